Background: an optimization exercise with open tools, aiming at small area and a short achievable clock period. Do not read the settings as production practice.
In this exercise RTL edits were held to simulation tests only and were not proved equivalent to the original.
Runs are listed by start time; runs that overlapped did not see each other's results, and the first one shown may already differ from the original design.
The series may have gaps, and a smaller design here may also do less where the tests do not look.
No activity file was given, so power comes from the tool's default toggle rates.

### run.sh
#!/bin/bash
# synth_recipe.tcl (not shown) runs the flow's synth.tcl, then flattens the netlist and writes it again
# the make line also repeats each setting of config.mk as NAME=value (left out here)
make -C /OpenROAD-flow-scripts/flow DESIGN_CONFIG=/design/flow/config.mk WORK_HOME=/design/flow/orfs CLKGATE_MAP_FILE= SYNTH_SCRIPT=/design/flow/synth_recipe.tcl finish
### config.mk
export PLATFORM = sky130hd
export DESIGN_NAME = aq_reduce_ctrl
export DESIGN_NICKNAME = aq_reduce_ctrl
export VERILOG_FILES = /design/flow/design.v
export SDC_FILE = /design/flow/constraint.sdc
export NUM_CORES = 4
export LEC_CHECK = 0
export CAP_MARGIN = 20
export CORE_MARGIN = 2
export CORE_UTILIZATION = 40
export SLEW_MARGIN = 20
### constraint.sdc
create_clock -name core_clock -period 8.0 [get_ports {CLK}]
set_input_delay 1.6000 -clock core_clock [delete_from_list [all_inputs] [get_ports {CLK}]]
set_output_delay 1.6000 -clock core_clock [all_outputs]
set_load 0.01 [all_outputs]
### design.v
module aq_reduce_ctrl #(
  parameter  int unsigned DRAIN_TO = 64,
  localparam int unsigned GW       = 16,
  localparam int unsigned DW       = 32,
  localparam int unsigned CW       = 32
) (
  input  logic          RST_N,
  input  logic          CLK,
  input  logic [GW-1:0] CFG_ORG_X,
  input  logic [GW-1:0] CFG_ORG_Y,
  input  logic [GW-1:0] CFG_CNV_X,
  input  logic [GW-1:0] CFG_CNV_Y,
  input  logic          START,
  input  logic          ABORT,
  input  logic          S_TVALID,
  input  logic [DW-1:0] S_TDATA,
  output logic          S_TREADY,
  output logic [GW-1:0] ORG_X,
  output logic [GW-1:0] ORG_Y,
  output logic [GW-1:0] CNV_X,
  output logic [GW-1:0] CNV_Y,
  output logic          DIN_WE,
  output logic          DIN_FSYNC,
  output logic [DW-1:0] DIN,
  input  logic          DOUT_OE,
  input  logic          DOUT_LAST,
  output logic          BUSY,
  output logic          DONE,
  output logic          ERR,
  output logic [CW-1:0] OUT_CNT
);
  localparam int unsigned TW = (DRAIN_TO > 1) ? $clog2(DRAIN_TO) : 1;
  typedef enum logic [2:0] {ST_IDLE, ST_SYNC, ST_FEED, ST_DRAIN, ST_FIN} state_t;
  state_t        r_state, w_state_nxt;
  logic          r_sync_ph, w_sync_ph_nxt;
  logic [CW-1:0] r_in_cnt, w_in_cnt_nxt;
  logic [CW-1:0] r_in_total, w_in_total_nxt;
  logic [CW-1:0] r_cnv_total, w_cnv_total_nxt;
  logic [TW-1:0] r_to_cnt, w_to_cnt_nxt;
  logic [CW-1:0] r_out_cnt, w_out_cnt_nxt;
  logic          r_err, w_err_nxt;
  logic          r_done, w_done_nxt;
  logic          r_fsync, w_fsync_nxt;
  logic          r_din_we, w_din_we_nxt;
  logic [DW-1:0] r_din, w_din_nxt;
  logic          r_tready, w_tready_nxt;
  logic          r_busy, w_busy_nxt;
  logic [GW-1:0] r_org_x, r_org_y, r_cnv_x, r_cnv_y;
  logic [GW-1:0] w_org_x_nxt, w_org_y_nxt, w_cnv_x_nxt, w_cnv_y_nxt;
  logic          w_cfg_ok, w_hs, w_last_px, w_oe_en, w_drain_to, w_abort;
  logic [CW-1:0] w_out_inc;
  assign w_cfg_ok   = (CFG_CNV_X != '0) && (CFG_CNV_X <= CFG_ORG_X) &&
                      (CFG_CNV_Y != '0) && (CFG_CNV_Y <= CFG_ORG_Y);
  assign w_hs       = S_TVALID && r_tready;
  assign w_last_px  = (r_in_cnt + CW'(1)) == r_in_total;
  assign w_oe_en    = DOUT_OE && ((r_state == ST_SYNC) || (r_state == ST_FEED) ||
                                  (r_state == ST_DRAIN));
  assign w_out_inc  = r_out_cnt + CW'(w_oe_en);
  assign w_drain_to = r_to_cnt == TW'(DRAIN_TO - 1);
  assign w_abort    = ABORT && (r_state != ST_IDLE);
  always_ff @(posedge CLK or negedge RST_N) begin
    if (!RST_N) r_state <= ST_IDLE;
    else        r_state <= w_state_nxt;
  end
  always_comb begin
    w_state_nxt = r_state;
    if (w_abort) begin
      w_state_nxt = ST_IDLE;
    end else begin
      case (r_state)
        ST_IDLE:  if (START && w_cfg_ok) w_state_nxt = ST_SYNC;
        ST_SYNC:  if (r_sync_ph) w_state_nxt = ST_FEED;
        ST_FEED:  if (w_hs && w_last_px) w_state_nxt = ST_DRAIN;
        ST_DRAIN: if (DOUT_LAST || w_drain_to) w_state_nxt = ST_FIN;
        ST_FIN:   w_state_nxt = ST_IDLE;
        default:  w_state_nxt = ST_IDLE;
      endcase
    end
  end
  always_comb begin
    w_sync_ph_nxt   = r_sync_ph;
    w_in_cnt_nxt    = r_in_cnt;
    w_in_total_nxt  = r_in_total;
    w_cnv_total_nxt = r_cnv_total;
    w_to_cnt_nxt    = r_to_cnt;
    w_out_cnt_nxt   = w_out_inc;
    w_err_nxt       = r_err;
    w_done_nxt      = 1'b0;
    w_fsync_nxt     = 1'b0;
    w_din_we_nxt    = 1'b0;
    w_din_nxt       = r_din;
    w_tready_nxt    = 1'b0;
    w_busy_nxt      = w_state_nxt != ST_IDLE;
    w_org_x_nxt     = r_org_x;
    w_org_y_nxt     = r_org_y;
    w_cnv_x_nxt     = r_cnv_x;
    w_cnv_y_nxt     = r_cnv_y;
    if (w_abort) begin
      w_err_nxt = 1'b1;
    end else begin
      case (r_state)
        ST_IDLE: begin
          w_out_cnt_nxt = r_out_cnt;
          if (START) begin
            if (w_cfg_ok) begin
              w_org_x_nxt   = CFG_ORG_X;
              w_org_y_nxt   = CFG_ORG_Y;
              w_cnv_x_nxt   = CFG_CNV_X;
              w_cnv_y_nxt   = CFG_CNV_Y;
              w_err_nxt     = 1'b0;
              w_out_cnt_nxt = '0;
              w_in_cnt_nxt  = '0;
              w_sync_ph_nxt = 1'b0;
              w_fsync_nxt   = 1'b1;
            end else begin
              w_err_nxt  = 1'b1;
              w_done_nxt = 1'b1;
            end
          end
        end
        ST_SYNC: begin
          w_sync_ph_nxt = 1'b1;
          if (!r_sync_ph) begin
            w_in_total_nxt  = CW'(r_org_x) * CW'(r_org_y);
            w_cnv_total_nxt = CW'(r_cnv_x) * CW'(r_cnv_y);
          end else begin
            w_tready_nxt = 1'b1;
          end
        end
        ST_FEED: begin
          w_tready_nxt = 1'b1;
          if (w_hs) begin
            w_din_nxt    = S_TDATA;
            w_din_we_nxt = 1'b1;
            w_in_cnt_nxt = r_in_cnt + CW'(1);
            if (w_last_px) begin
              w_tready_nxt = 1'b0;
              w_to_cnt_nxt = '0;
            end
          end
        end
        ST_DRAIN: begin
          w_to_cnt_nxt = r_to_cnt + TW'(1);
          if (DOUT_LAST) begin
            w_done_nxt = 1'b1;
            if (w_out_inc != r_cnv_total) w_err_nxt = 1'b1;
          end else if (w_drain_to) begin
            w_done_nxt = 1'b1;
            w_err_nxt  = 1'b1;
          end
        end
        ST_FIN: w_out_cnt_nxt = r_out_cnt;
        default: ;
      endcase
    end
  end
  always_ff @(posedge CLK or negedge RST_N) begin
    if (!RST_N) begin
      r_sync_ph   <= 1'b0;
      r_in_cnt    <= '0;
      r_in_total  <= '0;
      r_cnv_total <= '0;
      r_to_cnt    <= '0;
      r_out_cnt   <= '0;
      r_err       <= 1'b0;
      r_done      <= 1'b0;
      r_fsync     <= 1'b0;
      r_din_we    <= 1'b0;
      r_din       <= '0;
      r_tready    <= 1'b0;
      r_busy      <= 1'b0;
      r_org_x     <= '0;
      r_org_y     <= '0;
      r_cnv_x     <= '0;
      r_cnv_y     <= '0;
    end else begin
      r_sync_ph   <= w_sync_ph_nxt;
      r_in_cnt    <= w_in_cnt_nxt;
      r_in_total  <= w_in_total_nxt;
      r_cnv_total <= w_cnv_total_nxt;
      r_to_cnt    <= w_to_cnt_nxt;
      r_out_cnt   <= w_out_cnt_nxt;
      r_err       <= w_err_nxt;
      r_done      <= w_done_nxt;
      r_fsync     <= w_fsync_nxt;
      r_din_we    <= w_din_we_nxt;
      r_din       <= w_din_nxt;
      r_tready    <= w_tready_nxt;
      r_busy      <= w_busy_nxt;
      r_org_x     <= w_org_x_nxt;
      r_org_y     <= w_org_y_nxt;
      r_cnv_x     <= w_cnv_x_nxt;
      r_cnv_y     <= w_cnv_y_nxt;
    end
  end
  assign S_TREADY  = r_tready;
  assign ORG_X     = r_org_x;
  assign ORG_Y     = r_org_y;
  assign CNV_X     = r_cnv_x;
  assign CNV_Y     = r_cnv_y;
  assign DIN_WE    = r_din_we;
  assign DIN_FSYNC = r_fsync;
  assign DIN       = r_din;
  assign BUSY      = r_busy;
  assign DONE      = r_done;
  assign ERR       = r_err;
  assign OUT_CNT   = r_out_cnt;
endmodule
==> notes.md, run 1 <==
status no timing/DRC/antenna violations; period utilisation layout 87.7%; area of the mapped netlist 29400 µm²; Tot GR Track Use 21.7%; Max-Slew Margin vs Limit 28.4%; CTS buffer count 31; Setup CP Type reg2reg; Critical Path AT 7500 ps; hpwl dp 63.0 mm; max-cap violations 0; largest net degree at the start of global routing 111; CTS root buffer clkbuf_16; Warnings, synthesis 1; Worst-path clk slew 60 ps; starting density of the core 40.3%; Main synth FF type dfrtp_1; DR vias/cell 5.07; wire length per cell 17.8 µm; first-pass GRT wire length 130 mm; die extent in y 275 µm; EDFF count, synth 0; Synth Register Bits 240; share of layout cells above drive strength 1 3.33%; Routed WL 81.2 mm; # Post-CTS Setup Buffers 0; Routability Congestion 0.941; initial antenna violation count 0; top cell type's share of synthesized area 26.4%; die width 275 µm; Cell variety after synth 72; RSZ-0062 raised after global routing false; net count reported at finish 4309; Final Setup Violations 0; total grt overflow 0; DR DRC count 0; minimum clock period 7010 ps; worst min path class reg2reg; CTS max path bufs 3; max frequency 143 MHz; IO buf count 236; H-tree depth 1; DRT Pass-1 Iters 5; crit path max fanout 18; post-cts hold buffer count 0; number of global-route vias before repair 23100; Post-Syn Instances 3420; Post-DRT Antenna Nets 0; synthesized area per cell 8.61 µm²; Fill cells 7139; clock skew 23.4 ps; num rows 99; max-slew violations 0; register area share after synthesis 20.4%; syn nets 4155; Die ar. 75800 µm²; Worst-Skew Late Latency 610 ps; Starting DRT DRC Count 1579; cell taking the most area after synthesis fa_1; Startpoint Class flip-flop; final hold slack 472 ps; Final Hold Viols 0; Syn-to-layout area delta 15.0%; CTS tree built; routed vias 23100; required time worst endpoint 8490 ps; top post-synthesis cells by count 678 x nand2_1, 502 x inv_1, 388 x fa_1; post-route setup TNS 0 ps; Core Box Area 73000 µm²; asr flop ratio synth 100%; clk sinks 240; Setup crit end kind flip-flop; post-CTS sizing 0; Ports 237; ANT cells 0; Slew @ Worst Pin 1070 ps; top cells by area, synth fa_1 26%, dfrtp_1 20%, ha_1 10%; most numerous cell in the Yosys netlist nand2_1
## routing by layer
layer	GRT usage [%]	wire length, µm
met1	32.9	40500
met5	0	0
met2	33.4	34800
met4	3.40	1200
met3	2.99	4680
## path summary, 6_finish.rpt
check	from	to	slack [ps]	cells after the start
hold / removal	r_din[14]	r_din[14]	470	2
setup / recovery	r_cnv_x[7]	r_cnv_total[29]	990	21
min in group asynchronous	RST_N	r_out_cnt[14]	930	1
max in group asynchronous	RST_N	r_org_y[1]	5660	2
setup reg to reg	r_cnv_x[7]	r_cnv_total[29]	990	21
hold reg to reg	r_din[14]	r_din[14]	470	2
## registers in the layout, indices dropped and copies added (netlist names), 3 cells and up
signal       count
r_org_y         16
r_out_cnt       32
r_in_total      32
r_in_cnt        32
r_cnv_total     32
r_state          3
r_din           32
r_to_cnt         6
r_cnv_x         16
r_cnv_y         16
r_org_x         16
## worst max-delay path: stages (launching register included)
cell and delay (ps):
dfrtp_1 670, and2_1 330, fa_1 540, inv_1 50
fa_1 470, fa_1 500, fa_1 540, inv_1 50
fa_1 470, inv_1 50, fa_1 480, inv_1 50
ha_1 330, and3_1 230, a31oi_1 220, a21oi_1 120
o21ai_0 420, a31oi_1 220, o31ai_1 430, nand2_1 100
a311o_1 360, mux2_2 260
## area by class of cell
type / instances / area (µm²) / area share [%]
repair buffers: 273 / 2650 / 7.81
clock inverters: 16 / 224 / 0.662
well taps: 959 / 1200 / 3.54
flip-flops and latches: 240 / 6010 / 17.7
inverters: 504 / 1890 / 5.59
clock buffers: 42 / 907 / 2.68
multi-input cells: 2524 / 21000 / 62.0
## layout by cell type, fill, tap and decap left out, types with 4 or more instances in the layout
| cell | instances |
|---|---|
| o211ai_1 | 4 |
| or4_1 | 6 |
| or3_1 | 8 |
| mux2i_1 | 5 |
| xnor2_1 | 94 |
| nand2b_1 | 12 |
| o31ai_1 | 36 |
| nor4_1 | 22 |
| dfrtp_1 | 240 |
| o21bai_1 | 7 |
| a21oi_1 | 93 |
| buf_4 | 37 |
| inv_1 | 502 |
| clkdlybuf4s50_1 | 235 |
| a211oi_1 | 15 |
| xor2_1 | 53 |
| clkbuf_16 | 31 |
| fa_1 | 388 |
| nand4_1 | 31 |
| nand3_1 | 45 |
| a21o_1 | 33 |
| bufinv_16 | 4 |
| or2_2 | 7 |
| and2_1 | 252 |
| a21boi_0 | 4 |
| o21ai_0 | 216 |
| nor3b_1 | 5 |
| and3_1 | 24 |
| and4_1 | 11 |
| nor2_1 | 105 |
| nand2_1 | 678 |
| nor3_1 | 22 |
| ha_1 | 244 |
| clkbuf_8 | 9 |
| nor2b_1 | 13 |
| o41ai_1 | 4 |
| a31oi_1 | 22 |
| o21a_1 | 13 |
## kinds of logic (layout without fill, tap and decap cells)
family	count (synthesis)	in the layout	share of synthesized area, %
buffers and inverters	656	835	8.42
AOI/OAI and AO/OA	479	479	9.62
adders and majority gates	632	632	36.8
and+or+nand+nor	1260	1260	20.2
muxes	6	6	0.208
DFF	240	240	20.4
xor gates and xnor gates	147	147	4.37
## through the flow
stage | worst slack [ps] | instance area (µm²) | util (%) | std cells
after floorplan | 1500 | 29400 | - | 3420
after global placement | 1080 | 32700 | 44.9 | 4500
after detailed placement | 985 | 32700 | 44.9 | 4500
after CTS | 988 | 33900 | 46.4 | 4558
after global routing | 636 | 33900 | 46.4 | 4558
final | 986 | 33900 | 46.4 | 4558
Power of run 1 is left out: the tool's default activity adds up to more than one toggle a clock period on the data nets, which glitch-free logic cannot reach.
==> run 2, diff against run 1 <==
==> design.v (replaced) <==
module aq_reduce_ctrl #(
  parameter  int unsigned DRAIN_TO = 64,
  localparam int unsigned GW       = 16,
  localparam int unsigned DW       = 32,
  localparam int unsigned CW       = 32
) (
  input  logic          RST_N,
  input  logic          CLK,
  input  logic [GW-1:0] CFG_ORG_X,
  input  logic [GW-1:0] CFG_ORG_Y,
  input  logic [GW-1:0] CFG_CNV_X,
  input  logic [GW-1:0] CFG_CNV_Y,
  input  logic          START,
  input  logic          ABORT,
  input  logic          S_TVALID,
  input  logic [DW-1:0] S_TDATA,
  output logic          S_TREADY,
  output logic [GW-1:0] ORG_X,
  output logic [GW-1:0] ORG_Y,
  output logic [GW-1:0] CNV_X,
  output logic [GW-1:0] CNV_Y,
  output logic          DIN_WE,
  output logic          DIN_FSYNC,
  output logic [DW-1:0] DIN,
  input  logic          DOUT_OE,
  input  logic          DOUT_LAST,
  output logic          BUSY,
  output logic          DONE,
  output logic          ERR,
  output logic [CW-1:0] OUT_CNT
);
  logic          r_busy, r_fsync, r_tready, r_drain, r_done;
  logic          r_err, r_din_we;
  logic [DW-1:0] r_din;
  logic [CW-1:0] r_out_cnt;
  logic [GW-1:0] r_org_x, r_org_y, r_cnv_x, r_cnv_y;
  logic [GW-1:0] r_px_x, r_px_y;
  logic [GW-1:0] r_oc_x, r_oc_y;
  logic          r_oc_over;
  logic          w_cfg_ok, w_start_ok, w_fin, w_sync1, w_hs, w_px_row, w_last_px;
  logic          w_drain_to, w_oe_en, w_wrap, w_oc_row, w_oc_load, w_cnt_eq;
  logic [CW:0]   w_out_inc;
  logic [GW-1:0] w_org_x_nxt, w_org_y_nxt, w_cnv_x_nxt, w_cnv_y_nxt;
  assign w_cfg_ok   = (CFG_CNV_X != '0) && (CFG_CNV_X <= CFG_ORG_X) &&
                      (CFG_CNV_Y != '0) && (CFG_CNV_Y <= CFG_ORG_Y);
  assign w_start_ok = !r_busy && START && w_cfg_ok;
  assign w_fin      = r_busy && r_done;
  assign w_sync1    = r_busy && !r_fsync && !r_tready && !r_drain && !r_done;
  assign w_hs       = r_tready && S_TVALID;
  assign w_px_row   = r_px_x == GW'(1);
  assign w_last_px  = w_px_row && (r_px_y == GW'(1));
  assign w_drain_to = r_px_y[5:0] == 6'(1 - DRAIN_TO);
  assign w_oe_en    = DOUT_OE && r_busy && !r_done;
  assign w_out_inc  = {1'b0, r_out_cnt} + (CW+1)'(w_oe_en);
  assign w_wrap     = w_out_inc[CW];
  assign w_oc_row   = w_oe_en && (r_oc_x == GW'(1));
  assign w_oc_load  = w_start_ok || w_wrap;
  assign w_cnt_eq   = !r_oc_over && (w_oe_en ? (w_oc_row && (r_oc_y == GW'(1)))
                                             : (r_oc_y == '0));
  assign w_org_x_nxt = w_start_ok ? CFG_ORG_X : r_org_x;
  assign w_org_y_nxt = w_start_ok ? CFG_ORG_Y : r_org_y;
  assign w_cnv_x_nxt = w_start_ok ? CFG_CNV_X : r_cnv_x;
  assign w_cnv_y_nxt = w_start_ok ? CFG_CNV_Y : r_cnv_y;
  always_ff @(posedge CLK or negedge RST_N) begin
    if (!RST_N) begin
      r_busy    <= 1'b0;
      r_fsync   <= 1'b0;
      r_tready  <= 1'b0;
      r_drain   <= 1'b0;
      r_done    <= 1'b0;
      r_err     <= 1'b0;
      r_din_we  <= 1'b0;
      r_din     <= '0;
      r_out_cnt <= '0;
      r_org_x   <= '0;
      r_org_y   <= '0;
      r_cnv_x   <= '0;
      r_cnv_y   <= '0;
      r_px_x    <= '0;
      r_px_y    <= '0;
      r_oc_x    <= '0;
      r_oc_y    <= '0;
      r_oc_over <= 1'b0;
    end else begin
      r_busy   <= r_busy ? (!ABORT && !r_done) : (START && w_cfg_ok);
      r_fsync  <= w_start_ok;
      r_tready <= !ABORT && (w_sync1 || (r_tready && !(w_hs && w_last_px)));
      r_drain  <= !ABORT && ((w_hs && w_last_px) || (r_drain && !DOUT_LAST && !w_drain_to));
      r_done   <= (!r_busy && START && !w_cfg_ok) ||
                  (r_drain && !ABORT && (DOUT_LAST || w_drain_to));
      if (r_busy && ABORT)                r_err <= 1'b1;
      else if (!r_busy && START)          r_err <= !w_cfg_ok;
      else if (r_drain && DOUT_LAST)      r_err <= r_err || !w_cnt_eq;
      else if (r_drain && w_drain_to)     r_err <= 1'b1;
      r_din_we <= w_hs && !ABORT;
      if (w_hs && !ABORT) r_din <= S_TDATA;
      r_out_cnt <= w_start_ok ? '0 : w_out_inc[CW-1:0];
      r_org_x   <= w_org_x_nxt;
      r_org_y   <= w_org_y_nxt;
      r_cnv_x   <= w_cnv_x_nxt;
      r_cnv_y   <= w_cnv_y_nxt;
      r_px_x <= (r_fsync || (w_hs && w_px_row)) ? r_org_x : r_px_x - GW'(w_hs);
      r_px_y <= r_fsync ? r_org_y : r_px_y - GW'((w_hs && w_px_row) || r_drain);
      r_oc_x    <= (w_oc_load || w_oc_row) ? w_cnv_x_nxt : r_oc_x - GW'(w_oe_en);
      r_oc_y    <= w_oc_load ? w_cnv_y_nxt : r_oc_y - GW'(w_oc_row);
      r_oc_over <= !w_oc_load && (r_oc_over || (w_oe_en && r_oc_y == '0));
    end
  end
  assign S_TREADY  = r_tready;
  assign ORG_X     = r_org_x;
  assign ORG_Y     = r_org_y;
  assign CNV_X     = r_cnv_x;
  assign CNV_Y     = r_cnv_y;
  assign DIN_WE    = r_din_we;
  assign DIN_FSYNC = r_fsync;
  assign DIN       = r_din;
  assign BUSY      = r_busy;
  assign DONE      = r_done;
  assign ERR       = r_err;
  assign OUT_CNT   = r_out_cnt;
endmodule
==> notes.md, run 2 <==
status no timing/DRC/antenna violations; Cell variety after synth 54; Leak Pwr 5.90 nW; most numerous cell in the Yosys netlist dfrtp_1; Starting DRT DRC Count 388; Setup crit end kind flip-flop; Die ar. 26500 µm²; post-CTS sizing 0; largest net degree at the start of global routing 82; IO buf count 236; Worst-path clk slew 90 ps; max frequency 201 MHz; Slew @ Worst Pin 1110 ps; Ports 237; EDFF count, synth 0; biggest regs r_din: 32 flops, r_out_cnt: 32 flops; net count reported at finish 1386; syn nets 1161; placed cells 1551; Tot GR Track Use 20.5%; initial antenna violation count 1; Psw 0.00126 W; DR vias/cell 4.98; die extent in y 163 µm; starting density of the core 40.4%; CTS max path bufs 2; Clock Power Share 22.9%; num rows 58; top cell type's share of synthesized area 49.6%; share of layout cells above drive strength 1 9.89%; post-cts hold buffer count 0; Comb pwr share 33.1%; Worst-Skew Late Latency 440 ps; Non-Filler Instances 1584; total grt overflow 0; top cells by area, synth dfrtp_1 50%, mux2_2 8.6%, nand2_1 6.3%; Final Hold Viols 0; Warnings, synthesis 1; worst min path class reg2reg; Max-Slew Margin vs Limit 26.2%; crit path max fanout 51; Buf/Inv on CP 3; Routability Congestion 0.835; register area share after synthesis 49.6%; required time worst endpoint 8310 ps; H-tree depth 4; Worst path slowest cell nor4_2; final hold slack 482 ps; number of global-route vias before repair 8009; post-route setup TNS 0 ps; Post-Route Utilization 53.5%; clock skew 15.8 ps; Core Box Area 25000 µm²; Post-DRT Antenna Nets 0; # Post-CTS Setup Buffers 0; max-slew violations 0; first-pass GRT wire length 42.9 mm; clk sinks 200; Fill cells 2300; cell taking the most area after synthesis dfrtp_1; RSZ-0062 raised after global routing false; Main synth FF type dfrtp_1; top post-synthesis cells by count 200 x dfrtp_1, 168 x nand2_1, 78 x nor2_1; period utilisation layout 62.2%; wire length per cell 17.0 µm; CTS root buffer clkbuf_16; die width 163 µm; asr flop ratio synth 100%; DRT Pass-1 Iters 6; Worst path max stage delay 910 ps; most frequent cells in the layout 235 x clkdlybuf4s50_1, 200 x dfrtp_1, 168 x nand2_1, 78 x nor2_1, 77 x mux2_2; crit-path cells clkdlybuf4s50_1 > inv_1 > ha_1 > nand4_1 > nor4_1 > or3_1 > a21oi_1 > nor4_2 > nand2_4 > inv_2 > mux2_2; hpwl dp 19.3 mm; synthesized area per cell 9.93 µm²; routed vias 7893; Largest delay share family, worst path simple AND/OR/NAND/NOR gates; ANT cells 0; CTS buffer count 17; Post-Syn Instances 1016; max-cap violations 0; CTS tree built; Routed WL 26.9 mm; area of the mapped netlist 10100 µm²; Critical Path AT 5290 ps; Synth Register Bits 200; Int Pwr 0.00252 W; Startpoint Class input pin; part of the power in registers 44.0%; DR DRC count 0; switch share 33.4%; peak supply drop 0.168 mV; pwr/cell area 283 nW/µm²; Final Setup Violations 0; Setup CP Type in2reg; commonest non-fill, non-tap cell in the layout clkdlybuf4s50_1; Syn-to-layout area delta 32.5%; minimum clock period 4970 ps
run 2: worst paths after layout:
kind | cells past startpoint | start | slack [ps] | to
min in group asynchronous | 1 | RST_N | 1120 | r_out_cnt[18]
hold / removal | 2 | r_din[6] | 480 | r_din[6]
setup reg to reg | 11 | r_busy | 4550 | r_oc_x[14]
hold reg to reg | 2 | r_din[6] | 480 | r_din[6]
max in group asynchronous | 2 | RST_N | 5570 | r_cnv_y[6]
setup / recovery | 11 | CFG_ORG_Y[14] | 3030 | r_org_x[2]
run 2: through the flow:
stage          area (µm²)  setup slack, ps  total power (W)
2_1_floorplan       10100             4390          0.00225
5_1_grt             13400             2780          0.00404
3_5_place_dp        12700             2590          0.00295
4_1_cts             13300             3020          0.00383
3_3_place_gp        12700             2630          0.00292
6_report            13400             3030          0.00379
run 2: final cells by class:
cell class	instances	area [µm²]	area share, %
Inverter	61	229	1.71
Clock buffer	18	439	3.29
Clock inverter	14	151	1.13
Sequential cell	200	5000	37.4
Tap cell	330	413	3.09
Multi-Input combinational cell	718	4690	35.1
Timing Repair Buffer	243	2440	18.2
run 2: kinds of logic after synthesis:
logic type / share of synthesized area, %
simple gates: 18.6
flops: 49.6
compound gates: 6.20
buf+inv: 3.94
mux: 9.39
xor+xnor: 7.03
fa+ha+maj: 5.21
run 2: power groups by stage:
stage               clock, W  sequential, W  combinational, W
floorplan                  0        0.00172          0.000531
global placement           0        0.00167           0.00125
detailed placement         0        0.00168           0.00126
CTS                 0.000894        0.00167           0.00127
global route        0.000933        0.00172           0.00139
finish              0.000868        0.00167           0.00125
run 2: worst min-delay path, stage by stage (launching register included):
cell and delay (ps):
dfrtp_1 350, nand2_1 50, nand2_1 50
run 2: routing by layer:
metal	vias up	share of wire [%]	GRT usage, %
li1	3886	-	-
met1	3807	47	28.4
met2	176	46	32.1
met3	22	6.3	5.70
met4	2	1.0	4.51
met5	-	0.048	0
==> run 3, diff against run 2 <==
--- a/design.v
+++ b/design.v
@@ -55,5 +55,5 @@
   assign w_wrap     = w_out_inc[CW];
   assign w_oc_row   = w_oe_en && (r_oc_x == GW'(1));
-  assign w_oc_load  = w_start_ok || w_wrap;
+  assign w_oc_load  = w_wrap;
   assign w_cnt_eq   = !r_oc_over && (w_oe_en ? (w_oc_row && (r_oc_y == GW'(1)))
                                              : (r_oc_y == '0));
@@ -102,7 +102,13 @@
       r_px_x <= (r_fsync || (w_hs && w_px_row)) ? r_org_x : r_px_x - GW'(w_hs);
       r_px_y <= r_fsync ? r_org_y : r_px_y - GW'((w_hs && w_px_row) || r_drain);
-      r_oc_x    <= (w_oc_load || w_oc_row) ? w_cnv_x_nxt : r_oc_x - GW'(w_oe_en);
-      r_oc_y    <= w_oc_load ? w_cnv_y_nxt : r_oc_y - GW'(w_oc_row);
-      r_oc_over <= !w_oc_load && (r_oc_over || (w_oe_en && r_oc_y == '0));
+      if (!r_busy) begin
+        r_oc_x    <= CFG_CNV_X;
+        r_oc_y    <= CFG_CNV_Y;
+        r_oc_over <= 1'b0;
+      end else begin
+        r_oc_x    <= (w_oc_load || w_oc_row) ? r_cnv_x : r_oc_x - GW'(w_oe_en);
+        r_oc_y    <= w_oc_load ? r_cnv_y : r_oc_y - GW'(w_oc_row);
+        r_oc_over <= !w_oc_load && (r_oc_over || (w_oe_en && r_oc_y == '0));
+      end
     end
   end
==> flow/run.sh (new file) <==
#!/bin/bash
# Standard ORFS layout, but the port buffers are buf_1 cells.
set -euo pipefail
export BUFFER_PORTS_ARGS="-buffer_cell sky130_fd_sc_hd__buf_1"
bash standard.sh > standard.log 2>&1
==> standard.sh (new file) <==
#!/bin/bash
# synth_recipe.tcl (not shown) runs the flow's synth.tcl, then flattens the netlist and writes it again
# the make line also repeats each setting of config.mk as NAME=value (left out here)
make -C /OpenROAD-flow-scripts/flow DESIGN_CONFIG=/design/flow/config.mk WORK_HOME=/design/flow/orfs CLKGATE_MAP_FILE= SYNTH_SCRIPT=/design/flow/synth_recipe.tcl "${@:-finish}"
removed: run.sh
==> notes.md, run 3 <==
Routed WL 25.8 mm; top cells by area, synth dfrtp_1 49%, mux2_2 13%, nand2_1 6.4%; Post-Syn Instances 976; max-slew violations 0; Warnings, synthesis 1; fin area 12000 µm²; largest net degree at the start of global routing 65; RSZ-0062 raised after global routing false; Final Hold Viols 0; most numerous cell in the Yosys netlist dfrtp_1; DP Worst Slack 3010 ps; hpwl dp 19.1 mm; Largest delay share family, worst path buffers and inverters; clock skew 10.6 ps; ANT cells 0; period utilisation layout 56.6%; Final Setup Violations 0; first-pass GRT wire length 40.6 mm; Worst-path clk slew 70 ps; Setup crit end kind flip-flop; Worst Setup Slack, final 3470 ps; Setup CP Type in2reg; area of the mapped netlist 10200 µm²; DRT Pass-1 Iters 4; top post-synthesis cells by count 200 x dfrtp_1, 174 x nand2_1, 117 x mux2_2; placed cell areas 11400 µm²; Synth Register Bits 200; EDFF count, synth 0; initial antenna violation count 0; wire length per cell 16.7 µm; Main synth FF type dfrtp_1; Ports 237; starting density of the core 40.6%; Syn-to-layout area delta 17.7%; Critical Path AT 4840 ps; Routability Congestion 0.809; crit path max fanout 42; CTS max path bufs 2; net count reported at finish 1353; post-route setup TNS 0 ps; register area share after synthesis 49.3%; clk sinks 200; DR vias/cell 5.00; peak supply drop 0.150 mV; die width 163 µm; Core Box Area 25000 µm²; routed vias 7743; # Post-CTS Setup Buffers 0; max frequency 221 MHz; Buf/Inv on CP 3; Starting DRT DRC Count 453; crit-path cells buf_1 > ha_1 > a21oi_1 > o21ai_0 > a221o_1 > a211oi_1 > a21oi_1 > or3_1 > clkinv_2 > buf_4 > mux2_2; total grt overflow 0; DR DRC count 0; CTS root buffer clkbuf_16; biggest regs r_din: 32 flops, r_out_cnt: 32 flops; H-tree depth 4; post-cts hold buffer count 0; CTS buffer count 17; most frequent cells in the layout 235 x buf_1, 200 x dfrtp_1, 174 x nand2_1, 117 x mux2_2, 75 x nor2_1; Worst path slowest cell or3_1; Post-DRT Antenna Nets 0; num rows 58; IO buf count 236; Worst-Skew Late Latency 420 ps; most used cell, CP a21oi_1; required time worst endpoint 8310 ps; Tot GR Track Use 19.6%; CTS tree built; synthesized area per cell 10.4 µm²; Fill cells 2451; Leak Pwr 5.27 nW; cell taking the most area after synthesis dfrtp_1; commonest non-fill, non-tap cell in the layout buf_1; Worst path max stage delay 740 ps; worst min path class reg2reg; Startpoint Class input pin; die extent in y 163 µm; Cell variety after synth 50; minimum clock period 4530 ps; Max-Slew Margin vs Limit 33.6%; post-CTS sizing 0; max-cap violations 0; number of global-route vias before repair 7475; top cell type's share of synthesized area 49.3%; pwr/cell area 279 nW/µm²; asr flop ratio synth 100%; syn nets 1122; Slew @ Worst Pin 996 ps; share of layout cells above drive strength 1 14.5%; status no timing/DRC/antenna violations; Die ar. 26700 µm²
==> run 3: changes by cell type after synthesis, moves of 10 or more <==
cell,previous run,this run
a21oi_1,38,28
inv_1,60,48
mux2_2,77,117
nand3_1,26,14
o21ai_0,55,37
xnor2_1,44,33
xor2_1,37,48
==> run 3: cell families after synthesis <==
group | Yosys count | synth area share (%)
flops | 200 | 49.3
buf+inv | 80 | 3.28
xor+xnor | 81 | 6.98
compound gates | 81 | 4.63
mux | 121 | 13.4
simple gates | 370 | 17.1
fa+ha+maj | 43 | 5.30
==> run 3: metrics by stage <==
step | util [%] | total power, W | cells | hold slack, ps
floorplan | - | 0.00210 | 976 | 514
global route | 47.8 | 0.00355 | 1550 | 493
CTS | 47.8 | 0.00338 | 1550 | 477
detailed placement | 45.4 | 0.00248 | 1518 | 461
global placement | 45.4 | 0.00246 | 1518 | 457
finish | 47.8 | 0.00334 | 1550 | 476
==> run 3: layout make-up <==
class / count / area, µm² / area share [%]
Multi-Input combinational cell: 696 / 4820 / 40.3
Tap cell: 330 / 413 / 3.45
Clock inverter: 12 / 138 / 1.15
Sequential cell: 200 / 5000 / 41.8
Inverter: 49 / 185 / 1.55
Clock buffer: 20 / 457 / 3.82
Timing Repair Buffer: 243 / 942 / 7.88
==> run 3: report_power, final <==
group / total (W) / internal (W) / switching (W)
registers: 0.00158 / 0.00133 / 0.000258
logic: 0.000868 / 0.000388 / 0.000480
clock network: 0.000882 / 0.000484 / 0.000399
==> run 3: worst min-delay path, cell delays in order, from the launching register on <==
cell and delay, ps:
dfrtp_1 340, nand2_1 50, nand2_1 60
==> run 3: layer usage <==
| layer | track usage [%] | wire, µm | share of wire (%) |
|---|---|---|---|
| met3 | 4.72 | 1490 | 5.8 |
| met2 | 30.9 | 12000 | 47 |
| met4 | 4.06 | 259 | 1.0 |
| met1 | 27.4 | 12100 | 47 |
| met5 | 0 | 0 | 0 |
==> run 3: final timing paths <==
path,from,to,slack (ps),cells after the start
worst max-delay path,CFG_CNV_X[5],r_cnv_y[1],3470,11
worst min-delay path,r_din[22],r_din[22],480,2
worst max register to register,r_done,r_oc_x[9],4130,10
worst min register to register,r_din[22],r_din[22],480,2
max in group asynchronous,RST_N,r_din[6],5440,2
min in group asynchronous,RST_N,r_px_y[3],1310,1
==> run 4, diff against run 3 <==
--- a/design.v
+++ b/design.v
@@ -41,4 +41,5 @@
   logic          w_drain_to, w_oe_en, w_wrap, w_oc_row, w_oc_load, w_cnt_eq;
   logic [CW:0]   w_out_inc;
+  logic [CW-1:0] w_out_cnt;
   logic [GW-1:0] w_org_x_nxt, w_org_y_nxt, w_cnv_x_nxt, w_cnv_y_nxt;
   assign w_cfg_ok   = (CFG_CNV_X != '0) && (CFG_CNV_X <= CFG_ORG_X) &&
@@ -52,5 +53,6 @@
   assign w_drain_to = r_px_y[5:0] == 6'(1 - DRAIN_TO);
   assign w_oe_en    = DOUT_OE && r_busy && !r_done;
-  assign w_out_inc  = {1'b0, r_out_cnt} + (CW+1)'(w_oe_en);
+  assign w_out_cnt  = r_fsync ? '0 : r_out_cnt;
+  assign w_out_inc  = {1'b0, w_out_cnt} + (CW+1)'(w_oe_en);
   assign w_wrap     = w_out_inc[CW];
   assign w_oc_row   = w_oe_en && (r_oc_x == GW'(1));
@@ -95,5 +97,5 @@
       r_din_we <= w_hs && !ABORT;
       if (w_hs && !ABORT) r_din <= S_TDATA;
-      r_out_cnt <= w_start_ok ? '0 : w_out_inc[CW-1:0];
+      r_out_cnt <= w_out_inc[CW-1:0];
       r_org_x   <= w_org_x_nxt;
       r_org_y   <= w_org_y_nxt;
@@ -124,4 +126,4 @@
   assign DONE      = r_done;
   assign ERR       = r_err;
-  assign OUT_CNT   = r_out_cnt;
+  assign OUT_CNT   = w_out_cnt;
 endmodule
==> notes.md, run 4 <==
Pwr Total 0.00337 W; starting density of the core 41.0%; clk sinks 200; DRT Pass-1 Iters 6; IO buf count 236; cell taking the most area after synthesis dfrtp_1; post-route setup TNS 0 ps; max-slew violations 0; Max-Slew Margin vs Limit 33.2%; most numerous cell in the Yosys netlist dfrtp_1; H-tree depth 4; Setup CP Type in2reg; RSZ-0062 raised after global routing false; part of the power in registers 47.4%; top cell type's share of synthesized area 48.4%; largest net degree at the start of global routing 74; DR DRC count 0; Psw 0.00121 W; num rows 58; post-CTS sizing 0; crit path max fanout 37; CTS tree built; Final Hold Viols 0; Starting DRT DRC Count 603; Ports 237; top cells by area, synth dfrtp_1 48%, nand2_1 6.5%, ha_1 5.2%; Slew @ Worst Pin 1000 ps; switch share 36.0%; # Post-CTS Setup Buffers 0; Worst-Skew Late Latency 450 ps; Warnings, synthesis 1; max-cap violations 0; Routed WL 27.2 mm; Syn-to-layout area delta 17.5%; Core Box Area 25300 µm²; Die ar. 27200 µm²; Final Setup Violations 0; Comb pwr share 26.2%; Post-Syn Instances 1054; routed vias 8170; register area share after synthesis 48.4%; first-pass GRT wire length 42.3 mm; Tot GR Track Use 20.1%; die width 165 µm; total grt overflow 0; number of global-route vias before repair 7820; CTS root buffer clkbuf_16; die extent in y 165 µm; Post-Route Utilization 48.1%; Critical Path AT 4290 ps; DR vias/cell 5.04; synthesized area per cell 9.81 µm²; hpwl dp 19.8 mm; status no timing/DRC/antenna violations; initial antenna violation count 2; Int Pwr 0.00216 W; Setup crit end kind flip-flop; CTS buffer count 17; post-cts hold buffer count 0; share of layout cells above drive strength 1 8.91%; required time worst endpoint 8320 ps; area of the mapped netlist 10300 µm²; peak supply drop 0.144 mV; Synth Register Bits 200; biggest regs r_din: 32 flops, r_out_cnt: 32 flops; period utilisation layout 49.6%; asr flop ratio synth 100%; max frequency 252 MHz; minimum clock period 3970 ps; ANT cells 0; Leak Pwr 5.59 nW; Routability Congestion 0.839; clock skew 18.8 ps; Clock Power Share 26.5%; pwr/cell area 277 nW/µm²; net count reported at finish 1424; EDFF count, synth 0; wire length per cell 16.8 µm; Post-DRT Antenna Nets 0; top post-synthesis cells by count 200 x dfrtp_1, 178 x nand2_1, 81 x inv_1; Worst-path clk slew 90 ps; Cell variety after synth 52; worst min path class reg2reg; CTS max path bufs 2; Main synth FF type dfrtp_1; syn nets 1200; commonest non-fill, non-tap cell in the layout buf_1; most frequent cells in the layout 235 x buf_1, 198 x dfrtp_1, 178 x nand2_1, 81 x inv_1, 68 x nor2_1; Startpoint Class input pin
## run 4: metrics by stage
stage	cells	setup WS [ps]	hold slack, ps	instance area, µm²
2_1_floorplan	1054	4200	514	10300
3_3_place_gp	1588	3410	457	11500
3_5_place_dp	1588	3390	460	11500
4_1_cts	1620	3850	480	12100
5_1_grt	1621	3840	508	12200
6_report	1621	4030	476	12200
## run 4: critical path, stage by stage
cell and delay [ps]:
buf_1 130, nor4_1 610, nand4_1 260, nand2_1 150, nor2_1 50, a41oi_1 280
or3_4 500, buf_16 320, mux2_2 370
## run 4: path summary, 6_finish.rpt
check	end	cells past startpoint	slack (ps)	startpoint
max	r_cnv_y[4]	9	4030	CFG_CNV_Y[11]
max reg2reg	r_oc_x[15]	12	4340	r_busy
min reg2reg	r_din[28]	2	480	r_din[28]
min in group asynchronous	r_out_cnt[7]	1	1260	RST_N
max in group asynchronous	r_cnv_x[15]	2	5210	RST_N
min	r_din[28]	2	480	r_din[28]
## run 4: cells by family after synthesis
group	after synthesis	share of synthesized area (%)
simple gates	407	18.7
flops	200	48.4
compound gates	134	7.62
buf+inv	121	4.92
xor+xnor	82	6.94
mux	67	8.19
fa+ha+maj	43	5.20
## run 4: routing by layer
layer	routed length (µm)	vias up	GRT usage, %
met5	25	-	0
met3	1650	26	4.62
li1	-	4000	-
met1	12400	3905	27.5
met4	403	4	4.82
met2	12700	235	32.5
## run 4: final cells by class
type | count | area (µm²)
Clock buffer | 18 | 439
Multi-Input combinational cell | 733 | 4840
Fill cell | 2512 | 13100
Clock inverter | 14 | 171
Timing Repair Buffer | 245 | 977
Sequential cell | 200 | 5010
Inverter | 81 | 304
Tap cell | 330 | 413
## run 4: power groups by stage
stage                     Sequential, W  Combinational (W)  Clock [W]
after floorplan                 0.00164           0.000485          0
after global placement          0.00161           0.000870          0
after detailed placement        0.00161           0.000890          0
after CTS                       0.00160           0.000894   0.000915
after global routing            0.00165           0.000989   0.000953
final                           0.00160           0.000882   0.000891
==> run 5, diff against run 4 <==
--- a/config.mk
+++ b/config.mk
@@ -9,3 +9,4 @@
 export CORE_MARGIN = 2
 export CORE_UTILIZATION = 40
+export SETUP_SLACK_MARGIN = 4.5
 export SLEW_MARGIN = 20
==> notes.md, run 5 <==
starting density of the core 41.0%; max-slew violations 0; DR vias/cell 5.09; total grt overflow 0; Max-Slew Margin vs Limit 33.5%; CTS max path bufs 2; Tot GR Track Use 20.5%; Post-Syn Instances 1054; DR DRC count 0; Max Used Layer met4; met2 wire length 13.1 mm; RSZ-0062 raised after global routing true; clock skew 13.8 ps; Synth Register Bits 200; minimum clock period 3610 ps; top cell type's share of synthesized area 48.4%; Core Box Area 25300 µm²; met3 WL 1.50 mm; Setup CP Type in2reg; Warnings, synthesis 1; register area share after synthesis 48.4%; Startpoint Class input pin; Routed WL 28.1 mm; most numerous cell in the Yosys netlist dfrtp_1; Fill cells 2336; number of global-route vias before repair 8059; period utilisation layout 45.1%; most frequent cells in the layout 206 x buf_1, 198 x dfrtp_1, 176 x nand2_1, 66 x nor2_1, 65 x inv_1; ANT cells 0; routed vias 8425; cell taking the most area after synthesis dfrtp_1; Slew @ Worst Pin 996 ps; crit path max fanout 6; CTS buffer count 17; placed cell areas 11700 µm²; CTS root buffer clkbuf_16; pwr/cell area 264 nW/µm²; Main synth FF type dfrtp_1; largest net degree at the start of global routing 75; asr flop ratio synth 100%; status no timing/DRC/antenna violations; post-route setup TNS 0 ps; Post-DRT Antenna Nets 0; Worst-Skew Late Latency 440 ps; Reg area 5010 µm²; biggest regs r_din: 32 flops, r_out_cnt: 32 flops; die width 165 µm; Syn-to-layout area delta 26.8%; synthesized area per cell 9.81 µm²; IO buf count 236; peak supply drop 0.148 mV; DRT Pass-1 Iters 4; max frequency 277 MHz; required time worst endpoint 8320 ps; M1 WL 13.1 mm; commonest non-fill, non-tap cell in the layout buf_1; Setup crit end kind flip-flop; hpwl dp 18.8 mm; Critical Path AT 3940 ps; Multi-input gate area 5290 µm²; clk sinks 200; Final Hold Viols 0; Final Setup Violations 0; max-cap violations 0; top post-synthesis cells by count 200 x dfrtp_1, 178 x nand2_1, 81 x inv_1; Leak Pwr 5.96 nW; area of the mapped netlist 10300 µm²; wire length per cell 17.0 µm; fin area 13100 µm²; worst min path class reg2reg; syn nets 1200; Ports 237; Routability Congestion 0.810; top cells by area, synth dfrtp_1 48%, nand2_1 6.5%, ha_1 5.2%; CTS tree built; H-tree depth 4; num rows 58; Worst-path clk slew 80 ps; Die ar. 27200 µm²; share of layout cells above drive strength 1 18.0%; net count reported at finish 1458; die extent in y 165 µm; first-pass GRT wire length 43.0 mm; EDFF count, synth 0; Starting DRT DRC Count 494; Cell variety after synth 52; initial antenna violation count 0
run 5: cell counts after synthesis:
No cell type changed its count.
run 5: cells by family after synthesis:
family                   Yosys count  synth area share, %
AO/OA/AOI/OAI                    134                 7.62
AND/OR/NAND/NOR                  407                 18.7
adder cells (fa/ha/maj)           43                 5.20
XOR/XNOR                          82                 6.94
flip-flops                       200                 48.4
multiplexers                      67                 8.19
buffers and inverters            121                 4.92
run 5: final timing paths:
kind	start	endpoint	slack (ps)	cells after the start
setup / recovery	CFG_ORG_X[15]	r_cnv_y[13]	4390	11
hold / removal	r_din[10]	r_din[10]	480	2
setup reg to reg	r_px_x[7]	r_px_y[15]	4720	12
hold reg to reg	r_din[10]	r_din[10]	480	2
max in group asynchronous	RST_N	r_org_x[0]	5190	2
min in group asynchronous	RST_N	r_out_cnt[22]	1300	1
run 5: final cells by class:
class / instances / share of cell area, %
inverter: 81 / 2.41
multi-input combinational: 737 / 40.3
clock buffer: 18 / 3.35
clock inverter: 14 / 1.35
tap: 330 / 3.15
timing repair buffer: 275 / 11.2
sequential: 200 / 38.2
run 5: power breakdown:
part	switching, W	total [W]	internal (W)
clock network	0.000429	0.000914	0.000485
registers	0.000271	0.00160	0.00133
logic	0.000504	0.000944	0.000440
run 5: what timing repair did:
| item | in CTS | in global routing |
|---|---|---|
| setup buffers | 18 | 9 |
| resized for setup | 40 | 77 |
| hold buffers | 0 | 0 |
| cloned | 4 | 4 |
| setup endpoints to repair | 104 | 113 |
| pin swaps | 13 | 19 |
| endpoints found under the hold margin | 0 | 0 |
run 5: per-stage QoR:
step                      power, W  hold slack [ps]  utilization (%)  setup WS [ps]  cells
after floorplan            0.00213              514                -           4260   1054
after global placement     0.00247              458             46.4           3210   1588
after detailed placement   0.00250              461             46.4           3220   1588
after CTS                  0.00346              484             50.3           4490   1642
after global routing       0.00368              500             51.9           4370   1655
final                      0.00346              480             51.9           4390   1655
run 5: metal layers:
layer,track usage [%],up-vias
met5,0,-
met4,5.81,0
met3,4.47,31
met2,32.4,232
met1,28.6,4080
li1,-,4082
run 5: worst max-delay path, cell delays in order:
cell and delay, ps:
buf_8 80, inv_4 30, ha_4 260, and4_1 210
nand4_1 240, nor4_4 390, a41oi_4 60, buf_12 170
or3_4 390, clkbuf_16 190, mux2_4 290
==> run 6, diff against run 5 <==
--- a/config.mk
+++ b/config.mk
@@ -6,7 +6,9 @@
 export NUM_CORES = 4
 export LEC_CHECK = 0
+export ABC_CLOCK_PERIOD_IN_PS = 3000
 export CAP_MARGIN = 20
 export CORE_MARGIN = 2
 export CORE_UTILIZATION = 40
+export CTS_BUF_LIST = sky130_fd_sc_hd__clkbuf_8
 export SETUP_SLACK_MARGIN = 4.5
 export SLEW_MARGIN = 20
==> notes.md, run 6 <==
status no timing/DRC/antenna violations; cell taking the most area after synthesis dfrtp_1; starting density of the core 41.0%; max-cap violations 0; Setup CP Type in2reg; Worst path slowest cell or3_4; net count reported at finish 1446; Psw 0.00117 W; top cells by area, synth dfrtp_1 48%, nand2_1 6.5%, ha_1 5.2%; CTS buffer count 17; Slew @ Worst Pin 989 ps; initial antenna violation count 0; Startpoint Class input pin; Setup crit end kind flip-flop; first-pass GRT wire length 42.8 mm; wire length per cell 16.7 µm; placed cell areas 11700 µm²; Post-DRT Antenna Nets 0; fin area 12700 µm²; Fill cells 2408; Cell variety after synth 52; die extent in y 165 µm; total grt overflow 0; required time worst endpoint 8370 ps; IO buf count 236; DP Worst Slack 3220 ps; crit path max fanout 7; Routed WL 27.5 mm; CTS root buffer clkbuf_8; Post-Syn Instances 1054; largest net degree at the start of global routing 75; Largest delay share family, worst path simple AND/OR/NAND/NOR gates; H-tree depth 4; Int Pwr 0.00206 W; area of the mapped netlist 10300 µm²; worst min path class reg2reg; asr flop ratio synth 100%; most numerous cell in the Yosys netlist dfrtp_1; Routability Congestion 0.810; most used cell, CP buf_6; period utilisation layout 44.7%; hpwl dp 18.8 mm; top cell type's share of synthesized area 48.4%; RSZ-0062 raised after global routing true; peak supply drop 0.147 mV; Final Hold Viols 0; register area share after synthesis 48.4%; DR vias/cell 5.01; number of global-route vias before repair 7981; DRT Pass-1 Iters 5; DR DRC count 0; share of layout cells above drive strength 1 17.1%; CTS tree built; EDFF count, synth 0; clk sinks 200; Die ar. 27200 µm²; Clock Power Share 21.8%; Core Box Area 25300 µm²; post-route setup TNS 0 ps; num rows 58; Final Setup Violations 0; synthesized area per cell 9.81 µm²; switch share 36.3%; R2R setup slack 4770 ps; crit-path cells buf_6 > ha_4 > and4_4 > nand4_1 > nor4_4 > a41oi_4 > buf_6 > or3_4 > mux2_4; Tot GR Track Use 20.4%; Worst path max stage delay 480 ps; part of the power in registers 49.4%; Leak Pwr 5.76 nW; Synth Register Bits 200; post-cts hold buffer count 0; die width 165 µm; clock skew 21.5 ps; Critical Path AT 3950 ps; pwr/cell area 253 nW/µm²; Comb pwr share 28.8%; ANT cells 0; routed vias 8237; max frequency 279 MHz; Buf/Inv on CP 2; Syn-to-layout area delta 23.2%; Main synth FF type dfrtp_1; Warnings, synthesis 1; biggest regs r_din: 32 flops, r_out_cnt: 32 flops; top post-synthesis cells by count 200 x dfrtp_1, 178 x nand2_1, 81 x inv_1; Worst Setup Slack, final 4420 ps; max-slew violations 0; minimum clock period 3580 ps; most frequent cells in the layout 209 x buf_1, 198 x dfrtp_1, 177 x nand2_1, 66 x nor2_1, 64 x inv_1; Worst-Skew Late Latency 480 ps; CTS max path bufs 2; Max-Slew Margin vs Limit 34.0%; Worst-path clk slew 120 ps; Ports 237; syn nets 1200; Starting DRT DRC Count 515; commonest non-fill, non-tap cell in the layout buf_1
## run 6: cell types whose count changed in the layout (fill, tap and decap cells not counted), sizes merged
cell / change
buf: -10
clkbuf: -2
## run 6: logic make-up after synthesis
group | share of synthesized area, %
AND/OR/NAND/NOR | 18.7
flip-flops | 48.4
AO/OA/AOI/OAI | 7.62
buffers and inverters | 4.92
XOR/XNOR | 6.94
multiplexers | 8.19
adder cells (fa/ha/maj) | 5.20
## run 6: final timing paths
check,end,cells past startpoint,start
max in group asynchronous,r_cnv_x[0],2,RST_N
max,r_org_y[11],9,CFG_CNV_X[15]
min in group asynchronous,r_out_cnt[22],1,RST_N
min,r_din[10],2,r_din[10]
min reg2reg,r_din[10],2,r_din[10]
max reg2reg,r_oc_y[13],11,r_oc_x[12]
## run 6: worst min-delay path: stages (launching register included)
cell and delay, ps:
dfrtp_1 360, nand2_1 50, nand2_1 50
## run 6: area by class of cell
class | count | area [µm²] | share of cell area (%)
repair buffers | 263 | 1280 | 10.0
inverters | 81 | 317 | 2.48
multi-input cells | 737 | 5300 | 41.6
flip-flops and latches | 200 | 5010 | 39.3
clock inverters | 14 | 176 | 1.38
well taps | 330 | 413 | 3.24
clock buffers | 18 | 248 | 1.94
## run 6: layer usage
| layer | track usage, % | wire length (µm) |
|---|---|---|
| met4 | 5.45 | 428 |
| met1 | 28.5 | 12900 |
| met3 | 4.95 | 1540 |
| met5 | 0 | 0 |
| met2 | 31.7 | 12600 |
## run 6: power by group through the flow
stage / combinational (W) / sequential [W] / clock [W]
global route: 0.00105 / 0.00164 / 0.000766
CTS: 0.000925 / 0.00159 / 0.000729
global placement: 0.000869 / 0.00160 / 0
finish: 0.000929 / 0.00160 / 0.000704
detailed placement: 0.000892 / 0.00161 / 0
floorplan: 0.000490 / 0.00164 / 0
## run 6: metrics by stage
step,total power [W],cells,util (%),hold WS [ps]
2_1_floorplan,0.00213,1054,-,514
3_3_place_gp,0.00247,1588,46.4,458
3_5_place_dp,0.00250,1588,46.4,461
4_1_cts,0.00325,1635,49.2,493
5_1_grt,0.00346,1643,50.5,509
6_report,0.00323,1643,50.5,489
## run 6: repair_timing
action / in CTS / in global routing
endpoints found under the hold margin: 0 / 0
gates cloned: 4 / 0
resized for setup: 36 / 69
endpoints found under the setup margin: 104 / 113
pin swaps: 10 / 16
setup buffers: 11 / 8
==> run 7, diff against run 6 <==
--- a/design.v
+++ b/design.v
@@ -38,11 +38,43 @@
   logic [GW-1:0] r_oc_x, r_oc_y;
   logic          r_oc_over;
+  function automatic logic [GW-1:0] f_dec(input logic [GW-1:0] a, input logic en);
+    logic [GW-1:0] m;
+    for (int i = 0; i < GW; i++) begin
+      m = '0;
+      for (int j = 0; j < i; j++) m[j] = 1'b1;
+      f_dec[i] = a[i] ^ (en && ((a & m) == '0));
+    end
+  endfunction
+  function automatic logic [CW:0] f_inc(input logic [CW-1:0] a, input logic en);
+    logic [CW:0] x, m;
+    x = {1'b0, a};
+    for (int i = 0; i <= CW; i++) begin
+      m = '0;
+      for (int j = 0; j < i; j++) m[j] = 1'b1;
+      f_inc[i] = x[i] ^ (en && ((x & m) == m));
+    end
+  endfunction
+  function automatic logic f_le(input logic [GW-1:0] a, input logic [GW-1:0] b);
+    logic [GW-1:0] gt, lt;
+    logic          g, l;
+    for (int i = 0; i < GW; i++) begin
+      gt[i] = a[i] && !b[i];
+      lt[i] = !a[i] && b[i];
+    end
+    for (int s = 1; s < GW; s = s * 2)
+      for (int i = 0; i + s < GW; i += 2 * s) begin
+        g = gt[i + 2 * s - 1] || (!lt[i + 2 * s - 1] && gt[i + s - 1]);
+        l = lt[i + 2 * s - 1] || (!gt[i + 2 * s - 1] && lt[i + s - 1]);
+        gt[i + 2 * s - 1] = g;
+        lt[i + 2 * s - 1] = l;
+      end
+    f_le = !gt[GW-1];
+  endfunction
   logic          w_cfg_ok, w_start_ok, w_fin, w_sync1, w_hs, w_px_row, w_last_px;
   logic          w_drain_to, w_oe_en, w_wrap, w_oc_row, w_oc_load, w_cnt_eq;
   logic [CW:0]   w_out_inc;
-  logic [CW-1:0] w_out_cnt;
   logic [GW-1:0] w_org_x_nxt, w_org_y_nxt, w_cnv_x_nxt, w_cnv_y_nxt;
-  assign w_cfg_ok   = (CFG_CNV_X != '0) && (CFG_CNV_X <= CFG_ORG_X) &&
-                      (CFG_CNV_Y != '0) && (CFG_CNV_Y <= CFG_ORG_Y);
+  assign w_cfg_ok   = (CFG_CNV_X != '0) && f_le(CFG_CNV_X, CFG_ORG_X) &&
+                      (CFG_CNV_Y != '0) && f_le(CFG_CNV_Y, CFG_ORG_Y);
   assign w_start_ok = !r_busy && START && w_cfg_ok;
   assign w_fin      = r_busy && r_done;
@@ -53,6 +85,5 @@
   assign w_drain_to = r_px_y[5:0] == 6'(1 - DRAIN_TO);
   assign w_oe_en    = DOUT_OE && r_busy && !r_done;
-  assign w_out_cnt  = r_fsync ? '0 : r_out_cnt;
-  assign w_out_inc  = {1'b0, w_out_cnt} + (CW+1)'(w_oe_en);
+  assign w_out_inc  = f_inc(r_out_cnt, w_oe_en);
   assign w_wrap     = w_out_inc[CW];
   assign w_oc_row   = w_oe_en && (r_oc_x == GW'(1));
@@ -97,11 +128,11 @@
       r_din_we <= w_hs && !ABORT;
       if (w_hs && !ABORT) r_din <= S_TDATA;
-      r_out_cnt <= w_out_inc[CW-1:0];
+      r_out_cnt <= w_start_ok ? '0 : w_out_inc[CW-1:0];
       r_org_x   <= w_org_x_nxt;
       r_org_y   <= w_org_y_nxt;
       r_cnv_x   <= w_cnv_x_nxt;
       r_cnv_y   <= w_cnv_y_nxt;
-      r_px_x <= (r_fsync || (w_hs && w_px_row)) ? r_org_x : r_px_x - GW'(w_hs);
-      r_px_y <= r_fsync ? r_org_y : r_px_y - GW'((w_hs && w_px_row) || r_drain);
+      r_px_x <= (r_fsync || (w_hs && w_px_row)) ? r_org_x : f_dec(r_px_x, w_hs);
+      r_px_y <= r_fsync ? r_org_y : f_dec(r_px_y, (w_hs && w_px_row) || r_drain);
       if (!r_busy) begin
         r_oc_x    <= CFG_CNV_X;
@@ -109,6 +140,6 @@
         r_oc_over <= 1'b0;
       end else begin
-        r_oc_x    <= (w_oc_load || w_oc_row) ? r_cnv_x : r_oc_x - GW'(w_oe_en);
-        r_oc_y    <= w_oc_load ? r_cnv_y : r_oc_y - GW'(w_oc_row);
+        r_oc_x    <= (w_oc_load || w_oc_row) ? r_cnv_x : f_dec(r_oc_x, w_oe_en);
+        r_oc_y    <= w_oc_load ? r_cnv_y : f_dec(r_oc_y, w_oc_row);
         r_oc_over <= !w_oc_load && (r_oc_over || (w_oe_en && r_oc_y == '0));
       end
@@ -126,4 +157,4 @@
   assign DONE      = r_done;
   assign ERR       = r_err;
-  assign OUT_CNT   = w_out_cnt;
+  assign OUT_CNT   = r_out_cnt;
 endmodule
--- a/config.mk
+++ b/config.mk
@@ -6,9 +6,7 @@
 export NUM_CORES = 4
 export LEC_CHECK = 0
-export ABC_CLOCK_PERIOD_IN_PS = 3000
 export CAP_MARGIN = 20
 export CORE_MARGIN = 2
 export CORE_UTILIZATION = 40
-export CTS_BUF_LIST = sky130_fd_sc_hd__clkbuf_8
-export SETUP_SLACK_MARGIN = 4.5
+export SETUP_SLACK_MARGIN = 5.0
 export SLEW_MARGIN = 20
==> notes.md, run 7 <==
status no timing/DRC/antenna violations; top cells by area, synth dfrtp_1 50%, mux2_2 7.5%, nand2_1 5.7%; area of the mapped netlist 9950 µm²; Buf/Inv on CP 5; reg2reg start r_oc_x[5]; die extent in y 162 µm; Final Setup Violations 0; worst min path class reg2reg; critical path depth 12; Setup CP Type in2reg; top cell type's share of synthesized area 50.3%; starting density of the core 40.8%; CTS buffer count 17; Slew @ Worst Pin 980 ps; Worst Setup EP r_org_x[0]; initial antenna violation count 0; Largest delay share family, worst path adder cells; reg-to-reg critical path endpoint r_oc_x[12]; DR DRC count 0; minimum clock period 3680 ps; Non-Filler Instances 1599; max-slew violations 0; Leak Pwr 5.53 nW; Fill cells 2297; Worst-path clk slew 90 ps; Worst path slowest cell maj3_1; crit-path cells buf_1 > nand2b_1 > maj3_1 > maj3_1 > maj3_2 > o32ai_4 > nor3_4 > buf_12 > buf_4 > buf_12 > buf_16 > mux2_4; H-tree depth 4; synthesized area per cell 9.95 µm²; post-route setup TNS 0 ps; Die ar. 26200 µm²; Post-Syn Instances 1000; number of global-route vias before repair 8470; top post-synthesis cells by count 200 x dfrtp_1, 150 x nand2_1, 91 x nor2_1; wire length per cell 18.5 µm; cell taking the most area after synthesis dfrtp_1; CTS root buffer clkbuf_16; most numerous cell in the Yosys netlist dfrtp_1; DP Worst Slack 3410 ps; Main synth FF type dfrtp_1; max-cap violations 0; Cell variety after synth 72; Max-Slew Margin vs Limit 34.6%; commonest non-fill, non-tap cell in the layout buf_1; DR vias/cell 5.27; Routability Congestion 0.854; crit path max fanout 8; clk sinks 200; required time worst endpoint 8320 ps; peak supply drop 0.136 mV; first-pass GRT wire length 46.5 mm; pwr/cell area 271 nW/µm²; period utilisation layout 45.9%; EDFF count, synth 0; Startpoint Class input pin; Routed WL 29.7 mm; placed cells 1525; Multi-input gate area 5030 µm²; total grt overflow 0; num rows 57; Post-DRT Antenna Nets 0; syn nets 1108; routed vias 8419; clock skew 16.1 ps; Starting DRT DRC Count 542; CTS max path bufs 2; IO buf count 236; Worst path max stage delay 360 ps; ANT cells 0; die width 162 µm; CTS tree built; Worst Reg-to-Reg Cells 7; Final Hold Viols 0; Worst Setup Slack, final 4320 ps; DRT Pass-1 Iters 5; Syn-to-layout area delta 29.1%; RSZ-0062 raised after global routing true; asr flop ratio synth 100%; hpwl dp 20.0 mm; biggest regs r_din: 32 flops, r_out_cnt: 32 flops; largest net degree at the start of global routing 137; post-cts hold buffer count 0; Tot GR Track Use 22.9%; max frequency 272 MHz; register area share after synthesis 50.3%; critical path launch point CFG_ORG_Y[8]; R2R setup slack 5260 ps; Worst-Skew Late Latency 450 ps; Critical Path AT 4000 ps; Synth Register Bits 200; share of layout cells above drive strength 1 16.9%; Reg area 5010 µm²; Warnings, synthesis 1; net count reported at finish 1370; Setup crit end kind flip-flop; Core Box Area 24400 µm²; most frequent cells in the layout 226 x buf_1, 199 x dfrtp_1, 150 x nand2_1, 85 x nor2_1, 42 x inv_1; Post-Route Utilization 52.7%; Ports 237
run 7: cell types whose count changed in the layout (fill, tap and decap cells not counted), moves of 16 or more:
| cell | previous run | this run |
|---|---|---|
| nand2_1 | 177 | 150 |
| buf_1 | 209 | 226 |
| ha_1 | 25 | 5 |
| clkbuf_8 | 18 | 0 |
| ha_4 | 16 | 0 |
| o21ai_0 | 52 | 10 |
| inv_1 | 64 | 42 |
| o21ai_1 | 3 | 34 |
| nor2_1 | 66 | 85 |
| clkbuf_16 | 0 | 18 |
run 7: worst min path at each step:
stage,startpoint,endpoint,slack (ps),cells past startpoint
after floorplan,r_din[0],r_din[0],510,2
after global routing,r_din[22],r_din[22],500,2
after detailed placement,r_din[23],r_din[23],460,2
final,r_din[23],r_din[23],480,2
after CTS,r_din[23],r_din[23],480,2
after global placement,r_din[24],r_din[24],460,2
run 7: timing repair:
action	4_1_cts	5_1_grt
pin swaps	24	11
endpoints found under the setup margin	167	138
gates resized for setup	82	23
gates cloned	10	1
setup buffers	25	6
run 7: kinds of logic (layout without fill, tap and decap cells):
kind of cell | Yosys count | after routing | share of synthesized area (%)
AOI/OAI and AO/OA | 146 | 146 | 9.12
xor gates and xnor gates | 74 | 74 | 6.51
adders and majority gates | 19 | 19 | 2.04
buffers and inverters | 84 | 357 | 3.43
DFF | 200 | 200 | 50.3
muxes | 71 | 71 | 8.02
and+or+nand+nor | 406 | 408 | 20.6
run 7: metrics by stage:
stage | total power, W | area, µm² | hold slack, ps
after global routing | 0.00369 | 12800 | 498
final | 0.00349 | 12800 | 478
after floorplan | 0.00212 | 10200 | 512
after CTS | 0.00351 | 12700 | 483
after detailed placement | 0.00251 | 11200 | 461
after global placement | 0.00249 | 11200 | 458
run 7: worst min-delay path, delay by kind of cell (launching register included):
kind             cells  cell delay (ps)
AND/OR/NAND/NOR      2              100
flip-flops           1              350
run 7: cell type report:
class | count | share of cell area (%)
inverters | 42 | 1.23
clock inverters | 15 | 1.51
repair buffers | 283 | 12.6
clock buffers | 17 | 3.31
flip-flops and latches | 200 | 39.0
multi-input cells | 718 | 39.2
well taps | 324 | 3.16
run 7: where the power goes:
group	switching, W	total, W	internal (W)
registers	0.000321	0.00165	0.00133
clock network	0.000468	0.000899	0.000431
logic	0.000484	0.000936	0.000452
total	0.00127	0.00349	0.00221
run 7: layer usage:
layer  track usage [%]  part of all wire [%]  vias to the layer above
li1                  -                     -                     3982
met1              30.5                    44                     4154
met2              37.2                    48                      231
met3              5.11                   5.1                       52
met4              7.68                   2.5                        0
met5                 0                     0                        -
==> run 8, diff against run 7 <==
--- a/config.mk
+++ b/config.mk
@@ -6,4 +6,5 @@
 export NUM_CORES = 4
 export LEC_CHECK = 0
+export ABC_CLOCK_PERIOD_IN_PS = 2500
 export CAP_MARGIN = 20
 export CORE_MARGIN = 2
==> notes.md, run 8 <==
Tot GR Track Use 22.9%; most numerous cell in the Yosys netlist dfrtp_1; syn nets 1108; required time worst endpoint 8320 ps; clk sinks 200; grt met2 use 37.2%; die extent in y 162 µm; num rows 57; cell taking the most area after synthesis dfrtp_1; pwr/cell area 271 nW/µm²; clock skew 16.1 ps; top cells by area, synth dfrtp_1 50%, mux2_2 7.5%, nand2_1 5.7%; Worst Setup Slack, final 4320 ps; post-route setup TNS 0 ps; period utilisation layout 45.9%; Routability Congestion 0.854; Reg area 5010 µm²; fin area 12800 µm²; Critical Path AT 4000 ps; Multi-input gate area 5030 µm²; net count reported at finish 1370; CTS buffer count 17; Routed WL 29.7 mm; DR vias/cell 5.27; number of global-route vias before repair 8470; first-pass GRT wire length 46.5 mm; status no timing/DRC/antenna violations; area of the mapped netlist 9950 µm²; Worst-path clk slew 90 ps; Worst-Skew Late Latency 450 ps; Core Box Area 24400 µm²; EDFF count, synth 0; Post-DRT Antenna Nets 0; biggest regs r_din: 32 flops, r_out_cnt: 32 flops; crit-path cells buf_1 > nand2b_1 > maj3_1 > maj3_1 > maj3_2 > o32ai_4 > nor3_4 > buf_12 > buf_4 > buf_12 > buf_16 > mux2_4; Post-Syn Instances 1000; H-tree depth 4; CTS tree built; Setup CP Type in2reg; IO buf count 236; max-slew violations 0; DP Worst Slack 3410 ps; starting density of the core 40.8%; post-cts hold buffer count 0; met3 Use GR 5.11%; Slew @ Worst Pin 980 ps; Starting DRT DRC Count 542; Die ar. 26200 µm²; CTS root buffer clkbuf_16; met1 Usage GRT 30.5%; Syn-to-layout area delta 29.1%; placed cell areas 11200 µm²; commonest non-fill, non-tap cell in the layout buf_1; Final Setup Violations 0; Worst path max stage delay 360 ps; asr flop ratio synth 100%; Final Hold Viols 0; total grt overflow 0; Post-Route Utilization 52.7%; Fill cells 2297; crit path max fanout 8; Ports 237; routed vias 8419; Warnings, synthesis 1; Main synth FF type dfrtp_1; Startpoint Class input pin; synthesized area per cell 9.95 µm²; max frequency 272 MHz; Buf/Inv on CP 5; DR DRC count 0; peak supply drop 0.136 mV; RSZ-0062 raised after global routing true; CTS max path bufs 2; Setup crit end kind flip-flop; wire length per cell 18.5 µm; placed cells 1525; Cell variety after synth 72; Max-Slew Margin vs Limit 34.6%; initial antenna violation count 0; DRT Pass-1 Iters 5; die width 162 µm; ANT cells 0; hpwl dp 20.0 mm; register area share after synthesis 50.3%; most frequent cells in the layout 226 x buf_1, 199 x dfrtp_1, 150 x nand2_1, 85 x nor2_1, 42 x inv_1; top cell type's share of synthesized area 50.3%; GRT busiest layer met2; Worst path slowest cell maj3_1; top post-synthesis cells by count 200 x dfrtp_1, 150 x nand2_1, 91 x nor2_1; minimum clock period 3680 ps; Leak Pwr 5.53 nW; max-cap violations 0; largest net degree at the start of global routing 137; Non-Filler Instances 1599; Largest delay share family, worst path adder cells; worst min path class reg2reg; Synth Register Bits 200; share of layout cells above drive strength 1 16.9%
-- run 8: cell counts in the layout (fill, tap and decap cells not counted) --
No cell type changed its count.
-- run 8: metal layers --
metal | up-vias | routed length (µm)
li1 | 3982 | -
met1 | 4154 | 13100
met2 | 231 | 14300
met3 | 52 | 1500
met4 | 0 | 755
met5 | - | 0
-- run 8: timing repair --
| action | 4_1_cts | 5_1_grt |
|---|---|---|
| setup buffers | 25 | 6 |
| gates cloned | 10 | 1 |
| endpoints found under the setup margin | 167 | 138 |
| resized for setup | 82 | 23 |
| pin swaps | 24 | 11 |
-- run 8: cells by family (layout without fill, tap and decap cells) --
kind of cell               Yosys count  after routing  synth area share (%)
adders and majority gates           19             19                  2.04
DFF                                200            200                  50.3
buffers and inverters               84            357                  3.43
AOI/OAI and AO/OA                  146            146                  9.12
xor gates and xnor gates            74             74                  6.51
and+or+nand+nor                    406            408                  20.6
muxes                               71             71                  8.02
-- run 8: area by class of cell --
cell class              count  share of cell area [%]
clock buffers              17                    3.31
clock inverters            15                    1.51
repair buffers            283                    12.6
inverters                  42                    1.23
flip-flops and latches    200                    39.0
well taps                 324                    3.16
multi-input cells         718                    39.2
-- run 8: where the power goes --
group	internal (W)	switching (W)	leakage (nW)
clock	0.000431	0.000468	0.300
sequential	0.00133	0.000321	2.50
combinational	0.000452	0.000484	2.73
total	0.00221	0.00127	5.53
-- run 8: stage by stage --
stage / hold slack (ps) / total power (W)
after floorplan: 512 / 0.00212
after global placement: 458 / 0.00249
after detailed placement: 461 / 0.00251
after CTS: 483 / 0.00351
after global routing: 498 / 0.00369
final: 478 / 0.00349
-- run 8: path summary, 6_finish.rpt --
path	depth (start not counted)	from	slack [ps]	to
max	12	CFG_ORG_Y[8]	4320	r_org_x[0]
max reg2reg	7	r_oc_x[5]	5260	r_oc_x[12]
max in group asynchronous	2	RST_N	5390	r_busy
min in group asynchronous	1	RST_N	1300	r_out_cnt[11]
min	2	r_din[23]	480	r_din[23]
min reg2reg	2	r_din[23]	480	r_din[23]
-- run 8: worst reg2reg max path, cell delays in order (launching register included) --
cell     delay [ps]
dfrtp_1         430
or4_1           610
or4_4           500
or3_4           420
nor3_1          200
xnor2_1         140
a21oi_1          70
mux2_2          250
==> run 9, diff against run 8 <==
--- a/config.mk
+++ b/config.mk
@@ -6,8 +6,7 @@
 export NUM_CORES = 4
 export LEC_CHECK = 0
-export ABC_CLOCK_PERIOD_IN_PS = 2500
 export CAP_MARGIN = 20
 export CORE_MARGIN = 2
-export CORE_UTILIZATION = 40
-export SETUP_SLACK_MARGIN = 5.0
+export CORE_UTILIZATION = 55
+export SETUP_SLACK_MARGIN = 4.5
 export SLEW_MARGIN = 20
==> notes.md, run 9 <==
status no timing/DRC/antenna violations; Final Hold Viols 0; IO buf count 236; die extent in y 139 µm; Startpoint Class input pin; wire length per cell 18.1 µm; Post-DRT Antenna Nets 0; Warnings, synthesis 1; Routed WL 26.9 mm; Synth Register Bits 200; CTS buffer count 17; cell taking the most area after synthesis dfrtp_1; total grt overflow 0; crit path max fanout 7; DR vias/cell 5.56; peak supply drop 0.170 mV; initial antenna violation count 1; num rows 49; R2R setup slack 4900 ps; Routability Congestion 0.857; Leak Pwr 5.33 nW; Post-Route Utilization 69.1%; worst min path class reg2reg; Max-Slew Margin vs Limit 33.2%; Setup CP Type in2reg; Syn-to-layout area delta 23.9%; Main synth FF type dfrtp_1; most frequent cells in the layout 229 x buf_1, 199 x dfrtp_1, 149 x nand2_1, 89 x nor2_1, 42 x inv_1; share of layout cells above drive strength 1 14.3%; pwr/cell area 275 nW/µm²; area of the mapped netlist 9950 µm²; hpwl dp 17.8 mm; Worst-path clk slew 80 ps; Critical Path AT 3970 ps; Worst path slowest cell maj3_1; largest net degree at the start of global routing 74; Setup crit end kind flip-flop; net count reported at finish 1355; Worst path max stage delay 420 ps; Starting DRT DRC Count 545; final hold slack 476 ps; die width 139 µm; synthesized area per cell 9.95 µm²; CTS root buffer clkbuf_16; routed vias 8282; Die ar. 19200 µm²; crit-path cells buf_1 > inv_1 > maj3_1 > a21oi_1 > o32ai_4 > o211ai_1 > nor3_4 > buf_6 > buf_4 > buf_16 > mux2_4; Fill cells 1454; commonest non-fill, non-tap cell in the layout buf_1; max-cap violations 0; Slew @ Worst Pin 1000 ps; max frequency 275 MHz; syn nets 1108; post-route setup TNS 0 ps; Cell variety after synth 72; asr flop ratio synth 100%; Worst-Skew Late Latency 440 ps; Worst Setup EP r_cnv_x[10]; register area share after synthesis 50.3%; CTS max path bufs 2; Ports 237; clock skew 11.9 ps; Final Setup Violations 0; critical path launch point CFG_CNV_X[1]; starting density of the core 55.8%; minimum clock period 3640 ps; most numerous cell in the Yosys netlist dfrtp_1; H-tree depth 4; Tot GR Track Use 28.0%; CTS tree built; Post-Syn Instances 1000; required time worst endpoint 8330 ps; top cell type's share of synthesized area 50.3%; EDFF count, synth 0; period utilisation layout 45.5%; first-pass GRT wire length 42.8 mm; biggest regs r_din: 32 flops, r_out_cnt: 32 flops; number of global-route vias before repair 7981; RSZ-0062 raised after global routing true; DR DRC count 0; reg2reg start r_busy; reg-to-reg critical path endpoint r_oc_y[4]; Core Box Area 17800 µm²; max-slew violations 0; top cells by area, synth dfrtp_1 50%, mux2_2 7.5%, nand2_1 5.7%; top post-synthesis cells by count 200 x dfrtp_1, 150 x nand2_1, 91 x nor2_1; clk sinks 200; DRT Pass-1 Iters 4; Worst Reg-to-Reg Cells 8
==> run 9: cells by family after synthesis <==
group / synth area share [%]
AOI/OAI and AO/OA: 9.12
adders and majority gates: 2.04
buffers and inverters: 3.43
DFF: 50.3
and+or+nand+nor: 20.6
xor gates and xnor gates: 6.51
muxes: 8.02
==> run 9: worst max-delay path, delay by kind of cell <==
family	cells	cell delay, ps
adders and majority gates	1	420
buffers and inverters	5	810
AOI/OAI and AO/OA	3	750
and+or+nand+nor	1	70
muxes	1	300
==> run 9: final cells by class <==
type                       instances  area, µm²  share of cell area (%)
antenna                            1       2.50                  0.0203
sequential                       200       5010                    40.6
tap                              229        287                    2.32
inverter                          42        158                    1.28
multi-input combinational        717       4900                    39.8
clock buffer                      17        425                    3.45
timing repair buffer             269       1400                    11.3
clock inverter                    15        156                    1.27
==> run 9: report_power, final <==
part	internal, W	switching, W
combinational	0.000446	0.000474
sequential	0.00133	0.000294
clock	0.000417	0.000431
total	0.00219	0.00120
==> run 9: worst min path at each step <==
stage | startpoint | end | depth (start not counted)
after CTS | r_din[25] | r_din[25] | 2
after floorplan | r_din[0] | r_din[0] | 2
final | r_din[25] | r_din[25] | 2
after global placement | r_din[31] | r_din[31] | 2
after global routing | r_din[7] | r_din[7] | 2
after detailed placement | r_din[25] | r_din[25] | 2
==> run 9: timing repair <==
item,in CTS,in global routing
gates cloned,8,1
setup buffers,17,1
setup endpoints to repair,129,126
hold buffers,0,0
resized for setup,63,13
pin swaps,8,5
hold endpoints to repair,0,0
==> run 9: metal layers <==
metal	up-vias	wire (µm)	GRT usage, %
li1	3966	-	-
met1	4029	12000	38.9
met2	247	12600	43.9
met3	40	1680	6.96
met4	0	582	8.49
met5	-	0	0
==> run 9: through the flow <==
step | setup slack, ps | area, µm² | power (W) | std cells
floorplan | 4270 | 10100 | 0.00211 | 1000
global placement | 3540 | 11100 | 0.00245 | 1430
detailed placement | 3490 | 11100 | 0.00247 | 1430
CTS | 4370 | 12300 | 0.00340 | 1487
global route | 4310 | 12300 | 0.00358 | 1489
finish | 4360 | 12300 | 0.00339 | 1490
==> run 10, diff against run 9 <==
--- a/design.v
+++ b/design.v
@@ -74,4 +74,5 @@
   logic          w_drain_to, w_oe_en, w_wrap, w_oc_row, w_oc_load, w_cnt_eq;
   logic [CW:0]   w_out_inc;
+  logic [CW-1:0] w_out_cnt;
   logic [GW-1:0] w_org_x_nxt, w_org_y_nxt, w_cnv_x_nxt, w_cnv_y_nxt;
   assign w_cfg_ok   = (CFG_CNV_X != '0) && f_le(CFG_CNV_X, CFG_ORG_X) &&
@@ -85,5 +86,6 @@
   assign w_drain_to = r_px_y[5:0] == 6'(1 - DRAIN_TO);
   assign w_oe_en    = DOUT_OE && r_busy && !r_done;
-  assign w_out_inc  = f_inc(r_out_cnt, w_oe_en);
+  assign w_out_cnt  = r_fsync ? '0 : r_out_cnt;
+  assign w_out_inc  = f_inc(w_out_cnt, w_oe_en);
   assign w_wrap     = w_out_inc[CW];
   assign w_oc_row   = w_oe_en && (r_oc_x == GW'(1));
@@ -128,5 +130,5 @@
       r_din_we <= w_hs && !ABORT;
       if (w_hs && !ABORT) r_din <= S_TDATA;
-      r_out_cnt <= w_start_ok ? '0 : w_out_inc[CW-1:0];
+      r_out_cnt <= w_out_inc[CW-1:0];
       r_org_x   <= w_org_x_nxt;
       r_org_y   <= w_org_y_nxt;
@@ -157,4 +159,4 @@
   assign DONE      = r_done;
   assign ERR       = r_err;
-  assign OUT_CNT   = r_out_cnt;
+  assign OUT_CNT   = w_out_cnt;
 endmodule
==> notes.md, run 10 <==
Startpoint Class input pin; Synth Register Bits 200; EDFF count, synth 0; starting density of the core 56.4%; pwr/cell area 282 nW/µm²; commonest non-fill, non-tap cell in the layout buf_1; switch share 34.2%; status no timing/DRC/antenna violations; hold path depth 2; DR vias/cell 5.55; top cells by area, synth dfrtp_1 49%, nand2_1 5.2%, mux2_4 4.4%; Ports 237; Worst path slowest cell mux2_2; crit-path cells buf_1 > nor2b_1 > maj3_2 > maj3_2 > maj3_2 > o221a_4 > o211ai_4 > buf_12 > buf_16 > mux2_2; Clock Power Share 26.2%; cell taking the most area after synthesis dfrtp_1; biggest regs r_din: 32 flops, r_out_cnt: 32 flops; Worst-path clk slew 80 ps; asr flop ratio synth 100%; most numerous cell in the Yosys netlist dfrtp_1; post-cts hold buffer count 0; DRT Pass-1 Iters 5; first-pass GRT wire length 42.3 mm; share of layout cells above drive strength 1 14.3%; most frequent cells in the layout 223 x buf_1, 198 x dfrtp_1, 139 x nand2_1, 81 x nor2_1, 53 x o21ai_0; Worst Reg-to-Reg Cells 8; Worst-Skew Late Latency 440 ps; Psw 0.00118 W; die width 140 µm; DP Worst Slack 3010 ps; top cell type's share of synthesized area 49.2%; clock skew 10.9 ps; max-slew violations 0; minimum clock period 3450 ps; max frequency 289 MHz; syn nets 1125; synthesized area per cell 9.99 µm²; Slew @ Worst Pin 978 ps; crit path max fanout 6; Core Box Area 18000 µm²; required time worst endpoint 8330 ps; Routed WL 26.9 mm; num rows 49; period utilisation layout 43.2%; Starting DRT DRC Count 552; Comb pwr share 26.9%; DR DRC count 0; Leak Pwr 5.53 nW; total grt overflow 0; area of the mapped netlist 10200 µm²; Syn-to-layout area delta 20.2%; CTS buffer count 17; Multi-input gate area 4860 µm²; Die ar. 19600 µm²; max-cap violations 0; Reg area 5010 µm²; Int Pwr 0.00227 W; Warnings, synthesis 1; IO buf count 236; most used cell, CP maj3_2; Max-Slew Margin vs Limit 34.8%; top post-synthesis cells by count 200 x dfrtp_1, 140 x nand2_1, 82 x nor2_1; largest net degree at the start of global routing 70; Main synth FF type dfrtp_1; Setup crit end kind flip-flop; Worst path max stage delay 330 ps; Final Hold Viols 0; net count reported at finish 1365; CTS max path bufs 2; part of the power in registers 46.9%; routed vias 8321; Post-DRT Antenna Nets 0; initial antenna violation count 1; RSZ-0062 raised after global routing false; number of global-route vias before repair 8046; Worst Setup Slack, final 4550 ps; Cell variety after synth 67; die extent in y 140 µm; wire length per cell 17.9 µm; Tot GR Track Use 27.1%; Setup CP Type in2reg; H-tree depth 4; Fill cells 1519; peak supply drop 0.199 mV; worst min path class reg2reg; register area share after synthesis 49.2%; Critical Path AT 3780 ps; CTS tree built; clk sinks 200; Final Setup Violations 0; hpwl dp 18.0 mm; post-route setup TNS 0 ps; CTS root buffer clkbuf_16; Post-Syn Instances 1017; Routability Congestion 0.845
[run 10: final cells by class]
type,count,area share (%)
Antenna cell,1,0.0205
Clock buffer,18,3.59
Clock inverter,14,1.46
Inverter,51,1.57
Multi-Input combinational cell,723,39.8
Sequential cell,200,41.0
Tap cell,229,2.34
Timing Repair Buffer,264,10.3
[run 10: kinds of logic after synthesis]
logic type / count (synthesis) / share of synthesized area (%)
simple gates: 409 / 19.9
fa+ha+maj: 17 / 1.86
compound gates: 152 / 9.25
flops: 200 / 49.2
buf+inv: 96 / 4.43
xor+xnor: 66 / 5.69
mux: 77 / 9.60
[run 10: layer usage]
metal | part of all wire (%) | global-route usage [%] | wire (µm)
met1 | 45 | 38.6 | 12100
met2 | 47 | 42.5 | 12500
met3 | 6.6 | 5.71 | 1780
met4 | 1.6 | 7.16 | 439
met5 | 0 | 0 | 0
[run 10: through the flow]
stage / power [W] / cell area, µm² / hold WS, ps / utilization (%) / instances
global route: 0.00364 / 12200 / 502 / 67.8 / 1500
detailed placement: 0.00253 / 11200 / 460 / 62.1 / 1444
global placement: 0.00250 / 11200 / 456 / 62.1 / 1444
floorplan: 0.00216 / 10200 / 485 / - / 1017
finish: 0.00345 / 12200 / 473 / 67.8 / 1500
CTS: 0.00345 / 12000 / 480 / 66.6 / 1487
[run 10: worst max-delay path, delay by kind of cell]
kind	cells	cell delay [ps]
AOI/OAI and AO/OA	2	360
adders and majority gates	3	910
buffers and inverters	3	420
muxes	1	330
and+or+nand+nor	1	140
[run 10: worst paths after layout]
kind / start / end / slack [ps]
max: CFG_ORG_X[4] / r_cnv_y[15] / 4550
min: r_din[5] / r_din[5] / 470
max reg2reg: r_fsync / r_oc_x[6] / 4770
min reg2reg: r_din[5] / r_din[5] / 470
max in group asynchronous: RST_N / r_cnv_y[13] / 5260
min in group asynchronous: RST_N / r_out_cnt[10] / 1310
[run 10: timing repair]
action                                  in CTS  in global routing
setup buffers                                7                  7
endpoints found under the setup margin     123                 92
gates cloned                                 4                  4
resized for setup                           24                 16
pin swaps                                    5                  8
[run 10: power by group through the flow]
stage	Clock [W]	Sequential, W	Combinational (W)
after floorplan	0	0.00167	0.000494
after global placement	0	0.00162	0.000882
after detailed placement	0	0.00163	0.000902
after CTS	0.000913	0.00161	0.000923
after global routing	0.000956	0.00166	0.00102
final	0.000903	0.00162	0.000928
==> run 11, diff against run 10 <==
--- a/config.mk
+++ b/config.mk
@@ -9,4 +9,6 @@
 export CORE_MARGIN = 2
 export CORE_UTILIZATION = 55
+export CTS_BUF_LIST = sky130_fd_sc_hd__clkbuf_8
+export CTS_CLUSTER_SIZE = 10
 export SETUP_SLACK_MARGIN = 4.5
 export SLEW_MARGIN = 20
==> notes.md, run 11 <==
CTS buffer count 17; Routability Congestion 0.845; Post-Route Utilization 66.1%; Cell variety after synth 67; peak supply drop 0.176 mV; Post-DRT Antenna Nets 0; clock skew 16.2 ps; max frequency 287 MHz; syn nets 1125; Final Hold Viols 0; Warnings, synthesis 1; routed vias 8236; starting density of the core 56.4%; fin area 11900 µm²; max-slew violations 0; Syn-to-layout area delta 17.2%; period utilisation layout 43.5%; die width 140 µm; share of layout cells above drive strength 1 13.5%; max-cap violations 0; num rows 49; clk sinks 200; Leak Pwr 5.38 nW; register area share after synthesis 49.2%; area of the mapped netlist 10200 µm²; Post-Syn Instances 1017; biggest regs r_din: 32 flops, r_out_cnt: 32 flops; number of global-route vias before repair 7935; Worst Setup Slack, final 4520 ps; EDFF count, synth 0; Worst-path clk slew 110 ps; DR DRC count 0; cell taking the most area after synthesis dfrtp_1; Worst-Skew Late Latency 480 ps; Slew @ Worst Pin 1060 ps; first-pass GRT wire length 41.6 mm; CTS tree built; most frequent cells in the layout 224 x buf_1, 198 x dfrtp_1, 139 x nand2_1, 81 x nor2_1, 54 x o21ai_0; required time worst endpoint 8380 ps; status no timing/DRC/antenna violations; Tot GR Track Use 26.7%; minimum clock period 3480 ps; Core Box Area 18000 µm²; Max-Slew Margin vs Limit 28.9%; Starting DRT DRC Count 496; Final Setup Violations 0; CTS max path bufs 2; crit path max fanout 11; Ports 237; hpwl dp 18.0 mm; Critical Path AT 3860 ps; Die ar. 19600 µm²; top cells by area, synth dfrtp_1 49%, nand2_1 5.2%, mux2_4 4.4%; post-cts hold buffer count 0; wire length per cell 17.6 µm; worst min path class reg2reg; die extent in y 140 µm; pwr/cell area 271 nW/µm²; asr flop ratio synth 100%; ANT cells 0; Setup crit end kind flip-flop; H-tree depth 4; IO buf count 236; most numerous cell in the Yosys netlist dfrtp_1; grt met2 use 41.7%; GRT busiest layer met2; top post-synthesis cells by count 200 x dfrtp_1, 140 x nand2_1, 82 x nor2_1; DP Worst Slack 3010 ps; largest net degree at the start of global routing 70; DRT Pass-1 Iters 5; total grt overflow 0; Routed WL 26.2 mm; met1 Usage GRT 38.3%; Startpoint Class input pin; RSZ-0062 raised after global routing true; commonest non-fill, non-tap cell in the layout buf_1; top cell type's share of synthesized area 49.2%; met3 Use GR 5.78%; CTS root buffer clkbuf_8; post-route setup TNS 0 ps; Main synth FF type dfrtp_1; initial antenna violation count 0; DR vias/cell 5.52; Synth Register Bits 200; net count reported at finish 1359; placed cell areas 11200 µm²; Setup CP Type in2reg; synthesized area per cell 9.99 µm²
[run 11: cell counts after synthesis]
No cell type changed its count.
[run 11: report_power, final]
group          internal [W]  switching [W]
sequential          0.00134       0.000281
clock              0.000301       0.000394
combinational      0.000444       0.000475
[run 11: logic make-up after synthesis]
group,Yosys count,synth area share (%)
flip-flops,200,49.2
adder cells (fa/ha/maj),17,1.86
AO/OA/AOI/OAI,152,9.25
multiplexers,77,9.60
AND/OR/NAND/NOR,409,19.9
buffers and inverters,96,4.43
XOR/XNOR,66,5.69
[run 11: timing repair]
item	4_1_cts	5_1_grt
hold endpoints to repair	0	0
pin swaps	5	4
cloned	3	2
gates resized for setup	18	17
setup endpoints to repair	129	93
setup buffers	7	4
[run 11: worst max-delay path, stage by stage]
cell and delay [ps]:
buf_1 100, nand2b_1 160, maj3_1 370, nand2_1 80
a311oi_1 50, o41a_4 550, o211ai_4 230, buf_4 210
clkbuf_16 200, mux2_4 300
[run 11: layout make-up]
class / instances / area [µm²]
inverter: 51 / 191
clock inverter: 14 / 179
multi-input combinational: 723 / 4840
fill: 1560 / 6110
sequential: 200 / 5010
timing repair buffer: 258 / 1160
tap: 229 / 287
clock buffer: 18 / 248
[run 11: final timing paths]
| path | start | endpoint | slack, ps | cells after the start |
|---|---|---|---|---|
| worst max register to register | r_fsync | r_oc_x[6] | 4740 | 8 |
| min in group asynchronous | RST_N | r_out_cnt[10] | 1260 | 1 |
| worst min-delay path | r_din[5] | r_din[5] | 480 | 2 |
| max in group asynchronous | RST_N | r_oc_y[8] | 5330 | 2 |
| worst min register to register | r_din[5] | r_din[5] | 480 | 2 |
| worst max-delay path | CFG_ORG_Y[4] | r_cnv_x[13] | 4520 | 10 |
[run 11: through the flow]
stage	cells	power (W)	hold slack [ps]
global route	1493	0.00342	511
finish	1493	0.00323	481
CTS	1486	0.00323	487
global placement	1444	0.00250	456
detailed placement	1444	0.00253	460
floorplan	1017	0.00216	485
[run 11: per-layer routing]
metal | routed length (µm) | part of all wire [%] | vias up
met5 | 0 | 0 | -
met4 | 401 | 1.5 | 0
met3 | 1580 | 6.0 | 27
met2 | 12200 | 46 | 276
met1 | 12100 | 46 | 3972
li1 | - | - | 3961
==> run 12, diff against run 11 <==
--- a/config.mk
+++ b/config.mk
@@ -9,6 +9,4 @@
 export CORE_MARGIN = 2
 export CORE_UTILIZATION = 55
-export CTS_BUF_LIST = sky130_fd_sc_hd__clkbuf_8
-export CTS_CLUSTER_SIZE = 10
-export SETUP_SLACK_MARGIN = 4.5
+export SETUP_SLACK_MARGIN = 4.8
 export SLEW_MARGIN = 20
==> notes.md, run 12 <==
Leak Pwr 5.60 nW; first-pass GRT wire length 42.5 mm; post-cts hold buffer count 0; die extent in y 140 µm; cell taking the most area after synthesis dfrtp_1; DR vias/cell 5.55; most frequent cells in the layout 222 x buf_1, 198 x dfrtp_1, 139 x nand2_1, 78 x nor2_1; initial antenna violation count 0; Int Pwr 0.00229 W; Tot GR Track Use 27.3%; ANT cells 0; RSZ-0062 raised after global routing true; post-route setup TNS 0 ps; CTS root buffer clkbuf_16; Post-Route Utilization 68.8%; Fill cells 1498; Syn-to-layout area delta 22.0%; CTS max path bufs 2; H-tree depth 4; reg2reg start r_fsync; status no timing/DRC/antenna violations; clock skew 9.31 ps; Psw 0.00117 W; top cells by area, synth dfrtp_1 49%, nand2_1 5.2%, mux2_4 4.4%; IO buf count 236; asr flop ratio synth 100%; hold path depth 2; syn nets 1125; Core Box Area 18000 µm²; minimum clock period 3440 ps; switch share 33.9%; top cell type's share of synthesized area 49.2%; Buf/Inv on CP 4; routed vias 8311; EDFF count, synth 0; max-slew violations 0; Post-Syn Instances 1017; Final Hold Viols 0; Warnings, synthesis 1; biggest regs r_din: 32 flops, r_out_cnt: 32 flops; Die ar. 19600 µm²; period utilisation layout 43.0%; num rows 49; area of the mapped netlist 10200 µm²; Max-Slew Margin vs Limit 31.9%; max frequency 291 MHz; total grt overflow 0; max-cap violations 0; Largest delay share family, worst path adder cells; Worst-path clk slew 70 ps; Final Setup Violations 0; CTS buffer count 17; DRT Pass-1 Iters 5; Hold EP r_din[22]; reg-to-reg critical path endpoint r_oc_x[6]; peak supply drop 0.176 mV; Worst Hold Launch r_din[22]; Worst-Skew Late Latency 440 ps; number of global-route vias before repair 7957; Ports 237; Setup crit end kind flip-flop; Starting DRT DRC Count 617; Worst Reg-to-Reg Cells 9; net count reported at finish 1364; DR DRC count 0; pwr/cell area 279 nW/µm²; wire length per cell 18.4 µm; Slew @ Worst Pin 1020 ps; Worst path slowest cell mux2_2; part of the power in registers 47.0%; synthesized area per cell 9.99 µm²; Comb pwr share 27.3%; Routed WL 27.5 mm; most numerous cell in the Yosys netlist dfrtp_1; Routability Congestion 0.816; crit path max fanout 8; commonest non-fill, non-tap cell in the layout buf_1; Main synth FF type dfrtp_1; most used cell, CP maj3_2; top post-synthesis cells by count 200 x dfrtp_1, 140 x nand2_1, 82 x nor2_1; worst min path class reg2reg; Cell variety after synth 67; Synth Register Bits 200; Setup CP Type in2reg; clk sinks 200; R2R setup slack 5110 ps; starting density of the core 56.4%; required time worst endpoint 8320 ps; largest net degree at the start of global routing 86; share of layout cells above drive strength 1 16.1%; die width 140 µm; crit-path cells buf_2 > inv_1 > maj3_2 > maj3_2 > maj3_2 > o221a_4 > o211ai_4 > buf_8 > clkbuf_16 > mux2_2; Worst path max stage delay 330 ps; Post-DRT Antenna Nets 0; register area share after synthesis 49.2%; Critical Path AT 3760 ps; CTS tree built; Clock Power Share 25.7%; hpwl dp 18.1 mm; Startpoint Class input pin
==> run 12: cell counts after synthesis <==
Identical to the previous run, type by type.
==> run 12: through the flow <==
stage	hold slack [ps]	instances	worst slack (ps)	cell area (µm²)	power, W
2_1_floorplan	485	1017	4360	10300	0.00217
3_3_place_gp	456	1445	3500	11300	0.00251
6_report	472	1498	4560	12400	0.00346
3_5_place_dp	460	1445	3410	11300	0.00254
5_1_grt	497	1498	4550	12400	0.00365
4_1_cts	478	1489	4580	12200	0.00345
==> run 12: worst min-delay path, stage by stage, from the launching register on <==
cell and delay [ps]:
dfrtp_1 340, nand2_1 50, nand2_1 50
==> run 12: per-layer routing <==
layer / up-vias / global-route usage, % / share of wire, %
met1: 4014 / 38.9 / 45
met5: - / 0 / 0
met3: 27 / 6.70 / 6.6
li1: 3984 / - / -
met2: 286 / 43.0 / 47
met4: 0 / 5.89 / 1.2
==> run 12: layout make-up <==
type | instances | area (µm²) | share of cell area [%]
Clock inverter | 11 | 138 | 1.11
Clock buffer | 21 | 460 | 3.71
Tap cell | 229 | 287 | 2.31
Multi-Input combinational cell | 722 | 4970 | 40.1
Sequential cell | 200 | 5010 | 40.4
Inverter | 51 | 191 | 1.54
Timing Repair Buffer | 264 | 1340 | 10.8
==> run 12: logic make-up (layout without fill, tap and decap cells) <==
logic type	count (synthesis)	in the layout	share of synthesized area, %
AOI/OAI and AO/OA	152	152	9.25
DFF	200	200	49.2
adders and majority gates	17	17	1.86
xor gates and xnor gates	66	66	5.69
muxes	77	77	9.60
and+or+nand+nor	409	410	19.9
buffers and inverters	96	347	4.43
==> run 12: worst max-delay path by stage <==
stage	startpoint	end	slack (ps)	cells after the start
floorplan	CFG_ORG_X[4]	r_cnv_x[10]	4360	9
global placement	DOUT_OE	r_oc_x[6]	3500	9
detailed placement	DOUT_OE	r_oc_x[6]	3410	9
CTS	CFG_ORG_Y[8]	r_cnv_y[5]	4580	10
global route	CFG_ORG_Y[8]	r_cnv_y[14]	4550	10
finish	CFG_CNV_X[5]	r_org_y[3]	4560	10
==> run 12: power by group through the flow <==
stage / registers (W) / clock network (W) / logic [W]
after floorplan: 0.00167 / 0 / 0.000500
after global placement: 0.00163 / 0 / 0.000882
after detailed placement: 0.00164 / 0 / 0.000903
after CTS: 0.00163 / 0.000900 / 0.000927
after global routing: 0.00168 / 0.000940 / 0.00104
final: 0.00163 / 0.000888 / 0.000946
==> run 12: what timing repair did <==
item / CTS / global route
gates resized for setup: 53 / 23
setup buffers: 8 / 6
gates cloned: 4 / 3
pin swaps: 6 / 3
setup endpoints to repair: 150 / 112
==> run 13, diff against run 12 <==
==> flow/run.sh (replaced) <==
#!/bin/bash
# Standard ORFS layout with two changes: the port buffers are buf_1 cells, and
# synthesis maps the logic with flow/abc_speed.script (a delay-driven ABC map)
# in place of ORFS's own abc_speed.script. Everything else is ORFS's scripts.
set -euo pipefail
rm -rf myscripts
cp -r "$FLOW_HOME/scripts" myscripts
cp flow/abc_speed.script myscripts/abc_speed.script
export SCRIPTS_DIR="$PWD/myscripts"
export BUFFER_PORTS_ARGS="-buffer_cell sky130_fd_sc_hd__buf_1"
bash standard.sh > standard.log 2>&1
==> flow/abc_speed.script (new file) <==
strash
balance
dch
map -D 100
topo
stime -c
buffer -c
upsize -c
dnsize -c
--- a/config.mk
+++ b/config.mk
@@ -9,4 +9,6 @@
 export CORE_MARGIN = 2
 export CORE_UTILIZATION = 55
-export SETUP_SLACK_MARGIN = 4.8
+export CTS_BUF_LIST = sky130_fd_sc_hd__clkbuf_8
+export CTS_CLUSTER_SIZE = 10
+export SETUP_SLACK_MARGIN = 5.0
 export SLEW_MARGIN = 20
==> notes.md, run 13 <==
Slew @ Worst Pin 844 ps; Largest delay share family, worst path flip-flops; Post-Syn Instances 1364; Warnings, synthesis 1; most numerous cell in the Yosys netlist nand2_1; CTS root buffer clkbuf_8; DRT Pass-1 Iters 5; max frequency 319 MHz; Leak Pwr 6.35 nW; Main synth FF type dfrtp_1; routed vias 10600; Setup CP Type reg2out; crit-path cells clkinv_8 > nand2_4 > clkinv_4 > buf_1; DR DRC count 0; top cells by area, synth dfrtp_1 46%, nand2_1 13%, nand4_1 5.6%; initial antenna violation count 0; met1 Usage GRT 44.2%; syn nets 1472; RSZ-0062 raised after global routing true; Worst path max stage delay 500 ps; Starting DRT DRC Count 1124; Post-DRT Antenna Nets 0; total grt overflow 0; pwr/cell area 252 nW/µm²; peak supply drop 0.141 mV; Non-Filler Instances 1883; number of global-route vias before repair 9529; biggest regs r_din: 32 flops, r_out_cnt: 32 flops; period utilisation layout 39.2%; DR vias/cell 5.64; Core Box Area 19400 µm²; IO buf count 236; CTS tree built; max-cap violations 0; worst min path class reg2reg; Setup crit end kind output pin; CTS max path bufs 2; starting density of the core 56.0%; Buf/Inv on CP 3; required time worst endpoint 6400 ps; Die ar. 20900 µm²; top cell type's share of synthesized area 46.1%; Synth Register Bits 200; Fill cells 1714; ANT cells 0; area of the mapped netlist 10900 µm²; post-cts hold buffer count 0; CTS buffer count 17; net count reported at finish 1713; most frequent cells in the layout 364 x nand2_1, 205 x buf_1, 198 x dfrtp_1, 135 x inv_1, 128 x nor2_1; Worst-Skew Late Latency 500 ps; minimum clock period 3140 ps; grt met2 use 47.3%; top post-synthesis cells by count 367 x nand2_1, 200 x dfrtp_1, 145 x nor2_1; register area share after synthesis 46.1%; GRT busiest layer met2; Routed WL 33.1 mm; crit path max fanout 20; Routability Congestion 0.908; Syn-to-layout area delta 19.7%; Ports 237; met3 Use GR 4.14%; placed cells 1822; Final Hold Viols 0; Critical Path AT 1540 ps; cell taking the most area after synthesis dfrtp_1; max-slew violations 0; clock skew 19.2 ps; Startpoint Class flip-flop; die width 145 µm; Tot GR Track Use 30.6%; Max-Slew Margin vs Limit 43.8%; Cell variety after synth 55; wire length per cell 17.6 µm; asr flop ratio synth 100%; largest net degree at the start of global routing 69; num rows 51; share of layout cells above drive strength 1 12.9%; clk sinks 200; hpwl dp 22.3 mm; synthesized area per cell 7.97 µm²; commonest non-fill, non-tap cell in the layout nand2_1; EDFF count, synth 0; first-pass GRT wire length 49.7 mm; H-tree depth 4; Worst path slowest cell dfrtp_2; post-route setup TNS 0 ps; status no timing/DRC/antenna violations; die extent in y 145 µm; Worst-path clk slew 120 ps; Final Setup Violations 0
## run 13: area by class of cell
cell class | count | area, µm² | share of cell area, %
tap | 265 | 332 | 2.55
clock buffer | 17 | 234 | 1.80
timing repair buffer | 275 | 1400 | 10.8
multi-input combinational | 969 | 5280 | 40.6
sequential | 200 | 5010 | 38.5
clock inverter | 15 | 196 | 1.51
inverter | 141 | 551 | 4.23
timing repair inverter | 1 | 8.76 | 0.0673
## run 13: path summary, 6_finish.rpt
kind	to	start	slack [ps]	cells past startpoint
hold reg to reg	r_out_cnt[25]	r_out_cnt[25]	490	1
min in group asynchronous	r_out_cnt[13]	RST_N	1090	1
setup reg to reg	r_oc_y[10]	r_fsync	5200	8
max in group asynchronous	r_org_x[10]	RST_N	5640	2
hold / removal	r_out_cnt[25]	r_out_cnt[25]	490	1
setup / recovery	OUT_CNT[31]	r_fsync	4860	4
## run 13: per-layer routing
| metal | share of wire [%] | wire length (µm) | vias up |
|---|---|---|---|
| met5 | 0 | 0 | - |
| met4 | 2.7 | 879 | 0 |
| met3 | 7.6 | 2520 | 73 |
| met2 | 46 | 15200 | 485 |
| met1 | 44 | 14400 | 5011 |
| li1 | - | - | 5060 |
## run 13: logic make-up (layout without fill, tap and decap cells)
| kind of cell | after synthesis | after routing | share of synthesized area, % |
|---|---|---|---|
| adder cells (fa/ha/maj) | 5 | 5 | 0.576 |
| AND/OR/NAND/NOR | 742 | 744 | 31.2 |
| XOR/XNOR | 29 | 29 | 2.34 |
| AO/OA/AOI/OAI | 159 | 159 | 9.05 |
| buffers and inverters | 197 | 449 | 7.48 |
| multiplexers | 32 | 32 | 3.32 |
| flip-flops | 200 | 200 | 46.1 |
## run 13: worst register-to-register path, stage by stage (launching register included)
cell and delay, ps:
dfrtp_2 500, buf_12 160, buf_16 120, buf_4 190, nor4_2 470, nand4_4 330
nor3_4 510, a41oi_1 220, o2bb2ai_1 190
## run 13: power by group
| group | leakage [nW] | switching [W] | internal (W) | total (W) |
|---|---|---|---|---|
| Sequential | 2.53 | 0.000284 | 0.00133 | 0.00162 |
| Combinational | 3.61 | 0.000606 | 0.000367 | 0.000973 |
| Clock | 0.212 | 0.000441 | 0.000246 | 0.000687 |
## run 13: repair_timing
item | CTS | global route
setup buffers | 12 | 10
endpoints found under the setup margin | 142 | 124
pin swaps | 5 | 7
resized for setup | 73 | 32
gates cloned | 3 | 4
## run 13: stage by stage
stage	worst slack [ps]	utilization [%]	hold slack [ps]	area (µm²)	power, W
after floorplan	4930	-	440	10900	0.00214
after global placement	3680	61.5	466	11900	0.00254
after detailed placement	3640	61.5	466	11900	0.00256
after CTS	4850	65.7	483	12700	0.00326
after global routing	4810	67.1	512	13000	0.00349
final	4860	67.1	486	13000	0.00328
==> run 14, diff against run 13 <==
==> flow/abc_speed.script (replaced) <==
strash
balance
dch
map -D 100
topo
==> notes.md, run 14 <==
Worst Setup Slack, final 4760 ps; Final Setup Violations 0; Setup CP Type reg2out; CTS tree built; IO buf count 236; H-tree depth 4; Post-DRT Antenna Nets 0; Slew @ Worst Pin 876 ps; clk sinks 200; Warnings, synthesis 1; wire length per cell 18.9 µm; top post-synthesis cells by count 370 x nand2_1, 200 x dfrtp_1, 153 x nor2_1; Tot GR Track Use 32.1%; Cell variety after synth 34; reg2reg start r_fsync; net count reported at finish 1758; Die ar. 20100 µm²; Multi-input gate area 5450 µm²; DP Worst Slack 3850 ps; Synth Register Bits 200; CTS buffer count 17; initial antenna violation count 1; crit-path cells buf_12 > buf_12 > clkinv_8 > nand2_8 > clkinv_4 > buf_6; asr flop ratio synth 100%; period utilisation layout 40.5%; required time worst endpoint 6400 ps; Startpoint Class flip-flop; Core Box Area 18600 µm²; Starting DRT DRC Count 867; RSZ-0062 raised after global routing true; Final Hold Viols 0; EDFF count, synth 0; post-cts hold buffer count 0; Largest delay share family, worst path flip-flops; Fill cells 1412; most frequent cells in the layout 348 x nand2_1, 199 x dfrtp_1, 181 x buf_1, 129 x nor2_1, 119 x clkinv_1; critical path depth 6; Worst Hold Launch r_org_y[8]; Syn-to-layout area delta 33.1%; minimum clock period 3240 ps; peak supply drop 0.144 mV; max frequency 308 MHz; Worst path slowest cell dfrtp_4; Buf/Inv on CP 5; starting density of the core 55.9%; Worst-path clk slew 110 ps; Worst-Skew Late Latency 500 ps; status no timing/DRC/antenna violations; share of layout cells above drive strength 1 18.6%; Critical Path AT 1640 ps; Non-Filler Instances 1898; routed vias 11200; total grt overflow 0; crit path max fanout 6; CTS root buffer clkbuf_8; syn nets 1416; largest net degree at the start of global routing 80; worst min path class reg2reg; die extent in y 142 µm; critical path launch point r_fsync; top cell type's share of synthesized area 48.0%; hpwl dp 21.8 mm; die width 142 µm; placed cells 1787; max-slew violations 0; CTS max path bufs 2; most numerous cell in the Yosys netlist nand2_1; synthesized area per cell 7.97 µm²; register area share after synthesis 48.0%; cell taking the most area after synthesis dfrtp_1; most used cell, CP buf_12; biggest regs r_din: 32 flops, r_out_cnt: 32 flops; clock skew 18.1 ps; DR vias/cell 5.89; Ports 237; DRT Pass-1 Iters 5; Reg area 5010 µm²; Setup crit end kind output pin; hold path depth 2; Routability Congestion 0.912; number of global-route vias before repair 9905; num rows 50; pwr/cell area 241 nW/µm²; DR DRC count 0; Worst Reg-to-Reg Cells 10; Routed WL 35.9 mm; max-cap violations 0; top cells by area, synth dfrtp_1 48%, nand2_1 13%, nand4_1 6.1%; Post-Syn Instances 1308; commonest non-fill, non-tap cell in the layout nand2_1; Max-Slew Margin vs Limit 41.5%; post-route setup TNS 0 ps; area of the mapped netlist 10400 µm²; Worst path max stage delay 560 ps; first-pass GRT wire length 50.7 mm; Leak Pwr 6.26 nW; Main synth FF type dfrtp_1
## run 14: path summary, 6_finish.rpt
kind	end	slack (ps)
max	OUT_CNT[30]	4760
min	r_org_y[8]	500
min reg2reg	r_org_y[8]	500
max in group asynchronous	r_din[25]	5610
max reg2reg	r_oc_y[14]	4820
min in group asynchronous	r_out_cnt[28]	1200
## run 14: cells by family after synthesis
logic type               Yosys count  share of synthesized area (%)
multiplexers                      32                           3.46
XOR/XNOR                          29                           2.44
flip-flops                       200                           48.0
buffers and inverters            141                           5.08
adder cells (fa/ha/maj)            5                          0.600
AO/OA/AOI/OAI                    159                           9.24
AND/OR/NAND/NOR                  742                           31.2
## run 14: layout make-up
class | count | area share [%]
Tap cell | 234 | 2.11
Clock inverter | 15 | 1.24
Sequential cell | 200 | 36.1
Multi-Input combinational cell | 970 | 39.3
Inverter | 141 | 4.74
Timing Repair inverter | 3 | 0.298
Timing Repair Buffer | 317 | 14.5
Clock buffer | 17 | 1.69
Antenna cell | 1 | 0.0180
## run 14: power by group
group	total [W]	internal [W]	switching, W
sequential	0.00161	0.00133	0.000282
combinational	0.00105	0.000412	0.000642
clock	0.000675	0.000242	0.000433
total	0.00334	0.00199	0.00136
## run 14: what timing repair did
item	in CTS	in global routing
setup buffers	26	37
pin swaps	9	16
gates resized for setup	136	87
cloned	6	9
setup endpoints to repair	140	144
## run 14: metal layers
metal / share of wire, % / global-route usage (%)
met1: 40 / 44.0
met2: 47 / 51.7
met3: 9.3 / 5.37
met4: 3.9 / 11.9
met5: 0 / 0
## run 14: tightest hold or removal path: stages, from the launching register on
cell,delay [ps]
dfrtp_1,380
nand2_1,50
nand2_1,50
## run 14: metrics by stage
| step | util [%] | total power, W | hold WS [ps] | instance area (µm²) |
|---|---|---|---|---|
| floorplan | - | 0.00213 | 447 | 10600 |
| global placement | 63.7 | 0.00250 | 469 | 11900 |
| detailed placement | 63.7 | 0.00254 | 479 | 11900 |
| CTS | 69.9 | 0.00325 | 500 | 13000 |
| global route | 74.4 | 0.00354 | 533 | 13900 |
| finish | 74.4 | 0.00334 | 502 | 13900 |
==> run 15, diff against run 14 <==
==> flow/abc_speed.script (replaced) <==
strash
dch
map -D 1200
topo
stime -c
buffer -c
upsize -c
dnsize -c
--- a/config.mk
+++ b/config.mk
@@ -10,5 +10,5 @@
 export CORE_UTILIZATION = 55
 export CTS_BUF_LIST = sky130_fd_sc_hd__clkbuf_8
-export CTS_CLUSTER_SIZE = 10
+export CTS_CLUSTER_SIZE = 8
 export SETUP_SLACK_MARGIN = 5.0
 export SLEW_MARGIN = 20
==> notes.md, run 15 <==
status no timing/DRC/antenna violations; RSZ-0062 raised after global routing true; minimum clock period 3120 ps; Routability Congestion 0.901; routed vias 9711; Routed WL 32.0 mm; worst min path class reg2reg; net count reported at finish 1579; Worst Hold Launch r_out_cnt[2]; Comb pwr share 29.3%; Startpoint Class input pin; syn nets 1278; Post-DRT Antenna Nets 0; CTS tree built; ANT cells 0; R2R setup slack 5270 ps; Psw 0.00121 W; wire length per cell 18.7 µm; Leak Pwr 6.17 nW; starting density of the core 55.9%; synthesized area per cell 8.55 µm²; H-tree depth 4; top post-synthesis cells by count 205 x nand2_1, 200 x dfrtp_1, 162 x nor2_1; CTS max path bufs 2; Starting DRT DRC Count 832; die width 139 µm; Worst path max stage delay 520 ps; crit path max fanout 7; EDFF count, synth 0; Main synth FF type dfrtp_1; number of global-route vias before repair 9133; most frequent cells in the layout 198 x dfrtp_1, 186 x buf_1, 175 x nand2_1, 133 x nor2_1, 109 x inv_1; Die ar. 19300 µm²; Warnings, synthesis 1; DRT Pass-1 Iters 5; Final Hold Viols 0; required time worst endpoint 8390 ps; CTS root buffer clkbuf_8; Syn-to-layout area delta 32.3%; Max-Slew Margin vs Limit 40.4%; die extent in y 139 µm; initial antenna violation count 1; biggest regs r_din: 32 flops, r_out_cnt: 32 flops; Setup crit end kind flip-flop; Cell variety after synth 54; total grt overflow 0; Final Setup Violations 0; Clock Power Share 21.0%; Slew @ Worst Pin 894 ps; Worst-path clk slew 120 ps; DR DRC count 0; Post-Syn Instances 1170; Ports 237; Hold EP r_out_cnt[2]; share of layout cells above drive strength 1 25.2%; Synth Register Bits 200; switch share 38.3%; first-pass GRT wire length 47.9 mm; Tot GR Track Use 31.4%; Fill cells 1393; area of the mapped netlist 10000 µm²; clk sinks 200; top cells by area, synth dfrtp_1 50%, nand2_1 7.7%, nor2_1 6.1%; part of the power in registers 49.7%; period utilisation layout 39.0%; commonest non-fill, non-tap cell in the layout dfrtp_1; Worst path slowest cell nor4_1; largest net degree at the start of global routing 141; most numerous cell in the Yosys netlist nand2_1; post-route setup TNS 0 ps; most used cell, CP nand2_1; Worst-Skew Late Latency 500 ps; final hold slack 448 ps; reg2reg start r_fsync; register area share after synthesis 50.0%; cell taking the most area after synthesis dfrtp_1; IO buf count 236; hold path depth 1; Critical Path AT 3510 ps; peak supply drop 0.149 mV; Core Box Area 17900 µm²; CTS buffer count 17; reg-to-reg critical path endpoint r_oc_x[14]; clock skew 18.8 ps; pwr/cell area 239 nW/µm²; top cell type's share of synthesized area 50.0%; Worst Reg-to-Reg Cells 12; max-cap violations 0; num rows 49; max-slew violations 0; hpwl dp 19.9 mm; DR vias/cell 5.67; max frequency 320 MHz; Int Pwr 0.00195 W; crit-path cells clkbuf_2 > nor4_1 > nand4_1 > nand3_1 > nor2_1 > o311a_4 > nand3_4 > buf_12 > buf_16 > inv_8 > nand2_1 > nand2_1; Setup CP Type in2reg; asr flop ratio synth 100%
[run 15: cell count changes after synthesis, moves of 17 or more]
| cell | delta |
|---|---|
| clkinv_1 | -140 |
| o21ai_1 | +36 |
| inv_1 | +140 |
| nand4_1 | -88 |
| nand2_1 | -165 |
| o21ai_0 | +17 |
| nand3_1 | -36 |
[run 15: worst max-delay path by stage]
| stage | startpoint | end | depth (start not counted) |
|---|---|---|---|
| global route | r_fsync | OUT_CNT[2] | 3 |
| detailed placement | CFG_CNV_Y[1] | r_org_y[1] | 13 |
| finish | CFG_CNV_Y[11] | r_org_y[13] | 12 |
| global placement | CFG_CNV_Y[1] | r_org_y[1] | 13 |
| floorplan | DOUT_OE | r_oc_y[15] | 11 |
| CTS | r_fsync | OUT_CNT[1] | 5 |
[run 15: what timing repair did]
action                                  CTS  global route
pin swaps                                17            32
hold endpoints to repair                  0             0
cloned                                   14             6
hold buffers                              0             0
endpoints found under the setup margin  150           143
setup buffers                            30            28
resized for setup                       111           158
[run 15: through the flow]
step	cell area [µm²]	worst slack, ps	instances	power, W	util, %
2_1_floorplan	10200	4880	1170	0.00202	-
3_3_place_gp	11200	3440	1603	0.00235	62.4
3_5_place_dp	11200	3370	1603	0.00237	62.4
4_1_cts	12400	4880	1678	0.00308	69.5
5_1_grt	13200	4830	1712	0.00334	73.9
6_report	13200	4880	1712	0.00317	73.9
[run 15: cell families (layout without fill, tap and decap cells)]
| logic type | count (synthesis) | in the layout | synth area share (%) |
|---|---|---|---|
| XOR/XNOR | 20 | 20 | 1.75 |
| adder cells (fa/ha/maj) | 5 | 5 | 0.625 |
| buffers and inverters | 184 | 489 | 7.41 |
| AND/OR/NAND/NOR | 488 | 496 | 21.9 |
| AO/OA/AOI/OAI | 241 | 241 | 14.7 |
| flip-flops | 200 | 200 | 50.0 |
| multiplexers | 32 | 32 | 3.60 |
[run 15: routing by layer]
layer	GRT usage [%]	vias to the layer above	share of wire [%]
li1	-	4509	-
met1	42.1	4662	41
met2	51.2	457	48
met3	6.73	81	7.8
met4	11.1	2	3.2
met5	0	-	0.041
[run 15: worst max-delay path: cells and delay by family]
family	cells	cell delay (ps)
and+or+nand+nor	7	1220
buffers and inverters	4	540
AOI/OAI and AO/OA	1	130
[run 15: cell type report]
type / count / area [µm²] / area share [%]
clock buffers: 17 / 234 / 1.77
clock inverters: 14 / 154 / 1.16
inverters: 145 / 631 / 4.77
multi-input cells: 794 / 4960 / 37.5
flip-flops and latches: 200 / 5010 / 37.9
well taps: 229 / 287 / 2.17
repair buffers: 310 / 1920 / 14.5
repair inverters: 3 / 33.8 / 0.255
[run 15: power groups by stage]
stage	Sequential, W	Clock (W)	Combinational, W
after CTS	0.00156	0.000670	0.000857
after floorplan	0.00161	0	0.000414
after global placement	0.00157	0	0.000784
after global routing	0.00161	0.000711	0.00102
after detailed placement	0.00157	0	0.000801
final	0.00157	0.000663	0.000927
==> run 16, diff against run 15 <==
--- a/design.v
+++ b/design.v
@@ -74,5 +74,4 @@
   logic          w_drain_to, w_oe_en, w_wrap, w_oc_row, w_oc_load, w_cnt_eq;
   logic [CW:0]   w_out_inc;
-  logic [CW-1:0] w_out_cnt;
   logic [GW-1:0] w_org_x_nxt, w_org_y_nxt, w_cnv_x_nxt, w_cnv_y_nxt;
   assign w_cfg_ok   = (CFG_CNV_X != '0) && f_le(CFG_CNV_X, CFG_ORG_X) &&
@@ -86,6 +85,5 @@
   assign w_drain_to = r_px_y[5:0] == 6'(1 - DRAIN_TO);
   assign w_oe_en    = DOUT_OE && r_busy && !r_done;
-  assign w_out_cnt  = r_fsync ? '0 : r_out_cnt;
-  assign w_out_inc  = f_inc(w_out_cnt, w_oe_en);
+  assign w_out_inc  = f_inc(r_out_cnt, w_oe_en);
   assign w_wrap     = w_out_inc[CW];
   assign w_oc_row   = w_oe_en && (r_oc_x == GW'(1));
@@ -130,5 +128,5 @@
       r_din_we <= w_hs && !ABORT;
       if (w_hs && !ABORT) r_din <= S_TDATA;
-      r_out_cnt <= w_out_inc[CW-1:0];
+      r_out_cnt <= w_start_ok ? '0 : w_out_inc[CW-1:0];
       r_org_x   <= w_org_x_nxt;
       r_org_y   <= w_org_y_nxt;
@@ -159,4 +157,4 @@
   assign DONE      = r_done;
   assign ERR       = r_err;
-  assign OUT_CNT   = w_out_cnt;
+  assign OUT_CNT   = r_out_cnt;
 endmodule
==> notes.md, run 16 <==
required time worst endpoint 8360 ps; Syn-to-layout area delta 26.6%; Worst Setup Slack, final 4990 ps; DR vias/cell 5.61; most numerous cell in the Yosys netlist nand2_1; wire length per cell 17.7 µm; worst min path class reg2reg; period utilisation layout 37.6%; top cells by area, synth dfrtp_1 50%, nand2_1 7.9%, nor2_1 4.3%; share of layout cells above drive strength 1 21.2%; crit path max fanout 8; final hold slack 513 ps; register area share after synthesis 50.1%; number of global-route vias before repair 8669; num rows 49; Post-Syn Instances 1139; top post-synthesis cells by count 211 x nand2_1, 200 x dfrtp_1, 114 x nor2_1; minimum clock period 3010 ps; synthesized area per cell 8.77 µm²; Final Hold Viols 0; Critical Path AT 3370 ps; RSZ-0062 raised after global routing true; Main synth FF type dfrtp_1; max-slew violations 0; post-synthesis adder-cell area fraction 0.626%; Worst path slowest cell a31oi_4; CTS buffer count 17; H-tree depth 4; CTS root buffer clkbuf_8; syn nets 1247; DR DRC count 0; fraction of synthesized area in multiplexers 3.61%; placed cell areas 11100 µm²; crit-path cells buf_2 > nand2_4 > a31oi_4 > buf_6 > buf_4 > nand3_1 > nand3_1 > nand4_1 > buf_6 > nor2_4 > buf_12 > nand2_8 > clkbuf_16 > nand2_2 > o21ai_1; largest family of logic cells by synthesized area simple AND/OR/NAND/NOR gates; most frequent cells in the layout 221 x buf_1, 198 x dfrtp_1, 164 x nand2_1, 107 x nor2_1, 105 x inv_1; Startpoint Class input pin; Core Box Area 17900 µm²; initial antenna violation count 0; CTS max path bufs 2; Ports 237; XOR/XNOR share of the synthesized area 1.84%; total grt overflow 0; Routed WL 29.2 mm; status no timing/DRC/antenna violations; ANT cells 0; die extent in y 139 µm; clock skew 15.6 ps; Die ar. 19300 µm²; fin area 12600 µm²; Setup CP Type in2reg; Worst-Skew Late Latency 480 ps; clk sinks 200; Post-DRT Antenna Nets 0; hpwl dp 18.9 mm; max-cap violations 0; EDFF count, synth 0; Simple-Gate Fraction of Synth Area 22.7%; Worst path max stage delay 220 ps; max frequency 332 MHz; Leak Pwr 5.68 nW; net count reported at finish 1515; Slew @ Worst Pin 873 ps; Fill cells 1519; Synth Register Bits 200; post-route setup TNS 0 ps; IO buf count 236; peak supply drop 0.190 mV; Max-Slew Margin vs Limit 41.8%; biggest regs r_din: 32 flops, r_out_cnt: 32 flops; Cell variety after synth 56; routed vias 9258; asr flop ratio synth 100%; commonest non-fill, non-tap cell in the layout buf_1; Tot GR Track Use 29.0%; pwr/cell area 265 nW/µm²; Compound-Gate Fraction of Synth Area 14.3%; Starting DRT DRC Count 582; top cell type's share of synthesized area 50.1%; cell taking the most area after synthesis dfrtp_1; CTS tree built; DRT Pass-1 Iters 5; DP Worst Slack 3370 ps; Final Setup Violations 0; post-cts hold buffer count 0; largest net degree at the start of global routing 141; area of the mapped netlist 9990 µm²; Routability Congestion 0.883; die width 139 µm; Warnings, synthesis 1; first-pass GRT wire length 44.7 mm; Setup crit end kind flip-flop; Worst-path clk slew 100 ps; starting density of the core 55.8%
run 16: cell count changes in the layout (fill, tap and decap cells not counted), sizes merged, moves of 8 or more:
cell,delta
o21ai,+28
nand2,+17
or2,+8
nor2,-46
buf,-30
inv,-28
a21oi,-14
o22ai,-13
run 16: timing repair:
action | 4_1_cts | 5_1_grt
cloned | 9 | 8
setup buffers | 11 | 16
endpoints found under the setup margin | 132 | 131
gates resized for setup | 31 | 147
pin swaps | 7 | 25
run 16: worst paths after layout:
check	start	end	slack [ps]	cells after the start
min reg2reg	r_org_y[2]	r_org_y[2]	510	2
min	r_org_y[2]	r_org_y[2]	510	2
max in group asynchronous	RST_N	r_fsync	5460	2
max	CFG_ORG_X[15]	r_cnv_y[1]	4990	15
max reg2reg	r_busy	r_oc_y[14]	5270	13
min in group asynchronous	RST_N	r_out_cnt[10]	1230	1
run 16: final cells by class:
class	instances	area (µm²)	share of cell area (%)
Clock buffer	19	262	2.07
Inverter	122	487	3.85
Multi-Input combinational cell	787	4930	39.0
Timing Repair inverter	1	5.00	0.0396
Tap cell	229	287	2.27
Clock inverter	13	114	0.901
Timing Repair Buffer	278	1540	12.2
Sequential cell	200	5010	39.6
run 16: logic make-up (layout without fill, tap and decap cells):
family	count (synthesis)	in the layout
multiplexers	32	32
buffers and inverters	159	433
XOR/XNOR	21	21
adder cells (fa/ha/maj)	5	5
flip-flops	200	200
AO/OA/AOI/OAI	245	245
AND/OR/NAND/NOR	477	484
run 16: worst max-delay path, delay by kind of cell:
| family | cells | cell delay (ps) |
|---|---|---|
| AO/OA/AOI/OAI | 2 | 280 |
| AND/OR/NAND/NOR | 7 | 590 |
| buffers and inverters | 6 | 910 |
run 16: per-layer routing:
metal | track usage, % | vias to the layer above | wire, µm
li1 | - | 4396 | -
met5 | 0 | - | 0
met2 | 46.6 | 362 | 13800
met4 | 9.57 | 0 | 692
met1 | 39.8 | 4455 | 12700
met3 | 6.11 | 45 | 2090
run 16: per-stage QoR:
step | power, W | cells | util (%)
after floorplan | 0.00218 | 1139 | -
after global placement | 0.00256 | 1573 | 61.9
after detailed placement | 0.00258 | 1573 | 61.9
after CTS | 0.00323 | 1625 | 66.1
after global routing | 0.00356 | 1649 | 70.6
final | 0.00335 | 1649 | 70.6
run 16: report_power, final:
group	internal [W]	total [W]	switching, W
logic	0.000442	0.00105	0.000609
clock network	0.000241	0.000628	0.000387
registers	0.00135	0.00168	0.000328
==> run 17, diff against run 16 <==
==> flow/run.sh (replaced) <==
#!/bin/bash
# Standard ORFS layout with two changes: the port buffers are buf_1 cells, and
# synthesis maps the logic with flow/abc_speed.script (a delay-driven ABC map)
# in place of ORFS's own abc_speed.script; repair aims at the setup slack margin set
# below. Everything else is ORFS's scripts.
set -euo pipefail
rm -rf myscripts
cp -r "$FLOW_HOME/scripts" myscripts
cp flow/abc_speed.script myscripts/abc_speed.script
export SCRIPTS_DIR="$PWD/myscripts"
export SETUP_SLACK_MARGIN=5.3
export BUFFER_PORTS_ARGS="-buffer_cell sky130_fd_sc_hd__buf_1"
bash standard.sh > standard.log 2>&1
--- a/config.mk
+++ b/config.mk
@@ -11,4 +11,3 @@
 export CTS_BUF_LIST = sky130_fd_sc_hd__clkbuf_8
 export CTS_CLUSTER_SIZE = 8
-export SETUP_SLACK_MARGIN = 5.0
 export SLEW_MARGIN = 20
==> notes.md, run 17 <==
status no timing/DRC/antenna violations; Psw 0.00143 W; max-slew violations 0; Startpoint Class input pin; Worst Reg-to-Reg Cells 10; starting density of the core 55.8%; Worst-path clk slew 110 ps; first-pass GRT wire length 48.2 mm; Tot GR Track Use 31.5%; Int Pwr 0.00223 W; die width 139 µm; DR vias/cell 5.71; Syn-to-layout area delta 43.6%; Routability Congestion 0.889; Largest delay share family, worst path simple AND/OR/NAND/NOR gates; register area share after synthesis 50.1%; hold path depth 1; switch share 39.1%; DR DRC count 0; largest net degree at the start of global routing 137; Fill cells 1198; Pwr Total 0.00367 W; Post-Route Utilization 80.1%; Worst-Skew Late Latency 500 ps; most numerous cell in the Yosys netlist nand2_1; CTS buffer count 17; CTS root buffer clkbuf_8; clock skew 16.5 ps; Synth Register Bits 200; worst min path class reg2reg; max-cap violations 0; post-cts hold buffer count 0; Final Setup Violations 0; top cells by area, synth dfrtp_1 50%, nand2_1 7.9%, nor2_1 4.3%; post-route setup TNS 0 ps; Final Hold Viols 0; biggest regs r_din: 32 flops, r_out_cnt: 32 flops; ANT cells 0; share of layout cells above drive strength 1 36.4%; hpwl dp 19.0 mm; required time worst endpoint 8380 ps; Ports 237; crit path max fanout 8; Post-Syn Instances 1139; clk sinks 200; Die ar. 19300 µm²; initial antenna violation count 0; number of global-route vias before repair 9236; area of the mapped netlist 9990 µm²; Setup crit end kind flip-flop; top cell type's share of synthesized area 50.1%; pwr/cell area 256 nW/µm²; Main synth FF type dfrtp_1; die extent in y 139 µm; total grt overflow 0; Max-Slew Margin vs Limit 39.5%; DRT Pass-1 Iters 7; routed vias 10100; cell taking the most area after synthesis dfrtp_1; Setup CP Type in2reg; EDFF count, synth 0; minimum clock period 3070 ps; peak supply drop 0.179 mV; IO buf count 236; synthesized area per cell 8.77 µm²; crit-path cells buf_8 > inv_8 > nor2_4 > nor3_2 > a21oi_2 > nand3_1 > nand2_1 > nand3_2 > nand3_2 > nand4_1 > buf_4 > nor2_4 > nand2_8 > buf_6 > buf_16 > nand2_4 > o21ai_2; Post-DRT Antenna Nets 0; critical path depth 17; Leak Pwr 6.57 nW; commonest non-fill, non-tap cell in the layout dfrtp_1; Critical Path AT 3450 ps; net count reported at finish 1632; Worst path max stage delay 180 ps; wire length per cell 19.1 µm; Buf/Inv on CP 5; Routed WL 33.7 mm; syn nets 1247; RSZ-0062 raised after global routing true; num rows 49; Starting DRT DRC Count 592; Slew @ Worst Pin 907 ps; Warnings, synthesis 1; most frequent cells in the layout 187 x dfrtp_1, 173 x buf_1, 164 x nand2_1, 104 x buf_4, 96 x inv_1; period utilisation layout 38.4%; CTS max path bufs 2; Comb pwr share 38.6%; Core Box Area 17900 µm²; Cell variety after synth 56; CTS tree built; Clock Power Share 16.7%; asr flop ratio synth 100%; Worst path slowest cell buf_4; part of the power in registers 44.8%; H-tree depth 4; max frequency 326 MHz; top post-synthesis cells by count 211 x nand2_1, 200 x dfrtp_1, 114 x nor2_1
==> run 17: cell counts after synthesis <==
Identical to the previous run, type by type.
==> run 17: path summary, 6_finish.rpt <==
path,from,to,slack (ps)
max reg2reg,r_busy,r_cnv_y[7],5220
min in group asynchronous,RST_N,r_out_cnt[8],1080
max,CFG_ORG_X[11],r_cnv_y[7],4930
max in group asynchronous,RST_N,r_org_x[0],5700
min,r_din[18],r_din[18],510
min reg2reg,r_din[18],r_din[18],510
==> run 17: power by group through the flow <==
| stage | registers (W) | logic, W | clock network, W |
|---|---|---|---|
| floorplan | 0.00171 | 0.000489 | 0 |
| global placement | 0.00167 | 0.000911 | 0 |
| detailed placement | 0.00167 | 0.000938 | 0 |
| CTS | 0.00164 | 0.00109 | 0.000613 |
| global route | 0.00168 | 0.00154 | 0.000659 |
| finish | 0.00164 | 0.00142 | 0.000611 |
==> run 17: layout make-up <==
type / count / area (µm²) / area share (%)
clock buffers: 17 / 234 / 1.63
clock inverters: 14 / 114 / 0.794
inverters: 122 / 504 / 3.52
multi-input cells: 787 / 5370 / 37.4
flip-flops and latches: 200 / 5020 / 35.0
well taps: 229 / 287 / 2.00
repair buffers: 396 / 2810 / 19.6
==> run 17: timing repair <==
| item | CTS | global route |
|---|---|---|
| setup buffers | 74 | 65 |
| pin swaps | 35 | 57 |
| gates cloned | 15 | 8 |
| setup endpoints to repair | 169 | 282 |
| gates resized for setup | 110 | 259 |
==> run 17: per-stage QoR <==
stage	setup WS [ps]	instances	hold slack, ps	area [µm²]
3_5_place_dp	3380	1572	493	11200
3_3_place_gp	3440	1572	487	11200
2_1_floorplan	4930	1139	512	10200
6_report	4930	1765	515	14300
5_1_grt	4830	1765	527	14300
4_1_cts	5080	1692	518	12800
==> run 17: cells by family (layout without fill, tap and decap cells) <==
kind of cell | after synthesis | count (layout) | synth area share (%)
mux | 32 | 32 | 3.61
buf+inv | 159 | 549 | 6.80
compound gates | 245 | 245 | 14.3
simple gates | 477 | 484 | 22.7
fa+ha+maj | 5 | 5 | 0.626
flops | 200 | 200 | 50.1
xor+xnor | 21 | 21 | 1.84
==> run 17: worst reg2reg max path: stages (launching register included) <==
cell	delay, ps
dfrtp_2	450
buf_4	150
buf_4	150
clkinvlp_4	410
nand2_1	270
inv_1	620
nand2_8	180
buf_6	180
buf_16	150
nand2_4	70
o21ai_2	50
==> run 17: per-layer routing <==
metal / GRT usage [%] / vias up / part of all wire (%)
met4: 11.6 / 0 / 4.6
met3: 5.56 / 121 / 6.9
met1: 41.7 / 4870 / 39
met5: 0 / - / 0
met2: 52.5 / 458 / 49
li1: - / 4634 / -
==> run 18, diff against run 17 <==
==> flow/run.sh (replaced) <==
#!/bin/bash
# Standard ORFS layout with two changes: the port buffers are buf_1 cells, and
# synthesis maps the logic with flow/abc_speed.script (a delay-driven ABC map)
# in place of ORFS's own abc_speed.script. Everything else is ORFS's scripts.
set -euo pipefail
rm -rf myscripts
cp -r "$FLOW_HOME/scripts" myscripts
cp flow/abc_speed.script myscripts/abc_speed.script
export SCRIPTS_DIR="$PWD/myscripts"
export BUFFER_PORTS_ARGS="-buffer_cell sky130_fd_sc_hd__buf_1"
bash standard.sh > standard.log 2>&1
--- a/config.mk
+++ b/config.mk
@@ -11,3 +11,4 @@
 export CTS_BUF_LIST = sky130_fd_sc_hd__clkbuf_8
 export CTS_CLUSTER_SIZE = 8
+export SETUP_SLACK_MARGIN = 4.7
 export SLEW_MARGIN = 20
==> notes.md, run 18 <==
share of layout cells above drive strength 1 11.0%; CTS max path bufs 2; clock skew 18.5 ps; Fill cells 1593; Largest delay share family, worst path simple AND/OR/NAND/NOR gates; EDFF count, synth 0; die width 139 µm; Final Hold Viols 0; syn nets 1247; Worst Reg-to-Reg Cells 12; reg2reg start r_out_cnt[8]; most numerous cell in the Yosys netlist nand2_1; pwr/cell area 282 nW/µm²; period utilisation layout 39.5%; asr flop ratio synth 100%; placed cells 1574; max frequency 316 MHz; critical path launch point DOUT_OE; area of the mapped netlist 9990 µm²; crit-path cells buf_1 > nand3_4 > nor2_1 > nand4_1 > nor2_4 > nand3_4 > nand2_4 > inv_2 > a31oi_1 > o21ai_1 > o21ai_1; Setup CP Type in2reg; Die ar. 19300 µm²; DR DRC count 0; worst min path class reg2reg; H-tree depth 4; Non-Filler Instances 1618; first-pass GRT wire length 43.6 mm; commonest non-fill, non-tap cell in the layout buf_1; Final Setup Violations 0; Max-Slew Margin vs Limit 39.4%; Worst path slowest cell a31oi_1; Warnings, synthesis 1; net count reported at finish 1484; DRT Pass-1 Iters 5; max-cap violations 0; cell taking the most area after synthesis dfrtp_1; Syn-to-layout area delta 16.5%; total grt overflow 0; post-route setup TNS 0 ps; Startpoint Class input pin; Worst Setup EP r_oc_x[7]; largest net degree at the start of global routing 80; RSZ-0062 raised after global routing false; Routability Congestion 0.927; CTS tree built; Cell variety after synth 56; Synth Register Bits 200; Worst path max stage delay 230 ps; peak supply drop 0.160 mV; initial antenna violation count 2; Buf/Inv on CP 2; Worst Hold Launch r_din[7]; max-slew violations 0; ANT cells 0; number of global-route vias before repair 8587; most frequent cells in the layout 235 x buf_1, 211 x nand2_1, 200 x dfrtp_1, 114 x inv_1, 112 x nor2_1; Starting DRT DRC Count 560; met1 Usage GRT 38.2%; Worst-path clk slew 110 ps; hpwl dp 20.2 mm; required time worst endpoint 8410 ps; IO buf count 236; Core Box Area 17900 µm²; Ports 237; Tot GR Track Use 28.2%; status no timing/DRC/antenna violations; reg-to-reg critical path endpoint r_oc_x[7]; Post-Syn Instances 1139; Slew @ Worst Pin 907 ps; Worst-Skew Late Latency 480 ps; critical path depth 11; top cells by area, synth dfrtp_1 50%, nand2_1 7.9%, nor2_1 4.3%; CTS root buffer clkbuf_8; Critical Path AT 3570 ps; top post-synthesis cells by count 211 x nand2_1, 200 x dfrtp_1, 114 x nor2_1; biggest regs r_din: 32 flops, r_out_cnt: 32 flops; top cell type's share of synthesized area 50.1%; clk sinks 200; wire length per cell 17.3 µm; Leak Pwr 5.33 nW; Setup crit end kind flip-flop; DR vias/cell 5.57; Main synth FF type dfrtp_1; register area share after synthesis 50.1%; routed vias 9006; crit path max fanout 25; Pwr Total 0.00328 W; GRT busiest layer met2; minimum clock period 3160 ps; grt met2 use 45.4%; starting density of the core 55.8%; num rows 49; Post-DRT Antenna Nets 0; met3 Use GR 6.28%; CTS buffer count 17; Routed WL 28.0 mm; synthesized area per cell 8.77 µm²; die extent in y 139 µm; R2R setup slack 5500 ps
[run 18: cell type report]
| type | count | area [µm²] | share of cell area (%) |
|---|---|---|---|
| timing repair buffer | 252 | 1070 | 9.22 |
| clock inverter | 15 | 194 | 1.67 |
| sequential | 200 | 5000 | 43.0 |
| multi-input combinational | 783 | 4380 | 37.7 |
| clock buffer | 17 | 234 | 2.01 |
| tap | 229 | 287 | 2.46 |
| inverter | 122 | 458 | 3.94 |
[run 18: kinds of logic (layout without fill, tap and decap cells)]
logic type | count (synthesis) | count (layout) | share of synthesized area [%]
multiplexers | 32 | 32 | 3.61
XOR/XNOR | 21 | 21 | 1.84
AO/OA/AOI/OAI | 245 | 245 | 14.3
flip-flops | 200 | 200 | 50.1
buffers and inverters | 159 | 406 | 6.80
adder cells (fa/ha/maj) | 5 | 5 | 0.626
AND/OR/NAND/NOR | 477 | 480 | 22.7
[run 18: worst min-delay path by stage]
stage | to | depth (start not counted)
finish | r_din[7] | 1
global route | r_din[22] | 1
CTS | r_din[2] | 1
detailed placement | r_din[2] | 1
global placement | r_din[5] | 1
floorplan | r_px_x[9] | 2
[run 18: power by group]
group / internal (W) / leakage [nW] / switching, W
registers: 0.00135 / 2.53 / 0.000317
logic: 0.000362 / 2.59 / 0.000550
clock network: 0.000316 / 0.213 / 0.000381
total: 0.00203 / 5.33 / 0.00125
[run 18: timing repair]
item / CTS / global route
setup endpoints to repair: 53 / 89
gates resized for setup: 6 / 4
cloned: 0 / 6
hold buffers: 0 / 0
pin swaps: 0 / 5
setup buffers: 0 / 6
[run 18: metal layers]
| layer | part of all wire (%) | vias up | wire, µm |
|---|---|---|---|
| met5 | 0.078 | - | 22 |
| met4 | 2.6 | 4 | 740 |
| met3 | 7.7 | 57 | 2170 |
| met2 | 46 | 322 | 12900 |
| met1 | 43 | 4310 | 12200 |
| li1 | - | 4313 | - |
[run 18: metrics by stage]
step / setup WS [ps] / cell area, µm² / hold WS (ps) / utilization, %
finish: 4840 / 11600 / 512 / 65.0
global route: 4710 / 11600 / 530 / 65.0
CTS: 4700 / 11500 / 519 / 64.1
detailed placement: 3750 / 11000 / 493 / 61.5
global placement: 3830 / 11000 / 487 / 61.5
floorplan: 4880 / 9990 / 512 / -
==> run 19, diff against run 18 <==
--- a/config.mk
+++ b/config.mk
@@ -8,7 +8,7 @@
 export CAP_MARGIN = 20
 export CORE_MARGIN = 2
-export CORE_UTILIZATION = 55
+export CORE_UTILIZATION = 70
 export CTS_BUF_LIST = sky130_fd_sc_hd__clkbuf_8
 export CTS_CLUSTER_SIZE = 8
-export SETUP_SLACK_MARGIN = 4.7
+export SETUP_SLACK_MARGIN = 5.0
 export SLEW_MARGIN = 20
==> notes.md, run 19 <==
status no timing/DRC/antenna violations; Slew @ Worst Pin 924 ps; Worst-path clk slew 100 ps; top post-synthesis cells by count 211 x nand2_1, 200 x dfrtp_1, 114 x nor2_1; Main synth FF type dfrtp_1; cell taking the most area after synthesis dfrtp_1; Ports 237; num rows 43; CTS root buffer clkbuf_8; Worst Setup Slack, final 4850 ps; Setup CP Type in2reg; RSZ-0062 raised after global routing true; register area share after synthesis 50.1%; commonest non-fill, non-tap cell in the layout buf_1; top cell type's share of synthesized area 50.1%; DRT Pass-1 Iters 7; crit-path cells buf_1 > inv_1 > nand2_1 > o21ai_0 > a31oi_1 > o22ai_1 > nand3_2 > nand3_4 > nor2_4 > nand2_8 > buf_12 > clkbuf_16 > o21ai_1; Post-DRT Antenna Nets 0; wire length per cell 19.7 µm; most numerous cell in the Yosys netlist nand2_1; Synth Register Bits 200; net count reported at finish 1507; Starting DRT DRC Count 1198; starting density of the core 71.7%; Largest delay share family, worst path simple AND/OR/NAND/NOR gates; Die ar. 15200 µm²; CTS max path bufs 2; EDFF count, synth 0; Core Box Area 13900 µm²; share of layout cells above drive strength 1 17.5%; Worst path slowest cell a31oi_1; Leak Pwr 5.59 nW; Worst path max stage delay 200 ps; Critical Path AT 3540 ps; total grt overflow 0; post-route setup TNS 0 ps; Routability Congestion 0.994; max-slew violations 0; required time worst endpoint 8390 ps; hpwl dp 19.2 mm; largest net degree at the start of global routing 72; most frequent cells in the layout 224 x buf_1, 199 x dfrtp_1, 192 x nand2_1, 108 x nor2_1, 105 x inv_1; Tot GR Track Use 39.2%; first-pass GRT wire length 45.3 mm; CTS tree built; syn nets 1247; DP Worst Slack 3530 ps; Max-Slew Margin vs Limit 38.4%; area of the mapped netlist 9990 µm²; biggest regs r_din: 32 flops, r_out_cnt: 32 flops; crit path max fanout 5; DR DRC count 0; post-cts hold buffer count 0; max frequency 317 MHz; Post-Syn Instances 1139; pwr/cell area 277 nW/µm²; Setup crit end kind flip-flop; number of global-route vias before repair 8962; Final Hold Viols 0; CTS buffer count 17; IO buf count 236; H-tree depth 4; ANT cells 0; die extent in y 123 µm; asr flop ratio synth 100%; clock skew 8.53 ps; routed vias 9965; clk sinks 200; Worst-Skew Late Latency 480 ps; Routed WL 31.4 mm; initial antenna violation count 0; minimum clock period 3150 ps; die width 123 µm; peak supply drop 0.207 mV; Syn-to-layout area delta 22.2%; Startpoint Class input pin; synthesized area per cell 8.77 µm²; max-cap violations 0; Final Setup Violations 0; Cell variety after synth 56; worst min path class reg2reg; period utilisation layout 39.4%; Warnings, synthesis 1; DR vias/cell 6.26; top cells by area, synth dfrtp_1 50%, nand2_1 7.9%, nor2_1 4.3%; Buf/Inv on CP 4
-- run 19: worst reg2reg max path: cells and delay by family (launching register included) --
family                 cells  cell delay, ps
and+or+nand+nor            2             500
DFF                        1             420
AOI/OAI and AO/OA          1             190
buffers and inverters      5            1600
-- run 19: path summary, 6_finish.rpt --
check / slack, ps / endpoint / cells past startpoint / startpoint
worst min register to register: 520 / r_din[25] / 1 / r_din[25]
worst max-delay path: 4850 / r_org_x[5] / 13 / CFG_ORG_Y[5]
min in group asynchronous: 1220 / r_out_cnt[13] / 1 / RST_N
max in group asynchronous: 5310 / r_fsync / 2 / RST_N
worst max register to register: 5190 / r_org_x[5] / 8 / r_busy
worst min-delay path: 520 / r_din[25] / 1 / r_din[25]
-- run 19: cells by family after synthesis --
family | count (synthesis) | synth area share (%)
AND/OR/NAND/NOR | 477 | 22.7
AO/OA/AOI/OAI | 245 | 14.3
flip-flops | 200 | 50.1
buffers and inverters | 159 | 6.80
multiplexers | 32 | 3.61
XOR/XNOR | 21 | 1.84
adder cells (fa/ha/maj) | 5 | 0.626
-- run 19: report_power, final --
| group | internal [W] | switching, W |
|---|---|---|
| combinational | 0.000404 | 0.000627 |
| clock | 0.000285 | 0.000389 |
| sequential | 0.00135 | 0.000330 |
-- run 19: metal layers --
metal,part of all wire [%],vias to the layer above,GRT usage [%]
li1,-,4374,-
met1,37,4746,52.2
met2,47,715,61.6
met3,12,130,8.03
met4,4.5,0,19.2
met5,0,-,0
-- run 19: repair_timing --
| item | CTS | global route |
|---|---|---|
| resized for setup | 29 | 71 |
| setup buffers | 15 | 9 |
| endpoints found under the setup margin | 124 | 130 |
| gates cloned | 8 | 3 |
| pin swaps | 8 | 21 |
-- run 19: stage by stage --
stage / std cells / utilization [%] / hold WS (ps) / cell area (µm²) / power, W
global placement: 1525 / 79.0 / 484 / 11000 / 0.00253
detailed placement: 1525 / 79.0 / 485 / 11000 / 0.00259
CTS: 1580 / 84.9 / 508 / 11800 / 0.00328
floorplan: 1139 / - / 512 / 10100 / 0.00218
finish: 1592 / 87.5 / 517 / 12200 / 0.00338
global route: 1592 / 87.5 / 529 / 12200 / 0.00357
-- run 19: final cells by class --
cell class              count  area (µm²)
clock buffers              17         234
well taps                 180         225
repair buffers            275        1470
flip-flops and latches    200        5010
fillers                   706        1740
inverters                 122         479
clock inverters            15         171
multi-input cells         783        4610
==> run 20, diff against run 19 <==
--- a/config.mk
+++ b/config.mk
@@ -8,7 +8,7 @@
 export CAP_MARGIN = 20
 export CORE_MARGIN = 2
-export CORE_UTILIZATION = 70
+export CORE_UTILIZATION = 55
 export CTS_BUF_LIST = sky130_fd_sc_hd__clkbuf_8
 export CTS_CLUSTER_SIZE = 8
-export SETUP_SLACK_MARGIN = 5.0
+export SETUP_SLACK_MARGIN = 4.4
 export SLEW_MARGIN = 20
==> notes.md, run 20 <==
top cells by area, synth dfrtp_1 50%, nand2_1 7.9%, nor2_1 4.3%; crit path max fanout 79; EDFF count, synth 0; required time worst endpoint 8370 ps; Startpoint Class input pin; commonest non-fill, non-tap cell in the layout buf_1; total grt overflow 0; DR DRC count 0; Ports 237; Setup CP Type in2reg; clk sinks 200; worst min path class reg2reg; minimum clock period 3350 ps; reg-to-reg critical path endpoint r_oc_x[7]; CTS buffer count 17; RSZ-0062 raised after global routing false; Final Hold Viols 0; final hold slack 515 ps; post-route setup TNS 0 ps; Syn-to-layout area delta 14.8%; Post-Route Utilization 64.1%; reg2reg start r_out_cnt[8]; Core Box Area 17900 µm²; Starting DRT DRC Count 560; CTS max path bufs 2; Final Setup Violations 0; Main synth FF type dfrtp_1; Fill cells 1608; Synth Register Bits 200; Hold EP r_din[5]; Max-Slew Margin vs Limit 39.4%; hpwl dp 20.2 mm; Worst Reg-to-Reg Cells 12; routed vias 8816; Pwr Total 0.00326 W; starting density of the core 55.8%; die width 139 µm; num rows 49; max-slew violations 0; net count reported at finish 1472; hold path depth 1; area of the mapped netlist 9990 µm²; Warnings, synthesis 1; share of layout cells above drive strength 1 10.2%; Reg area 5000 µm²; most frequent cells in the layout 235 x buf_1, 211 x nand2_1, 200 x dfrtp_1, 114 x inv_1, 113 x nor2_1; synthesized area per cell 8.77 µm²; Die ar. 19300 µm²; cell taking the most area after synthesis dfrtp_1; Slew @ Worst Pin 907 ps; biggest regs r_din: 32 flops, r_out_cnt: 32 flops; first-pass GRT wire length 43.7 mm; CTS tree built; Tot GR Track Use 28.2%; H-tree depth 4; top post-synthesis cells by count 211 x nand2_1, 200 x dfrtp_1, 114 x nor2_1; DR vias/cell 5.49; max-cap violations 0; # Post-CTS Setup Buffers 0; Leak Pwr 5.25 nW; initial antenna violation count 2; max frequency 298 MHz; critical path launch point CFG_CNV_X[15]; Routability Congestion 0.927; pwr/cell area 284 nW/µm²; die extent in y 139 µm; ANT cells 0; Worst Hold Launch r_din[5]; Routed WL 26.6 mm; DRT Pass-1 Iters 5; R2R setup slack 5420 ps; period utilisation layout 41.9%; number of global-route vias before repair 8598; Cell variety after synth 56; Worst-path clk slew 110 ps; wire length per cell 16.6 µm; register area share after synthesis 50.1%; most numerous cell in the Yosys netlist nand2_1; clock skew 16.0 ps; status no timing/DRC/antenna violations; CTS root buffer clkbuf_8; peak supply drop 0.160 mV; Post-DRT Antenna Nets 0; Post-Syn Instances 1139; Multi-input gate area 4340 µm²; DP Worst Slack 3750 ps; top cell type's share of synthesized area 50.1%; asr flop ratio synth 100%; largest net degree at the start of global routing 80; IO buf count 236; Worst-Skew Late Latency 470 ps; Worst Setup Slack, final 4650 ps; Critical Path AT 3720 ps; Setup crit end kind flip-flop; syn nets 1247
==> run 20: cell counts after synthesis <==
Identical to the previous run, type by type.
==> run 20: timing repair <==
| item | 4_1_cts | 5_1_grt |
|---|---|---|
| setup endpoints to repair | 43 | 51 |
| hold buffers | 0 | 0 |
| resized for setup | 1 | 5 |
==> run 20: critical path: stages <==
cell and delay (ps):
buf_1 120, inv_2 110, nor2_1 70, a31oi_2 190, nand3_1 80, and2_1 170
a21oi_1 130, nand4_1 200, nor2_2 270, nand2_8 230, buf_12 280, a22o_1 220
==> run 20: final cells by class <==
class / count / area share (%)
multi-input cells: 780 / 37.8
well taps: 229 / 2.50
inverters: 122 / 3.99
repair buffers: 243 / 8.32
clock buffers: 17 / 2.04
clock inverters: 15 / 1.69
flip-flops and latches: 200 / 43.6
==> run 20: logic make-up (layout without fill, tap and decap cells) <==
| family | after synthesis | in the layout | synth area share [%] |
|---|---|---|---|
| compound gates | 245 | 245 | 14.3 |
| xor+xnor | 21 | 21 | 1.84 |
| fa+ha+maj | 5 | 5 | 0.626 |
| buf+inv | 159 | 397 | 6.80 |
| flops | 200 | 200 | 50.1 |
| mux | 32 | 32 | 3.61 |
| simple gates | 477 | 477 | 22.7 |
==> run 20: how the worst max path moves through the flow <==
| stage | slack [ps] | to |
|---|---|---|
| 3_5_place_dp | 3750 | r_cnv_y[8] |
| 3_3_place_gp | 3830 | r_cnv_y[14] |
| 2_1_floorplan | 4880 | r_org_x[2] |
| 4_1_cts | 4450 | r_cnv_y[9] |
| 6_report | 4650 | r_err |
| 5_1_grt | 4410 | r_cnv_y[10] |
==> run 20: per-layer routing <==
| metal | track usage [%] | share of wire (%) | vias to the layer above |
|---|---|---|---|
| met5 | 0 | 0.083 | - |
| met4 | 9.78 | 2.4 | 4 |
| met3 | 6.28 | 7.7 | 45 |
| met2 | 45.5 | 47 | 288 |
| met1 | 38.2 | 43 | 4198 |
| li1 | - | - | 4281 |
==> run 20: where the power goes <==
part | total (W) | leakage (nW) | internal, W | switching (W)
clock network | 0.000696 | 0.213 | 0.000316 | 0.000380
logic | 0.000897 | 2.51 | 0.000356 | 0.000542
registers | 0.00166 | 2.53 | 0.00135 | 0.000315
total | 0.00326 | 5.25 | 0.00202 | 0.00124
==> run 20: metrics by stage <==
step	instances	instance area, µm²
CTS	1606	11400
floorplan	1139	9990
global route	1606	11500
finish	1606	11500
detailed placement	1574	11000
global placement	1574	11000
==> run 21, diff against run 20 <==
==> flow/abc_speed.script (replaced) <==
strash
dch -f
map -D 1500
topo
stime -c
buffer -c
upsize -c
dnsize -c
--- a/config.mk
+++ b/config.mk
@@ -11,4 +11,4 @@
 export CTS_BUF_LIST = sky130_fd_sc_hd__clkbuf_8
 export CTS_CLUSTER_SIZE = 8
-export SETUP_SLACK_MARGIN = 4.4
+export SETUP_SLACK_MARGIN = 4.7
 export SLEW_MARGIN = 20
==> notes.md, run 21 <==
Leak Pwr 5.36 nW; Buf/Inv on CP 6; Worst-Skew Late Latency 500 ps; RSZ-0062 raised after global routing true; net count reported at finish 1522; Post-Syn Instances 1148; required time worst endpoint 8430 ps; status no timing/DRC/antenna violations; worst min path class reg2reg; Warnings, synthesis 1; IO buf count 236; area of the mapped netlist 9730 µm²; biggest regs r_din: 32 flops, r_out_cnt: 32 flops; synthesized area per cell 8.48 µm²; clock skew 13.9 ps; largest net degree at the start of global routing 77; DR DRC count 0; CTS max path bufs 2; top post-synthesis cells by count 200 x dfrtp_1, 187 x nand2_1, 157 x nor2_1; Starting DRT DRC Count 869; DRT Pass-1 Iters 7; most numerous cell in the Yosys netlist dfrtp_1; Max-Slew Margin vs Limit 33.8%; commonest non-fill, non-tap cell in the layout buf_1; CTS tree built; period utilisation layout 43.0%; EDFF count, synth 0; initial antenna violation count 1; Cell variety after synth 49; die width 137 µm; Die ar. 18800 µm²; Final Setup Violations 0; post-route setup TNS 0 ps; top cells by area, synth dfrtp_1 51%, nand2_1 7.2%, nor2_1 6.1%; Routed WL 30.7 mm; minimum clock period 3440 ps; Setup crit end kind flip-flop; top cell type's share of synthesized area 51.4%; number of global-route vias before repair 8370; CTS root buffer clkbuf_8; share of layout cells above drive strength 1 14.4%; starting density of the core 56.3%; max-slew violations 0; crit-path cells buf_2 > inv_4 > nor2_4 > nor3_1 > a21oi_1 > nand3_1 > and2_4 > o21ai_1 > a21oi_1 > a221oi_2 > o21ai_4 > nor2_4 > buf_6 > buf_12 > buf_12 > buf_16 > nor2_1 > a21oi_2; DR vias/cell 5.60; Synth Register Bits 200; Post-DRT Antenna Nets 0; CTS buffer count 17; Routability Congestion 0.883; wire length per cell 18.6 µm; routed vias 9264; Worst Hold Launch r_org_y[6]; total grt overflow 0; die extent in y 137 µm; Worst path max stage delay 450 ps; Core Box Area 17300 µm²; Main synth FF type dfrtp_1; max-cap violations 0; critical path launch point CFG_ORG_X[15]; asr flop ratio synth 100%; max frequency 291 MHz; Largest delay share family, worst path compound AO/OA/AOI/OAI gates; syn nets 1256; Ports 237; hpwl dp 19.4 mm; crit path max fanout 6; Slew @ Worst Pin 993 ps; most frequent cells in the layout 227 x buf_1, 200 x dfrtp_1, 181 x nand2_1, 149 x nor2_1, 114 x inv_1; Final Hold Viols 0; Startpoint Class input pin; Worst path slowest cell a221oi_2; H-tree depth 4; first-pass GRT wire length 44.9 mm; peak supply drop 0.170 mV; cell taking the most area after synthesis dfrtp_1; pwr/cell area 264 nW/µm²; clk sinks 200; Critical Path AT 3870 ps; Syn-to-layout area delta 25.2%; register area share after synthesis 51.4%; reg2reg start r_busy; Tot GR Track Use 31.4%; Post-Route Utilization 70.4%; num rows 48; Setup CP Type in2reg; Worst-path clk slew 120 ps
-- run 21: repair_timing --
action / 4_1_cts / 5_1_grt
pin swaps: 11 / 9
endpoints found under the hold margin: 0 / 0
endpoints found under the setup margin: 126 / 117
hold buffers: 0 / 0
gates resized for setup: 50 / 36
gates cloned: 12 / 7
setup buffers: 18 / 5
-- run 21: area by class of cell --
cell class	instances	area, µm²
Inverter	131	504
Tap cell	225	282
Sequential cell	200	5000
Clock inverter	15	205
Clock buffer	17	234
Multi-Input combinational cell	784	4330
Timing Repair Buffer	280	1630
Fill cell	1438	5110
Antenna cell	1	2.50
-- run 21: worst register-to-register path, stage by stage (launching register included) --
cell      delay, ps
dfrtp_1         360
buf_4           420
nand3_4         220
inv_4           100
buf_4           190
nand4_1         160
nor2_4          160
nand2_2         110
nor2_2          110
inv_2            50
nor2_2          100
nand2_1          90
or2_1           240
a221oi_2        210
o22ai_1          90
-- run 21: logic make-up (layout without fill, tap and decap cells) --
| group | Yosys count | count (layout) | synth area share, % |
|---|---|---|---|
| AOI/OAI and AO/OA | 227 | 227 | 13.0 |
| other | 0 | 1 | 0 |
| DFF | 200 | 200 | 51.4 |
| and+or+nand+nor | 495 | 500 | 22.6 |
| adders and majority gates | 5 | 5 | 0.643 |
| muxes | 32 | 32 | 3.70 |
| xor gates and xnor gates | 20 | 20 | 1.80 |
| buffers and inverters | 169 | 443 | 6.83 |
-- run 21: final timing paths --
path	endpoint	slack [ps]	depth (start not counted)
worst min-delay path	r_org_y[6]	510	2
worst max-delay path	r_cnv_x[5]	4560	18
min in group asynchronous	r_out_cnt[12]	1170	1
max in group asynchronous	r_px_x[10]	5350	2
worst max register to register	r_oc_y[15]	5270	14
worst min register to register	r_org_y[6]	510	2
-- run 21: through the flow --
stage	hold WS [ps]	instances	power [W]	instance area, µm²	setup WS, ps
5_1_grt	530	1652	0.00341	12200	4460
2_1_floorplan	501	1148	0.00206	9840	4700
6_report	513	1653	0.00322	12200	4560
4_1_cts	517	1640	0.00319	11900	4620
3_5_place_dp	490	1578	0.00244	10900	3120
3_3_place_gp	484	1578	0.00241	10900	3180
-- run 21: power by group --
part	switching [W]	internal [W]	total (W)
Sequential	0.000258	0.00133	0.00159
Clock	0.000412	0.000297	0.000709
Combinational	0.000549	0.000369	0.000918
Total	0.00122	0.00200	0.00322
-- run 21: metal layers --
metal / vias up / GRT usage [%] / wire, µm
li1: 4391 / - / -
met1: 4407 / 44.2 / 12800
met2: 411 / 48.9 / 14400
met3: 55 / 7.00 / 2850
met4: 0 / 8.88 / 689
met5: - / 0 / 0
==> run 22, diff against run 21 <==
==> flow/abc_speed.script (replaced) <==
strash
dch
map -D 1200
topo
stime -c
buffer -c
upsize -c
dnsize -c
--- a/config.mk
+++ b/config.mk
@@ -11,4 +11,4 @@
 export CTS_BUF_LIST = sky130_fd_sc_hd__clkbuf_8
 export CTS_CLUSTER_SIZE = 8
-export SETUP_SLACK_MARGIN = 4.7
+export SETUP_SLACK_MARGIN = 4.85
 export SLEW_MARGIN = 20
==> notes.md, run 22 <==
R2R setup slack 5360 ps; period utilisation layout 38.4%; Final Setup Violations 0; Main synth FF type dfrtp_1; clock skew 16.0 ps; EDFF count, synth 0; reg2reg start r_busy; Worst Hold Launch r_din[5]; initial antenna violation count 2; RSZ-0062 raised after global routing false; commonest non-fill, non-tap cell in the layout buf_1; hold path depth 1; minimum clock period 3070 ps; post-route setup TNS 0 ps; Psw 0.00126 W; DRT Pass-1 Iters 5; net count reported at finish 1497; Max-Slew Margin vs Limit 39.5%; Worst Reg-to-Reg Cells 6; top cells by area, synth dfrtp_1 50%, nand2_1 7.9%, nor2_1 4.3%; Slew @ Worst Pin 906 ps; Int Pwr 0.00204 W; Non-Filler Instances 1631; Setup CP Type in2reg; max-slew violations 0; worst min path class reg2reg; Routability Congestion 0.927; H-tree depth 4; Warnings, synthesis 1; asr flop ratio synth 100%; critical path launch point CFG_CNV_X[7]; IO buf count 236; crit-path cells buf_1 > nand2_1 > a31o_2 > o31ai_1 > nand3_1 > nand4_1 > buf_4 > nor3_4 > buf_4 > clkbuf_16 > nor3b_1; placed cell areas 11000 µm²; Critical Path AT 3470 ps; part of the power in registers 50.5%; most frequent cells in the layout 233 x buf_1, 208 x nand2_1, 200 x dfrtp_1, 113 x inv_1, 110 x nor2_1; Setup crit end kind flip-flop; switch share 38.2%; Largest delay share family, worst path buffers and inverters; max-cap violations 0; CTS buffer count 17; starting density of the core 55.8%; Starting DRT DRC Count 614; Core Box Area 17900 µm²; placed cells 1574; Worst-Skew Late Latency 480 ps; DR DRC count 0; synthesized area per cell 8.77 µm²; Leak Pwr 5.44 nW; status no timing/DRC/antenna violations; Pwr Total 0.00330 W; Tot GR Track Use 29.6%; ANT cells 0; Post-Syn Instances 1139; number of global-route vias before repair 8785; Comb pwr share 28.3%; Final Hold Viols 0; max frequency 325 MHz; wire length per cell 17.7 µm; required time worst endpoint 8400 ps; routed vias 9132; Buf/Inv on CP 4; peak supply drop 0.161 mV; Clock Power Share 21.1%; Cell variety after synth 56; Hold EP r_din[5]; cell taking the most area after synthesis dfrtp_1; CTS root buffer clkbuf_8; DR vias/cell 5.60; Worst path max stage delay 310 ps; Startpoint Class input pin; top cell type's share of synthesized area 50.1%; total grt overflow 0; first-pass GRT wire length 45.5 mm; die extent in y 139 µm; Routed WL 28.9 mm; post-cts hold buffer count 0; most numerous cell in the Yosys netlist nand2_1; largest net degree at the start of global routing 64; clk sinks 200; most used cell, CP buf_4; reg-to-reg critical path endpoint r_err; Synth Register Bits 200; CTS max path bufs 2; register area share after synthesis 50.1%; Post-DRT Antenna Nets 0; syn nets 1247; crit path max fanout 17; Worst-path clk slew 110 ps; Syn-to-layout area delta 18.8%; biggest regs r_din: 32 flops, r_out_cnt: 32 flops; Die ar. 19300 µm²; fin area 11900 µm²; share of layout cells above drive strength 1 12.7%; area of the mapped netlist 9990 µm²; top post-synthesis cells by count 211 x nand2_1, 200 x dfrtp_1, 114 x nor2_1; Worst path slowest cell o31ai_1; die width 139 µm; pwr/cell area 278 nW/µm²; hpwl dp 20.2 mm; CTS tree built; num rows 49; Ports 237
-- run 22: changes by cell type in the layout (fill, tap and decap cells not counted), sizes merged, moves of 4 or more --
cell,change
nand4,+4
buf,-16
o311ai,-5
nor2,-40
nor3,-19
inv,-9
nor4,+7
nand3b,+4
xnor2,+4
o22ai,+5
nand2,+32
o21ai,+32
a31oi,+4
a21oi,-26
-- run 22: power by group through the flow --
stage	Sequential, W	Clock, W	Combinational [W]
5_1_grt	0.00171	0.000746	0.00106
4_1_cts	0.00166	0.000708	0.000921
2_1_floorplan	0.00170	0	0.000468
6_report	0.00167	0.000698	0.000935
3_3_place_gp	0.00167	0	0.000877
3_5_place_dp	0.00168	0	0.000904
-- run 22: final cells by class --
cell class	count	area, µm²
Timing Repair Buffer	264	1230
Tap cell	229	287
Clock buffer	17	234
Multi-Input combinational cell	784	4450
Inverter	122	460
Clock inverter	15	194
Fill cell	1561	6030
Sequential cell	200	5000
-- run 22: logic make-up after synthesis --
logic type      Yosys count  share of synthesized area, %
simple gates            477                          22.7
mux                      32                          3.61
compound gates          245                          14.3
xor+xnor                 21                          1.84
fa+ha+maj                 5                         0.626
buf+inv                 159                          6.80
flops                   200                          50.1
-- run 22: worst max-delay path by stage --
stage                               end  cells past startpoint  slack, ps
after CTS                        r_busy                     14       4840
final                     r_out_cnt[24]                     11       4930
after global placement      r_cnv_y[14]                     14       3830
after floorplan              r_org_x[2]                     13       4880
after detailed placement     r_cnv_y[8]                     14       3750
after global routing         r_org_x[1]                     13       4820
-- run 22: worst register-to-register path, cell delays in order, from the launching register on --
cell and delay [ps]:
dfrtp_1 490, inv_1 590, nand2_1 300, inv_1 520
nand2_8 230, buf_16 230, a22o_1 180
-- run 22: timing repair --
action,CTS,global route
pin swaps,7,8
resized for setup,11,23
hold endpoints to repair,0,0
gates cloned,5,4
setup buffers,5,11
endpoints found under the setup margin,96,177
-- run 22: layer usage --
metal,wire length [µm],vias up,GRT usage (%)
met5,23,-,0
met2,13600,375,47.6
li1,-,4343,-
met3,2400,40,6.84
met1,12300,4370,40.6
met4,605,4,8.72
-- run 22: through the flow --
step | hold slack, ps | utilization, % | worst slack [ps]
2_1_floorplan | 512 | - | 4880
3_3_place_gp | 487 | 61.5 | 3830
3_5_place_dp | 493 | 61.5 | 3750
4_1_cts | 519 | 64.9 | 4840
5_1_grt | 531 | 66.3 | 4820
6_report | 515 | 66.3 | 4930
==> run 23, diff against run 22 <==
==> flow/abc_speed.script (replaced) <==
strash
dch
map -D 1000
topo
stime -c
buffer -c
upsize -c
dnsize -c
--- a/config.mk
+++ b/config.mk
@@ -11,4 +11,4 @@
 export CTS_BUF_LIST = sky130_fd_sc_hd__clkbuf_8
 export CTS_CLUSTER_SIZE = 8
-export SETUP_SLACK_MARGIN = 4.85
+export SETUP_SLACK_MARGIN = 4.7
 export SLEW_MARGIN = 20
==> notes.md, run 23 <==
status no timing/DRC/antenna violations; Max-Slew Margin vs Limit 48.2%; fin area 11500 µm²; synthesized area per cell 8.51 µm²; peak supply drop 0.189 mV; reg-to-reg critical path endpoint r_oc_y[11]; CTS max path bufs 2; max frequency 311 MHz; Die ar. 19300 µm²; routed vias 9118; CTS tree built; switch share 38.9%; placed cells 1615; Leak Pwr 5.26 nW; biggest regs r_din: 32 flops, r_out_cnt: 32 flops; clk sinks 200; area of the mapped netlist 10000 µm²; initial antenna violation count 0; number of global-route vias before repair 8613; starting density of the core 56.0%; clock skew 15.0 ps; first-pass GRT wire length 44.0 mm; part of the power in registers 52.5%; Core Box Area 17900 µm²; reg2reg start r_busy; wire length per cell 16.3 µm; Starting DRT DRC Count 777; Worst Hold Launch r_din[3]; cell taking the most area after synthesis dfrtp_1; Non-Filler Instances 1649; die extent in y 139 µm; Synth Register Bits 200; Comb pwr share 28.4%; post-cts hold buffer count 0; top post-synthesis cells by count 218 x nand2_1, 200 x dfrtp_1, 131 x inv_1; Post-DRT Antenna Nets 0; Worst-Skew Late Latency 470 ps; ANT cells 0; max-slew violations 0; Worst Reg-to-Reg Cells 11; worst min path class reg2reg; Syn-to-layout area delta 14.9%; H-tree depth 4; Setup CP Type in2reg; share of layout cells above drive strength 1 8.38%; commonest non-fill, non-tap cell in the layout buf_1; Slew @ Worst Pin 777 ps; Post-Syn Instances 1179; required time worst endpoint 8410 ps; crit path max fanout 67; net count reported at finish 1516; Clock Power Share 19.2%; period utilisation layout 40.2%; DRT Pass-1 Iters 5; Worst Setup EP r_out_cnt[17]; most numerous cell in the Yosys netlist nand2_1; Cell variety after synth 50; Main synth FF type dfrtp_1; Critical Path AT 3620 ps; syn nets 1287; Int Pwr 0.00192 W; EDFF count, synth 0; Startpoint Class input pin; DR vias/cell 5.53; Worst-path clk slew 100 ps; Ports 237; Routed WL 26.9 mm; num rows 49; asr flop ratio synth 100%; most frequent cells in the layout 235 x buf_1, 218 x nand2_1, 199 x dfrtp_1, 131 x inv_1, 123 x o21ai_0; Final Setup Violations 0; Psw 0.00122 W; R2R setup slack 5270 ps; CTS root buffer clkbuf_8; IO buf count 236; Worst Setup Slack, final 4790 ps; pwr/cell area 272 nW/µm²; CTS buffer count 17; DR DRC count 0; top cell type's share of synthesized area 49.9%; post-route setup TNS 0 ps; critical path launch point CFG_CNV_X[6]; placed cell areas 11100 µm²; Routability Congestion 0.893; hpwl dp 20.0 mm; Setup crit end kind flip-flop; Final Hold Viols 0; Warnings, synthesis 1; largest net degree at the start of global routing 75; Pwr Total 0.00314 W; top cells by area, synth dfrtp_1 50%, nand2_1 8.2%, o21ai_0 6.1%; minimum clock period 3210 ps; Tot GR Track Use 28.2%; RSZ-0062 raised after global routing true; die width 139 µm; register area share after synthesis 49.9%; DP Worst Slack 3980 ps; total grt overflow 0; max-cap violations 0
run 23: cell count changes in the layout (fill, tap and decap cells not counted), sizes merged, moves of 10 or more:
| cell | before | now |
|---|---|---|
| or2 | 16 | 6 |
| a21oi | 37 | 19 |
| inv | 127 | 138 |
| buf | 258 | 247 |
run 23: metal layers:
layer  GRT usage (%)  wire length (µm)
met1            40.7             12200
met2            44.0             12500
met5               0                 0
met4            7.39               399
met3            5.66              1890
run 23: worst min-delay path by stage:
stage / to / slack (ps) / cells past startpoint
3_3_place_gp: r_din[4] / 490 / 1
4_1_cts: r_din[3] / 520 / 1
6_report: r_din[3] / 510 / 1
3_5_place_dp: r_din[3] / 490 / 1
5_1_grt: r_din[3] / 530 / 1
2_1_floorplan: r_px_x[9] / 510 / 2
run 23: logic make-up (layout without fill, tap and decap cells):
family | count (synthesis) | count (layout) | share of synthesized area (%)
simple gates | 503 | 504 | 22.6
compound gates | 242 | 242 | 14.4
flops | 200 | 200 | 49.9
buf+inv | 173 | 413 | 6.82
mux | 32 | 32 | 3.59
xor+xnor | 24 | 24 | 2.10
fa+ha+maj | 5 | 5 | 0.624
run 23: final cells by class:
type                    count  area [µm²]
fillers                  1623        6380
flip-flops and latches    200        5010
multi-input cells         807        4390
repair buffers            248         991
inverters                 134         503
well taps                 229         287
clock buffers              17         234
clock inverters            14         118
run 23: worst max-delay path: stages:
cell and delay [ps]:
buf_1 140, inv_1 110, a31oi_1 230, o2111ai_1 130
o21ai_0 350, a31oi_1 190, nand4_1 180, buf_6 400
o221a_2 280
run 23: through the flow:
| step | hold WS, ps | utilization (%) |
|---|---|---|
| after floorplan | 512 | - |
| after detailed placement | 493 | 62.1 |
| after global routing | 525 | 64.4 |
| after global placement | 486 | 62.1 |
| after CTS | 516 | 64.2 |
| final | 512 | 64.4 |
run 23: timing repair:
item                       CTS  global route
setup endpoints to repair   31           102
gates resized for setup      2             5
setup buffers                2             0
cloned                       0             1
pin swaps                    1             1
run 23: power by group through the flow:
| stage | logic [W] | clock network, W | registers, W |
|---|---|---|---|
| 2_1_floorplan | 0.000447 | 0 | 0.00171 |
| 3_3_place_gp | 0.000870 | 0 | 0.00166 |
| 3_5_place_dp | 0.000897 | 0 | 0.00166 |
| 4_1_cts | 0.000900 | 0.000611 | 0.00164 |
| 5_1_grt | 0.00102 | 0.000658 | 0.00169 |
| 6_report | 0.000890 | 0.000602 | 0.00165 |
==> run 24, diff against run 23 <==
==> flow/abc_speed.script (replaced) <==
strash
dch
map -D 1200
topo
stime -c
buffer -c
upsize -c
dnsize -c
--- a/config.mk
+++ b/config.mk
@@ -9,6 +9,4 @@
 export CORE_MARGIN = 2
 export CORE_UTILIZATION = 55
-export CTS_BUF_LIST = sky130_fd_sc_hd__clkbuf_8
-export CTS_CLUSTER_SIZE = 8
-export SETUP_SLACK_MARGIN = 4.7
+export SETUP_SLACK_MARGIN = 4.85
 export SLEW_MARGIN = 20
==> notes.md, run 24 <==
syn nets 1247; number of global-route vias before repair 8771; synthesized area per cell 8.77 µm²; status no timing/DRC/antenna violations; Post-Syn Instances 1139; Simple-Gate Fraction of Synth Area 22.7%; required time worst endpoint 8330 ps; top post-synthesis cells by count 211 x nand2_1, 200 x dfrtp_1, 114 x nor2_1; worst min path class reg2reg; num rows 49; Tot GR Track Use 29.5%; RSZ-0062 raised after global routing true; largest family of logic cells by synthesized area simple AND/OR/NAND/NOR gates; CTS root buffer clkbuf_16; R2R setup slack 5410 ps; Final Setup Violations 0; fraction of synthesized area in multiplexers 3.61%; share of layout cells above drive strength 1 13.4%; net count reported at finish 1501; met2 wire length 13.6 mm; Worst-path clk slew 70 ps; Post-DRT Antenna Nets 0; initial antenna violation count 2; Worst Reg-to-Reg Cells 6; most frequent cells in the layout 229 x buf_1, 210 x nand2_1, 200 x dfrtp_1, 110 x inv_1, 110 x nor2_1; Critical Path AT 3430 ps; Routed WL 29.2 mm; ANT cells 0; Compound-Gate Fraction of Synth Area 14.3%; pwr/cell area 290 nW/µm²; max-cap violations 0; Worst path slowest cell nor2_4; Fill cells 1515; Synth Register Bits 200; register area share after synthesis 50.1%; starting density of the core 55.8%; Post-Route Utilization 67.8%; DRT Pass-1 Iters 5; routed vias 9190; area of the mapped netlist 9990 µm²; Max-Slew Margin vs Limit 39.5%; crit path max fanout 6; post-route setup TNS 0 ps; asr flop ratio synth 100%; XOR/XNOR share of the synthesized area 1.84%; H-tree depth 4; die extent in y 139 µm; post-synthesis adder-cell area fraction 0.626%; IO buf count 236; period utilisation layout 38.8%; largest net degree at the start of global routing 64; Setup crit end kind flip-flop; most numerous cell in the Yosys netlist nand2_1; commonest non-fill, non-tap cell in the layout buf_1; CTS max path bufs 2; Ports 237; Max Used Layer met5; Cell variety after synth 56; wire length per cell 17.8 µm; top cell type's share of synthesized area 50.1%; Startpoint Class input pin; crit-path cells buf_1 > inv_2 > nor2_1 > o31a_1 > nand3_1 > and2_4 > nand2_1 > nand3_1 > nand3_4 > nor2_4 > nand2_8 > buf_16 > a22o_1; Largest delay share family, worst path simple AND/OR/NAND/NOR gates; hold path depth 1; Slew @ Worst Pin 905 ps; Worst Setup EP r_err; Worst-Skew Late Latency 440 ps; DR vias/cell 5.62; Buf/Inv on CP 3; Starting DRT DRC Count 665; die width 139 µm; Worst path max stage delay 260 ps; minimum clock period 3100 ps; Main synth FF type dfrtp_1; clock skew 14.5 ps; total grt overflow 0; Syn-to-layout area delta 21.5%; CTS tree built; critical path depth 13; M1 WL 12.4 mm; hpwl dp 20.2 mm; Final Hold Viols 0; Leak Pwr 5.58 nW; cell taking the most area after synthesis dfrtp_1; DR DRC count 0; met3 WL 2.41 mm; max-slew violations 0; Die ar. 19300 µm²; biggest regs r_din: 32 flops, r_out_cnt: 32 flops; peak supply drop 0.169 mV; most used cell, CP nand3_1; clk sinks 200; critical path launch point CFG_CNV_Y[15]; first-pass GRT wire length 45.4 mm; top cells by area, synth dfrtp_1 50%, nand2_1 7.9%, nor2_1 4.3%; EDFF count, synth 0; Core Box Area 17900 µm²; CTS buffer count 17; Routability Congestion 0.927; reg2reg start r_busy; Setup CP Type in2reg; max frequency 322 MHz; reg-to-reg critical path endpoint r_err; Warnings, synthesis 1
## run 24: where the power goes
| part | leakage (nW) | internal [W] | switching, W | total, W |
|---|---|---|---|---|
| Sequential | 2.53 | 0.00135 | 0.000321 | 0.00167 |
| Combinational | 2.75 | 0.000377 | 0.000561 | 0.000938 |
| Clock | 0.296 | 0.000501 | 0.000410 | 0.000911 |
## run 24: cell type report
type,count,area [µm²],area share [%]
sequential,200,5000,41.2
multi-input combinational,784,4460,36.8
timing repair buffer,268,1300,10.7
inverter,122,460,3.79
clock buffer,18,429,3.54
tap,229,287,2.36
clock inverter,14,190,1.57
## run 24: cells by family after synthesis
kind of cell | Yosys count
AND/OR/NAND/NOR | 477
AO/OA/AOI/OAI | 245
flip-flops | 200
buffers and inverters | 159
multiplexers | 32
XOR/XNOR | 21
adder cells (fa/ha/maj) | 5
## run 24: through the flow
stage          total power [W]  setup WS (ps)  instance area (µm²)  std cells  hold slack (ps)
2_1_floorplan          0.00217           4880                 9990       1139              512
3_3_place_gp           0.00255           3830                11000       1574              487
3_5_place_dp           0.00258           3750                11000       1574              493
4_1_cts                0.00351           4850                11800       1613              511
5_1_grt                0.00373           4830                12100       1635              523
6_report               0.00352           4900                12100       1635              507
## run 24: routing by layer
layer  track usage, %  vias to the layer above
met1             40.3                     4411
met5                0                        -
li1                 -                     4352
met3             7.42                       48
met4             8.67                        4
met2             47.3                      375
## run 24: how the worst min path moves through the flow
stage | start | endpoint | slack (ps)
after floorplan | r_px_x[9] | r_px_x[9] | 510
after global placement | r_din[5] | r_din[5] | 490
after detailed placement | r_din[2] | r_din[2] | 490
after CTS | r_din[2] | r_din[2] | 510
after global routing | r_din[22] | r_din[22] | 520
final | r_din[5] | r_din[5] | 510
## run 24: worst reg2reg max path, delay by kind of cell, from the launching register on
family,cells,cell delay [ps]
buffers and inverters,3,1310
and+or+nand+nor,2,520
DFF,1,480
AOI/OAI and AO/OA,1,180
## run 24: repair_timing
| item | in CTS | in global routing |
|---|---|---|
| setup buffers | 4 | 14 |
| resized for setup | 13 | 27 |
| hold buffers | 0 | 0 |
| endpoints found under the setup margin | 99 | 177 |
| cloned | 3 | 8 |
| pin swaps | 6 | 8 |
==> run 25, diff against run 24 <==
--- a/config.mk
+++ b/config.mk
@@ -9,4 +9,7 @@
 export CORE_MARGIN = 2
 export CORE_UTILIZATION = 55
+export CTS_BUF_LIST = sky130_fd_sc_hd__clkbuf_8
+export CTS_CLUSTER_SIZE = 8
 export SETUP_SLACK_MARGIN = 4.85
 export SLEW_MARGIN = 20
+export TNS_END_PERCENT = 10
==> notes.md, run 25 <==
status no timing/DRC/antenna violations; clock skew 17.3 ps; Starting DRT DRC Count 544; Startpoint Class input pin; Die ar. 19300 µm²; total grt overflow 0; number of global-route vias before repair 8705; crit path max fanout 7; num rows 49; Leak Pwr 5.44 nW; RSZ-0062 raised after global routing true; CTS root buffer clkbuf_8; H-tree depth 4; net count reported at finish 1497; top cell type's share of synthesized area 50.1%; Worst-path clk slew 110 ps; post-route setup TNS 0 ps; Setup crit end kind flip-flop; post-cts hold buffer count 0; Tot GR Track Use 28.9%; pwr/cell area 278 nW/µm²; die width 139 µm; most frequent cells in the layout 231 x buf_1, 209 x nand2_1, 200 x dfrtp_1, 111 x nor2_1, 110 x inv_1; Syn-to-layout area delta 18.8%; Worst Setup Slack, final 4930 ps; area of the mapped netlist 9990 µm²; Post-Route Utilization 66.3%; initial antenna violation count 2; Final Setup Violations 0; synthesized area per cell 8.77 µm²; Ports 237; EDFF count, synth 0; CTS tree built; starting density of the core 55.8%; DR vias/cell 5.58; routed vias 9112; first-pass GRT wire length 44.6 mm; Fill cells 1563; DR DRC count 0; hpwl dp 20.2 mm; Main synth FF type dfrtp_1; CTS max path bufs 2; Worst-Skew Late Latency 480 ps; minimum clock period 3070 ps; DRT Pass-1 Iters 5; CTS buffer count 17; Synth Register Bits 200; die extent in y 139 µm; Final Hold Viols 0; Post-Syn Instances 1139; asr flop ratio synth 100%; cell taking the most area after synthesis dfrtp_1; period utilisation layout 38.4%; Critical Path AT 3440 ps; register area share after synthesis 50.1%; commonest non-fill, non-tap cell in the layout buf_1; DP Worst Slack 3750 ps; syn nets 1247; Core Box Area 17900 µm²; Cell variety after synth 56; Max-Slew Margin vs Limit 39.3%; Routed WL 28.7 mm; top cells by area, synth dfrtp_1 50%, nand2_1 7.9%, nor2_1 4.3%; share of layout cells above drive strength 1 13.1%; most numerous cell in the Yosys netlist nand2_1; final hold slack 516 ps; top post-synthesis cells by count 211 x nand2_1, 200 x dfrtp_1, 114 x nor2_1; max-slew violations 0; Routability Congestion 0.927; peak supply drop 0.161 mV; biggest regs r_din: 32 flops, r_out_cnt: 32 flops; largest net degree at the start of global routing 64; max-cap violations 0; Post-DRT Antenna Nets 0; Slew @ Worst Pin 909 ps; wire length per cell 17.6 µm; worst min path class reg2reg; IO buf count 236; Warnings, synthesis 1; max frequency 326 MHz; required time worst endpoint 8370 ps; Setup CP Type in2reg; clk sinks 200
[run 25: report_power, final]
| group | internal, W | leakage [nW] | switching (W) | total, W |
|---|---|---|---|---|
| registers | 0.00135 | 2.53 | 0.000317 | 0.00167 |
| logic | 0.000373 | 2.70 | 0.000558 | 0.000931 |
| clock network | 0.000316 | 0.213 | 0.000383 | 0.000699 |
| total | 0.00204 | 5.44 | 0.00126 | 0.00330 |
[run 25: critical path: stages]
cell and delay [ps]:
buf_1 100, inv_2 120, nor2_1 60, o31a_1 250, nand3_1 70, and2_4 150
nand2_1 50, nand3_1 110, nand3_4 120, nor2_4 260, nand2_8 150, buf_16 210
a22o_1 190
[run 25: worst paths after layout]
path | from | end | slack (ps) | cells past startpoint
hold / removal | r_din[5] | r_din[5] | 520 | 1
hold reg to reg | r_din[5] | r_din[5] | 520 | 1
min in group asynchronous | RST_N | r_out_cnt[25] | 1090 | 1
setup reg to reg | r_busy | r_err | 5410 | 6
max in group asynchronous | RST_N | r_org_y[3] | 5350 | 3
setup / recovery | CFG_CNV_Y[15] | r_err | 4930 | 13
[run 25: what timing repair did]
action | CTS | global route
setup endpoints to repair | 96 | 183
cloned | 2 | 8
setup buffers | 1 | 14
pin swaps | 3 | 13
gates resized for setup | 9 | 31
[run 25: area by class of cell]
class                      count  area [µm²]  area share [%]
sequential                   200        5000            42.2
multi-input combinational    784        4440            37.5
timing repair buffer         264        1240            10.4
inverter                     122         463            3.90
tap                          229         287            2.41
clock buffer                  17         234            1.97
clock inverter                15         194            1.63
antenna                        1        2.50          0.0211
[run 25: cell families after synthesis]
kind of cell / Yosys count / synth area share, %
buffers and inverters: 159 / 6.80
muxes: 32 / 3.61
xor gates and xnor gates: 21 / 1.84
AOI/OAI and AO/OA: 245 / 14.3
and+or+nand+nor: 477 / 22.7
adders and majority gates: 5 / 0.626
DFF: 200 / 50.1
[run 25: metal layers]
layer	track usage, %	part of all wire [%]
met4	10.2	2.4
met5	0	0.077
met1	39.5	43
met2	45.9	47
met3	6.42	7.8
[run 25: through the flow]
| stage | total power, W | std cells | area [µm²] |
|---|---|---|---|
| global route | 0.00351 | 1631 | 11900 |
| detailed placement | 0.00258 | 1574 | 11000 |
| finish | 0.00330 | 1632 | 11900 |
| CTS | 0.00329 | 1609 | 11500 |
| global placement | 0.00255 | 1574 | 11000 |
| floorplan | 0.00217 | 1139 | 9990 |
==> run 26, diff against run 25 <==
--- a/design.v
+++ b/design.v
@@ -88,5 +88,5 @@
   assign w_wrap     = w_out_inc[CW];
   assign w_oc_row   = w_oe_en && (r_oc_x == GW'(1));
-  assign w_oc_load  = w_wrap;
+  assign w_oc_load  = w_start_ok || w_wrap;
   assign w_cnt_eq   = !r_oc_over && (w_oe_en ? (w_oc_row && (r_oc_y == GW'(1)))
                                              : (r_oc_y == '0));
@@ -135,13 +135,7 @@
       r_px_x <= (r_fsync || (w_hs && w_px_row)) ? r_org_x : f_dec(r_px_x, w_hs);
       r_px_y <= r_fsync ? r_org_y : f_dec(r_px_y, (w_hs && w_px_row) || r_drain);
-      if (!r_busy) begin
-        r_oc_x    <= CFG_CNV_X;
-        r_oc_y    <= CFG_CNV_Y;
-        r_oc_over <= 1'b0;
-      end else begin
-        r_oc_x    <= (w_oc_load || w_oc_row) ? r_cnv_x : f_dec(r_oc_x, w_oe_en);
-        r_oc_y    <= w_oc_load ? r_cnv_y : f_dec(r_oc_y, w_oc_row);
-        r_oc_over <= !w_oc_load && (r_oc_over || (w_oe_en && r_oc_y == '0));
-      end
+      r_oc_x    <= (w_oc_load || w_oc_row) ? w_cnv_x_nxt : f_dec(r_oc_x, w_oe_en);
+      r_oc_y    <= w_oc_load ? w_cnv_y_nxt : f_dec(r_oc_y, w_oc_row);
+      r_oc_over <= !w_oc_load && (r_oc_over || (w_oe_en && r_oc_y == '0));
     end
   end
--- a/config.mk
+++ b/config.mk
@@ -13,3 +13,2 @@
 export SETUP_SLACK_MARGIN = 4.85
 export SLEW_MARGIN = 20
-export TNS_END_PERCENT = 10
==> notes.md, run 26 <==
status no timing/DRC/antenna violations; required time worst endpoint 8340 ps; Setup crit end kind flip-flop; most frequent cells in the layout 214 x nand2_1, 214 x buf_1, 199 x dfrtp_1, 149 x inv_1, 117 x nor2_1; crit-path cells buf_2 > inv_2 > nor2_2 > o21ai_2 > a31oi_2 > buf_4 > a31oi_4 > nand4_1 > buf_6 > buf_16 > nand3_4 > o211ai_1 > o21ai_1; net count reported at finish 1503; pwr/cell area 294 nW/µm²; DR DRC count 0; Fill cells 1550; critical path launch point CFG_CNV_X[15]; H-tree depth 4; Core Box Area 17800 µm²; area of the mapped netlist 9930 µm²; die width 138 µm; EDFF count, synth 0; Synth Register Bits 200; fin area 12100 µm²; Final Hold Viols 0; share of layout cells above drive strength 1 13.9%; asr flop ratio synth 100%; Slew @ Worst Pin 885 ps; total grt overflow 0; Worst path max stage delay 250 ps; clk sinks 200; biggest regs r_din: 32 flops, r_out_cnt: 32 flops; period utilisation layout 40.6%; CTS root buffer clkbuf_8; Worst Hold Launch r_din[10]; placed cell areas 11000 µm²; routed vias 8947; ANT cells 0; Routability Congestion 0.847; crit path max fanout 8; Post-Syn Instances 1146; Final Setup Violations 0; register area share after synthesis 50.4%; Leak Pwr 5.60 nW; num rows 49; initial antenna violation count 0; Warnings, synthesis 1; DR vias/cell 5.47; Startpoint Class input pin; first-pass GRT wire length 42.5 mm; Worst-path clk slew 100 ps; R2R setup slack 5570 ps; CTS max path bufs 2; wire length per cell 16.9 µm; hold path depth 1; reg-to-reg critical path endpoint r_oc_y[11]; max-slew violations 0; Syn-to-layout area delta 22.0%; Max-Slew Margin vs Limit 41.0%; RSZ-0062 raised after global routing true; Worst path slowest cell buf_6; Ports 237; Cell variety after synth 53; CTS tree built; starting density of the core 55.6%; Post-DRT Antenna Nets 0; Die ar. 19100 µm²; Main synth FF type dfrtp_1; placed cells 1582; Routed WL 27.6 mm; Tot GR Track Use 27.5%; die extent in y 138 µm; Setup CP Type in2reg; CTS buffer count 17; clock skew 21.5 ps; DRT Pass-1 Iters 6; top cell type's share of synthesized area 50.4%; top cells by area, synth dfrtp_1 50%, nand2_1 8.3%, inv_1 5.7%; synthesized area per cell 8.66 µm²; minimum clock period 3250 ps; Hold EP r_din[10]; Worst-Skew Late Latency 480 ps; max frequency 308 MHz; most numerous cell in the Yosys netlist nand2_1; top post-synthesis cells by count 220 x nand2_1, 200 x dfrtp_1, 151 x inv_1; cell taking the most area after synthesis dfrtp_1; IO buf count 236; Worst Reg-to-Reg Cells 11; Reg area 5010 µm²; largest net degree at the start of global routing 159; hpwl dp 18.0 mm; syn nets 1254; worst min path class reg2reg; reg2reg start r_oc_x[8]; Starting DRT DRC Count 628; number of global-route vias before repair 8351; post-cts hold buffer count 0; max-cap violations 0; Non-Filler Instances 1636; peak supply drop 0.209 mV; Multi-input gate area 4500 µm²; post-route setup TNS 0 ps; Critical Path AT 3590 ps
## run 26: cell count changes in the layout (fill, tap and decap cells not counted), sizes merged, moves of 5 or more
cell / before / now
inv: 127 / 159
xnor2: 8 / 13
a31oi: 34 / 26
o21a: 2 / 25
clkbuf: 24 / 37
o22ai: 18 / 2
or2: 16 / 11
o21ai: 131 / 89
o211ai: 7 / 24
buf: 257 / 240
nor3: 28 / 20
## run 26: cell families (layout without fill, tap and decap cells)
logic type	count (synthesis)	in the layout	share of synthesized area [%]
AO/OA/AOI/OAI	220	220	13.4
flip-flops	200	200	50.4
AND/OR/NAND/NOR	471	476	21.8
XOR/XNOR	29	29	2.56
adder cells (fa/ha/maj)	5	5	0.630
buffers and inverters	189	445	7.62
multiplexers	32	32	3.63
## run 26: layout make-up
cell class	instances	area share [%]
Timing Repair Buffer	259	10.6
Clock inverter	13	1.48
Tap cell	229	2.37
Inverter	155	4.95
Multi-Input combinational cell	762	37.2
Sequential cell	200	41.3
Clock buffer	18	2.05
## run 26: where the power goes
part	switching, W	leakage [nW]	internal, W
Clock	0.000367	0.223	0.000347
Combinational	0.000677	2.93	0.000458
Sequential	0.000309	2.45	0.00140
Total	0.00135	5.60	0.00220
## run 26: stage by stage
stage | setup slack (ps) | power [W] | util (%) | hold WS [ps]
floorplan | 4810 | 0.00237 | - | 478
global placement | 3240 | 0.00276 | 61.6 | 487
detailed placement | 3170 | 0.00278 | 61.6 | 493
CTS | 4840 | 0.00352 | 65.5 | 517
global route | 4750 | 0.00380 | 67.9 | 525
finish | 4750 | 0.00356 | 67.9 | 511
## run 26: how the worst max path moves through the flow
stage	end	slack, ps
after global routing	r_oc_x[2]	4750
after global placement	r_oc_x[9]	3240
after floorplan	r_oc_x[14]	4810
final	r_oc_x[2]	4750
after CTS	r_oc_y[5]	4840
after detailed placement	r_oc_x[14]	3170
## run 26: timing repair
action | in CTS | in global routing
setup buffers | 7 | 5
resized for setup | 30 | 99
cloned | 5 | 6
endpoints found under the setup margin | 110 | 126
pin swaps | 7 | 24
## run 26: worst max-delay path: cells and delay by family
family | cells | cell delay (ps)
AND/OR/NAND/NOR | 3 | 470
buffers and inverters | 5 | 800
AO/OA/AOI/OAI | 5 | 710
## run 26: layer usage
layer | global-route usage (%) | vias to the layer above | wire, µm
met2 | 43.6 | 318 | 13200
met3 | 7.83 | 54 | 1970
met4 | 6.71 | 0 | 625
met5 | 0 | - | 0
li1 | - | 4292 | -
met1 | 37.9 | 4283 | 11800
==> run 27, diff against run 26 <==
--- a/design.v
+++ b/design.v
@@ -88,5 +88,5 @@
   assign w_wrap     = w_out_inc[CW];
   assign w_oc_row   = w_oe_en && (r_oc_x == GW'(1));
-  assign w_oc_load  = w_start_ok || w_wrap;
+  assign w_oc_load  = w_wrap;
   assign w_cnt_eq   = !r_oc_over && (w_oe_en ? (w_oc_row && (r_oc_y == GW'(1)))
                                              : (r_oc_y == '0));
@@ -135,7 +135,13 @@
       r_px_x <= (r_fsync || (w_hs && w_px_row)) ? r_org_x : f_dec(r_px_x, w_hs);
       r_px_y <= r_fsync ? r_org_y : f_dec(r_px_y, (w_hs && w_px_row) || r_drain);
-      r_oc_x    <= (w_oc_load || w_oc_row) ? w_cnv_x_nxt : f_dec(r_oc_x, w_oe_en);
-      r_oc_y    <= w_oc_load ? w_cnv_y_nxt : f_dec(r_oc_y, w_oc_row);
-      r_oc_over <= !w_oc_load && (r_oc_over || (w_oe_en && r_oc_y == '0));
+      if (!r_busy) begin
+        r_oc_x    <= CFG_CNV_X;
+        r_oc_y    <= CFG_CNV_Y;
+        r_oc_over <= 1'b0;
+      end else begin
+        r_oc_x    <= (w_oc_load || w_oc_row) ? r_cnv_x : f_dec(r_oc_x, w_oe_en);
+        r_oc_y    <= w_oc_load ? r_cnv_y : f_dec(r_oc_y, w_oc_row);
+        r_oc_over <= !w_oc_load && (r_oc_over || (w_oe_en && r_oc_y == '0));
+      end
     end
   end
--- a/config.mk
+++ b/config.mk
@@ -8,5 +8,5 @@
 export CAP_MARGIN = 20
 export CORE_MARGIN = 2
-export CORE_UTILIZATION = 55
+export CORE_UTILIZATION = 45
 export CTS_BUF_LIST = sky130_fd_sc_hd__clkbuf_8
 export CTS_CLUSTER_SIZE = 8
==> notes.md, run 27 <==
Synth Register Bits 200; hold path depth 1; top cell type's share of synthesized area 50.1%; period utilisation layout 39.3%; most used cell, CP buf_4; CTS root buffer clkbuf_8; Setup crit end kind flip-flop; Tot GR Track Use 25.1%; Starting DRT DRC Count 592; top cells by area, synth dfrtp_1 50%, nand2_1 7.9%, nor2_1 4.3%; most numerous cell in the Yosys netlist nand2_1; Worst-path clk slew 100 ps; clock skew 17.1 ps; Startpoint Class input pin; minimum clock period 3150 ps; Worst Reg-to-Reg Cells 13; Routed WL 30.1 mm; Warnings, synthesis 1; DRT Pass-1 Iters 5; Cell variety after synth 56; Critical Path AT 3520 ps; Fill cells 2081; asr flop ratio synth 100%; reg-to-reg critical path endpoint r_oc_y[15]; max-cap violations 0; Syn-to-layout area delta 20.1%; Post-DRT Antenna Nets 0; register area share after synthesis 50.1%; Post-Route Utilization 55.0%; num rows 54; commonest non-fill, non-tap cell in the layout buf_1; CTS max path bufs 2; Worst-Skew Late Latency 480 ps; top post-synthesis cells by count 211 x nand2_1, 200 x dfrtp_1, 114 x nor2_1; EDFF count, synth 0; total grt overflow 0; most frequent cells in the layout 229 x buf_1, 210 x nand2_1, 200 x dfrtp_1, 112 x inv_1, 110 x nor2_1; syn nets 1247; Reg area 5000 µm²; max-slew violations 0; post-route setup TNS 0 ps; Ports 237; Hold EP r_din[30]; hpwl dp 20.9 mm; initial antenna violation count 3; number of global-route vias before repair 8689; area of the mapped netlist 9990 µm²; share of layout cells above drive strength 1 13.2%; Leak Pwr 5.48 nW; reg2reg start r_busy; DR DRC count 0; Setup CP Type in2reg; status no timing/DRC/antenna violations; CTS buffer count 17; biggest regs r_din: 32 flops, r_out_cnt: 32 flops; peak supply drop 0.146 mV; required time worst endpoint 8380 ps; max frequency 318 MHz; Core Box Area 21800 µm²; synthesized area per cell 8.77 µm²; Final Hold Viols 0; routed vias 8945; crit path max fanout 6; Max-Slew Margin vs Limit 39.4%; placed cell areas 11100 µm²; first-pass GRT wire length 46.7 mm; worst min path class reg2reg; DR vias/cell 5.31; pwr/cell area 272 nW/µm²; critical path depth 14; Worst Hold Launch r_din[30]; starting density of the core 45.8%; die width 153 µm; cell taking the most area after synthesis dfrtp_1; Final Setup Violations 0; crit-path cells buf_4 > inv_6 > nand2_4 > a31oi_4 > nand3_2 > and2_4 > a21oi_2 > nand4_1 > buf_4 > nor3_4 > buf_6 > buf_12 > a21oi_1 > o21a_1; Die ar. 23400 µm²; Routability Congestion 0.911; Post-Syn Instances 1139; H-tree depth 4; net count reported at finish 1500; Slew @ Worst Pin 910 ps; Largest delay share family, worst path buffers and inverters; Multi-input gate area 4460 µm²; die extent in y 153 µm; Worst path slowest cell buf_4; RSZ-0062 raised after global routing false; Worst path max stage delay 210 ps; fin area 12000 µm²; largest net degree at the start of global routing 63; Pwr Total 0.00326 W; wire length per cell 17.9 µm; R2R setup slack 5500 ps; clk sinks 200; CTS tree built; IO buf count 236; Buf/Inv on CP 5; Main synth FF type dfrtp_1
run 27: changes by cell type after synthesis, sizes merged, moves of 16 or more:
cell,delta
o21ai,+42
inv,-32
o21a,-23
o211ai,-17
o22ai,+16
run 27: worst max path at each step:
stage	start	end
CTS	CFG_CNV_Y[15]	r_out_cnt[30]
finish	CFG_CNV_X[15]	r_out_cnt[30]
floorplan	CFG_CNV_X[15]	r_org_x[2]
detailed placement	CFG_CNV_X[15]	r_org_y[5]
global placement	CFG_CNV_X[7]	r_busy
global route	CFG_ORG_X[12]	r_out_cnt[30]
run 27: power by group:
group          internal (W)  leakage (nW)  switching [W]
clock              0.000277         0.196       0.000380
sequential          0.00135          2.53       0.000309
combinational      0.000376          2.75       0.000575
total               0.00200          5.48        0.00126
run 27: per-stage QoR:
stage	cells	hold WS [ps]	setup WS, ps
2_1_floorplan	1139	512	4880
4_1_cts	1665	518	4850
5_1_grt	1684	526	4790
3_3_place_gp	1626	487	3820
3_5_place_dp	1626	493	3760
6_report	1685	514	4850
run 27: final cells by class:
type | instances | area share (%)
Timing Repair Buffer | 268 | 11.0
Antenna cell | 1 | 0.0209
Tap cell | 280 | 2.92
Clock buffer | 20 | 2.29
Sequential cell | 200 | 41.7
Inverter | 122 | 3.88
Multi-Input combinational cell | 783 | 37.2
Clock inverter | 11 | 0.939
run 27: what timing repair did:
action,in CTS,in global routing
cloned,5,5
pin swaps,5,12
resized for setup,11,37
hold buffers,0,0
setup endpoints to repair,67,125
setup buffers,3,14
run 27: cells by family (layout without fill, tap and decap cells):
kind of cell | count (synthesis) | in the layout | share of synthesized area (%)
AND/OR/NAND/NOR | 477 | 480 | 22.7
AO/OA/AOI/OAI | 245 | 245 | 14.3
flip-flops | 200 | 200 | 50.1
buffers and inverters | 159 | 421 | 6.80
multiplexers | 32 | 32 | 3.61
XOR/XNOR | 21 | 21 | 1.84
adder cells (fa/ha/maj) | 5 | 5 | 0.626
other | 0 | 1 | 0
run 27: per-layer routing:
layer  share of wire, %  GRT usage, %
met5              0.093             0
met3                7.0          5.87
met1                 44          33.5
met2                 47          40.7
met4                2.3          8.02
==> run 28, diff against run 27 <==
--- a/config.mk
+++ b/config.mk
@@ -6,9 +6,9 @@
 export NUM_CORES = 4
 export LEC_CHECK = 0
-export CAP_MARGIN = 20
+export CAP_MARGIN = 0
 export CORE_MARGIN = 2
-export CORE_UTILIZATION = 45
+export CORE_UTILIZATION = 55
 export CTS_BUF_LIST = sky130_fd_sc_hd__clkbuf_8
 export CTS_CLUSTER_SIZE = 8
 export SETUP_SLACK_MARGIN = 4.85
-export SLEW_MARGIN = 20
+export SLEW_MARGIN = 0
==> notes.md, run 28 <==
placed cells 1574; crit-path cells buf_1 > nand2_1 > a31o_2 > o31ai_1 > nand3_1 > nand4_1 > buf_4 > nor3_4 > buf_4 > clkbuf_16 > nor3b_1; CTS buffer count 17; hold path depth 1; Non-Filler Instances 1631; DR DRC count 0; die width 139 µm; Post-Syn Instances 1139; Setup crit end kind flip-flop; largest net degree at the start of global routing 64; syn nets 1247; Worst-path clk slew 110 ps; Starting DRT DRC Count 614; pwr/cell area 278 nW/µm²; starting density of the core 55.8%; Worst Hold Launch r_din[5]; period utilisation layout 38.4%; EDFF count, synth 0; cell taking the most area after synthesis dfrtp_1; max-slew violations 0; reg2reg start r_busy; Synth Register Bits 200; Warnings, synthesis 1; reg-to-reg critical path endpoint r_err; biggest regs r_din: 32 flops, r_out_cnt: 32 flops; synthesized area per cell 8.77 µm²; Routability Congestion 0.927; Post-DRT Antenna Nets 0; post-route setup TNS 0 ps; num rows 49; wire length per cell 17.7 µm; Routed WL 28.9 mm; crit path max fanout 17; Cell variety after synth 56; Ports 237; peak supply drop 0.161 mV; number of global-route vias before repair 8785; DR vias/cell 5.60; most frequent cells in the layout 233 x buf_1, 208 x nand2_1, 200 x dfrtp_1, 113 x inv_1, 110 x nor2_1; net count reported at finish 1497; Die ar. 19300 µm²; CTS max path bufs 2; initial antenna violation count 2; worst min path class reg2reg; Slew @ Worst Pin 906 ps; commonest non-fill, non-tap cell in the layout buf_1; top post-synthesis cells by count 211 x nand2_1, 200 x dfrtp_1, 114 x nor2_1; clk sinks 200; ANT cells 0; Max-Slew Margin vs Limit 39.5%; CTS root buffer clkbuf_8; Worst-Skew Late Latency 480 ps; Core Box Area 17900 µm²; routed vias 9132; Final Hold Viols 0; Tot GR Track Use 29.6%; top cell type's share of synthesized area 50.1%; Main synth FF type dfrtp_1; Worst path slowest cell o31ai_1; register area share after synthesis 50.1%; max-cap violations 0; hpwl dp 20.2 mm; Hold EP r_din[5]; required time worst endpoint 8400 ps; RSZ-0062 raised after global routing false; total grt overflow 0; top cells by area, synth dfrtp_1 50%, nand2_1 7.9%, nor2_1 4.3%; clock skew 16.0 ps; Final Setup Violations 0; first-pass GRT wire length 45.5 mm; most used cell, CP buf_4; status no timing/DRC/antenna violations; Leak Pwr 5.44 nW; die extent in y 139 µm; area of the mapped netlist 9990 µm²; post-cts hold buffer count 0; R2R setup slack 5360 ps; minimum clock period 3070 ps; CTS tree built; Startpoint Class input pin; share of layout cells above drive strength 1 12.7%; most numerous cell in the Yosys netlist nand2_1; Worst Reg-to-Reg Cells 6; Setup CP Type in2reg; DRT Pass-1 Iters 5; max frequency 325 MHz; IO buf count 236; Critical Path AT 3470 ps; Worst path max stage delay 310 ps; Syn-to-layout area delta 18.8%; asr flop ratio synth 100%; H-tree depth 4
==> run 28: cell counts after synthesis <==
Identical to the previous run, type by type.
==> run 28: what timing repair did <==
action                                  4_1_cts  5_1_grt
gates resized for setup                      11       23
pin swaps                                     7        8
endpoints found under the hold margin         0        0
gates cloned                                  5        4
endpoints found under the setup margin       96      177
setup buffers                                 5       11
==> run 28: metal layers <==
layer | global-route usage (%) | share of wire (%) | vias to the layer above
met5 | 0 | 0.080 | -
met4 | 8.72 | 2.1 | 4
met3 | 6.84 | 8.3 | 40
met2 | 47.6 | 47 | 375
met1 | 40.6 | 42 | 4370
li1 | - | - | 4343
==> run 28: area by class of cell <==
cell class,count,area [µm²]
clock buffer,17,234
clock inverter,15,194
fill,1561,6030
inverter,122,460
multi-input combinational,784,4450
sequential,200,5000
tap,229,287
timing repair buffer,264,1230
==> run 28: worst max path at each step <==
| stage | depth (start not counted) | to | from |
|---|---|---|---|
| after floorplan | 13 | r_org_x[2] | CFG_CNV_X[15] |
| after global placement | 14 | r_cnv_y[14] | CFG_CNV_X[15] |
| after detailed placement | 14 | r_cnv_y[8] | CFG_CNV_X[15] |
| after CTS | 14 | r_busy | CFG_CNV_X[15] |
| after global routing | 13 | r_org_x[1] | CFG_ORG_X[15] |
| final | 11 | r_out_cnt[24] | CFG_CNV_X[7] |
==> run 28: through the flow <==
step | hold WS (ps) | total power, W | util (%) | worst slack (ps) | instance area, µm²
final | 515 | 0.00330 | 66.3 | 4930 | 11900
after global routing | 531 | 0.00351 | 66.3 | 4820 | 11900
after CTS | 519 | 0.00329 | 64.9 | 4840 | 11600
after detailed placement | 493 | 0.00258 | 61.5 | 3750 | 11000
after global placement | 487 | 0.00255 | 61.5 | 3830 | 11000
after floorplan | 512 | 0.00217 | - | 4880 | 9990
==> run 28: where the power goes <==
part	switching [W]	total [W]	leakage [nW]	internal, W
logic	0.000561	0.000935	2.70	0.000374
registers	0.000320	0.00167	2.53	0.00135
clock network	0.000381	0.000698	0.213	0.000316
total	0.00126	0.00330	5.44	0.00204
==> run 28: critical path, delay by kind of cell <==
family / cells / cell delay (ps)
AND/OR/NAND/NOR: 5 / 610
buffers and inverters: 4 / 710
AO/OA/AOI/OAI: 2 / 530
==> run 28: kinds of logic (layout without fill, tap and decap cells) <==
kind of cell | Yosys count | in the layout | share of synthesized area, %
and+or+nand+nor | 477 | 481 | 22.7
AOI/OAI and AO/OA | 245 | 245 | 14.3
DFF | 200 | 200 | 50.1
buffers and inverters | 159 | 418 | 6.80
muxes | 32 | 32 | 3.61
xor gates and xnor gates | 21 | 21 | 1.84
adders and majority gates | 5 | 5 | 0.626
==> run 29, diff against run 28 <==
--- a/config.mk
+++ b/config.mk
@@ -6,9 +6,9 @@
 export NUM_CORES = 4
 export LEC_CHECK = 0
-export CAP_MARGIN = 0
+export CAP_MARGIN = 20
 export CORE_MARGIN = 2
-export CORE_UTILIZATION = 55
+export CORE_UTILIZATION = 60
 export CTS_BUF_LIST = sky130_fd_sc_hd__clkbuf_8
 export CTS_CLUSTER_SIZE = 8
 export SETUP_SLACK_MARGIN = 4.85
-export SLEW_MARGIN = 0
+export SLEW_MARGIN = 20
==> notes.md, run 29 <==
status no timing/DRC/antenna violations; Main synth FF type dfrtp_1; R2R setup slack 5430 ps; post-cts hold buffer count 0; Ports 237; cell taking the most area after synthesis dfrtp_1; reg-to-reg critical path endpoint r_out_cnt[15]; Startpoint Class input pin; register area share after synthesis 50.1%; total grt overflow 0; Synth Register Bits 200; Final Setup Violations 0; Worst-Skew Late Latency 490 ps; fraction of synthesized area in multiplexers 3.61%; CTS max path bufs 2; Compound-Gate Fraction of Synth Area 14.3%; Setup crit end kind flip-flop; largest family of logic cells by synthesized area simple AND/OR/NAND/NOR gates; max-slew violations 0; required time worst endpoint 8400 ps; Routability Congestion 0.934; DR vias/cell 5.73; die width 133 µm; Die ar. 17700 µm²; worst min path class reg2reg; first-pass GRT wire length 44.8 mm; initial antenna violation count 1; Fill cells 1320; crit path max fanout 20; Tot GR Track Use 32.5%; DP Worst Slack 3640 ps; Worst Setup EP r_out_cnt[14]; Post-Syn Instances 1139; Leak Pwr 5.47 nW; Syn-to-layout area delta 19.2%; die extent in y 133 µm; Routed WL 29.5 mm; Cell variety after synth 56; Final Hold Viols 0; clock skew 16.1 ps; EDFF count, synth 0; area of the mapped netlist 9990 µm²; top cell type's share of synthesized area 50.1%; commonest non-fill, non-tap cell in the layout buf_1; Max Used Layer met4; biggest regs r_din: 32 flops, r_out_cnt: 32 flops; most numerous cell in the Yosys netlist nand2_1; DR DRC count 0; XOR/XNOR share of the synthesized area 1.84%; M1 WL 11.6 mm; top cells by area, synth dfrtp_1 50%, nand2_1 7.9%, nor2_1 4.3%; IO buf count 236; CTS buffer count 17; reg2reg start r_busy; max frequency 321 MHz; Worst-path clk slew 100 ps; met3 WL 2.77 mm; top post-synthesis cells by count 211 x nand2_1, 200 x dfrtp_1, 114 x nor2_1; post-synthesis adder-cell area fraction 0.626%; Starting DRT DRC Count 834; most frequent cells in the layout 231 x buf_1, 210 x nand2_1, 199 x dfrtp_1, 111 x inv_1, 110 x nor2_1; minimum clock period 3110 ps; wire length per cell 18.1 µm; H-tree depth 4; Core Box Area 16400 µm²; largest net degree at the start of global routing 81; hpwl dp 20.1 mm; Slew @ Worst Pin 879 ps; met2 wire length 13.9 mm; CTS tree built; clk sinks 200; num rows 47; Worst Setup Slack, final 4890 ps; Worst Reg-to-Reg Cells 7; starting density of the core 60.9%; Simple-Gate Fraction of Synth Area 22.7%; period utilisation layout 38.9%; Setup CP Type in2reg; routed vias 9325; Warnings, synthesis 1; pwr/cell area 275 nW/µm²; critical path launch point CFG_CNV_Y[12]; post-route setup TNS 0 ps; number of global-route vias before repair 8779; peak supply drop 0.179 mV; syn nets 1247; max-cap violations 0; CTS root buffer clkbuf_8; Post-DRT Antenna Nets 0; net count reported at finish 1502; share of layout cells above drive strength 1 13.4%; RSZ-0062 raised after global routing true; DRT Pass-1 Iters 5; synthesized area per cell 8.77 µm²; Max-Slew Margin vs Limit 41.4%; Critical Path AT 3510 ps; asr flop ratio synth 100%
## run 29: cell types whose count changed in the layout (fill, tap and decap cells not counted), sizes merged
cell / before / now
buf: 258 / 262
bufinv: 3 / 1
clkbuf: 23 / 27
clkinv: 5 / 2
clkinvlp: 2 / 1
diode: 0 / 1
inv: 127 / 131
nand2: 221 / 220
## run 29: area by class of cell
| cell class | count | area (µm²) | area share [%] |
|---|---|---|---|
| Antenna cell | 1 | 2.50 | 0.0210 |
| Clock buffer | 19 | 262 | 2.20 |
| Clock inverter | 13 | 133 | 1.11 |
| Inverter | 122 | 463 | 3.89 |
| Multi-Input combinational cell | 783 | 4440 | 37.3 |
| Sequential cell | 200 | 5010 | 42.1 |
| Tap cell | 220 | 275 | 2.31 |
| Timing Repair Buffer | 270 | 1320 | 11.1 |
## run 29: cell families after synthesis
group	Yosys count
buffers and inverters	159
multiplexers	32
adder cells (fa/ha/maj)	5
AND/OR/NAND/NOR	477
XOR/XNOR	21
flip-flops	200
AO/OA/AOI/OAI	245
## run 29: layer usage
metal | GRT usage, % | up-vias
met5 | 0 | -
met4 | 14.2 | 0
met3 | 7.16 | 81
met2 | 52.5 | 497
met1 | 42.4 | 4377
li1 | - | 4370
## run 29: repair_timing
item                       4_1_cts  5_1_grt
gates resized for setup         13       32
pin swaps                        5       10
setup buffers                    4       16
setup endpoints to repair       74      105
gates cloned                     4        6
## run 29: worst max-delay path: stages
cell and delay [ps]:
buf_1 140, nor4_1 410, nand4_1 320, nand4_1 290, buf_4 160, nor3_4 40, buf_4 160, clkbuf_16 190
nor3b_1 190
## run 29: where the power goes
part	internal [W]	total, W	switching [W]
registers	0.00135	0.00167	0.000323
logic	0.000376	0.000948	0.000572
clock network	0.000273	0.000656	0.000383
total	0.00200	0.00328	0.00128
## run 29: worst min-delay path by stage
stage | startpoint | endpoint | slack (ps) | depth (start not counted)
finish | r_din[20] | r_din[20] | 520 | 1
global route | r_din[30] | r_din[30] | 530 | 1
CTS | r_din[9] | r_din[9] | 520 | 1
detailed placement | r_din[9] | r_din[9] | 490 | 1
global placement | r_din[9] | r_din[9] | 490 | 1
floorplan | r_px_x[9] | r_px_x[9] | 510 | 2
## run 29: metrics by stage
step	utilization, %	std cells	hold WS, ps	power (W)	area [µm²]
floorplan	-	1139	512	0.00217	9990
global placement	67.0	1565	489	0.00256	11000
detailed placement	67.0	1565	494	0.00259	11000
CTS	70.4	1605	518	0.00326	11600
global route	72.5	1627	533	0.00347	11900
finish	72.5	1628	517	0.00328	11900
==> run 30, diff against run 29 <==
--- a/config.mk
+++ b/config.mk
@@ -8,7 +8,7 @@
 export CAP_MARGIN = 20
 export CORE_MARGIN = 2
-export CORE_UTILIZATION = 60
+export CORE_UTILIZATION = 55
 export CTS_BUF_LIST = sky130_fd_sc_hd__clkbuf_8
 export CTS_CLUSTER_SIZE = 8
-export SETUP_SLACK_MARGIN = 4.85
+export SETUP_SLACK_MARGIN = 4.93
 export SLEW_MARGIN = 20
==> notes.md, run 30 <==
Largest delay share family, worst path simple AND/OR/NAND/NOR gates; Post-DRT Antenna Nets 0; Main synth FF type dfrtp_1; Clock Power Share 20.2%; net count reported at finish 1489; IO buf count 236; Starting DRT DRC Count 596; Syn-to-layout area delta 18.3%; Psw 0.00126 W; clk sinks 200; top post-synthesis cells by count 211 x nand2_1, 200 x dfrtp_1, 114 x nor2_1; Synth Register Bits 200; starting density of the core 55.8%; Final Setup Violations 0; DR vias/cell 5.58; Comb pwr share 29.0%; Routability Congestion 0.881; M1 WL 12.1 mm; peak supply drop 0.194 mV; Cell variety after synth 56; period utilisation layout 37.9%; Routed WL 27.5 mm; register area share after synthesis 50.1%; ANT cells 0; hpwl dp 18.9 mm; biggest regs r_din: 32 flops, r_out_cnt: 32 flops; commonest non-fill, non-tap cell in the layout buf_1; met3 WL 1.75 mm; wire length per cell 16.9 µm; Worst Setup Slack, final 4970 ps; DRT Pass-1 Iters 5; Worst path max stage delay 250 ps; CTS tree built; DR DRC count 0; most numerous cell in the Yosys netlist nand2_1; num rows 49; switch share 38.9%; minimum clock period 3030 ps; Tot GR Track Use 28.3%; placed cells 1573; Die ar. 19300 µm²; Startpoint Class input pin; max frequency 330 MHz; Post-Route Utilization 66.0%; Critical Path AT 3410 ps; syn nets 1247; RSZ-0062 raised after global routing false; Ports 237; synthesized area per cell 8.77 µm²; Non-Filler Instances 1623; number of global-route vias before repair 8363; pwr/cell area 274 nW/µm²; Post-Syn Instances 1139; Fill cells 1628; crit path max fanout 7; status no timing/DRC/antenna violations; die width 139 µm; most used cell, CP nand3_1; post-cts hold buffer count 0; Worst path slowest cell o31a_1; Max Used Layer met4; die extent in y 139 µm; final hold slack 516 ps; Int Pwr 0.00198 W; required time worst endpoint 8380 ps; initial antenna violation count 0; Buf/Inv on CP 3; top cell type's share of synthesized area 50.1%; worst min path class reg2reg; cell taking the most area after synthesis dfrtp_1; max-slew violations 0; Slew @ Worst Pin 902 ps; max-cap violations 0; first-pass GRT wire length 43.5 mm; H-tree depth 4; area of the mapped netlist 9990 µm²; Warnings, synthesis 1; CTS max path bufs 2; Final Hold Viols 0; most frequent cells in the layout 230 x buf_1, 209 x nand2_1, 199 x dfrtp_1, 110 x inv_1, 110 x nor2_1; Leak Pwr 5.38 nW; Setup CP Type in2reg; part of the power in registers 50.7%; Worst-path clk slew 100 ps; total grt overflow 0; EDFF count, synth 0; Max-Slew Margin vs Limit 39.9%; largest net degree at the start of global routing 137; met2 wire length 13.2 mm; routed vias 9055; DP Worst Slack 3430 ps; Worst-Skew Late Latency 500 ps; CTS buffer count 17; top cells by area, synth dfrtp_1 50%, nand2_1 7.9%, nor2_1 4.3%; Core Box Area 17900 µm²; post-route setup TNS 0 ps; asr flop ratio synth 100%; CTS root buffer clkbuf_8; crit-path cells buf_1 > inv_2 > nor2_1 > o31a_1 > nand3_1 > and2_1 > nand2_1 > nand3_1 > nand3_2 > nor2_4 > nand2_8 > buf_16 > a22o_1; share of layout cells above drive strength 1 12.8%; clock skew 16.1 ps; Setup crit end kind flip-flop
## run 30: cell counts after synthesis
No cell type changed its count.
## run 30: worst paths after layout
| path | startpoint | end | slack (ps) | depth (start not counted) |
|---|---|---|---|---|
| setup / recovery | CFG_CNV_Y[15] | r_err | 4970 | 13 |
| hold / removal | r_din[28] | r_din[28] | 520 | 1 |
| setup reg to reg | r_busy | r_err | 5230 | 7 |
| hold reg to reg | r_din[28] | r_din[28] | 520 | 1 |
| max in group asynchronous | RST_N | r_err | 5470 | 2 |
| min in group asynchronous | RST_N | r_out_cnt[11] | 1240 | 1 |
## run 30: cell type report
type	instances	area (µm²)	share of cell area, %
inverters	122	479	4.06
flip-flops and latches	200	5010	42.4
clock inverters	15	156	1.32
repair buffers	256	1170	9.89
well taps	229	287	2.43
clock buffers	17	234	1.98
multi-input cells	784	4480	37.9
## run 30: power by group through the flow
stage | Combinational, W | Sequential [W] | Clock, W
after floorplan | 0.000470 | 0.00170 | 0
after global placement | 0.000892 | 0.00166 | 0
after detailed placement | 0.000918 | 0.00166 | 0
after CTS | 0.000938 | 0.00164 | 0.000667
after global routing | 0.00106 | 0.00169 | 0.000703
final | 0.000940 | 0.00164 | 0.000654
## run 30: repair_timing
item,CTS,global route
cloned,4,3
setup endpoints to repair,126,116
setup buffers,8,3
gates resized for setup,16,27
pin swaps,5,6
## run 30: logic make-up after synthesis
group	count (synthesis)	share of synthesized area [%]
buffers and inverters	159	6.80
XOR/XNOR	21	1.84
flip-flops	200	50.1
adder cells (fa/ha/maj)	5	0.626
AND/OR/NAND/NOR	477	22.7
AO/OA/AOI/OAI	245	14.3
multiplexers	32	3.61
## run 30: worst reg2reg max path, cell delays in order, from the launching register on
cell and delay (ps):
dfrtp_1 380, buf_6 220, inv_1 600, nand2_1 300, inv_1 600, nand2_8 190
buf_16 210, a22o_1 170
## run 30: metrics by stage
| step | power (W) | area [µm²] |
|---|---|---|
| after floorplan | 0.00217 | 10000 |
| after global placement | 0.00255 | 11100 |
| final | 0.00324 | 11800 |
| after CTS | 0.00325 | 11600 |
| after detailed placement | 0.00258 | 11100 |
| after global routing | 0.00345 | 11800 |
## run 30: layer usage
| layer | vias up | track usage (%) |
|---|---|---|
| met2 | 320 | 45.8 |
| li1 | 4333 | - |
| met4 | 0 | 7.81 |
| met5 | - | 0 |
| met3 | 27 | 5.84 |
| met1 | 4375 | 39.3 |

## separate check: timing with driven ports
The flow's constraints put no driver on any port. The routed layouts listed below were extracted and timed again, unchanged, in two steps.
Step 1 assumes that a clkbuf_16 drives the clock port and a buf_2 every other input.
Step 2 times the ports against the registers' clock, not the clock port: input delays grow and output delays shrink by t, the midpoint of the rising clock arrivals with the driver on.
Slacks: no drivers / after step 1 / after step 2; pairs: no drivers / after step 1.
| run | t (ns) | slack for setup (ns) | clock arrival spread, ns | worst register clock-pin slew, ns | worst slew at a driven data input, ns |
|---|---|---|---|---|---|
| run 1 | 0.655 | 0.986 / 0.986 / 0.986 | 0.025 / 0.025 | 0.07 / 0.07 | 0.08 |
| run 2 | 0.471 | 3.026 / 3.042 / 2.572 | 0.019 / 0.019 | 0.09 / 0.09 | 0.07 |
| run 3 | 0.461 | 3.469 / 3.466 / 3.006 | 0.013 / 0.013 | 0.08 / 0.08 | 0.07 |
| run 4 | 0.486 | 4.031 / 4.055 / 3.569 | 0.021 / 0.020 | 0.09 / 0.09 | 0.08 |
| run 5 | 0.481 | 4.388 / 4.378 / 3.896 | 0.015 / 0.015 | 0.08 / 0.08 | 0.07 |
| run 6 | 0.512 | 4.421 / 4.410 / 3.898 | 0.023 / 0.023 | 0.12 / 0.12 | 0.06 |
| run 7 | 0.485 | 4.324 / 4.335 / 3.850 | 0.019 / 0.019 | 0.09 / 0.09 | 0.09 |
| run 8 | 0.485 | 4.324 / 4.335 / 3.850 | 0.019 / 0.019 | 0.09 / 0.09 | 0.09 |
| run 9 | 0.483 | 4.361 / 4.382 / 3.899 | 0.018 / 0.017 | 0.08 / 0.08 | 0.07 |
| run 10 | 0.482 | 4.545 / 4.570 / 4.088 | 0.012 / 0.012 | 0.08 / 0.08 | 0.06 |
| run 11 | 0.518 | 4.518 / 4.537 / 4.019 | 0.016 / 0.017 | 0.11 / 0.11 | 0.06 |
| run 12 | 0.477 | 4.563 / 4.570 / 4.093 | 0.010 / 0.010 | 0.08 / 0.08 | 0.07 |
| run 13 | 0.534 | 4.863 / 4.819 / 4.518 | 0.019 / 0.019 | 0.13 / 0.13 | 0.06 |
| run 14 | 0.531 | 4.758 / 4.717 / 4.452 | 0.018 / 0.018 | 0.12 / 0.12 | 0.07 |
| run 15 | 0.534 | 4.878 / 4.843 / 4.351 | 0.019 / 0.019 | 0.12 / 0.12 | 0.09 |
| run 16 | 0.520 | 4.990 / 5.013 / 4.493 | 0.016 / 0.015 | 0.11 / 0.11 | 0.10 |
| run 17 | 0.532 | 4.932 / 4.920 / 4.388 | 0.019 / 0.018 | 0.11 / 0.11 | 0.09 |
| run 18 | 0.509 | 4.837 / 4.819 / 4.310 | 0.019 / 0.018 | 0.11 / 0.11 | 0.08 |
| run 19 | 0.514 | 4.849 / 4.833 / 4.320 | 0.010 / 0.009 | 0.11 / 0.11 | 0.07 |
| run 20 | 0.506 | 4.647 / 4.654 / 4.148 | 0.016 / 0.016 | 0.11 / 0.11 | 0.08 |
| run 21 | 0.528 | 4.563 / 4.581 / 4.052 | 0.014 / 0.015 | 0.12 / 0.12 | 0.07 |
| run 22 | 0.509 | 4.928 / 4.948 / 4.439 | 0.016 / 0.016 | 0.11 / 0.11 | 0.08 |
| run 23 | 0.504 | 4.788 / 4.804 / 4.301 | 0.015 / 0.015 | 0.11 / 0.11 | 0.06 |
| run 24 | 0.480 | 4.898 / 4.925 / 4.444 | 0.015 / 0.015 | 0.08 / 0.08 | 0.08 |
| run 25 | 0.511 | 4.929 / 4.932 / 4.421 | 0.017 / 0.018 | 0.11 / 0.11 | 0.08 |
| run 26 | 0.510 | 4.751 / 4.766 / 4.256 | 0.023 / 0.022 | 0.11 / 0.11 | 0.07 |
| run 27 | 0.518 | 4.854 / 4.836 / 4.318 | 0.021 / 0.021 | 0.11 / 0.11 | 0.09 |
| run 28 | 0.509 | 4.928 / 4.948 / 4.439 | 0.016 / 0.016 | 0.11 / 0.11 | 0.08 |
| run 29 | 0.524 | 4.889 / 4.907 / 4.383 | 0.016 / 0.016 | 0.11 / 0.11 | 0.08 |
| run 30 | 0.529 | 4.970 / 4.947 / 4.460 | 0.016 / 0.016 | 0.11 / 0.11 | 0.06 |
After both steps setup and hold are still met in every run listed. The setup slack of run 17, which loses most, moves by -0.012 ns with the drivers and by -0.544 ns with both steps.
